Context: an optimization exercise on an open-source flow, tuned for small area, a short achievable clock period and few clock cycles per item. The choices shown serve that exercise and are no tape-out recipe. At most, simulation tests tie the RTL to the original design; equivalence was not proved. Runs are listed by start time; runs that overlapped did not see each other's results, and the first one shown may already differ from the original design. The series may have gaps, and a smaller design here may also do less where the tests do not look. No functional check of the RTL was part of run 4. Power figures rest on the tool's default switching activity, not on a simulated workload.

===== flow/design.v =====
package iir_pkg;
    typedef enum logic [1:0] {
        ST_IDLE = 2'd0,
        ST_MAC  = 2'd1,
        ST_NORM = 2'd2,
        ST_OUT  = 2'd3
    } iir_state_e;
    function automatic integer acc_width(input integer w, input integer frac, input integer n);
        acc_width = w + frac + w + $clog2(n) + 1;
    endfunction
endpackage
module iir_round_sat
#(
    parameter int W     = 16,
    parameter int FRAC  = 14,
    parameter int ACC_W = 51
) (
    input  logic signed [ACC_W-1:0] acc,
    output logic signed [W-1:0]     sat_data,
    output logic                    sat_ovf
);
    localparam logic signed [ACC_W-1:0] RND   = ACC_W'(1) <<< (FRAC - 1);
    localparam logic signed [ACC_W-1:0] MAX_V = {{(ACC_W-W+1){1'b0}}, {(W-1){1'b1}}};
    localparam logic signed [ACC_W-1:0] MIN_V = ~MAX_V;
    logic signed [ACC_W-1:0] rounded;
    logic signed [ACC_W-1:0] shifted;
    assign rounded = acc + RND;
    assign shifted = rounded >>> FRAC;
    always_comb begin
        sat_data = shifted[W-1:0];
        sat_ovf  = 1'b0;
        if (shifted > MAX_V) begin
            sat_data = MAX_V[W-1:0];
            sat_ovf  = 1'b1;
        end else if (shifted < MIN_V) begin
            sat_data = MIN_V[W-1:0];
            sat_ovf  = 1'b1;
        end
    end
endmodule
module iir_allpole
#(
    parameter int N    = 10,
    parameter int W    = 16,
    parameter int FRAC = 14
) (
    input  logic                clock,
    input  logic                reset,
    input  logic signed [W-1:0] in_data,
    input  logic                in_valid,
    output logic                in_ready,
    input  logic [N-1:0][W-1:0] coef,
    output logic signed [W-1:0] out_data,
    output logic                out_valid,
    input  logic                out_ready,
    output logic                busy,
    output logic                ovf
);
    localparam int ACC_W = iir_pkg::acc_width(W, FRAC, N);
    localparam int K_W   = (N > 1) ? $clog2(N) : 1;
    localparam logic [K_W-1:0] K_LAST = K_W'(N - 1);
    iir_pkg::iir_state_e state_q, state_d;
    logic signed [ACC_W-1:0] acc_q, acc_d;
    logic [K_W-1:0]          k_q, k_d;
    logic [N-1:0][W-1:0]     hist_q, hist_d;   
    logic signed [W-1:0]     out_data_q, out_data_d;
    logic                    ovf_q, ovf_d;
    logic signed [W-1:0]     mac_coef;
    logic signed [W-1:0]     mac_hist;
    logic signed [2*W-1:0]   product;
    logic signed [ACC_W-1:0] prod_ext;
    logic signed [ACC_W-1:0] x_ext;
    logic signed [W-1:0]     sat_data;
    logic                    sat_ovf;
    assign mac_coef = coef[k_q];
    assign mac_hist = hist_q[k_q];
    assign product  = mac_coef * mac_hist;
    assign prod_ext = {{(ACC_W-2*W){product[2*W-1]}}, product};
    assign x_ext    = {{(ACC_W-W){in_data[W-1]}}, in_data};
    iir_round_sat #(
        .W     (W),
        .FRAC  (FRAC),
        .ACC_W (ACC_W)
    ) u_round_sat (
        .acc      (acc_q),
        .sat_data (sat_data),
        .sat_ovf  (sat_ovf)
    );
    always_ff @(posedge clock) begin
        if (reset) begin
            state_q    <= iir_pkg::ST_IDLE;
            acc_q      <= '0;
            k_q        <= '0;
            hist_q     <= '0;
            out_data_q <= '0;
            ovf_q      <= 1'b0;
        end else begin
            state_q    <= state_d;
            acc_q      <= acc_d;
            k_q        <= k_d;
            hist_q     <= hist_d;
            out_data_q <= out_data_d;
            ovf_q      <= ovf_d;
        end
    end
    always_comb begin
        state_d = state_q;
        case (state_q)
            iir_pkg::ST_IDLE: if (in_valid)        state_d = iir_pkg::ST_MAC;
            iir_pkg::ST_MAC:  if (k_q == K_LAST)   state_d = iir_pkg::ST_NORM;
            iir_pkg::ST_NORM:                      state_d = iir_pkg::ST_OUT;
            iir_pkg::ST_OUT:  if (out_ready)       state_d = iir_pkg::ST_IDLE;
            default:                      state_d = iir_pkg::ST_IDLE;
        endcase
    end
    always_comb begin
        in_ready  = (state_q == iir_pkg::ST_IDLE) && !reset;
        out_valid = (state_q == iir_pkg::ST_OUT) && !reset;
        busy      = (state_q != iir_pkg::ST_IDLE) && !reset;
        out_data  = out_data_q;
        ovf       = ovf_q;
    end
    always_comb begin
        acc_d      = acc_q;
        k_d        = k_q;
        hist_d     = hist_q;
        out_data_d = out_data_q;
        ovf_d      = ovf_q;
        case (state_q)
            iir_pkg::ST_IDLE: begin
                if (in_valid) begin
                    acc_d = x_ext <<< FRAC;
                    k_d   = '0;
                end
            end
            iir_pkg::ST_MAC: begin
                acc_d = acc_q - prod_ext;
                k_d   = k_q + K_W'(1);
            end
            iir_pkg::ST_NORM: begin
                out_data_d = sat_data;
                ovf_d      = ovf_q | sat_ovf;
            end
            iir_pkg::ST_OUT: begin
                if (out_ready) begin
                    for (int i = N - 1; i > 0; i--) begin
                        hist_d[i] = hist_q[i-1];
                    end
                    hist_d[0] = out_data_q;
                end
            end
            default: begin
                acc_d = acc_q;
            end
        endcase
    end
endmodule

===== flow/constraint.sdc =====
create_clock -name core_clock -period 11.0 [get_ports {clock}]
set_input_delay 2.2000 -clock core_clock [delete_from_list [all_inputs] [get_ports {clock}]]
set_output_delay 2.2000 -clock core_clock [all_outputs]
set_load 0.01 [all_outputs]

===== flow/run.sh =====
#!/bin/bash
# synth_recipe.tcl (not shown) runs the flow's synth.tcl, then flattens the netlist and writes it again
# the make line also repeats each setting of config.mk as NAME=value (left out here)
make -C /OpenROAD-flow-scripts/flow DESIGN_CONFIG=/design/flow/config.mk WORK_HOME=/design/flow/orfs CLKGATE_MAP_FILE= SYNTH_SCRIPT=/design/flow/synth_recipe.tcl finish

===== flow/config.mk =====
export PLATFORM = sky130hd
export DESIGN_NAME = iir_allpole
export DESIGN_NICKNAME = iir_allpole
export VERILOG_FILES = /design/flow/design.v
export SDC_FILE = /design/flow/constraint.sdc
export NUM_CORES = 4
export LEC_CHECK = 0
export CAP_MARGIN = 20
export CORE_MARGIN = 2
export CORE_UTILIZATION = 40
export SLEW_MARGIN = 20

==> results_dict.tcl, run 1 <==
set metrics [dict create \
    dieArea_um2 70200 \
    min_path_type "flop to flop" \
    cp.arrival_ns 10.32 \
    clkSlewWorstSetupHoldPaths_ns 0.06 \
    crit_path_end "acc_q[45]" \
    cts_tree "built" \
    nNetsFinal 3975 \
    cp.depth 24 \
    antenna_cells 0 \
    synth_fa_ha_area_share_pct 34.9 \
    final.setup_skew_ns 0.0369 \
    drtAntennaViolNets 0 \
    cp-start-kind "primary input" \
    path_buf_inv 6 \
    die_w_um 265 \
    rrSetupSlack_ns 1.86 \
    async_flop_share_pct 0 \
    cp_slowest_cell "fa_1" \
    slew_violations 0 \
    synth_comb_area_leader "adder cells" \
    wire_per_inst_um 19.4 \
    dr.pass1.iters 6 \
    slew_headroom_pct 29.1 \
    ys_seq_area_share_pct 17.2 \
    synth-edff-count 0 \
    crit-reg2reg-launch "k_q[0]" \
    instances_no_fill 4169 \
    vias 22000 \
    cts_buffers 28 \
    io_pins 200 \
    grt_pass1_vias 22200 \
    cts_buffer_depth 3 \
    criticalPathCategory "primary input to flop" \
    cp_top_family "adder cells" \
    cp_data_required_time_ns 11.48 \
    mostFrequentLayoutCells "inv_1, nand2_1, fa_1" \
    end_kind "flop" \
    syn_inst 3179 \
    start_util_pct 40.5 \
    p_total_mw 6.19 \
    design.core.area_um2 67300 \
    layout_commonest_cell "inv_1" \
    synth_area_leaders "fa_1, dfxtp_1, inv_1" \
    ys.flop_type "dfxtp_1" \
    max_freq_ghz 0.102 \
    gr-usage-all-layers_pct 23.1 \
    setup_tns_ns 0 \
    place.gp.congestion 0.915 \
    outcome "no timing/DRC/antenna violations" \
    synth_warnings 2 \
    die_h_um 265 \
    finalSetupViolCount 0 \
    fin_crit_sh_pct 89.4 \
    grt_pass1_wl_mm 128 \
    place_inst 4118 \
    grt.overflow.total 0 \
    slowest_delay_ns 0.99 \
    drt-initial-drc-count 1798 \
    synth.avg_cell_area_um2 8.56 \
    peakVddDrop_mv 0.314 \
    finalCriticalPeriod_ns 9.84 \
    wl_mm 80.9 \
    r2r_end "acc_q[47]" \
    hold_violations 0 \
    h-tree-depth 1 \
    vias_per_cell 5.27 \
    cts-hold-fix-buffers 0 \
    critPathLaunch "coef[127]" \
    crit_top_cell "fa_1" \
    crit_fanout 11 \
    worstPathCellList "clkdlybuf4s50_1 > mux4_2 > mux2i_1 > o22a_1 > or2_2 > inv_1 > fa_1 > fa_1 > inv_1 > fa_1 > fa_1 > buf_4 > fa_1 > inv_1 > fa_1 > inv_1 > ha_1 > nand2_1 > o21ai_0 > nand2b_1 > o22ai_1 > a21oi_1 > mux2i_1 > or3_1" \
    synthMuxAreaShare_pct 7.94 \
    worst_slew_pin_slew_ns 1.06 \
    grt_start_max_net_pins 115 \
    portBuffers 199 \
    drcViolationCount 0 \
    rows 95 \
    powerDensity_nw_per_um2 200 \
    fin_ws_ns 1.16 \
    reg2reg_depth 26 \
    synth_compound_area_share_pct 12.2 \
    synth-xor-area-share_pct 2.61 \
    netlist_area_um2 27200 \
    synth.top_cell.area_share_pct 29.3 \
    cap_violations 0 \
    ys_seq_elements 234 \
    dp_hpwl_mm 63.3 \
    yosys.area_share.simple_pct 14.2 \
    synth_largest_area_cell "fa_1" \
    synthToLayoutAreaGrowth_pct 13.5 \
    post-cts-setup-buffers 0 \
    antenna_found_initial 0 \
    ys_types 74 \
    layout-drive-gt1-share_pct 6.07 \
    clkSinkCount 234 \
    rsz0062_at_grt "false" \
    root_buffer "clkbuf_16" \
    pre_cts_slack_ns 0.509 \
    cts_resized 0 \
    leakage_nw 12.6 \
    clk_latency_ns 0.60 \
]
==> metrics by stage <==
step / util, % / hold WS (ns) / cell area [um2]
3_3_place_gp: 44.5 / 0.440 / 30000
4_1_cts: 45.9 / 0.454 / 30900
2_1_floorplan: - / 0.425 / 27200
5_1_grt: 45.9 / 0.472 / 30900
3_5_place_dp: 44.5 / 0.445 / 30000
6_report: 45.9 / 0.449 / 30900
==> worst reg2reg max path, delay by kind of cell, from the launching register on <==
kind	cells	cell delay, ns
fa+ha+maj	7	3.89
compound gates	10	2.45
mux	3	0.88
buf+inv	5	0.79
flops	1	0.78
simple gates	1	0.29
==> sequential cells by signal, summed over array words and instances (netlist names) <==
| register | flops |
|---|---|
| k_q | 4 |
| state_q | 2 |
| hist_q | 160 |
| out_data_q | 16 |
| ovf_q | 1 |
| acc_q | 51 |
==> metal layers <==
metal  vias to the layer above  global-route usage (%)  routed length (um)
li1                      10300                       -                   -
met1                     10900                    33.2               36800
met2                       631                    37.1               37000
met3                        89                    3.44                5550
met4                         0                    4.75                1600
met5                         -                       0                   0
==> logic make-up (layout without fill, tap and decap cells) <==
family	after synthesis	in the layout
and+or+nand+nor	899	899
buffers and inverters	772	889
AOI/OAI and AO/OA	537	537
adders and majority gates	520	520
DFF	234	234
muxes	136	136
xor gates and xnor gates	81	81
==> where the power goes <==
part | switching, mW | internal [mW] | total (mW)
sequential | 0.197 | 0.950 | 1.15
combinational | 2.52 | 1.58 | 4.11
clock | 0.392 | 0.546 | 0.938
==> worst min path at each step <==
stage           startpoint     endpoint  slack (ns)  cells past startpoint
6_report          acc_q[1]     acc_q[1]        0.45                      2
5_1_grt        hist_q[150]  hist_q[150]        0.47                      2
4_1_cts           acc_q[1]     acc_q[1]        0.45                      2
3_5_place_dp      acc_q[1]     acc_q[1]        0.44                      2
3_3_place_gp      acc_q[3]     acc_q[3]        0.44                      2
2_1_floorplan     acc_q[3]     acc_q[3]        0.43                      2
==> cell usage after synthesis, types with 5 or more instances <==
library cell  count
a221oi_1          7
inv_1           586
fa_1            398
a22oi_1          10
buf_4            17
xor2_1           17
o31ai_1           5
and4_1            7
nor4_1            9
a221o_1          14
nor2_1          215
clkbuf_1        138
or4_1             5
nand2b_1          7
o22a_1           22
a211oi_1         14
a21o_1           31
buf_2            15
o21ai_0          52
nand2_1         491
o2111ai_1         6
o21bai_1         14
and2_1           12
a21oi_1         273
o22ai_1          30
mux4_2           64
ha_1            122
or2_2            12
and3_1            9
nor3_1           29
nand3_1          44
nand4_1          20
a31oi_1          16
xnor2_1          64
buf_1            14
mux2i_1          72
dfxtp_1         234
nor2b_1           9
o211ai_1          6
or3_1            12
==> area by class of cell <==
class | count | area (um2)
Clock buffer | 41 | 790
Clock inverter | 10 | 135
Fill cell | 6623 | 36400
Inverter | 586 | 2200
Multi-Input combinational cell | 2173 | 19600
Sequential cell | 234 | 4690
Tap cell | 873 | 1090
Timing Repair Buffer | 252 | 2410
Testbench counts, summed over its fixed seeds: cycles 39,960, items 3,072.
==> run 2: changes to the inputs <==
==> flow/design.v (replaced) <==
package iir_pkg;
    typedef enum logic [1:0] {
        ST_IDLE = 2'd0,
        ST_MAC  = 2'd1,
        ST_NORM = 2'd2,
        ST_OUT  = 2'd3
    } iir_state_e;
    function automatic integer acc_width(input integer w, input integer frac, input integer n);
        acc_width = w + frac + w + $clog2(n) + 1;
    endfunction
endpackage
module iir_round_sat
#(
    parameter int W     = 16,
    parameter int FRAC  = 14,
    parameter int ACC_W = 51
) (
    input  logic signed [ACC_W-1:0] acc,
    output logic signed [W-1:0]     sat_data,
    output logic                    sat_ovf
);
    localparam logic signed [ACC_W-1:0] RND   = ACC_W'(1) <<< (FRAC - 1);
    localparam logic signed [ACC_W-1:0] MAX_V = {{(ACC_W-W+1){1'b0}}, {(W-1){1'b1}}};
    localparam logic signed [ACC_W-1:0] MIN_V = ~MAX_V;
    logic signed [ACC_W-1:0] rounded;
    logic signed [ACC_W-1:0] shifted;
    assign rounded = acc + RND;
    assign shifted = rounded >>> FRAC;
    always_comb begin
        sat_data = shifted[W-1:0];
        sat_ovf  = 1'b0;
        if (shifted > MAX_V) begin
            sat_data = MAX_V[W-1:0];
            sat_ovf  = 1'b1;
        end else if (shifted < MIN_V) begin
            sat_data = MIN_V[W-1:0];
            sat_ovf  = 1'b1;
        end
    end
endmodule
module iir_allpole
#(
    parameter int N    = 10,
    parameter int W    = 16,
    parameter int FRAC = 14
) (
    input  logic                clock,
    input  logic                reset,
    input  logic signed [W-1:0] in_data,
    input  logic                in_valid,
    output logic                in_ready,
    input  logic [N-1:0][W-1:0] coef,
    output logic signed [W-1:0] out_data,
    output logic                out_valid,
    input  logic                out_ready,
    output logic                busy,
    output logic                ovf
);
    localparam int ACC_W = 35;
    logic [N-1:0][W-1:0]     coef_q;    
    logic [N-1:0][W-1:0]     hist_q;    
    logic                    pend_q;    
    logic                    ovf_q;
    logic                    fire;
    logic signed [ACC_W-1:0] acc;
    logic signed [W-1:0]     sat_data;
    logic                    sat_ovf;
    logic signed [W-1:0]     a_s [N];
    logic signed [W-1:0]     h_s [N];
    logic signed [ACC_W-1:0] x_ext;
    assign x_ext = in_data;
    always_comb begin
        for (int k = 0; k < N; k++) begin
            a_s[k] = coef_q[k];
            h_s[k] = hist_q[k];
        end
        acc = x_ext <<< FRAC;
        for (int k = 0; k < N; k++)
            acc = acc - a_s[k] * h_s[k];
    end
    iir_round_sat #(
        .W     (W),
        .FRAC  (FRAC),
        .ACC_W (ACC_W)
    ) u_round_sat (
        .acc      (acc),
        .sat_data (sat_data),
        .sat_ovf  (sat_ovf)
    );
    assign in_ready  = !reset && (!pend_q || out_ready);
    assign fire      = in_valid && in_ready;
    assign out_valid = pend_q && !reset;
    assign busy      = pend_q && !reset;
    assign out_data  = hist_q[0];
    assign ovf       = ovf_q;
    always_ff @(posedge clock) begin
        coef_q <= coef;
        if (reset) begin
            hist_q <= '0;
            pend_q <= 1'b0;
            ovf_q  <= 1'b0;
        end else begin
            if (fire) begin
                for (int i = N - 1; i > 0; i--) hist_q[i] <= hist_q[i-1];
                hist_q[0] <= sat_data;
                ovf_q     <= ovf_q | sat_ovf;
                pend_q    <= 1'b1;
            end else if (out_ready) begin
                pend_q    <= 1'b0;
            end
        end
    end
endmodule
==> run 2 against run 1 <==
Against the previous run: area after synthesis grew to 4.1 times the previous value; setup slack lost 0.91 ns; wire length grew to 4.4 times the previous value; first-iteration DRC count grew to 2.9 times the previous value; design area grew to 4.0 times the previous value; hold slack gained 0.031 ns; global-route usage grew 2.7 points; non-clock buffer count grew 438; clock skew grew 0.0040 ns; via count grew to 3.4 times the previous value; cell count grew to 3.7 times the previous value; die area grew to 4.1 times the previous value; highest routed layer is now met5.
==> results_dict.tcl, run 2 <==
set metrics [dict create \
    reg.largest.list "coef_q (160), hist_q (160)" \
    grt_pass1_wl_mm 539 \
    cts_tree "built" \
    dp_hpwl_mm 313 \
    min_path_type "flop to flop" \
    hold_violations 0 \
    multi_input_area_um2 91700 \
    slew_violations 0 \
    async_flop_share_pct 0 \
    synthMuxAreaShare_pct 0 \
    grt.overflow.total 0 \
    layout-drive-gt1-share_pct 5.65 \
    whs_ns 0.480 \
    place.gp.congestion 0.976 \
    cp_slowest_cell "fa_2" \
    drtAntennaViolNets 0 \
    synth.top_cell.area_share_pct 58.9 \
    grt_start_max_net_pins 112 \
    drt-initial-drc-count 5234 \
    die_w_um 534 \
    root_buffer "clkbuf_16" \
    dieArea_um2 285000 \
    register_area_um2 6450 \
    max_freq_ghz 0.0930 \
    reg2reg_depth 32 \
    wl_mm 356 \
    ys_seq_area_share_pct 5.74 \
    min_from "hist_q[45]" \
    antenna_found_initial 13 \
    crit_top_cell "fa_1" \
    fin_area_um2 123000 \
    synth-xor-area-share_pct 0.691 \
    slew_headroom_pct 29.8 \
    gr-usage-all-layers_pct 25.8 \
    synth_largest_area_cell "fa_1" \
    r2r_end "hist_q[3]" \
    io_pins 200 \
    cts_buffers 54 \
    cp.arrival_ns 11.38 \
    nNetsFinal 15800 \
    drcViolationCount 0 \
    vias 75000 \
    finalCriticalPeriod_ns 10.75 \
    netlist_area_um2 112000 \
    mostFrequentLayoutCells "inv_1, fa_1, nand2_1" \
    cts_buffer_depth 3 \
    synth_comb_area_leader "adder cells" \
    grt_pass1_vias 82400 \
    portBuffers 199 \
    finalSetupViolCount 0 \
    wire_per_inst_um 23.1 \
    die_h_um 534 \
    synthTopCellsByCount "inv_1, fa_1, nand2_1" \
    synth_compound_area_share_pct 0.747 \
    ys_types 64 \
    synth.avg_cell_area_um2 9.88 \
    synth_area_leaders "fa_1, inv_1, ha_1" \
    crit_fanout 7 \
    outcome "no timing/DRC/antenna violations" \
    layout_commonest_cell "inv_1" \
    syn_inst 11400 \
    yosysMostFrequentCell "inv_1" \
    cap_violations 0 \
    ys_seq_elements 322 \
    synthToLayoutAreaGrowth_pct 9.74 \
    place_area_um2 121000 \
    hold_depth 2 \
    synth_fa_ha_area_share_pct 66.1 \
    slowest_delay_ns 0.61 \
    start_util_pct 40.2 \
    fin_util_pct 44.1 \
    h-tree-depth 2 \
    clk_latency_ns 0.75 \
    worst_slew_pin_slew_ns 1.05 \
    crit-reg2reg-launch "hist_q[104]" \
    cp_data_required_time_ns 11.63 \
    final.setup_skew_ns 0.0409 \
    design.core.area_um2 279000 \
    criticalPathCategory "primary input to flop" \
    synth-edff-count 0 \
    fillers 27000 \
    cp-start-kind "primary input" \
    dr.pass1.iters 7 \
    fin_crit_sh_pct 97.7 \
    rows 194 \
    vias_per_cell 4.85 \
    synth_warnings 4 \
    yosys.area_share.simple_pct 13.9 \
    clkSlewWorstSetupHoldPaths_ns 0.06 \
    min_to "hist_q[45]" \
    cts-hold-fix-buffers 0 \
    rrSetupSlack_ns 0.28 \
    ys.flop_type "dfxtp_1" \
    end_kind "flop" \
    clkSinkCount 322 \
]
run 2: cell count changes in the layout (fill, tap and decap cells not counted), sizes merged, moves of 141 or more:
cell	previous run	this run
a21oi	273	36
and2	12	1211
buf	54	491
fa	398	3304
ha	122	648
inv	587	3392
nand2	491	1499
nand3b	1	142
nor2	216	40
run 2: what timing repair did:
action | in CTS | in global routing
setup endpoints to repair | 15 | 16
pin swaps | 0 | 52
setup buffers | 0 | 8
gates resized for setup | 2 | 49
gates cloned | 0 | 1
run 2: cells by family (layout without fill, tap and decap cells):
group	count (synthesis)	count (layout)
adders and majority gates	3952	3952
other	2	6
AOI/OAI and AO/OA	113	113
DFF	322	322
xor gates and xnor gates	86	86
buffers and inverters	3822	4180
and+or+nand+nor	3072	3072
run 2: metal layers:
metal / global-route usage [%] / routed length [um] / vias to the layer above
li1: - / - / 32000
met5: 0 / 14 / -
met1: 34.6 / 145000 / 39700
met4: 10.4 / 17700 / 2
met2: 41.3 / 165000 / 2749
met3: 5.06 / 28200 / 519
run 2: stage by stage:
| step | setup TNS [ns] | std cells | setup slack [ns] |
|---|---|---|---|
| after detailed placement | -15.22 | 15300 | -0.977 |
| final | 0 | 15500 | 0.253 |
| after global routing | -0.0745 | 15500 | -0.0161 |
| after floorplan | 0 | 11400 | 0.181 |
| after global placement | -14.75 | 15300 | -0.943 |
| after CTS | 0 | 15400 | 0.0503 |
run 2: how the worst max path moves through the flow:
stage / from / end / cells past startpoint
6_report: in_data[1] / hist_q[3] / 30
3_3_place_gp: in_data[2] / hist_q[0] / 29
3_5_place_dp: in_data[2] / hist_q[9] / 29
4_1_cts: in_data[15] / hist_q[14] / 31
5_1_grt: in_data[9] / hist_q[14] / 33
2_1_floorplan: in_data[11] / hist_q[10] / 30
run 2: cell type report:
class                           count  share of cell area, %
Multi-Input combinational cell   7225                   74.4
Sequential cell                   322                   5.23
Inverter                         3389                   10.3
Tap cell                         3724                   3.78
Clock inverter                     32                  0.313
Clock buffer                       69                   1.23
Timing Repair Buffer              690                   4.72
Antenna cell                        4                0.00812
run 2: critical path: cells and delay by family:
kind	cells	cell delay, ns
AOI/OAI and AO/OA	7	1.21
adders and majority gates	13	6.38
and+or+nand+nor	3	0.50
buffers and inverters	7	1.06
Testbench counts for the RTL of run 2, summed over its fixed seeds: cycles 3,128, items 3,072.
Power of run 2 is left out: the tool's default activity adds up to more than one toggle a clock period on the data nets, which glitch-free logic cannot reach.
--- run 3: outline of the changes from run 2 ---
flow/design.v: 113 -> 6556 lines; modules unchanged: 1
  iir_allpole: edited, 73 -> 6516 lines, shown in part
==> module iir_allpole, changes in run 3, first 52 of 6543 lines <==
@@ -16,57 +16,6500 @@
     output logic                busy,
     output logic                ovf
 );
-    localparam int ACC_W = 35;
-    logic [N-1:0][W-1:0]     coef_q;    
-    logic [N-1:0][W-1:0]     hist_q;    
-    logic                    pend_q;    
-    logic                    ovf_q;
-    logic                    fire;
-    logic signed [ACC_W-1:0] acc;
-    logic signed [W-1:0]     sat_data;
-    logic                    sat_ovf;
-    logic signed [W-1:0]     a_s [N];
-    logic signed [W-1:0]     h_s [N];
-    logic signed [ACC_W-1:0] x_ext;
-    assign x_ext = in_data;
+    logic [N-1:0][23:0]  enc_q;     
+    logic [N-1:0][W-1:0] hist_q;    
+    logic [W-1:0]        x_q;       
+    logic [2:1]          v_q;       
+    logic [2:0]          cnt_q;     
+    logic [2:0]          ovfh_q;    
+    logic                fire, xfer;
+    logic [34:0] ps0_q, pc0_q;   
+    logic [34:0] ps1_q, pc1_q;   
+    wire one0_0 = enc_q[0][0];
+    wire two0_0 = enc_q[0][1];
+    wire neg0_0 = enc_q[0][2];
+    wire one0_1 = enc_q[0][3];
+    wire two0_1 = enc_q[0][4];
+    wire neg0_1 = enc_q[0][5];
+    wire one0_2 = enc_q[0][6];
+    wire two0_2 = enc_q[0][7];
+    wire neg0_2 = enc_q[0][8];
+    wire one0_3 = enc_q[0][9];
+    wire two0_3 = enc_q[0][10];
+    wire neg0_3 = enc_q[0][11];
+    wire one0_4 = enc_q[0][12];
+    wire two0_4 = enc_q[0][13];
+    wire neg0_4 = enc_q[0][14];
+    wire one0_5 = enc_q[0][15];
+    wire two0_5 = enc_q[0][16];
+    wire neg0_5 = enc_q[0][17];
+    wire one0_6 = enc_q[0][18];
+    wire two0_6 = enc_q[0][19];
+    wire neg0_6 = enc_q[0][20];
+    wire one0_7 = enc_q[0][21];
+    wire two0_7 = enc_q[0][22];
+    wire neg0_7 = enc_q[0][23];
+    wire one1_0 = enc_q[1][0];
+    wire two1_0 = enc_q[1][1];
--- a/flow/config.mk
+++ b/flow/config.mk
@@ -5,6 +5,7 @@
 export SDC_FILE = /design/flow/constraint.sdc
 export NUM_CORES = 4
 export LEC_CHECK = 0
+export ABC_AREA = 1
 export CAP_MARGIN = 20
 export CORE_MARGIN = 2
 export CORE_UTILIZATION = 40
==> run 3 against run 2 <==
Against the previous run: still clean; clock skew shrank 0.0023 ns; sequential cell count grew 236; design area shrank 30%; fmax grew 35%; area after synthesis shrank 30%; non-clock buffer count shrank 405; sequential share of layout area grew 7.7 points; highest routed layer unchanged.
==> results_dict.tcl, run 3 <==
set metrics [dict create \
    slew_headroom_pct 22.2 \
    nNetsFinal 10800 \
    wl_met2_mm 155 \
    end_kind "flop" \
    hold_violations 0 \
    outcome "no timing/DRC/antenna violations" \
    synthTopCellsByCount "inv_1, fa_1, o22ai_1" \
    cp.arrival_ns 8.58 \
    criticalPathCategory "flop to flop" \
    synth.top_cell.area_share_pct 35.3 \
    clkSlewWorstSetupHoldPaths_ns 0.06 \
    rows 163 \
    cp-start-kind "flop" \
    die_w_um 449 \
    synth_warnings 1 \
    finalSetupViolCount 0 \
    cts-hold-fix-buffers 0 \
    dr.pass1.iters 5 \
    layout-drive-gt1-share_pct 5.04 \
    whs_ns 0.465 \
    start_util_pct 40.2 \
    fin_ws_ns 3.02 \
    yosysMostFrequentCell "inv_1" \
    die_h_um 449 \
    pre_cts_slack_ns 3.05 \
    drcViolationCount 0 \
    wl_mm 329 \
    post-cts-setup-buffers 0 \
    synth_largest_area_cell "fa_1" \
    clkSinkCount 558 \
    async_flop_share_pct 0 \
    h-tree-depth 3 \
    syn_inst 9012 \
    final.setup_skew_ns 0.0386 \
    clk_latency_ns 0.73 \
    design.core.area_um2 197000 \
    fin_area_um2 86300 \
    cap_violations 0 \
    worst_slew_pin_slew_ns 1.16 \
    slew_violations 0 \
    grt.overflow.total 0 \
    rsz0062_at_grt "false" \
    fin_crit_sh_pct 72.5 \
    largest_reg_flops 240 \
    root_buffer "clkbuf_16" \
    drtAntennaViolNets 0 \
    portBuffers 199 \
    reg.largest.list "enc_q (240), hist_q (160)" \
    layout_commonest_cell "inv_1" \
    finalCriticalPeriod_ns 7.98 \
    drt-initial-drc-count 6045 \
    antenna_found_initial 8 \
    cp_data_required_time_ns 11.60 \
    regMostFlops "enc_q" \
    io_pins 200 \
    grt_pass1_vias 65200 \
    place_area_um2 83600 \
    wl_met3_mm 19.2 \
    fillers 19900 \
    place.gp.congestion 1.01 \
    grt_pass1_wl_mm 468 \
    setup_tns_ns 0 \
    cts_tree "built" \
    max_freq_ghz 0.125 \
    wirelength_met1_mm 128 \
    cts_resized 0 \
    synthToLayoutAreaGrowth_pct 9.03 \
    netlist_area_um2 79100 \
    highest_layer "met5" \
    vias_per_cell 5.43 \
    dieArea_um2 201000 \
    synth_area_leaders "fa_1, dfxtp_1, xor2_1" \
    dp_hpwl_mm 286 \
    cts_buffers 76 \
    ys_types 54 \
    cts_buffer_depth 3 \
    ys.flop_type "dfxtp_1" \
    ys_seq_elements 558 \
    wire_per_inst_um 28.1 \
    vias 63400 \
    synth.avg_cell_area_um2 8.78 \
    grt_start_max_net_pins 109 \
    synth-edff-count 0 \
    gr-usage-all-layers_pct 32.4 \
    crit_fanout 55 \
    mostFrequentLayoutCells "inv_1, fa_1, o22ai_1" \
    ys_seq_area_share_pct 14.1 \
    min_path_type "flop to flop" \
]
## run 3: layer usage
metal  track usage (%)  up-vias
met5                 0        -
met4              21.0        4
met3              4.27      662
met2              53.7     2498
met1              39.8    32100
li1                  -    28100
## run 3: metrics by stage
stage | std cells | utilization, %
5_1_grt | 11700 | 43.8
4_1_cts | 11700 | 43.8
3_3_place_gp | 11500 | 42.4
2_1_floorplan | 9012 | -
6_report | 11700 | 43.8
3_5_place_dp | 11500 | 42.4
## run 3: final timing paths
| check | slack (ns) | depth (start not counted) | start | end |
|---|---|---|---|---|
| max | 3.02 | 20 | v_q[2] | pc0_q[21] |
| min | 0.46 | 2 | hist_q[144] | hist_q[144] |
| max reg2reg | 3.02 | 20 | v_q[2] | pc0_q[21] |
| min reg2reg | 0.46 | 2 | hist_q[144] | hist_q[144] |
## run 3: cell families (layout without fill, tap and decap cells)
logic type / after synthesis / count (layout) / synth area share (%)
AND/OR/NAND/NOR: 915 / 915 / 4.99
other: 0 / 5 / 0
adder cells (fa/ha/maj): 1596 / 1596 / 38.5
buffers and inverters: 2821 / 2851 / 13.5
multiplexers: 2 / 2 / 0.0253
XOR/XNOR: 1295 / 1295 / 14.3
flip-flops: 558 / 558 / 14.1
AO/OA/AOI/OAI: 1825 / 1825 / 14.6
## run 3: layout make-up
class	instances	area [um2]	share of cell area [%]
Multi-Input combinational cell	5633	57300	66.5
Sequential cell	558	11200	13.0
Inverter	2425	9110	10.6
Tap cell	2640	3300	3.83
Timing Repair Buffer	285	2640	3.06
Clock buffer	98	2140	2.48
Clock inverter	43	558	0.647
Antenna cell	5	12.5	0.0145
## run 3: critical path: stages (launching register included)
cell and delay [ns]:
dfxtp_4 0.60, nand2_4 0.50, inv_2 0.88, buf_4 0.38
o21ai_0 0.10, o21ai_0 0.14, o21ai_2 0.25, xor2_1 0.25
o22ai_1 0.19, inv_1 0.09, fa_1 0.54, fa_1 0.47
fa_1 0.53, fa_1 0.53, fa_1 0.59, inv_1 0.08
fa_1 0.45, fa_1 0.55, inv_1 0.06, fa_1 0.53
inv_1 0.04
Testbench counts for the RTL of run 3, summed over its fixed seeds: cycles 3,192, items 3,072.
Power of run 3 is left out for the same reason.
==> run 4: changes to the inputs <==
--- a/flow/design.v
+++ b/flow/design.v
@@ -305,8 +305,14 @@
     wire one9_7 = enc_q[9][21];
     wire two9_7 = enc_q[9][22];
     wire neg9_7 = enc_q[9][23];
+    logic [2:1] v_d;
+    assign v_d = {v_q[1:1], fire};
+    logic [2:0] sel0_q;    
+    wire [2:0] shn0 = {2'd0, v_d[1]} + {2'd0, v_d[2]};
+    logic [1:0] sel1_q;    
+    wire [2:0] shn1 = {2'd0, v_d[2]};
     logic [W-1:0] h0_5;
-    assign h0_5 = (v_q[1] & v_q[2]) ? hist_q[3] : (v_q[1] | v_q[2]) ? hist_q[4] : hist_q[5];
+    assign h0_5 = ({W{sel0_q[0]}} & hist_q[5]) | ({W{sel0_q[1]}} & hist_q[4]) | ({W{sel0_q[2]}} & hist_q[3]);
     wire [16:0] w5_0 = {h0_5[15], h0_5} ^ {17{neg5_0}};
     wire pp5_0_0 = (one5_0 & w5_0[0]) | (two5_0 & neg5_0);
     wire pp5_0_1 = (one5_0 & w5_0[1]) | (two5_0 & w5_0[0]);
@@ -452,7 +458,7 @@
     wire pp5_7_15 = (one5_7 & w5_7[15]) | (two5_7 & w5_7[14]);
     wire pp5_7_16 = (one5_7 & w5_7[16]) | (two5_7 & w5_7[15]);
     logic [W-1:0] h0_6;
-    assign h0_6 = (v_q[1] & v_q[2]) ? hist_q[4] : (v_q[1] | v_q[2]) ? hist_q[5] : hist_q[6];
+    assign h0_6 = ({W{sel0_q[0]}} & hist_q[6]) | ({W{sel0_q[1]}} & hist_q[5]) | ({W{sel0_q[2]}} & hist_q[4]);
     wire [16:0] w6_0 = {h0_6[15], h0_6} ^ {17{neg6_0}};
     wire pp6_0_0 = (one6_0 & w6_0[0]) | (two6_0 & neg6_0);
     wire pp6_0_1 = (one6_0 & w6_0[1]) | (two6_0 & w6_0[0]);
@@ -598,7 +604,7 @@
     wire pp6_7_15 = (one6_7 & w6_7[15]) | (two6_7 & w6_7[14]);
     wire pp6_7_16 = (one6_7 & w6_7[16]) | (two6_7 & w6_7[15]);
     logic [W-1:0] h0_7;
-    assign h0_7 = (v_q[1] & v_q[2]) ? hist_q[5] : (v_q[1] | v_q[2]) ? hist_q[6] : hist_q[7];
+    assign h0_7 = ({W{sel0_q[0]}} & hist_q[7]) | ({W{sel0_q[1]}} & hist_q[6]) | ({W{sel0_q[2]}} & hist_q[5]);
     wire [16:0] w7_0 = {h0_7[15], h0_7} ^ {17{neg7_0}};
     wire pp7_0_0 = (one7_0 & w7_0[0]) | (two7_0 & neg7_0);
     wire pp7_0_1 = (one7_0 & w7_0[1]) | (two7_0 & w7_0[0]);
@@ -744,7 +750,7 @@
     wire pp7_7_15 = (one7_7 & w7_7[15]) | (two7_7 & w7_7[14]);
     wire pp7_7_16 = (one7_7 & w7_7[16]) | (two7_7 & w7_7[15]);
     logic [W-1:0] h0_8;
-    assign h0_8 = (v_q[1] & v_q[2]) ? hist_q[6] : (v_q[1] | v_q[2]) ? hist_q[7] : hist_q[8];
+    assign h0_8 = ({W{sel0_q[0]}} & hist_q[8]) | ({W{sel0_q[1]}} & hist_q[7]) | ({W{sel0_q[2]}} & hist_q[6]);
     wire [16:0] w8_0 = {h0_8[15], h0_8} ^ {17{neg8_0}};
     wire pp8_0_0 = (one8_0 & w8_0[0]) | (two8_0 & neg8_0);
     wire pp8_0_1 = (one8_0 & w8_0[1]) | (two8_0 & w8_0[0]);
@@ -890,7 +896,7 @@
     wire pp8_7_15 = (one8_7 & w8_7[15]) | (two8_7 & w8_7[14]);
     wire pp8_7_16 = (one8_7 & w8_7[16]) | (two8_7 & w8_7[15]);
     logic [W-1:0] h0_9;
-    assign h0_9 = (v_q[1] & v_q[2]) ? hist_q[7] : (v_q[1] | v_q[2]) ? hist_q[8] : hist_q[9];
+    assign h0_9 = ({W{sel0_q[0]}} & hist_q[9]) | ({W{sel0_q[1]}} & hist_q[8]) | ({W{sel0_q[2]}} & hist_q[7]);
     wire [16:0] w9_0 = {h0_9[15], h0_9} ^ {17{neg9_0}};
     wire pp9_0_0 = (one9_0 & w9_0[0]) | (two9_0 & neg9_0);
     wire pp9_0_1 = (one9_0 & w9_0[1]) | (two9_0 & w9_0[0]);
@@ -3108,7 +3114,7 @@
     wire [34:0] r0_a = {1'b1, 1'b1, t0_c632, t0_c662, t0_c661, t0_c660, t0_c659, t0_c658, t0_c657, t0_c656, t0_c655, t0_c654, t0_c653, t0_c652, t0_c651, t0_c650, t0_c649, t0_c648, t0_c647, t0_c646, t0_c645, t0_c644, t0_c643, t0_c642, t0_c641, t0_c640, t0_c639, t0_c638, t0_c637, t0_c636, t0_c635, t0_c634, t0_c633, t0_hc25, t0_s542};
     wire [34:0] r0_b = {1'b0, 1'b0, t0_c663, t0_s663, t0_s662, t0_s661, t0_s660, t0_s659, t0_s658, t0_s657, t0_s656, t0_s655, t0_s654, t0_s653, t0_s652, t0_s651, t0_s650, t0_s649, t0_s648, t0_s647, t0_s646, t0_s645, t0_s644, t0_s643, t0_s642, t0_s641, t0_s640, t0_s639, t0_s638, t0_s637, t0_s636, t0_s635, t0_s634, t0_s633, t0_hs25};
     logic [W-1:0] h1_1;
-    assign h1_1 = v_q[2] ? hist_q[0] : hist_q[1];
+    assign h1_1 = ({W{sel1_q[0]}} & hist_q[1]) | ({W{sel1_q[1]}} & hist_q[0]);
     wire [16:0] w1_0 = {h1_1[15], h1_1} ^ {17{neg1_0}};
     wire pp1_0_0 = (one1_0 & w1_0[0]) | (two1_0 & neg1_0);
     wire pp1_0_1 = (one1_0 & w1_0[1]) | (two1_0 & w1_0[0]);
@@ -3254,7 +3260,7 @@
     wire pp1_7_15 = (one1_7 & w1_7[15]) | (two1_7 & w1_7[14]);
     wire pp1_7_16 = (one1_7 & w1_7[16]) | (two1_7 & w1_7[15]);
     logic [W-1:0] h1_2;
-    assign h1_2 = v_q[2] ? hist_q[1] : hist_q[2];
+    assign h1_2 = ({W{sel1_q[0]}} & hist_q[2]) | ({W{sel1_q[1]}} & hist_q[1]);
     wire [16:0] w2_0 = {h1_2[15], h1_2} ^ {17{neg2_0}};
     wire pp2_0_0 = (one2_0 & w2_0[0]) | (two2_0 & neg2_0);
     wire pp2_0_1 = (one2_0 & w2_0[1]) | (two2_0 & w2_0[0]);
@@ -3400,7 +3406,7 @@
     wire pp2_7_15 = (one2_7 & w2_7[15]) | (two2_7 & w2_7[14]);
     wire pp2_7_16 = (one2_7 & w2_7[16]) | (two2_7 & w2_7[15]);
     logic [W-1:0] h1_3;
-    assign h1_3 = v_q[2] ? hist_q[2] : hist_q[3];
+    assign h1_3 = ({W{sel1_q[0]}} & hist_q[3]) | ({W{sel1_q[1]}} & hist_q[2]);
     wire [16:0] w3_0 = {h1_3[15], h1_3} ^ {17{neg3_0}};
     wire pp3_0_0 = (one3_0 & w3_0[0]) | (two3_0 & neg3_0);
     wire pp3_0_1 = (one3_0 & w3_0[1]) | (two3_0 & w3_0[0]);
@@ -3546,7 +3552,7 @@
     wire pp3_7_15 = (one3_7 & w3_7[15]) | (two3_7 & w3_7[14]);
     wire pp3_7_16 = (one3_7 & w3_7[16]) | (two3_7 & w3_7[15]);
     logic [W-1:0] h1_4;
-    assign h1_4 = v_q[2] ? hist_q[3] : hist_q[4];
+    assign h1_4 = ({W{sel1_q[0]}} & hist_q[4]) | ({W{sel1_q[1]}} & hist_q[3]);
     wire [16:0] w4_0 = {h1_4[15], h1_4} ^ {17{neg4_0}};
     wire pp4_0_0 = (one4_0 & w4_0[0]) | (two4_0 & neg4_0);
     wire pp4_0_1 = (one4_0 & w4_0[1]) | (two4_0 & w4_0[0]);
@@ -6542,8 +6548,12 @@
             v_q    <= '0;
             cnt_q  <= 3'd0;
             ovfh_q <= '0;
+            sel0_q <= 3'd1;
+            sel1_q <= 2'd1;
         end else begin
-            v_q    <= {v_q[1:1], fire};
+            for (int c = 0; c <= 2; c++) sel0_q[c] <= (shn0 == 3'(c));
+            for (int c = 0; c <= 1; c++) sel1_q[c] <= (shn1 == 3'(c));
+            v_q    <= v_d;
             cnt_q  <= cnt_q + {2'd0, v_q[2]} - {2'd0, xfer};
             if (v_q[2]) begin
                 for (int i = N - 1; i > 0; i--) hist_q[i] <= hist_q[i-1];
--- a/flow/config.mk
+++ b/flow/config.mk
@@ -8,5 +8,6 @@
 export ABC_AREA = 1
 export CAP_MARGIN = 20
 export CORE_MARGIN = 2
-export CORE_UTILIZATION = 40
+export CORE_UTILIZATION = 55
+export SETUP_SLACK_MARGIN = 4.5
 export SLEW_MARGIN = 20
==> run 4 against run 3 <==
Against the previous run: first-iteration DRC count is 11% higher; register-to-register slack better by 1.6 ns; wire length is 2.5% lower; cell count is 4.9% lower; global-route usage is 11 points higher; critical path depth is 4 lower; count of clock-buffer cells in the layout is 11 lower; sequential cell count is 4 higher; via count is 3.9% higher; setup slack better by 1.6 ns; fmax is 25% higher; synthesized cell count is 2.0% higher; largest cell class unchanged.
==> results_dict.tcl, run 4 <==
set metrics [dict create \
    instances_no_fill 11100 \
    grt.overflow.total 0 \
    hold_depth 2 \
    syn_inst 9189 \
    slew_violations 0 \
    netlist_area_um2 78900 \
    clkSlewWorstSetupHoldPaths_ns 0.06 \
    place_inst 10900 \
    outcome "no timing/DRC/antenna violations" \
    yosysMostFrequentCell "inv_1" \
    cap_violations 0 \
    die_w_um 383 \
    vias_per_cell 5.92 \
    grt_pass1_wl_mm 458 \
    nNetsFinal 10900 \
    final.setup_skew_ns 0.0554 \
    rsz0062_at_grt "true" \
    cp-start-kind "flop" \
    synth.avg_cell_area_um2 8.59 \
    dieArea_um2 147000 \
    synth_warnings 1 \
    crit-reg2reg-launch "hist_q[5]" \
    wire_per_inst_um 28.8 \
    synth_largest_area_cell "fa_1" \
    ys_seq_area_share_pct 14.3 \
    portBuffers 199 \
    largest_reg_flops 240 \
    synth.top_cell.area_share_pct 35.4 \
    reg.largest.list "enc_q (240), hist_q (160)" \
    place_area_um2 82100 \
    cp.arrival_ns 6.92 \
    drt-initial-drc-count 6697 \
    place.gp.congestion 1.07 \
    cp_data_required_time_ns 11.52 \
    async_flop_share_pct 0 \
    rrSetupSlack_ns 4.60 \
    dp_hpwl_mm 272 \
    min_path_type "flop to flop" \
    antenna_found_initial 13 \
    critPathLaunch "hist_q[5]" \
    synth_area_leaders "fa_1, dfxtp_1, xor2_1" \
    die_h_um 383 \
    clk_latency_ns 0.74 \
    cts_buffer_depth 3 \
    fin_crit_sh_pct 58.2 \
    end_kind "flop" \
    fillers 12700 \
    drtAntennaViolNets 0 \
    io_pins 200 \
    setup_tns_ns 0 \
    clkSinkCount 562 \
    finalCriticalPeriod_ns 6.40 \
    layout_commonest_cell "inv_1" \
    crit_path_end "pc1_q[20]" \
    drcViolationCount 0 \
    criticalPathCategory "flop to flop" \
    ys.flop_type "dfxtp_1" \
    layout-drive-gt1-share_pct 4.48 \
    synth-edff-count 0 \
    reg2reg_depth 16 \
    whs_ns 0.499 \
    dr.pass1.iters 6 \
    cts_tree "built" \
    mostFrequentLayoutCells "inv_1, fa_1, o22ai_1" \
    design.core.area_um2 142000 \
    vias 65800 \
    ys_seq_elements 562 \
    synthTopCellsByCount "inv_1, fa_1, o22ai_1" \
    regMostFlops "enc_q" \
    r2r_end "pc1_q[20]" \
    rows 138 \
    slew_headroom_pct 21.5 \
    h-tree-depth 3 \
    root_buffer "clkbuf_16" \
    grt_start_max_net_pins 91 \
    max_freq_ghz 0.156 \
    cts_buffers 71 \
    grt_pass1_vias 67200 \
    start_util_pct 55.6 \
    finalSetupViolCount 0 \
    synthToLayoutAreaGrowth_pct 8.03 \
    worst_slew_pin_slew_ns 1.16 \
    ys_types 46 \
    wl_mm 320 \
    fin_area_um2 85200 \
    hold_violations 0 \
    gr-usage-all-layers_pct 43.9 \
    crit_fanout 10 \
]
[run 4: final cells by class]
class	instances	area [um2]	area share [%]
Antenna cell	23	57.6	0.0675
Multi-Input combinational cell	5933	57900	67.9
Sequential cell	562	11300	13.2
Timing Repair Buffer	240	2370	2.78
Inverter	2338	8790	10.3
Tap cell	1890	2360	2.77
Clock buffer	87	1920	2.25
Clock inverter	44	542	0.636
[run 4: critical path, cell delays in order, from the launching register on]
cell     delay, ns
dfxtp_1       0.84
nand2_1       0.17
nand2_1       0.75
xor2_1        0.22
o22ai_1       0.20
inv_1         0.08
fa_1          0.40
fa_1          0.48
fa_1          0.47
fa_1          0.51
fa_1          0.51
inv_1         0.06
fa_1          0.35
inv_1         0.08
fa_1          0.41
inv_1         0.09
fa_1          0.54
[run 4: cells by family (layout without fill, tap and decap cells)]
group,count (synthesis),after routing,share of synthesized area (%)
flip-flops,562,562,14.3
XOR/XNOR,1295,1295,14.4
AND/OR/NAND/NOR,1431,1432,7.61
other,0,23,0
adder cells (fa/ha/maj),1598,1598,38.6
AO/OA/AOI/OAI,1608,1608,12.3
buffers and inverters,2695,2709,12.9
[run 4: worst min path at each step]
stage | startpoint | to | slack, ns
after floorplan | ovfh_q[0] | ovfh_q[1] | 0.45
after global placement | hist_q[158] | hist_q[158] | 0.48
after detailed placement | ovfh_q[2] | ovfh_q[2] | 0.49
after CTS | hist_q[43] | hist_q[43] | 0.50
after global routing | hist_q[44] | hist_q[44] | 0.52
final | ovfh_q[2] | ovfh_q[2] | 0.50
[run 4: stage by stage]
stage                     worst slack (ns)  utilization [%]
after floorplan                       5.03                -
after global placement                3.95             57.8
final                                 4.60             60.1
after global routing                  4.48             60.0
after CTS                             4.43             59.7
after detailed placement              4.01             57.8
[run 4: repair_timing]
action / 4_1_cts / 5_1_grt
resized for setup: 30 / 96
gates cloned: 0 / 1
pin swaps: 0 / 3
endpoints found under the setup margin: 60 / 53
hold buffers: 0 / 0
setup buffers: 1 / 13
[run 4: per-layer routing]
layer / track usage [%] / wire length, um / vias up
met5: 0 / 38 / -
met2: 68.9 / 144000 / 3564
met4: 38.8 / 35300 / 6
met1: 49.8 / 111000 / 32600
met3: 11.0 / 29500 / 1151
li1: - / - / 28500
Power of run 4 is left out for the same reason.
## Run 5: large edit since run 4, in outline
flow/design.v: 6566 -> 6566 lines; modules unchanged: 1
  iir_allpole: edited, 6526 -> 6526 lines, shown in part
==> module iir_allpole, changes in run 5, first 30 of 3240 lines <==
@@ -273,734 +273,734 @@
     wire [2:0] shn1 = {2'd0, v_d[2]};
     logic [W-1:0] h0_5;
     assign h0_5 = ({W{sel0_q[0]}} & hist_q[5]) | ({W{sel0_q[1]}} & hist_q[4]) | ({W{sel0_q[2]}} & hist_q[3]);
-    wire [16:0] w5_0 = {h0_5[15], h0_5} ^ {17{neg5_0}};
-    wire pp5_0_0 = (one5_0 & w5_0[0]) | (two5_0 & neg5_0);
-    wire pp5_0_1 = (one5_0 & w5_0[1]) | (two5_0 & w5_0[0]);
-    wire pp5_0_2 = (one5_0 & w5_0[2]) | (two5_0 & w5_0[1]);
-    wire pp5_0_3 = (one5_0 & w5_0[3]) | (two5_0 & w5_0[2]);
-    wire pp5_0_4 = (one5_0 & w5_0[4]) | (two5_0 & w5_0[3]);
-    wire pp5_0_5 = (one5_0 & w5_0[5]) | (two5_0 & w5_0[4]);
-    wire pp5_0_6 = (one5_0 & w5_0[6]) | (two5_0 & w5_0[5]);
-    wire pp5_0_7 = (one5_0 & w5_0[7]) | (two5_0 & w5_0[6]);
-    wire pp5_0_8 = (one5_0 & w5_0[8]) | (two5_0 & w5_0[7]);
-    wire pp5_0_9 = (one5_0 & w5_0[9]) | (two5_0 & w5_0[8]);
-    wire pp5_0_10 = (one5_0 & w5_0[10]) | (two5_0 & w5_0[9]);
-    wire pp5_0_11 = (one5_0 & w5_0[11]) | (two5_0 & w5_0[10]);
-    wire pp5_0_12 = (one5_0 & w5_0[12]) | (two5_0 & w5_0[11]);
-    wire pp5_0_13 = (one5_0 & w5_0[13]) | (two5_0 & w5_0[12]);
-    wire pp5_0_14 = (one5_0 & w5_0[14]) | (two5_0 & w5_0[13]);
-    wire pp5_0_15 = (one5_0 & w5_0[15]) | (two5_0 & w5_0[14]);
-    wire pp5_0_16 = (one5_0 & w5_0[16]) | (two5_0 & w5_0[15]);
-    wire [16:0] w5_1 = {h0_5[15], h0_5} ^ {17{neg5_1}};
-    wire pp5_1_0 = (one5_1 & w5_1[0]) | (two5_1 & neg5_1);
-    wire pp5_1_1 = (one5_1 & w5_1[1]) | (two5_1 & w5_1[0]);
-    wire pp5_1_2 = (one5_1 & w5_1[2]) | (two5_1 & w5_1[1]);
-    wire pp5_1_3 = (one5_1 & w5_1[3]) | (two5_1 & w5_1[2]);
-    wire pp5_1_4 = (one5_1 & w5_1[4]) | (two5_1 & w5_1[3]);
-    wire pp5_1_5 = (one5_1 & w5_1[5]) | (two5_1 & w5_1[4]);
-    wire pp5_1_6 = (one5_1 & w5_1[6]) | (two5_1 & w5_1[5]);
--- a/flow/config.mk
+++ b/flow/config.mk
@@ -8,6 +8,6 @@
 export ABC_AREA = 1
 export CAP_MARGIN = 20
 export CORE_MARGIN = 2
-export CORE_UTILIZATION = 55
-export SETUP_SLACK_MARGIN = 4.5
+export CORE_UTILIZATION = 60
+export SETUP_SLACK_MARGIN = 5
 export SLEW_MARGIN = 20
==> run 5 against run 4 <==
Against the previous run: still clean on timing, DRC and antenna; critical path depth grew 2; register-to-register slack improved by 0.14 ns; count of clock-buffer cells in the layout increased by 4; fmax grew 2.2%; critical path type unchanged; highest routed layer unchanged.
==> results_dict.tcl, run 5 <==
set metrics [dict create \
    syn_inst 8791 \
    drtAntennaViolNets 0 \
    ys_seq_elements 562 \
    yosysMostFrequentCell "inv_1" \
    final.setup_skew_ns 0.0310 \
    async_flop_share_pct 0 \
    io_pins 200 \
    design.core.area_um2 128000 \
    ys_types 43 \
    cp_slowest_cell "dfxtp_1" \
    cp_top_family "adder cells" \
    finalSetupViolCount 0 \
    criticalPathCategory "flop to flop" \
    synth-xor-area-share_pct 14.6 \
    synth_warnings 1 \
    vias 66700 \
    cts_buffers 73 \
    slew_violations 0 \
    crit_top_cell "fa_1" \
    cp.arrival_ns 6.88 \
    synth.avg_cell_area_um2 8.81 \
    path_buf_inv 6 \
    fin_crit_sh_pct 57.0 \
    synthMuxAreaShare_pct 0 \
    worstPathCellList "nand2_1 > nand3_4 > buf_4 > xor2_1 > o22ai_1 > inv_1 > fa_1 > inv_1 > fa_1 > fa_1 > fa_1 > fa_1 > inv_1 > fa_1 > fa_1 > inv_1 > fa_1 > inv_1" \
    max_freq_ghz 0.160 \
    crit_fanout 6 \
    fillers 10400 \
    synth_largest_area_cell "fa_1" \
    regMostFlops "enc_q" \
    layout-drive-gt1-share_pct 7.72 \
    ys_seq_area_share_pct 14.5 \
    clkSlewWorstSetupHoldPaths_ns 0.06 \
    synth_compound_area_share_pct 12.5 \
    yosys.area_share.simple_pct 8.16 \
    grt.overflow.total 0 \
    dr.pass1.iters 8 \
    layout_commonest_cell "inv_1" \
    rows 131 \
    mostFrequentLayoutCells "inv_1, fa_1, xor2_1" \
    cap_violations 0 \
    multi_input_area_um2 59200 \
    vias_per_cell 6.33 \
    gr-usage-all-layers_pct 47.7 \
    cp_data_required_time_ns 11.61 \
    slew_headroom_pct 15.8 \
    antenna_found_initial 14 \
    slowest_delay_ns 0.78 \
    cts-hold-fix-buffers 0 \
    grt_start_max_net_pins 83 \
    register_area_um2 11300 \
    h-tree-depth 3 \
    largest_reg_flops 240 \
    dp_hpwl_mm 257 \
    start_util_pct 60.6 \
    nNetsFinal 10600 \
    grt_pass1_wl_mm 449 \
    end_kind "flop" \
    place.gp.congestion 1.14 \
    synthToLayoutAreaGrowth_pct 10.8 \
    ys.flop_type "dfxtp_1" \
    synth.top_cell.area_share_pct 36.1 \
    outcome "no timing/DRC/antenna violations" \
    hold_violations 0 \
    synth_fa_ha_area_share_pct 39.3 \
    whs_ns 0.490 \
    cts_tree "built" \
    clkSinkCount 562 \
    synthTopCellsByCount "inv_1, fa_1, xor2_1" \
    cts_buffer_depth 3 \
    reg.largest.list "enc_q (240), hist_q (160)" \
    synth_area_leaders "fa_1, dfxtp_1, xor2_1" \
    wl_mm 314 \
    die_h_um 363 \
    die_w_um 363 \
    synth-edff-count 0 \
    dieArea_um2 132000 \
    portBuffers 199 \
    cp-start-kind "flop" \
    finalCriticalPeriod_ns 6.26 \
    rsz0062_at_grt "true" \
    clk_latency_ns 0.73 \
    wire_per_inst_um 29.8 \
    grt_pass1_vias 67500 \
    drt-initial-drc-count 7778 \
    synth_comb_area_leader "adder cells" \
    netlist_area_um2 77400 \
    root_buffer "clkbuf_16" \
    setup_tns_ns 0 \
    worst_slew_pin_slew_ns 1.26 \
    min_path_type "flop to flop" \
    drcViolationCount 0 \
]
run 5: cell types whose count changed after synthesis, moves of 56 or more:
cell,previous run,this run
inv_1,2195,1747
nand2_1,802,891
inv_2,78,2
or2_2,1,71
nand3_1,243,184
clkbuf_1,304,362
xnor2_1,128,71
xor2_1,1167,1223
run 5: routing by layer:
metal | global-route usage (%) | part of all wire, % | routed length [um] | vias to the layer above
met5 | 0 | 0.022 | 68 | -
met4 | 43.0 | 12 | 36800 | 10
met3 | 14.3 | 11 | 35400 | 1442
met2 | 72.7 | 44 | 138000 | 4506
met1 | 54.1 | 33 | 104000 | 33000
li1 | - | - | - | 27800
run 5: cell type report:
cell class | instances | share of cell area (%)
Antenna cell | 17 | 0.0496
Clock buffer | 91 | 2.40
Clock inverter | 43 | 0.734
Inverter | 1790 | 7.87
Multi-Input combinational cell | 6011 | 69.0
Sequential cell | 562 | 13.2
Tap cell | 1662 | 2.42
Timing Repair Buffer | 371 | 4.29
run 5: stage by stage:
step / setup slack (ns) / util [%] / cells / cell area (um2)
global placement: 4.22 / 62.8 / 10300 / 80300
global route: 4.64 / 67.1 / 10500 / 85800
finish: 4.74 / 67.1 / 10500 / 85800
floorplan: 5.18 / - / 8791 / 77400
detailed placement: 4.22 / 62.8 / 10300 / 80300
CTS: 4.95 / 66.1 / 10500 / 84500
run 5: kinds of logic after synthesis:
kind of cell             after synthesis
XOR/XNOR                            1294
adder cells (fa/ha/maj)             1598
buffers and inverters               2220
AND/OR/NAND/NOR                     1507
AO/OA/AOI/OAI                       1610
flip-flops                           562
run 5: repair_timing:
action,4_1_cts,5_1_grt
endpoints found under the setup margin,88,63
setup buffers,24,75
gates cloned,8,2
pin swaps,18,63
resized for setup,236,156
run 5: worst paths after layout:
kind,startpoint,to,slack [ns],cells after the start
worst max-delay path,hist_q[119],pc0_q[16],4.74,18
worst min-delay path,ovfh_q[0],ovfh_q[0],0.49,2
worst max register to register,hist_q[119],pc0_q[16],4.74,18
worst min register to register,ovfh_q[0],ovfh_q[0],0.49,2
run 5: tightest hold or removal path, stage by stage (launching register included):
cell and delay (ns):
dfxtp_1 0.29, inv_1 0.08, a21oi_1 0.07
Testbench counts for the RTL of run 5, summed over its fixed seeds: cycles 3,192, items 3,072.
Power of run 5 is left out for the same reason.
==> run 6: too many edits to list; what changed since run 5 <==
flow/design.v: 6566 -> 5117 lines; modules unchanged: 1
  iir_allpole: edited, 6526 -> 5058 lines, shown in part
  iir_fa: new, 10 lines
  iir_ha: new, 9 lines
==> module iir_allpole, changes in run 6, first 54 of 9762 lines <==
@@ -25,245 +25,245 @@
     logic                fire, xfer;
     logic [34:0] ps0_q, pc0_q;   
     logic [34:0] ps1_q, pc1_q;   
-    wire one0_0 = enc_q[0][0];
-    wire two0_0 = enc_q[0][1];
+    wire none0_0 = enc_q[0][0];
+    wire ntwo0_0 = enc_q[0][1];
     wire neg0_0 = enc_q[0][2];
-    wire one0_1 = enc_q[0][3];
-    wire two0_1 = enc_q[0][4];
+    wire none0_1 = enc_q[0][3];
+    wire ntwo0_1 = enc_q[0][4];
     wire neg0_1 = enc_q[0][5];
-    wire one0_2 = enc_q[0][6];
-    wire two0_2 = enc_q[0][7];
+    wire none0_2 = enc_q[0][6];
+    wire ntwo0_2 = enc_q[0][7];
     wire neg0_2 = enc_q[0][8];
-    wire one0_3 = enc_q[0][9];
-    wire two0_3 = enc_q[0][10];
+    wire none0_3 = enc_q[0][9];
+    wire ntwo0_3 = enc_q[0][10];
     wire neg0_3 = enc_q[0][11];
-    wire one0_4 = enc_q[0][12];
-    wire two0_4 = enc_q[0][13];
+    wire none0_4 = enc_q[0][12];
+    wire ntwo0_4 = enc_q[0][13];
     wire neg0_4 = enc_q[0][14];
-    wire one0_5 = enc_q[0][15];
-    wire two0_5 = enc_q[0][16];
+    wire none0_5 = enc_q[0][15];
+    wire ntwo0_5 = enc_q[0][16];
     wire neg0_5 = enc_q[0][17];
-    wire one0_6 = enc_q[0][18];
-    wire two0_6 = enc_q[0][19];
+    wire none0_6 = enc_q[0][18];
+    wire ntwo0_6 = enc_q[0][19];
     wire neg0_6 = enc_q[0][20];
-    wire one0_7 = enc_q[0][21];
-    wire two0_7 = enc_q[0][22];
+    wire none0_7 = enc_q[0][21];
+    wire ntwo0_7 = enc_q[0][22];
     wire neg0_7 = enc_q[0][23];
-    wire one1_0 = enc_q[1][0];
-    wire two1_0 = enc_q[1][1];
+    wire none1_0 = enc_q[1][0];
+    wire ntwo1_0 = enc_q[1][1];
     wire neg1_0 = enc_q[1][2];
-    wire one1_1 = enc_q[1][3];
-    wire two1_1 = enc_q[1][4];
+    wire none1_1 = enc_q[1][3];
+    wire ntwo1_1 = enc_q[1][4];
     wire neg1_1 = enc_q[1][5];
==> module iir_fa as of run 6 <==
module iir_fa (
    input  logic a,
    input  logic b,
    input  logic c,
    output logic s,
    output logic co
);
    assign s  = a ^ b ^ c;
    assign co = (a & b) | (c & (a ^ b));
endmodule
==> module iir_ha as of run 6 <==
module iir_ha (
    input  logic a,
    input  logic b,
    output logic s,
    output logic co
);
    assign s  = a ^ b;
    assign co = a & b;
endmodule
--- a/flow/config.mk
+++ b/flow/config.mk
@@ -11,3 +11,4 @@
 export CORE_UTILIZATION = 60
 export SETUP_SLACK_MARGIN = 5
 export SLEW_MARGIN = 20
+export SYNTH_HIERARCHICAL = 1
==> run 6 against run 5 <==
Against the previous run: core utilization decreased by 2.3 points; area after synthesis decreased by 5.5%; design area decreased by 8.3%; via count decreased by 8.5%.
==> results_dict.tcl, run 6 <==
set metrics [dict create \
    portBuffers 199 \
    start_util_pct 60.3 \
    criticalPathCategory "flop to flop" \
    synth.top_cell.area_share_pct 38.2 \
    clkSinkCount 564 \
    cts-hold-fix-buffers 0 \
    crit_top_cell "fa_1" \
    cp_top_family "adder cells" \
    vias_per_cell 6.65 \
    path_buf_inv 0 \
    synthTopCellsByCount "fa_1, o22ai_1, xor2_1" \
    grt_pass1_wl_mm 428 \
    synth.avg_cell_area_um2 9.55 \
    worst_slew_pin_slew_ns 1.32 \
    place.gp.congestion 1.09 \
    cts_buffer_depth 3 \
    vias 61100 \
    gr-usage-all-layers_pct 48.0 \
    h-tree-depth 3 \
    place_area_um2 75400 \
    place_inst 9002 \
    slowest_delay_ns 0.81 \
    clk_latency_ns 0.70 \
    netlist_area_um2 73200 \
    dp_hpwl_mm 248 \
    cp_data_required_time_ns 11.58 \
    max_freq_ghz 0.167 \
    layout_commonest_cell "fa_1" \
    syn_inst 7663 \
    ys_types 49 \
    rows 128 \
    design.core.area_um2 121000 \
    cts_buffers 71 \
    final.setup_skew_ns 0.0363 \
    layout-drive-gt1-share_pct 6.00 \
    async_flop_share_pct 0 \
    crit_fanout 8 \
    slew_violations 0 \
    largest_reg_flops 240 \
    hold_violations 0 \
    fin_ws_ns 5.02 \
    grt.overflow.total 0 \
    ys_seq_elements 564 \
    drcViolationCount 0 \
    dr.pass1.iters 9 \
    rsz0062_at_grt "false" \
    regMostFlops "enc_q" \
    synth-edff-count 0 \
    finalSetupViolCount 0 \
    cp_slowest_cell "dfxtp_1" \
    min_path_type "flop to flop" \
    yosysMostFrequentCell "fa_1" \
    ys.flop_type "dfxtp_1" \
    setup_tns_ns 0 \
    cts_tree "built" \
    slew_headroom_pct 11.8 \
    finalCriticalPeriod_ns 5.98 \
    clkSlewWorstSetupHoldPaths_ns 0.06 \
    io_pins 200 \
    fin_area_um2 78700 \
    cp.arrival_ns 6.56 \
    grt_start_max_net_pins 103 \
    synth_warnings 7 \
    die_h_um 353 \
    fin_crit_sh_pct 54.4 \
    root_buffer "clkbuf_16" \
    reg.largest.list "enc_q (240), hist_q (160)" \
    instances_no_fill 9180 \
    cp-start-kind "flop" \
    pre_cts_slack_ns 4.17 \
    drtAntennaViolNets 0 \
    cap_violations 0 \
    die_w_um 353 \
    synth_largest_area_cell "fa_1" \
    nNetsFinal 9243 \
    antenna_found_initial 17 \
    drt-initial-drc-count 7821 \
    dieArea_um2 125000 \
    outcome "no timing/DRC/antenna violations" \
    worstPathCellList "nand2_1 > nand3_2 > xor2_1 > o22ai_1 > fa_1 > fa_1 > fa_1 > fa_1 > fa_1 > fa_1 > fa_1 > fa_1" \
    synth_area_leaders "fa_1, dfxtp_1, xor2_1" \
    wl_mm 299 \
    ys_seq_area_share_pct 15.4 \
    mostFrequentLayoutCells "fa_1, o22ai_1, xor2_1" \
    synthToLayoutAreaGrowth_pct 7.53 \
    grt_pass1_vias 61800 \
    end_kind "flop" \
    wire_per_inst_um 32.6 \
]
run 6: timing repair:
item,CTS,global route
gates cloned,0,1
endpoints found under the setup margin,65,76
setup buffers,0,11
pin swaps,0,2
resized for setup,65,114
run 6: Yosys stat by module (local to each module, per instance):
module       times used  flip-flops and latches
iir_allpole           1                     564
iir_fa             1396                       0
iir_ha               72                       0
run 6: cell families (layout without fill, tap and decap cells):
family	Yosys count	after routing	synth area share (%)
AOI/OAI and AO/OA	1679	1679	13.7
adders and majority gates	1601	1601	41.7
and+or+nand+nor	1448	1449	8.05
xor gates and xnor gates	1295	1295	15.5
buffers and inverters	1074	925	5.58
DFF	564	564	15.4
other	2	42	0.0103
run 6: layout make-up:
class	count	area, um2
diodes	37	92.6
multi-input cells	6029	58300
clock buffers	89	1990
clock inverters	40	428
repair buffers	237	2350
flip-flops and latches	564	11300
fillers	10000	42700
inverters	559	2110
well taps	1625	2030
run 6: per-layer routing:
layer,track usage (%),wire (um)
met1,54.8,99100
met2,73.3,131000
met3,14.1,33400
met4,43.1,34800
met5,0,37
run 6: metrics by stage:
stage                     util [%]  hold WS (ns)
after global routing          64.8         0.522
after detailed placement      62.1         0.491
final                         64.8         0.500
after CTS                     64.3         0.499
after floorplan                  -         0.454
after global placement        62.1         0.476
run 6: final timing paths:
| path | depth (start not counted) | endpoint | from | slack (ns) |
|---|---|---|---|---|
| setup / recovery | 12 | pc0_q[20] | hist_q[110] | 5.02 |
| hold / removal | 2 | hist_q[47] | hist_q[47] | 0.50 |
| setup reg to reg | 12 | pc0_q[20] | hist_q[110] | 5.02 |
| hold reg to reg | 2 | hist_q[47] | hist_q[47] | 0.50 |
run 6: worst reg2reg max path: stages (launching register included):
cell,delay [ns]
dfxtp_1,0.81
nand2_1,0.14
nand3_2,0.31
xor2_1,0.13
o22ai_1,0.60
fa_1,0.61
fa_1,0.47
fa_1,0.54
fa_1,0.43
fa_1,0.49
fa_1,0.39
fa_1,0.53
fa_1,0.41
Testbench counts for the RTL of run 6, summed over its fixed seeds: cycles 3,192, items 3,072.
Power of run 6 is left out for the same reason.
--- run 7: outline of the changes from run 6 ---
flow/design.v: 5117 -> 5574 lines; modules unchanged: 3
  iir_allpole: edited, 5058 -> 5485 lines, shown in part
  iir_nand2: new, 7 lines
  iir_nor2: new, 7 lines
  iir_aoi21: new, 8 lines
  iir_oai21: new, 8 lines
==> module iir_allpole, changes in run 7, first 30 of 5151 lines <==
@@ -1002,1397 +1002,1304 @@
     wire pp9_7_15 = ~((none9_7 | w9_7[15]) & (ntwo9_7 | w9_7[14]));
     wire pp9_7_16 = ~((none9_7 | w9_7[16]) & (ntwo9_7 | w9_7[15]));
     wire t0_s0, t0_c0;
-    iir_fa u_t0_s0 (.a(neg5_7), .b(neg6_7), .c(neg7_7), .s(t0_s0), .co(t0_c0));
-    wire t0_hs0, t0_hc0;
-    iir_ha u_t0_hs0 (.a(neg8_7), .b(neg9_7), .s(t0_hs0), .co(t0_hc0));
+    iir_fa u_t0_s0 (.a(pp5_0_10), .b(pp5_1_8), .c(pp5_2_6), .s(t0_s0), .co(t0_c0));
     wire t0_s1, t0_c1;
-    iir_fa u_t0_s1 (.a(neg5_4), .b(neg6_4), .c(neg7_4), .s(t0_s1), .co(t0_c1));
+    iir_fa u_t0_s1 (.a(pp5_0_11), .b(pp5_1_9), .c(pp5_2_7), .s(t0_s1), .co(t0_c1));
+    wire t0_hs0, t0_hc0;
+    iir_ha u_t0_hs0 (.a(pp5_3_5), .b(pp5_4_3), .s(t0_hs0), .co(t0_hc0));
     wire t0_s2, t0_c2;
-    iir_fa u_t0_s2 (.a(neg5_5), .b(neg6_5), .c(neg7_5), .s(t0_s2), .co(t0_c2));
+    iir_fa u_t0_s2 (.a(pp5_0_12), .b(pp5_1_10), .c(pp5_2_8), .s(t0_s2), .co(t0_c2));
     wire t0_s3, t0_c3;
-    iir_fa u_t0_s3 (.a(neg8_5), .b(neg9_5), .c(pp5_0_10), .s(t0_s3), .co(t0_c3));
+    iir_fa u_t0_s3 (.a(pp5_3_6), .b(pp5_4_4), .c(pp5_5_2), .s(t0_s3), .co(t0_c3));
     wire t0_s4, t0_c4;
-    iir_fa u_t0_s4 (.a(pp5_1_8), .b(pp5_2_6), .c(pp5_3_4), .s(t0_s4), .co(t0_c4));
-    wire t0_hs1, t0_hc1;
-    iir_ha u_t0_hs1 (.a(pp5_4_2), .b(pp5_5_0), .s(t0_hs1), .co(t0_hc1));
+    iir_fa u_t0_s4 (.a(pp5_6_0), .b(pp6_0_12), .c(pp6_1_10), .s(t0_s4), .co(t0_c4));
     wire t0_s5, t0_c5;
-    iir_fa u_t0_s5 (.a(pp5_0_11), .b(pp5_1_9), .c(pp5_2_7), .s(t0_s5), .co(t0_c5));
+    iir_fa u_t0_s5 (.a(pp6_2_8), .b(pp6_3_6), .c(pp6_4_4), .s(t0_s5), .co(t0_c5));
+    wire t0_hs1, t0_hc1;
+    iir_ha u_t0_hs1 (.a(pp6_5_2), .b(pp6_6_0), .s(t0_hs1), .co(t0_hc1));
     wire t0_s6, t0_c6;
==> module iir_nand2 as of run 7 <==
module iir_nand2 (
    input  logic a,
    input  logic b,
    output logic y
);
    assign y = ~(a & b);
endmodule
==> module iir_nor2 as of run 7 <==
module iir_nor2 (
    input  logic a,
    input  logic b,
    output logic y
);
    assign y = ~(a | b);
endmodule
==> module iir_aoi21 as of run 7 <==
module iir_aoi21 (
    input  logic a1,
    input  logic a2,
    input  logic b1,
    output logic y
);
    assign y = ~((a1 & a2) | b1);
endmodule
==> module iir_oai21 as of run 7 <==
module iir_oai21 (
    input  logic a1,
    input  logic a2,
    input  logic b1,
    output logic y
);
    assign y = ~((a1 | a2) & b1);
endmodule
==> run 7 against run 6 <==
Against the previous run: still clean; critical path depth increased by 1; core utilization decreased by 0.62 points; die area increased by 0.77%.
==> results_dict.tcl, run 7 <==
set metrics [dict create \
    outcome "no timing/DRC/antenna violations" \
    design.core.area_um2 122000 \
    critPathLaunch "sel0_q[2]" \
    setup_tns_ns 0 \
    root_buffer "clkbuf_16" \
    rsz0062_at_grt "true" \
    yosysMostFrequentCell "fa_1" \
    end_kind "flop" \
    crit_path_end "ps0_q[19]" \
    drtAntennaViolNets 0 \
    portBuffers 199 \
    vias 60300 \
    syn_inst 7630 \
    layout-drive-gt1-share_pct 6.68 \
    synthTopCellsByCount "fa_1, o22ai_1, xor2_1" \
    fin_area_um2 78200 \
    synth_largest_area_cell "fa_1" \
    crit_top_cell "fa_1" \
    drcViolationCount 0 \
    synth-xor-area-share_pct 15.7 \
    cts_buffers 68 \
    cp.arrival_ns 6.45 \
    async_flop_share_pct 0 \
    drt-initial-drc-count 6905 \
    cp_top_family "adder cells" \
    synth_area_leaders "fa_1, dfxtp_1, xor2_1" \
    cp_slowest_cell "fa_1" \
    die_w_um 355 \
    synth_compound_area_share_pct 14.4 \
    r2r_end "ps0_q[19]" \
    path_buf_inv 1 \
    place.gp.congestion 1.08 \
    die_h_um 355 \
    grt_pass1_wl_mm 417 \
    synth_warnings 7 \
    crit_fanout 80 \
    reg2reg_depth 13 \
    synthToLayoutAreaGrowth_pct 6.09 \
    cap_violations 0 \
    vias_per_cell 6.64 \
    mostFrequentLayoutCells "fa_1, o22ai_1, xor2_1" \
    cp-start-kind "flop" \
    grt_start_max_net_pins 114 \
    place_area_um2 75600 \
    final.setup_skew_ns 0.0605 \
    max_freq_ghz 0.169 \
    hold_violations 0 \
    ys_seq_elements 564 \
    synth_comb_area_leader "adder cells" \
    clkSlewWorstSetupHoldPaths_ns 0.06 \
    fin_crit_sh_pct 53.8 \
    synth.avg_cell_area_um2 9.66 \
    layout_commonest_cell "fa_1" \
    reg.largest.list "enc_q (240), hist_q (160), pc1_q (35)" \
    grt_pass1_vias 62600 \
    worst_slew_pin_slew_ns 0.972 \
    cts_tree "built" \
    slew_violations 0 \
    ys_seq_area_share_pct 15.3 \
    ys_types 36 \
    synth_fa_ha_area_share_pct 40.6 \
    cp_data_required_time_ns 11.53 \
    wl_mm 289 \
    cp.depth 13 \
    slowest_delay_ns 0.59 \
    whs_ns 0.497 \
    antenna_found_initial 6 \
    finalCriticalPeriod_ns 5.92 \
    cts_buffer_depth 3 \
    gr-usage-all-layers_pct 46.0 \
    synth.top_cell.area_share_pct 37.7 \
    register_area_um2 11300 \
    dr.pass1.iters 8 \
    yosys.area_share.simple_pct 8.34 \
    synthMuxAreaShare_pct 0 \
    clkSinkCount 564 \
    largest_reg_flops 240 \
    rows 128 \
    multi_input_area_um2 58500 \
    io_pins 200 \
    fillers 9886 \
    start_util_pct 60.5 \
    netlist_area_um2 73700 \
    min_path_type "flop to flop" \
    h-tree-depth 3 \
    rrSetupSlack_ns 5.08 \
    worstPathCellList "buf_8 > nand2_1 > nand3_4 > xor2_1 > o21ai_0 > fa_1 > fa_1 > fa_1 > fa_1 > fa_1 > fa_1 > fa_1 > fa_1" \
    dieArea_um2 126000 \
    regMostFlops "enc_q" \
    nNetsFinal 9144 \
    dp_hpwl_mm 247 \
    wire_per_inst_um 31.8 \
    fin_util_pct 64.2 \
    clk_latency_ns 0.72 \
    slew_headroom_pct 35.1 \
    crit-reg2reg-launch "sel0_q[2]" \
    finalSetupViolCount 0 \
    ys.flop_type "dfxtp_1" \
    grt.overflow.total 0 \
    criticalPathCategory "flop to flop" \
    synth-edff-count 0 \
]
==> run 7: worst min-delay path by stage <==
stage	slack [ns]	from	cells past startpoint	endpoint
final	0.50	hist_q[26]	2	hist_q[26]
after global routing	0.52	hist_q[145]	2	hist_q[145]
after CTS	0.49	hist_q[24]	2	hist_q[24]
after detailed placement	0.48	hist_q[24]	2	hist_q[24]
after global placement	0.48	hist_q[147]	2	hist_q[147]
after floorplan	0.45	ovfh_q[0]	2	ovfh_q[1]
==> run 7: stage by stage <==
stage / setup WS [ns] / instances
after global routing: 4.97 / 9078
after floorplan: 5.84 / 7630
after CTS: 5.02 / 9076
after detailed placement: 4.23 / 8954
final: 5.08 / 9083
after global placement: 4.19 / 8954
==> run 7: Yosys stat by module (local to each module, per instance) <==
module       copies in the design  area (um2)
iir_allpole                     1       43500
iir_nor2                       60        3.75
iir_ha                         78        12.5
iir_fa                       1387        20.0
iir_aoi21                      60        8.76
iir_nand2                      82        3.75
iir_oai21                      81        5.00
==> run 7: cell families (layout without fill, tap and decap cells) <==
logic type,after synthesis,count (layout)
other,1,6
AOI/OAI and AO/OA,1755,1755
DFF,564,564
and+or+nand+nor,1414,1414
adders and majority gates,1561,1561
xor gates and xnor gates,1323,1323
buffers and inverters,1012,835
==> run 7: area by class of cell <==
cell class / instances / area share, %
Multi-Input combinational cell: 6054 / 74.7
Timing Repair Buffer: 218 / 2.88
Clock inverter: 29 / 0.472
Inverter: 497 / 2.39
Sequential cell: 564 / 14.5
Antenna cell: 5 / 0.0160
Clock buffer: 91 / 2.44
Tap cell: 1625 / 2.60
==> run 7: worst reg2reg max path: cells and delay by family (launching register included) <==
kind	cells	cell delay (ns)
compound gates	1	0.52
xor+xnor	1	0.14
fa+ha+maj	8	3.86
buf+inv	1	0.40
flops	1	0.33
simple gates	2	0.48
==> run 7: layer usage <==
metal / track usage [%] / share of wire (%)
met3: 13.6 / 11
met2: 72.3 / 45
met4: 34.8 / 9.3
met5: 0 / 0.0066
met1: 53.2 / 34
==> run 7: repair_timing <==
| action | in CTS | in global routing |
|---|---|---|
| pin swaps | 0 | 1 |
| hold buffers | 0 | 0 |
| setup buffers | 1 | 2 |
| endpoints found under the setup margin | 59 | 51 |
| cloned | 1 | 0 |
| gates resized for setup | 24 | 51 |
Testbench counts for the RTL of run 7, summed over its fixed seeds: cycles 3,192, items 3,072.
Power of run 7 is left out for the same reason.
==> run 8: changes to the inputs <==
==> flow/flow/run.sh (new file) <==
#!/bin/bash
set -euo pipefail
bash standard.sh SETUP_SLACK_MARGIN=5.5 finish > layout.log 2>&1
==> flow/standard.sh (new file) <==
#!/bin/bash
# synth_recipe.tcl (not shown) runs the flow's synth.tcl, then flattens the netlist and writes it again
# the make line also repeats each setting of config.mk as NAME=value (left out here)
make -C /OpenROAD-flow-scripts/flow DESIGN_CONFIG=/design/flow/config.mk WORK_HOME=/design/flow/orfs CLKGATE_MAP_FILE= SYNTH_SCRIPT=/design/flow/synth_recipe.tcl "${@:-finish}"
--- a/flow/config.mk
+++ b/flow/config.mk
@@ -9,6 +9,5 @@
 export CAP_MARGIN = 20
 export CORE_MARGIN = 2
 export CORE_UTILIZATION = 60
-export SETUP_SLACK_MARGIN = 5
 export SLEW_MARGIN = 20
 export SYNTH_HIERARCHICAL = 1
removed: flow/run.sh
==> run 8 against run 7 <==
Against the previous run: via count up 3.8%; setup slack improved by 0.28 ns; still clean; critical path type unchanged; largest cell class unchanged; fmax rose by 4.9%.
==> results_dict.tcl, run 8 <==
set metrics [dict create \
    grt_pass1_vias 63700 \
    wire_per_inst_um 32.2 \
    min_from "hist_q[31]" \
    reg.largest.list "enc_q (240), hist_q (160), pc1_q (35)" \
    die_w_um 355 \
    slowest_delay_ns 0.56 \
    worst_slew_pin_slew_ns 0.953 \
    place_inst 8954 \
    grt.overflow.total 0 \
    drcViolationCount 0 \
    vias_per_cell 6.71 \
    design.core.area_um2 122000 \
    regMostFlops "enc_q" \
    synth_warnings 7 \
    cts_buffers 68 \
    cp_data_required_time_ns 11.55 \
    largest_reg_flops 240 \
    grt_pass1_wl_mm 426 \
    critPathLaunch "sel0_q[0]" \
    antenna_found_initial 7 \
    vias 62500 \
    slew_headroom_pct 36.4 \
    synth_area_leaders "fa_1, dfxtp_1, xor2_1" \
    die_h_um 355 \
    mostFrequentLayoutCells "fa_1, o22ai_1, xor2_1" \
    finalSetupViolCount 0 \
    cp.arrival_ns 6.19 \
    synth.top_cell.area_share_pct 37.7 \
    layout_commonest_cell "fa_1" \
    fillers 9292 \
    cp-start-kind "flop" \
    synth-edff-count 0 \
    clk_latency_ns 0.72 \
    dieArea_um2 126000 \
    netlist_area_um2 73700 \
    hold_violations 0 \
    drt-initial-drc-count 7589 \
    slew_violations 0 \
    place_area_um2 75600 \
    clkSinkCount 564 \
    place.gp.congestion 1.08 \
    instances_no_fill 9325 \
    setup_tns_ns 0 \
    ys_seq_area_share_pct 15.3 \
    min_path_type "flop to flop" \
    cp_slowest_cell "fa_2" \
    async_flop_share_pct 0 \
    clkSlewWorstSetupHoldPaths_ns 0.06 \
    gr-usage-all-layers_pct 47.0 \
    synthToLayoutAreaGrowth_pct 12.4 \
    syn_inst 7630 \
    dp_hpwl_mm 247 \
    end_kind "flop" \
    final.setup_skew_ns 0.0607 \
    yosysMostFrequentCell "fa_1" \
    ys_types 36 \
    wl_mm 301 \
    rows 128 \
    criticalPathCategory "flop to flop" \
    fin_crit_sh_pct 51.3 \
    dr.pass1.iters 7 \
    synthTopCellsByCount "fa_1, o22ai_1, xor2_1" \
    cts_tree "built" \
    worstPathCellList "buf_12 > nand2_1 > nand3_4 > buf_4 > xor2_1 > o22ai_1 > fa_2 > fa_2 > fa_2 > fa_1 > fa_1 > fa_1 > fa_2 > fa_1" \
    io_pins 200 \
    grt_start_max_net_pins 114 \
    cts_buffer_depth 3 \
    drtAntennaViolNets 0 \
    layout-drive-gt1-share_pct 13.4 \
    synth_largest_area_cell "fa_1" \
    fin_area_um2 82900 \
    synth.avg_cell_area_um2 9.66 \
    cts-hold-fix-buffers 0 \
    portBuffers 199 \
    max_freq_ghz 0.177 \
    root_buffer "clkbuf_16" \
    cap_violations 0 \
    outcome "no timing/DRC/antenna violations" \
    start_util_pct 60.5 \
    rsz0062_at_grt "true" \
    finalCriticalPeriod_ns 5.64 \
    nNetsFinal 9389 \
    ys_seq_elements 564 \
    crit_fanout 10 \
    crit-reg2reg-launch "sel0_q[0]" \
    h-tree-depth 3 \
    ys.flop_type "dfxtp_1" \
]
run 8: layer usage:
layer	wire length [um]	up-vias	track usage (%)	share of wire, %
li1	-	25400	-	-
met1	99700	31200	54.1	33
met2	134000	4549	73.5	45
met3	36700	1367	14.1	12
met4	29800	8	36.6	9.9
met5	50	-	0	0.017
run 8: kinds of logic (layout without fill, tap and decap cells):
| family | count (synthesis) | after routing | share of synthesized area [%] |
|---|---|---|---|
| AOI/OAI and AO/OA | 1755 | 1755 | 14.4 |
| xor gates and xnor gates | 1323 | 1323 | 15.7 |
| adders and majority gates | 1561 | 1561 | 40.6 |
| buffers and inverters | 1012 | 1079 | 5.63 |
| DFF | 564 | 564 | 15.3 |
| other | 1 | 3 | 0.00509 |
| and+or+nand+nor | 1414 | 1415 | 8.34 |
run 8: final cells by class:
cell class | instances | area [um2] | area share, %
multi-input combinational | 6055 | 60600 | 73.1
sequential | 564 | 11400 | 13.8
timing repair buffer | 462 | 4650 | 5.61
tap | 1625 | 2030 | 2.45
clock buffer | 91 | 1910 | 2.30
inverter | 497 | 1880 | 2.26
clock inverter | 29 | 369 | 0.445
antenna | 2 | 5.00 | 0.00604
run 8: Yosys stat by module (local to each module, per instance):
module | cell area, um2 | flops+latches | times used
iir_aoi21 | 8.76 | 0 | 60
iir_oai21 | 5.00 | 0 | 81
iir_fa | 20.0 | 0 | 1387
iir_ha | 12.5 | 0 | 78
iir_allpole | 43500 | 564 | 1
iir_nand2 | 3.75 | 0 | 82
iir_nor2 | 3.75 | 0 | 60
run 8: worst paths after layout:
kind / to / slack, ns / cells past startpoint
max: pc0_q[23] / 5.36 / 14
min: hist_q[31] / 0.50 / 2
max reg2reg: pc0_q[23] / 5.36 / 14
min reg2reg: hist_q[31] / 0.50 / 2
run 8: worst max-delay path, delay by kind of cell (launching register included):
kind	cells	cell delay (ns)
AOI/OAI and AO/OA	1	0.27
xor gates and xnor gates	1	0.15
adders and majority gates	8	3.76
buffers and inverters	2	0.44
DFF	1	0.43
and+or+nand+nor	2	0.40
run 8: repair_timing:
| action | 4_1_cts | 5_1_grt |
|---|---|---|
| hold endpoints to repair | 0 | 0 |
| setup endpoints to repair | 91 | 68 |
| gates resized for setup | 227 | 316 |
| setup buffers | 86 | 143 |
| pin swaps | 51 | 94 |
| gates cloned | 10 | 10 |
run 8: metrics by stage:
stage,setup WS [ns],util [%],hold slack [ns]
final,5.36,68.0,0.499
after global routing,5.25,68.0,0.517
after CTS,5.37,65.7,0.495
after detailed placement,4.23,62.0,0.485
after global placement,4.19,62.0,0.477
after floorplan,5.84,-,0.454
Power of run 8 is left out for the same reason.
==> run 9: changes to the inputs <==
--- a/flow/design.v
+++ b/flow/design.v
@@ -2073,273 +2073,263 @@
     wire t0_s492, t0_c492;
     iir_fa u_t0_s492 (.a(t0_s414), .b(t0_c410), .c(t0_c411), .s(t0_s492), .co(t0_c492));
     wire t0_s493, t0_c493;
-    assign t0_s493 = 1'b1 ^ pp5_7_15 ^ pp6_7_15;
-    assign t0_c493 = (1'b1 & pp5_7_15) | (pp6_7_15 & (1'b1 ^ pp5_7_15));
+    iir_fa u_t0_s493 (.a(pp5_7_15), .b(pp6_7_15), .c(pp7_7_15), .s(t0_s493), .co(t0_c493));
     wire t0_s494, t0_c494;
-    iir_fa u_t0_s494 (.a(pp7_7_15), .b(pp8_7_15), .c(pp9_7_15), .s(t0_s494), .co(t0_c494));
-    wire t0_s495, t0_c495;
-    iir_fa u_t0_s495 (.a(t0_c412), .b(t0_c413), .c(t0_c414), .s(t0_s495), .co(t0_c495));
-    wire t0_s496, t0_c496;
-    assign t0_s496 = 1'b1 ^ ~pp5_7_16 ^ ~pp6_7_16;
-    assign t0_c496 = (1'b1 & ~pp5_7_16) | (~pp6_7_16 & (1'b1 ^ ~pp5_7_16));
+    iir_fa u_t0_s494 (.a(pp8_7_15), .b(pp9_7_15), .c(t0_c412), .s(t0_s494), .co(t0_c494));
     wire t0_hs22, t0_hc22;
-    iir_ha u_t0_hs22 (.a(~pp7_7_16), .b(~pp8_7_16), .s(t0_hs22), .co(t0_hc22));
+    iir_ha u_t0_hs22 (.a(t0_c413), .b(t0_c414), .s(t0_hs22), .co(t0_hc22));
+    wire t0_s495, t0_c495;
+    iir_fa u_t0_s495 (.a(~pp5_7_16), .b(~pp6_7_16), .c(~pp7_7_16), .s(t0_s495), .co(t0_c495));
     wire t0_hs23, t0_hc23;
     iir_ha u_t0_hs23 (.a(pp5_0_0), .b(pp6_0_0), .s(t0_hs23), .co(t0_hc23));
+    wire t0_s496, t0_c496;
+    iir_fa u_t0_s496 (.a(pp5_0_1), .b(pp6_0_1), .c(pp7_0_1), .s(t0_s496), .co(t0_c496));
     wire t0_s497, t0_c497;
-    iir_fa u_t0_s497 (.a(pp5_0_1), .b(pp6_0_1), .c(pp7_0_1), .s(t0_s497), .co(t0_c497));
-    wire t0_s498, t0_c498;
-    iir_fa u_t0_s498 (.a(pp8_1_0), .b(pp9_0_2), .c(pp9_1_0), .s(t0_s498), .co(t0_c498));
+    iir_fa u_t0_s497 (.a(pp8_1_0), .b(pp9_0_2), .c(pp9_1_0), .s(t0_s497), .co(t0_c497));
     wire t0_hs24, t0_hc24;
     iir_ha u_t0_hs24 (.a(t0_hs17), .b(t0_hs20), .s(t0_hs24), .co(t0_hc24));
+    wire t0_s498, t0_c498;
+    iir_fa u_t0_s498 (.a(t0_hc20), .b(t0_c415), .c(t0_s318), .s(t0_s498), .co(t0_c498));
     wire t0_s499, t0_c499;
-    iir_fa u_t0_s499 (.a(t0_hc20), .b(t0_c415), .c(t0_s318), .s(t0_s499), .co(t0_c499));
+    iir_fa u_t0_s499 (.a(t0_s416), .b(t0_s417), .c(t0_hs21), .s(t0_s499), .co(t0_c499));
     wire t0_s500, t0_c500;
-    iir_fa u_t0_s500 (.a(t0_s416), .b(t0_s417), .c(t0_hs21), .s(t0_s500), .co(t0_c500));
+    iir_fa u_t0_s500 (.a(t0_c416), .b(t0_c417), .c(t0_hc21), .s(t0_s500), .co(t0_c500));
     wire t0_s501, t0_c501;
-    iir_fa u_t0_s501 (.a(t0_c416), .b(t0_c417), .c(t0_hc21), .s(t0_s501), .co(t0_c501));
+    iir_fa u_t0_s501 (.a(t0_s418), .b(t0_s419), .c(t0_s420), .s(t0_s501), .co(t0_c501));
     wire t0_s502, t0_c502;
-    iir_fa u_t0_s502 (.a(t0_s418), .b(t0_s419), .c(t0_s420), .s(t0_s502), .co(t0_c502));
+    iir_fa u_t0_s502 (.a(t0_c418), .b(t0_c419), .c(t0_c420), .s(t0_s502), .co(t0_c502));
     wire t0_s503, t0_c503;
-    iir_fa u_t0_s503 (.a(t0_c418), .b(t0_c419), .c(t0_c420), .s(t0_s503), .co(t0_c503));
+    iir_fa u_t0_s503 (.a(t0_s421), .b(t0_s422), .c(t0_s423), .s(t0_s503), .co(t0_c503));
     wire t0_s504, t0_c504;
-    iir_fa u_t0_s504 (.a(t0_s421), .b(t0_s422), .c(t0_s423), .s(t0_s504), .co(t0_c504));
+    iir_fa u_t0_s504 (.a(t0_c421), .b(t0_c422), .c(t0_s424), .s(t0_s504), .co(t0_c504));
     wire t0_s505, t0_c505;
-    iir_fa u_t0_s505 (.a(t0_c421), .b(t0_c422), .c(t0_s424), .s(t0_s505), .co(t0_c505));
+    iir_fa u_t0_s505 (.a(t0_c423), .b(t0_s425), .c(t0_s426), .s(t0_s505), .co(t0_c505));
     wire t0_s506, t0_c506;
-    iir_fa u_t0_s506 (.a(t0_c423), .b(t0_s425), .c(t0_s426), .s(t0_s506), .co(t0_c506));
+    iir_fa u_t0_s506 (.a(t0_c424), .b(t0_c425), .c(t0_s427), .s(t0_s506), .co(t0_c506));
     wire t0_s507, t0_c507;
-    iir_fa u_t0_s507 (.a(t0_c424), .b(t0_c425), .c(t0_s427), .s(t0_s507), .co(t0_c507));
+    iir_fa u_t0_s507 (.a(t0_c426), .b(t0_s428), .c(t0_s429), .s(t0_s507), .co(t0_c507));
     wire t0_s508, t0_c508;
-    iir_fa u_t0_s508 (.a(t0_c426), .b(t0_s428), .c(t0_s429), .s(t0_s508), .co(t0_c508));
+    iir_fa u_t0_s508 (.a(t0_c427), .b(t0_c428), .c(t0_s430), .s(t0_s508), .co(t0_c508));
     wire t0_s509, t0_c509;
-    iir_fa u_t0_s509 (.a(t0_c427), .b(t0_c428), .c(t0_s430), .s(t0_s509), .co(t0_c509));
+    iir_fa u_t0_s509 (.a(t0_c429), .b(t0_s431), .c(t0_s432), .s(t0_s509), .co(t0_c509));
     wire t0_s510, t0_c510;
-    iir_fa u_t0_s510 (.a(t0_c429), .b(t0_s431), .c(t0_s432), .s(t0_s510), .co(t0_c510));
+    iir_fa u_t0_s510 (.a(t0_c430), .b(t0_c431), .c(t0_s433), .s(t0_s510), .co(t0_c510));
     wire t0_s511, t0_c511;
-    iir_fa u_t0_s511 (.a(t0_c430), .b(t0_c431), .c(t0_s433), .s(t0_s511), .co(t0_c511));
+    iir_fa u_t0_s511 (.a(t0_s434), .b(t0_c432), .c(t0_s435), .s(t0_s511), .co(t0_c511));
     wire t0_s512, t0_c512;
-    iir_fa u_t0_s512 (.a(t0_s434), .b(t0_c432), .c(t0_s435), .s(t0_s512), .co(t0_c512));
+    iir_fa u_t0_s512 (.a(t0_c433), .b(t0_c434), .c(t0_s436), .s(t0_s512), .co(t0_c512));
     wire t0_s513, t0_c513;
-    iir_fa u_t0_s513 (.a(t0_c433), .b(t0_c434), .c(t0_s436), .s(t0_s513), .co(t0_c513));
+    iir_fa u_t0_s513 (.a(t0_s437), .b(t0_c435), .c(t0_s438), .s(t0_s513), .co(t0_c513));
     wire t0_s514, t0_c514;
-    iir_fa u_t0_s514 (.a(t0_s437), .b(t0_c435), .c(t0_s438), .s(t0_s514), .co(t0_c514));
+    iir_fa u_t0_s514 (.a(t0_c436), .b(t0_c437), .c(t0_s439), .s(t0_s514), .co(t0_c514));
     wire t0_s515, t0_c515;
-    iir_fa u_t0_s515 (.a(t0_c436), .b(t0_c437), .c(t0_s439), .s(t0_s515), .co(t0_c515));
+    iir_fa u_t0_s515 (.a(t0_c438), .b(t0_s440), .c(t0_s441), .s(t0_s515), .co(t0_c515));
     wire t0_s516, t0_c516;
-    iir_fa u_t0_s516 (.a(t0_c438), .b(t0_s440), .c(t0_s441), .s(t0_s516), .co(t0_c516));
+    iir_fa u_t0_s516 (.a(t0_c439), .b(t0_c440), .c(t0_s442), .s(t0_s516), .co(t0_c516));
     wire t0_s517, t0_c517;
-    iir_fa u_t0_s517 (.a(t0_c439), .b(t0_c440), .c(t0_s442), .s(t0_s517), .co(t0_c517));
+    iir_fa u_t0_s517 (.a(t0_c441), .b(t0_s443), .c(t0_s444), .s(t0_s517), .co(t0_c517));
     wire t0_s518, t0_c518;
-    iir_fa u_t0_s518 (.a(t0_c441), .b(t0_s443), .c(t0_s444), .s(t0_s518), .co(t0_c518));
+    iir_fa u_t0_s518 (.a(t0_c442), .b(t0_c443), .c(t0_s445), .s(t0_s518), .co(t0_c518));
     wire t0_s519, t0_c519;
-    iir_fa u_t0_s519 (.a(t0_c442), .b(t0_c443), .c(t0_s445), .s(t0_s519), .co(t0_c519));
+    iir_fa u_t0_s519 (.a(t0_c444), .b(t0_s446), .c(t0_s447), .s(t0_s519), .co(t0_c519));
     wire t0_s520, t0_c520;
-    iir_fa u_t0_s520 (.a(t0_c444), .b(t0_s446), .c(t0_s447), .s(t0_s520), .co(t0_c520));
+    iir_fa u_t0_s520 (.a(t0_c445), .b(t0_c446), .c(t0_s448), .s(t0_s520), .co(t0_c520));
     wire t0_s521, t0_c521;
-    iir_fa u_t0_s521 (.a(t0_c445), .b(t0_c446), .c(t0_s448), .s(t0_s521), .co(t0_c521));
+    iir_fa u_t0_s521 (.a(t0_s449), .b(t0_c447), .c(t0_s450), .s(t0_s521), .co(t0_c521));
     wire t0_s522, t0_c522;
-    iir_fa u_t0_s522 (.a(t0_s449), .b(t0_c447), .c(t0_s450), .s(t0_s522), .co(t0_c522));
+    iir_fa u_t0_s522 (.a(t0_c448), .b(t0_c449), .c(t0_s451), .s(t0_s522), .co(t0_c522));
     wire t0_s523, t0_c523;
-    iir_fa u_t0_s523 (.a(t0_c448), .b(t0_c449), .c(t0_s451), .s(t0_s523), .co(t0_c523));
+    iir_fa u_t0_s523 (.a(t0_s452), .b(t0_c450), .c(t0_s453), .s(t0_s523), .co(t0_c523));
     wire t0_s524, t0_c524;
-    iir_fa u_t0_s524 (.a(t0_s452), .b(t0_c450), .c(t0_s453), .s(t0_s524), .co(t0_c524));
+    iir_fa u_t0_s524 (.a(t0_c451), .b(t0_c452), .c(t0_s454), .s(t0_s524), .co(t0_c524));
     wire t0_s525, t0_c525;
-    iir_fa u_t0_s525 (.a(t0_c451), .b(t0_c452), .c(t0_s454), .s(t0_s525), .co(t0_c525));
+    iir_fa u_t0_s525 (.a(t0_c453), .b(t0_s455), .c(t0_s456), .s(t0_s525), .co(t0_c525));
     wire t0_s526, t0_c526;
-    iir_fa u_t0_s526 (.a(t0_c453), .b(t0_s455), .c(t0_s456), .s(t0_s526), .co(t0_c526));
+    iir_fa u_t0_s526 (.a(t0_c454), .b(t0_s457), .c(t0_c455), .s(t0_s526), .co(t0_c526));
     wire t0_s527, t0_c527;
-    iir_fa u_t0_s527 (.a(t0_c454), .b(t0_s457), .c(t0_c455), .s(t0_s527), .co(t0_c527));
+    iir_fa u_t0_s527 (.a(t0_c456), .b(t0_s458), .c(t0_s459), .s(t0_s527), .co(t0_c527));
     wire t0_s528, t0_c528;
-    iir_fa u_t0_s528 (.a(t0_c456), .b(t0_s458), .c(t0_s459), .s(t0_s528), .co(t0_c528));
+    iir_fa u_t0_s528 (.a(t0_c457), .b(t0_s460), .c(t0_c458), .s(t0_s528), .co(t0_c528));
     wire t0_s529, t0_c529;
-    iir_fa u_t0_s529 (.a(t0_c457), .b(t0_s460), .c(t0_c458), .s(t0_s529), .co(t0_c529));
+    iir_fa u_t0_s529 (.a(t0_c459), .b(t0_s461), .c(t0_s462), .s(t0_s529), .co(t0_c529));
     wire t0_s530, t0_c530;
-    iir_fa u_t0_s530 (.a(t0_c459), .b(t0_s461), .c(t0_s462), .s(t0_s530), .co(t0_c530));
+    iir_fa u_t0_s530 (.a(t0_c460), .b(t0_s463), .c(t0_c461), .s(t0_s530), .co(t0_c530));
     wire t0_s531, t0_c531;
-    iir_fa u_t0_s531 (.a(t0_c460), .b(t0_s463), .c(t0_c461), .s(t0_s531), .co(t0_c531));
+    iir_fa u_t0_s531 (.a(t0_s464), .b(t0_c462), .c(t0_s465), .s(t0_s531), .co(t0_c531));
     wire t0_s532, t0_c532;
-    iir_fa u_t0_s532 (.a(t0_s464), .b(t0_c462), .c(t0_s465), .s(t0_s532), .co(t0_c532));
+    iir_fa u_t0_s532 (.a(t0_c463), .b(t0_s466), .c(t0_c464), .s(t0_s532), .co(t0_c532));
     wire t0_s533, t0_c533;
-    iir_fa u_t0_s533 (.a(t0_c463), .b(t0_s466), .c(t0_c464), .s(t0_s533), .co(t0_c533));
+    iir_fa u_t0_s533 (.a(t0_s467), .b(t0_c465), .c(t0_s468), .s(t0_s533), .co(t0_c533));
     wire t0_s534, t0_c534;
-    iir_fa u_t0_s534 (.a(t0_s467), .b(t0_c465), .c(t0_s468), .s(t0_s534), .co(t0_c534));
+    iir_fa u_t0_s534 (.a(t0_c466), .b(t0_s469), .c(t0_c467), .s(t0_s534), .co(t0_c534));
     wire t0_s535, t0_c535;
-    iir_fa u_t0_s535 (.a(t0_c466), .b(t0_s469), .c(t0_c467), .s(t0_s535), .co(t0_c535));
+    iir_fa u_t0_s535 (.a(t0_s470), .b(t0_c468), .c(t0_s471), .s(t0_s535), .co(t0_c535));
     wire t0_s536, t0_c536;
-    iir_fa u_t0_s536 (.a(t0_s470), .b(t0_c468), .c(t0_s471), .s(t0_s536), .co(t0_c536));
+    iir_fa u_t0_s536 (.a(t0_c469), .b(t0_s472), .c(t0_c470), .s(t0_s536), .co(t0_c536));
     wire t0_s537, t0_c537;
-    iir_fa u_t0_s537 (.a(t0_c469), .b(t0_s472), .c(t0_c470), .s(t0_s537), .co(t0_c537));
+    iir_fa u_t0_s537 (.a(t0_s473), .b(t0_c471), .c(t0_s474), .s(t0_s537), .co(t0_c537));
     wire t0_s538, t0_c538;
-    iir_fa u_t0_s538 (.a(t0_s473), .b(t0_c471), .c(t0_s474), .s(t0_s538), .co(t0_c538));
+    iir_fa u_t0_s538 (.a(t0_c472), .b(t0_s475), .c(t0_c473), .s(t0_s538), .co(t0_c538));
     wire t0_s539, t0_c539;
-    iir_fa u_t0_s539 (.a(t0_c472), .b(t0_s475), .c(t0_c473), .s(t0_s539), .co(t0_c539));
+    iir_fa u_t0_s539 (.a(t0_s476), .b(t0_c474), .c(t0_s477), .s(t0_s539), .co(t0_c539));
     wire t0_s540, t0_c540;
-    iir_fa u_t0_s540 (.a(t0_s476), .b(t0_c474), .c(t0_s477), .s(t0_s540), .co(t0_c540));
+    iir_fa u_t0_s540 (.a(t0_s478), .b(t0_c475), .c(t0_c476), .s(t0_s540), .co(t0_c540));
     wire t0_s541, t0_c541;
-    iir_fa u_t0_s541 (.a(t0_s478), .b(t0_c475), .c(t0_c476), .s(t0_s541), .co(t0_c541));
+    iir_fa u_t0_s541 (.a(t0_s479), .b(t0_s480), .c(t0_c477), .s(t0_s541), .co(t0_c541));
     wire t0_s542, t0_c542;
-    iir_fa u_t0_s542 (.a(t0_s479), .b(t0_s480), .c(t0_c477), .s(t0_s542), .co(t0_c542));
+    iir_fa u_t0_s542 (.a(t0_c478), .b(t0_s481), .c(t0_s482), .s(t0_s542), .co(t0_c542));
     wire t0_s543, t0_c543;
-    iir_fa u_t0_s543 (.a(t0_c478), .b(t0_s481), .c(t0_s482), .s(t0_s543), .co(t0_c543));
+    iir_fa u_t0_s543 (.a(t0_c479), .b(t0_c480), .c(t0_s483), .s(t0_s543), .co(t0_c543));
     wire t0_s544, t0_c544;
-    iir_fa u_t0_s544 (.a(t0_c479), .b(t0_c480), .c(t0_s483), .s(t0_s544), .co(t0_c544));
+    iir_fa u_t0_s544 (.a(t0_c481), .b(t0_s484), .c(t0_c482), .s(t0_s544), .co(t0_c544));
     wire t0_s545, t0_c545;
-    iir_fa u_t0_s545 (.a(t0_c481), .b(t0_s484), .c(t0_c482), .s(t0_s545), .co(t0_c545));
+    iir_fa u_t0_s545 (.a(t0_s485), .b(t0_c483), .c(t0_s486), .s(t0_s545), .co(t0_c545));
     wire t0_s546, t0_c546;
-    iir_fa u_t0_s546 (.a(t0_s485), .b(t0_c483), .c(t0_s486), .s(t0_s546), .co(t0_c546));
+    iir_fa u_t0_s546 (.a(t0_s487), .b(t0_c484), .c(t0_c485), .s(t0_s546), .co(t0_c546));
     wire t0_s547, t0_c547;
-    iir_fa u_t0_s547 (.a(t0_s487), .b(t0_c484), .c(t0_c485), .s(t0_s547), .co(t0_c547));
+    iir_fa u_t0_s547 (.a(t0_s488), .b(t0_s489), .c(t0_c486), .s(t0_s547), .co(t0_c547));
     wire t0_s548, t0_c548;
-    iir_fa u_t0_s548 (.a(t0_s488), .b(t0_s489), .c(t0_c486), .s(t0_s548), .co(t0_c548));
+    iir_fa u_t0_s548 (.a(t0_c487), .b(t0_s490), .c(t0_s491), .s(t0_s548), .co(t0_c548));
     wire t0_s549, t0_c549;
-    iir_fa u_t0_s549 (.a(t0_c487), .b(t0_s490), .c(t0_s491), .s(t0_s549), .co(t0_c549));
+    iir_fa u_t0_s549 (.a(t0_c488), .b(t0_c489), .c(t0_s492), .s(t0_s549), .co(t0_c549));
     wire t0_s550, t0_c550;
-    iir_fa u_t0_s550 (.a(t0_c488), .b(t0_c489), .c(t0_s492), .s(t0_s550), .co(t0_c550));
+    iir_fa u_t0_s550 (.a(t0_s493), .b(t0_hs22), .c(t0_c490), .s(t0_s550), .co(t0_c550));
     wire t0_s551, t0_c551;
-    iir_fa u_t0_s551 (.a(t0_s493), .b(t0_s494), .c(t0_c490), .s(t0_s551), .co(t0_c551));
+    iir_fa u_t0_s551 (.a(t0_c491), .b(t0_s494), .c(t0_c492), .s(t0_s551), .co(t0_c551));
     wire t0_s552, t0_c552;
-    iir_fa u_t0_s552 (.a(t0_c491), .b(t0_s495), .c(t0_c492), .s(t0_s552), .co(t0_c552));
+    iir_fa u_t0_s552 (.a(~pp8_7_16), .b(~pp9_7_16), .c(t0_c493), .s(t0_s552), .co(t0_c552));
     wire t0_s553, t0_c553;
-    iir_fa u_t0_s553 (.a(~pp9_7_16), .b(t0_hs22), .c(t0_c493), .s(t0_s553), .co(t0_c553));
-    wire t0_s554, t0_c554;
-    iir_fa u_t0_s554 (.a(t0_c494), .b(t0_s496), .c(t0_c495), .s(t0_s554), .co(t0_c554));
+    iir_fa u_t0_s553 (.a(t0_s495), .b(t0_hc22), .c(t0_c494), .s(t0_s553), .co(t0_c553));
     wire t0_hs25, t0_hc25;
-    assign t0_hs25 = 1'b1 ^ t0_hc22;
-    assign t0_hc25 = 1'b1 & t0_hc22;
-    wire t0_hs26, t0_hc26;
-    iir_ha u_t0_hs26 (.a(pp7_0_0), .b(pp8_0_0), .s(t0_hs26), .co(t0_hc26));
+    iir_ha u_t0_hs25 (.a(pp7_0_0), .b(pp8_0_0), .s(t0_hs25), .co(t0_hc25));
+    wire t0_s554, t0_c554;
+    iir_fa u_t0_s554 (.a(pp8_0_1), .b(pp9_0_1), .c(t0_hc23), .s(t0_s554), .co(t0_c554));
     wire t0_s555, t0_c555;
-    iir_fa u_t0_s555 (.a(pp8_0_1), .b(pp9_0_1), .c(t0_hc23), .s(t0_s555), .co(t0_c555));
+    iir_fa u_t0_s555 (.a(t0_c496), .b(t0_s415), .c(t0_s497), .s(t0_s555), .co(t0_c555));
     wire t0_s556, t0_c556;
-    iir_fa u_t0_s556 (.a(t0_c497), .b(t0_s415), .c(t0_s498), .s(t0_s556), .co(t0_c556));
+    iir_fa u_t0_s556 (.a(t0_c497), .b(t0_hc24), .c(t0_s498), .s(t0_s556), .co(t0_c556));
     wire t0_s557, t0_c557;
-    iir_fa u_t0_s557 (.a(t0_c498), .b(t0_hc24), .c(t0_s499), .s(t0_s557), .co(t0_c557));
+    iir_fa u_t0_s557 (.a(t0_c498), .b(t0_c499), .c(t0_s500), .s(t0_s557), .co(t0_c557));
     wire t0_s558, t0_c558;
-    iir_fa u_t0_s558 (.a(t0_c499), .b(t0_c500), .c(t0_s501), .s(t0_s558), .co(t0_c558));
+    iir_fa u_t0_s558 (.a(t0_c500), .b(t0_c501), .c(t0_s502), .s(t0_s558), .co(t0_c558));
     wire t0_s559, t0_c559;
-    iir_fa u_t0_s559 (.a(t0_c501), .b(t0_c502), .c(t0_s503), .s(t0_s559), .co(t0_c559));
+    iir_fa u_t0_s559 (.a(t0_c502), .b(t0_s504), .c(t0_c503), .s(t0_s559), .co(t0_c559));
     wire t0_s560, t0_c560;
-    iir_fa u_t0_s560 (.a(t0_c503), .b(t0_s505), .c(t0_c504), .s(t0_s560), .co(t0_c560));
+    iir_fa u_t0_s560 (.a(t0_c504), .b(t0_s506), .c(t0_c505), .s(t0_s560), .co(t0_c560));
     wire t0_s561, t0_c561;
-    iir_fa u_t0_s561 (.a(t0_c505), .b(t0_s507), .c(t0_c506), .s(t0_s561), .co(t0_c561));
+    iir_fa u_t0_s561 (.a(t0_c506), .b(t0_s508), .c(t0_c507), .s(t0_s561), .co(t0_c561));
     wire t0_s562, t0_c562;
-    iir_fa u_t0_s562 (.a(t0_c507), .b(t0_s509), .c(t0_c508), .s(t0_s562), .co(t0_c562));
+    iir_fa u_t0_s562 (.a(t0_c508), .b(t0_s510), .c(t0_c509), .s(t0_s562), .co(t0_c562));
     wire t0_s563, t0_c563;
-    iir_fa u_t0_s563 (.a(t0_c509), .b(t0_s511), .c(t0_c510), .s(t0_s563), .co(t0_c563));
+    iir_fa u_t0_s563 (.a(t0_c510), .b(t0_s512), .c(t0_c511), .s(t0_s563), .co(t0_c563));
     wire t0_s564, t0_c564;
-    iir_fa u_t0_s564 (.a(t0_c511), .b(t0_s513), .c(t0_c512), .s(t0_s564), .co(t0_c564));
+    iir_fa u_t0_s564 (.a(t0_c512), .b(t0_s514), .c(t0_c513), .s(t0_s564), .co(t0_c564));
     wire t0_s565, t0_c565;
-    iir_fa u_t0_s565 (.a(t0_c513), .b(t0_s515), .c(t0_c514), .s(t0_s565), .co(t0_c565));
+    iir_fa u_t0_s565 (.a(t0_c514), .b(t0_s516), .c(t0_c515), .s(t0_s565), .co(t0_c565));
     wire t0_s566, t0_c566;
-    iir_fa u_t0_s566 (.a(t0_c515), .b(t0_s517), .c(t0_c516), .s(t0_s566), .co(t0_c566));
+    iir_fa u_t0_s566 (.a(t0_c516), .b(t0_s518), .c(t0_c517), .s(t0_s566), .co(t0_c566));
     wire t0_s567, t0_c567;
-    iir_fa u_t0_s567 (.a(t0_c517), .b(t0_s519), .c(t0_c518), .s(t0_s567), .co(t0_c567));
+    iir_fa u_t0_s567 (.a(t0_c518), .b(t0_s520), .c(t0_c519), .s(t0_s567), .co(t0_c567));
     wire t0_s568, t0_c568;
-    iir_fa u_t0_s568 (.a(t0_c519), .b(t0_s521), .c(t0_c520), .s(t0_s568), .co(t0_c568));
+    iir_fa u_t0_s568 (.a(t0_c520), .b(t0_s522), .c(t0_c521), .s(t0_s568), .co(t0_c568));
     wire t0_s569, t0_c569;
-    iir_fa u_t0_s569 (.a(t0_c521), .b(t0_s523), .c(t0_c522), .s(t0_s569), .co(t0_c569));
+    iir_fa u_t0_s569 (.a(t0_c522), .b(t0_s524), .c(t0_c523), .s(t0_s569), .co(t0_c569));
     wire t0_s570, t0_c570;
-    iir_fa u_t0_s570 (.a(t0_c523), .b(t0_s525), .c(t0_c524), .s(t0_s570), .co(t0_c570));
+    iir_fa u_t0_s570 (.a(t0_c524), .b(t0_s526), .c(t0_c525), .s(t0_s570), .co(t0_c570));
     wire t0_s571, t0_c571;
-    iir_fa u_t0_s571 (.a(t0_c525), .b(t0_s527), .c(t0_c526), .s(t0_s571), .co(t0_c571));
+    iir_fa u_t0_s571 (.a(t0_c526), .b(t0_s528), .c(t0_c527), .s(t0_s571), .co(t0_c571));
     wire t0_s572, t0_c572;
-    iir_fa u_t0_s572 (.a(t0_c527), .b(t0_s529), .c(t0_c528), .s(t0_s572), .co(t0_c572));
+    iir_fa u_t0_s572 (.a(t0_c528), .b(t0_s530), .c(t0_c529), .s(t0_s572), .co(t0_c572));
     wire t0_s573, t0_c573;
-    iir_fa u_t0_s573 (.a(t0_c529), .b(t0_s531), .c(t0_c530), .s(t0_s573), .co(t0_c573));
+    iir_fa u_t0_s573 (.a(t0_c530), .b(t0_s532), .c(t0_c531), .s(t0_s573), .co(t0_c573));
     wire t0_s574, t0_c574;
-    iir_fa u_t0_s574 (.a(t0_c531), .b(t0_s533), .c(t0_c532), .s(t0_s574), .co(t0_c574));
+    iir_fa u_t0_s574 (.a(t0_c532), .b(t0_s534), .c(t0_c533), .s(t0_s574), .co(t0_c574));
     wire t0_s575, t0_c575;
-    iir_fa u_t0_s575 (.a(t0_c533), .b(t0_s535), .c(t0_c534), .s(t0_s575), .co(t0_c575));
+    iir_fa u_t0_s575 (.a(t0_c534), .b(t0_s536), .c(t0_c535), .s(t0_s575), .co(t0_c575));
     wire t0_s576, t0_c576;
-    iir_fa u_t0_s576 (.a(t0_c535), .b(t0_s537), .c(t0_c536), .s(t0_s576), .co(t0_c576));
+    iir_fa u_t0_s576 (.a(t0_c536), .b(t0_s538), .c(t0_c537), .s(t0_s576), .co(t0_c576));
     wire t0_s577, t0_c577;
-    iir_fa u_t0_s577 (.a(t0_c537), .b(t0_s539), .c(t0_c538), .s(t0_s577), .co(t0_c577));
+    iir_fa u_t0_s577 (.a(t0_c538), .b(t0_s540), .c(t0_c539), .s(t0_s577), .co(t0_c577));
     wire t0_s578, t0_c578;
-    iir_fa u_t0_s578 (.a(t0_c539), .b(t0_s541), .c(t0_c540), .s(t0_s578), .co(t0_c578));
+    iir_fa u_t0_s578 (.a(t0_s542), .b(t0_c540), .c(t0_s543), .s(t0_s578), .co(t0_c578));
     wire t0_s579, t0_c579;
-    iir_fa u_t0_s579 (.a(t0_s543), .b(t0_c541), .c(t0_s544), .s(t0_s579), .co(t0_c579));
+    iir_fa u_t0_s579 (.a(t0_c542), .b(t0_s544), .c(t0_c543), .s(t0_s579), .co(t0_c579));
     wire t0_s580, t0_c580;
-    iir_fa u_t0_s580 (.a(t0_c543), .b(t0_s545), .c(t0_c544), .s(t0_s580), .co(t0_c580));
+    iir_fa u_t0_s580 (.a(t0_c544), .b(t0_s546), .c(t0_c545), .s(t0_s580), .co(t0_c580));
     wire t0_s581, t0_c581;
-    iir_fa u_t0_s581 (.a(t0_c545), .b(t0_s547), .c(t0_c546), .s(t0_s581), .co(t0_c581));
+    iir_fa u_t0_s581 (.a(t0_s548), .b(t0_c546), .c(t0_s549), .s(t0_s581), .co(t0_c581));
     wire t0_s582, t0_c582;
-    iir_fa u_t0_s582 (.a(t0_s549), .b(t0_c547), .c(t0_s550), .s(t0_s582), .co(t0_c582));
+    iir_fa u_t0_s582 (.a(t0_s550), .b(t0_c548), .c(t0_c549), .s(t0_s582), .co(t0_c582));
     wire t0_s583, t0_c583;
-    iir_fa u_t0_s583 (.a(t0_s551), .b(t0_c549), .c(t0_c550), .s(t0_s583), .co(t0_c583));
-    wire t0_s584, t0_c584;
-    iir_fa u_t0_s584 (.a(t0_s553), .b(t0_c551), .c(t0_s554), .s(t0_s584), .co(t0_c584));
-    wire t0_s585, t0_c585;
-    iir_fa u_t0_s585 (.a(t0_c496), .b(t0_hs25), .c(t0_c553), .s(t0_s585), .co(t0_c585));
+    iir_fa u_t0_s583 (.a(t0_s552), .b(t0_c550), .c(t0_s553), .s(t0_s583), .co(t0_c583));
+    wire t0_hs26, t0_hc26;
+    iir_ha u_t0_hs26 (.a(t0_c495), .b(t0_c552), .s(t0_hs26), .co(t0_hc26));
     wire t0_hs27, t0_hc27;
     iir_ha u_t0_hs27 (.a(pp9_0_0), .b(t0_hs23), .s(t0_hs27), .co(t0_hc27));
+    wire t0_s584, t0_c584;
+    iir_fa u_t0_s584 (.a(t0_hc25), .b(t0_s496), .c(t0_s554), .s(t0_s584), .co(t0_c584));
+    wire t0_s585, t0_c585;
+    iir_fa u_t0_s585 (.a(t0_hs24), .b(t0_c554), .c(t0_s555), .s(t0_s585), .co(t0_c585));
     wire t0_s586, t0_c586;
-    iir_fa u_t0_s586 (.a(t0_hc26), .b(t0_s497), .c(t0_s555), .s(t0_s586), .co(t0_c586));
+    iir_fa u_t0_s586 (.a(t0_c555), .b(t0_s499), .c(t0_s556), .s(t0_s586), .co(t0_c586));
     wire t0_s587, t0_c587;
-    iir_fa u_t0_s587 (.a(t0_hs24), .b(t0_c555), .c(t0_s556), .s(t0_s587), .co(t0_c587));
+    iir_fa u_t0_s587 (.a(t0_c556), .b(t0_s501), .c(t0_s557), .s(t0_s587), .co(t0_c587));
     wire t0_s588, t0_c588;
-    iir_fa u_t0_s588 (.a(t0_c556), .b(t0_s500), .c(t0_s557), .s(t0_s588), .co(t0_c588));
+    iir_fa u_t0_s588 (.a(t0_c557), .b(t0_s503), .c(t0_s558), .s(t0_s588), .co(t0_c588));
     wire t0_s589, t0_c589;
-    iir_fa u_t0_s589 (.a(t0_c557), .b(t0_s502), .c(t0_s558), .s(t0_s589), .co(t0_c589));
+    iir_fa u_t0_s589 (.a(t0_c558), .b(t0_s559), .c(t0_s505), .s(t0_s589), .co(t0_c589));
     wire t0_s590, t0_c590;
-    iir_fa u_t0_s590 (.a(t0_c558), .b(t0_s504), .c(t0_s559), .s(t0_s590), .co(t0_c590));
+    iir_fa u_t0_s590 (.a(t0_c559), .b(t0_s507), .c(t0_s560), .s(t0_s590), .co(t0_c590));
     wire t0_s591, t0_c591;
-    iir_fa u_t0_s591 (.a(t0_c559), .b(t0_s560), .c(t0_s506), .s(t0_s591), .co(t0_c591));
+    iir_fa u_t0_s591 (.a(t0_s509), .b(t0_c560), .c(t0_s561), .s(t0_s591), .co(t0_c591));
     wire t0_s592, t0_c592;
-    iir_fa u_t0_s592 (.a(t0_c560), .b(t0_s508), .c(t0_s561), .s(t0_s592), .co(t0_c592));
+    iir_fa u_t0_s592 (.a(t0_c561), .b(t0_s511), .c(t0_s562), .s(t0_s592), .co(t0_c592));
     wire t0_s593, t0_c593;
-    iir_fa u_t0_s593 (.a(t0_s510), .b(t0_c561), .c(t0_s562), .s(t0_s593), .co(t0_c593));
+    iir_fa u_t0_s593 (.a(t0_s513), .b(t0_c562), .c(t0_s563), .s(t0_s593), .co(t0_c593));
     wire t0_s594, t0_c594;
-    iir_fa u_t0_s594 (.a(t0_c562), .b(t0_s512), .c(t0_s563), .s(t0_s594), .co(t0_c594));
+    iir_fa u_t0_s594 (.a(t0_s515), .b(t0_c563), .c(t0_s564), .s(t0_s594), .co(t0_c594));
     wire t0_s595, t0_c595;
-    iir_fa u_t0_s595 (.a(t0_s514), .b(t0_c563), .c(t0_s564), .s(t0_s595), .co(t0_c595));
+    iir_fa u_t0_s595 (.a(t0_s517), .b(t0_c564), .c(t0_s565), .s(t0_s595), .co(t0_c595));
     wire t0_s596, t0_c596;
-    iir_fa u_t0_s596 (.a(t0_s516), .b(t0_c564), .c(t0_s565), .s(t0_s596), .co(t0_c596));
+    iir_fa u_t0_s596 (.a(t0_s519), .b(t0_c565), .c(t0_s566), .s(t0_s596), .co(t0_c596));
     wire t0_s597, t0_c597;
-    iir_fa u_t0_s597 (.a(t0_s518), .b(t0_c565), .c(t0_s566), .s(t0_s597), .co(t0_c597));
+    iir_fa u_t0_s597 (.a(t0_c566), .b(t0_s521), .c(t0_s567), .s(t0_s597), .co(t0_c597));
     wire t0_s598, t0_c598;
-    iir_fa u_t0_s598 (.a(t0_s520), .b(t0_c566), .c(t0_s567), .s(t0_s598), .co(t0_c598));
+    iir_fa u_t0_s598 (.a(t0_s523), .b(t0_c567), .c(t0_s568), .s(t0_s598), .co(t0_c598));
     wire t0_s599, t0_c599;
-    iir_fa u_t0_s599 (.a(t0_c567), .b(t0_s522), .c(t0_s568), .s(t0_s599), .co(t0_c599));
+    iir_fa u_t0_s599 (.a(t0_s525), .b(t0_c568), .c(t0_s569), .s(t0_s599), .co(t0_c599));
     wire t0_s600, t0_c600;
-    iir_fa u_t0_s600 (.a(t0_s524), .b(t0_c568), .c(t0_s569), .s(t0_s600), .co(t0_c600));
+    iir_fa u_t0_s600 (.a(t0_s527), .b(t0_c569), .c(t0_s570), .s(t0_s600), .co(t0_c600));
     wire t0_s601, t0_c601;
-    iir_fa u_t0_s601 (.a(t0_s526), .b(t0_c569), .c(t0_s570), .s(t0_s601), .co(t0_c601));
+    iir_fa u_t0_s601 (.a(t0_s529), .b(t0_c570), .c(t0_s571), .s(t0_s601), .co(t0_c601));
     wire t0_s602, t0_c602;
-    iir_fa u_t0_s602 (.a(t0_s528), .b(t0_c570), .c(t0_s571), .s(t0_s602), .co(t0_c602));
+    iir_fa u_t0_s602 (.a(t0_s531), .b(t0_c571), .c(t0_s572), .s(t0_s602), .co(t0_c602));
     wire t0_s603, t0_c603;
-    iir_fa u_t0_s603 (.a(t0_s530), .b(t0_c571), .c(t0_s572), .s(t0_s603), .co(t0_c603));
+    iir_fa u_t0_s603 (.a(t0_s533), .b(t0_c572), .c(t0_s573), .s(t0_s603), .co(t0_c603));
     wire t0_s604, t0_c604;
-    iir_fa u_t0_s604 (.a(t0_s532), .b(t0_c572), .c(t0_s573), .s(t0_s604), .co(t0_c604));
+    iir_fa u_t0_s604 (.a(t0_s535), .b(t0_c573), .c(t0_s574), .s(t0_s604), .co(t0_c604));
     wire t0_s605, t0_c605;
-    iir_fa u_t0_s605 (.a(t0_s534), .b(t0_c573), .c(t0_s574), .s(t0_s605), .co(t0_c605));
+    iir_fa u_t0_s605 (.a(t0_s537), .b(t0_c574), .c(t0_s575), .s(t0_s605), .co(t0_c605));
     wire t0_s606, t0_c606;
-    iir_fa u_t0_s606 (.a(t0_s536), .b(t0_c574), .c(t0_s575), .s(t0_s606), .co(t0_c606));
+    iir_fa u_t0_s606 (.a(t0_s539), .b(t0_c575), .c(t0_s576), .s(t0_s606), .co(t0_c606));
     wire t0_s607, t0_c607;
-    iir_fa u_t0_s607 (.a(t0_s538), .b(t0_c575), .c(t0_s576), .s(t0_s607), .co(t0_c607));
+    iir_fa u_t0_s607 (.a(t0_s541), .b(t0_s577), .c(t0_c576), .s(t0_s607), .co(t0_c607));
     wire t0_s608, t0_c608;
-    iir_fa u_t0_s608 (.a(t0_s540), .b(t0_c576), .c(t0_s577), .s(t0_s608), .co(t0_c608));
+    iir_fa u_t0_s608 (.a(t0_c541), .b(t0_s578), .c(t0_c577), .s(t0_s608), .co(t0_c608));
     wire t0_s609, t0_c609;
-    iir_fa u_t0_s609 (.a(t0_s542), .b(t0_s578), .c(t0_c577), .s(t0_s609), .co(t0_c609));
+    iir_fa u_t0_s609 (.a(t0_s545), .b(t0_c578), .c(t0_s579), .s(t0_s609), .co(t0_c609));
     wire t0_s610, t0_c610;
-    iir_fa u_t0_s610 (.a(t0_c542), .b(t0_s579), .c(t0_c578), .s(t0_s610), .co(t0_c610));
+    iir_fa u_t0_s610 (.a(t0_s547), .b(t0_c579), .c(t0_s580), .s(t0_s610), .co(t0_c610));
     wire t0_s611, t0_c611;
-    iir_fa u_t0_s611 (.a(t0_s546), .b(t0_c579), .c(t0_s580), .s(t0_s611), .co(t0_c611));
+    iir_fa u_t0_s611 (.a(t0_c547), .b(t0_s581), .c(t0_c580), .s(t0_s611), .co(t0_c611));
     wire t0_s612, t0_c612;
-    iir_fa u_t0_s612 (.a(t0_s548), .b(t0_c580), .c(t0_s581), .s(t0_s612), .co(t0_c612));
+    iir_fa u_t0_s612 (.a(t0_s551), .b(t0_c581), .c(t0_s582), .s(t0_s612), .co(t0_c612));
     wire t0_s613, t0_c613;
-    iir_fa u_t0_s613 (.a(t0_c548), .b(t0_s582), .c(t0_c581), .s(t0_s613), .co(t0_c613));
+    iir_fa u_t0_s613 (.a(t0_c551), .b(t0_s583), .c(t0_c582), .s(t0_s613), .co(t0_c613));
     wire t0_s614, t0_c614;
-    iir_fa u_t0_s614 (.a(t0_s552), .b(t0_c582), .c(t0_s583), .s(t0_s614), .co(t0_c614));
-    wire t0_s615, t0_c615;
-    iir_fa u_t0_s615 (.a(t0_c552), .b(t0_s584), .c(t0_c583), .s(t0_s615), .co(t0_c615));
-    wire t0_s616, t0_c616;
-    iir_fa u_t0_s616 (.a(t0_c554), .b(t0_s585), .c(t0_c584), .s(t0_s616), .co(t0_c616));
-    wire t0_s617, t0_c617;
-    assign t0_s617 = 1'b1 ^ t0_hc25 ^ t0_c585;
-    assign t0_c617 = (1'b1 & t0_hc25) | (t0_c585 & (1'b1 ^ t0_hc25));
-    wire [34:0] r0_a = {1'b1, 1'b1, t0_c616, t0_c615, t0_c614, t0_c613, t0_c612, t0_c611, t0_c610, t0_c609, t0_c608, t0_c607, t0_c606, t0_c605, t0_c604, t0_c603, t0_c602, t0_c601, t0_c600, t0_c599, t0_c598, t0_c597, t0_c596, t0_c595, t0_c594, t0_c593, t0_c592, t0_c591, t0_c590, t0_c589, t0_c588, t0_c587, t0_c586, t0_hc27, t0_hs26};
-    wire [34:0] r0_b = {1'b0, t0_c617, t0_s617, t0_s616, t0_s615, t0_s614, t0_s613, t0_s612, t0_s611, t0_s610, t0_s609, t0_s608, t0_s607, t0_s606, t0_s605, t0_s604, t0_s603, t0_s602, t0_s601, t0_s600, t0_s599, t0_s598, t0_s597, t0_s596, t0_s595, t0_s594, t0_s593, t0_s592, t0_s591, t0_s590, t0_s589, t0_s588, t0_s587, t0_s586, t0_hs27};
+    iir_fa u_t0_s614 (.a(t0_hs26), .b(t0_c553), .c(t0_c583), .s(t0_s614), .co(t0_c614));
+    wire [34:0] r0_a = {1'b0, 1'b0, t0_hc26, t0_c613, t0_c612, t0_c611, t0_c610, t0_c609, t0_c608, t0_c607, t0_c606, t0_c605, t0_c604, t0_c603, t0_c602, t0_c601, t0_c600, t0_c599, t0_c598, t0_c597, t0_c596, t0_c595, t0_c594, t0_c593, t0_c592, t0_c591, t0_c590, t0_c589, t0_c588, t0_c587, t0_c586, t0_c585, t0_c584, t0_hc27, t0_hs25};
+    wire [34:0] r0_b = {1'b0, 1'b0, t0_c614, t0_s614, t0_s613, t0_s612, t0_s611, t0_s610, t0_s609, t0_s608, t0_s607, t0_s606, t0_s605, t0_s604, t0_s603, t0_s602, t0_s601, t0_s600, t0_s599, t0_s598, t0_s597, t0_s596, t0_s595, t0_s594, t0_s593, t0_s592, t0_s591, t0_s590, t0_s589, t0_s588, t0_s587, t0_s586, t0_s585, t0_s584, t0_hs27};
     logic [W-1:0] h1_1;
     assign h1_1 = ({W{sel1_q[0]}} & hist_q[1]) | ({W{sel1_q[1]}} & hist_q[0]);
     wire [16:0] w1_0 = ~({h1_1[15], h1_1} ^ {17{neg1_0}});    
@@ -5235,8 +5225,10 @@
     wire [34:0] ks_c = {ks_g6[33:0], 1'b1};
     wire [34:0] ks_sum = ks_np ^ ks_c;
     wire [34:0] acc = ks_sum;
-    wire sat_ovf = ~((&acc[34:29]) | ~(|acc[34:29]));
-    wire [W-1:0] sat_data = sat_ovf ? {acc[34], {(W-1){~acc[34]}}} : acc[29:14];
+    wire zd_hi = ~(r2_a[31] ^ r2_b[31] ^ (r2_a[30] | r2_b[30])) & ~(r2_a[32] ^ r2_b[32] ^ (r2_a[31] | r2_b[31])) & ~(r2_a[33] ^ r2_b[33] ^ (r2_a[32] | r2_b[32])) & ~(r2_a[34] ^ r2_b[34] ^ (r2_a[33] | r2_b[33]));
+    wire sat_ok = ~acc[30] & zd_hi;
+    wire sat_ovf = ~sat_ok;
+    wire [W-1:0] sat_data = sat_ok ? {~acc[29], acc[28:14]} : {acc[34], {(W-1){~acc[34]}}};
     logic [2:0] inflight;
     always_comb begin
         inflight = 3'd0;
==> flow/run.sh (new file) <==
#!/bin/bash
# synth_recipe.tcl (not shown) runs the flow's synth.tcl, then flattens the netlist and writes it again
# the make line also repeats each setting of config.mk as NAME=value (left out here)
make -C /OpenROAD-flow-scripts/flow DESIGN_CONFIG=/design/flow/config.mk WORK_HOME=/design/flow/orfs CLKGATE_MAP_FILE= SYNTH_SCRIPT=/design/flow/synth_recipe.tcl finish
--- a/flow/config.mk
+++ b/flow/config.mk
@@ -9,5 +9,6 @@
 export CAP_MARGIN = 20
 export CORE_MARGIN = 2
 export CORE_UTILIZATION = 60
+export SETUP_SLACK_MARGIN = 5
 export SLEW_MARGIN = 20
 export SYNTH_HIERARCHICAL = 1
removed: flow/flow/run.sh
removed: flow/standard.sh
==> run 9 against run 8 <==
Against the previous run: still clean; register-to-register slack worse by 0.27 ns; setup slack worse by 0.28 ns; die area is 0.23% higher; global-route usage is 0.94 points lower; cell count is 2.4% lower; first-iteration DRC count is 4.8% lower; design area is 5.1% lower; via count is 3.5% lower; sequential share of layout area is 0.59 points higher; area after synthesis is 0.24% higher; sequential cell count is 1 lower; core utilization is 3.5 points lower.
==> results_dict.tcl, run 9 <==
set metrics [dict create \
    outcome "no timing/DRC/antenna violations" \
    hold_violations 0 \
    drt-initial-drc-count 7226 \
    synth-edff-count 0 \
    root_buffer "clkbuf_16" \
    cts-hold-fix-buffers 0 \
    cp_data_required_time_ns 8.80 \
    async_flop_share_pct 0 \
    slew_violations 0 \
    start_util_pct 60.6 \
    synthToLayoutAreaGrowth_pct 6.43 \
    vias_per_cell 6.62 \
    rsz0062_at_grt "false" \
    drcViolationCount 0 \
    end_kind "output pin" \
    crit_fanout 2 \
    final.setup_skew_ns 0.0386 \
    ys.flop_type "dfxtp_1" \
    grt_pass1_vias 62200 \
    cts_tree "built" \
    grt.overflow.total 0 \
    fin_crit_sh_pct 53.8 \
    grt_start_max_net_pins 102 \
    cp.arrival_ns 3.72 \
    wire_per_inst_um 31.7 \
    antenna_found_initial 7 \
    vias 60300 \
    clkSlewWorstSetupHoldPaths_ns 0.06 \
    netlist_area_um2 73900 \
    yosysMostFrequentCell "fa_1" \
    mostFrequentLayoutCells "fa_1, o22ai_1, xor2_1" \
    synth_area_leaders "fa_1, dfxtp_1, xor2_1" \
    clk_latency_ns 0.71 \
    criticalPathCategory "primary input to output pin" \
    fillers 9868 \
    wl_mm 289 \
    reg.largest.list "enc_q (240), hist_q (160), pc1_q (35)" \
    finalSetupViolCount 0 \
    synth_warnings 7 \
    dr.pass1.iters 8 \
    nNetsFinal 9164 \
    layout_commonest_cell "fa_1" \
    regMostFlops "enc_q" \
    min_path_type "flop to flop" \
    largest_reg_flops 240 \
    drtAntennaViolNets 0 \
    portBuffers 199 \
    syn_inst 7642 \
    synth_largest_area_cell "fa_1" \
    ys_seq_elements 563 \
    cts_buffers 72 \
    slew_headroom_pct 32.6 \
    synth.avg_cell_area_um2 9.67 \
    cp-start-kind "primary input" \
    dp_hpwl_mm 249 \
    die_h_um 355 \
    synth.top_cell.area_share_pct 37.6 \
    ys_types 34 \
    max_freq_ghz 0.169 \
    design.core.area_um2 122000 \
    synthTopCellsByCount "fa_1, o22ai_1, xor2_1" \
    die_w_um 355 \
    h-tree-depth 3 \
    dieArea_um2 126000 \
    ys_seq_area_share_pct 15.2 \
    gr-usage-all-layers_pct 46.0 \
    rows 128 \
    grt_pass1_wl_mm 417 \
    whs_ns 0.494 \
    cap_violations 0 \
    io_pins 200 \
    worst_slew_pin_slew_ns 1.01 \
    layout-drive-gt1-share_pct 6.69 \
    cts_buffer_depth 3 \
    finalCriticalPeriod_ns 5.92 \
    clkSinkCount 563 \
    setup_tns_ns 0 \
    place.gp.congestion 1.07 \
]
-- run 9: cell types whose count changed in the layout (fill, tap and decap cells not counted), sizes merged, moves of 3 or more --
cell      change
clkinvlp      +3
a21oi         +4
bufbuf        -4
clkbuf        +4
nand2         -9
o211ai       +15
a22oi        -15
nor2          -4
buf         -230
or2          +16
o21ai         -6
xnor2        -13
inv          +23
-- run 9: cell type report --
class | count | area, um2 | share of cell area, %
Clock buffer | 104 | 2190 | 2.78
Clock inverter | 26 | 305 | 0.388
Timing Repair Buffer | 220 | 2230 | 2.83
Tap cell | 1625 | 2030 | 2.58
Antenna cell | 3 | 7.51 | 0.00954
Multi-Input combinational cell | 6040 | 58700 | 74.5
Inverter | 524 | 1970 | 2.50
Sequential cell | 563 | 11300 | 14.4
-- run 9: worst paths after layout --
check / start / end / slack (ns) / cells past startpoint
max reg2reg: sel0_q[1] / ps0_q[19] / 5.09 / 13
min: hist_q[149] / hist_q[149] / 0.49 / 2
min reg2reg: hist_q[149] / hist_q[149] / 0.49 / 2
max: out_ready / in_ready / 5.08 / 7
-- run 9: kinds of logic after synthesis --
family	share of synthesized area [%]
fa+ha+maj	40.6
compound gates	14.2
flops	15.2
other cells	0.00507
xor+xnor	15.5
simple gates	8.79
buf+inv	5.67
-- run 9: metrics by stage --
step | util (%) | setup WS (ns) | cells | area, um2
after floorplan | - | 5.84 | 7643 | 73900
after global placement | 62.1 | 4.60 | 8966 | 75800
after detailed placement | 62.1 | 4.53 | 8966 | 75800
after CTS | 64.3 | 5.00 | 9097 | 78400
after global routing | 64.5 | 4.98 | 9102 | 78700
final | 64.5 | 5.08 | 9105 | 78700
-- run 9: per-module statistics from Yosys, one instance, submodules excluded --
module | times used | area [um2] | cells
iir_fa | 1387 | 20.0 | 1
iir_aoi21 | 53 | 8.76 | 1
iir_nor2 | 54 | 3.75 | 1
iir_ha | 79 | 12.5 | 1
iir_nand2 | 76 | 3.75 | 1
iir_allpole | 1 | 43800 | 5920
iir_oai21 | 73 | 5.00 | 1
-- run 9: critical path, cell delays in order --
cell and delay, ns:
clkdlybuf4s50_1 0.46, inv_1 0.04, nor2_1 0.17, ha_1 0.27, nor3b_2 0.21, a211oi_2 0.08
dlygate4sd2_1 0.29
-- run 9: timing repair --
item                                    4_1_cts  5_1_grt
gates resized for setup                      18       52
pin swaps                                     0        0
setup buffers                                 1        5
endpoints found under the setup margin       68       44
-- run 9: layer usage --
layer  track usage, %  routed length, um  vias up
met3             12.1              31300     1274
met2             72.4             131000     4158
met1             53.6              98000    29900
met5                0                 34        -
li1                 -                  -    25000
met4             36.5              28900        6
Testbench counts for the RTL of run 9, summed over its fixed seeds: cycles 3,192, items 3,072.
Power of run 9 is left out for the same reason.
==> run 10: changes to the inputs <==
--- a/flow/config.mk
+++ b/flow/config.mk
@@ -8,7 +8,7 @@
 export ABC_AREA = 1
 export CAP_MARGIN = 20
 export CORE_MARGIN = 2
-export CORE_UTILIZATION = 60
+export CORE_UTILIZATION = 70
 export SETUP_SLACK_MARGIN = 5
 export SLEW_MARGIN = 20
 export SYNTH_HIERARCHICAL = 1
==> run 10 against run 9 <==
Against the previous run: critical path depth up 6; cell count fell by 2.7%; area after synthesis stayed put; clock skew shrank 0.0019 ns; sequential cell count did not move; still clean on timing, DRC and antenna; critical endpoint is now pc0_q[19]; core utilization increased by 10 points; non-clock buffer count decreased by 6.
==> results_dict.tcl, run 10 <==
set metrics [dict create \
    outcome "no timing/DRC/antenna violations" \
    start_util_pct 70.4 \
    synth.avg_cell_area_um2 9.67 \
    max_freq_ghz 0.166 \
    clkSinkCount 563 \
    dp_hpwl_mm 239 \
    layout_commonest_cell "fa_1" \
    synthToLayoutAreaGrowth_pct 5.73 \
    ys_seq_elements 563 \
    drtAntennaViolNets 0 \
    clk_latency_ns 0.68 \
    h-tree-depth 3 \
    dieArea_um2 108000 \
    grt_pass1_vias 65200 \
    ys_types 34 \
    wire_per_inst_um 32.6 \
    root_buffer "clkbuf_16" \
    pre_cts_slack_ns 4.02 \
    instances_no_fill 8857 \
    io_pins 200 \
    cts_tree "built" \
    antenna_found_initial 10 \
    largest_reg_flops 240 \
    portBuffers 199 \
    rrSetupSlack_ns 4.97 \
    clkSlewWorstSetupHoldPaths_ns 0.07 \
    fin_ws_ns 4.97 \
    synth_largest_area_cell "fa_1" \
    whs_ns 0.497 \
    syn_inst 7642 \
    synth.top_cell.area_share_pct 37.6 \
    criticalPathCategory "flop to flop" \
    worst_slew_pin_slew_ns 0.894 \
    die_w_um 329 \
    drcViolationCount 0 \
    cp-start-kind "flop" \
    rsz0062_at_grt "false" \
    nNetsFinal 9154 \
    grt_start_max_net_pins 104 \
    dr.pass1.iters 9 \
    synth-edff-count 0 \
    drt-initial-drc-count 8538 \
    slew_headroom_pct 40.4 \
    crit_fanout 80 \
    layout-drive-gt1-share_pct 6.58 \
    grt_pass1_wl_mm 418 \
    cp.arrival_ns 6.56 \
    cts_buffers 67 \
    synth_warnings 7 \
    synthTopCellsByCount "fa_1, o22ai_1, xor2_1" \
    wl_mm 289 \
    mostFrequentLayoutCells "fa_1, o22ai_1, xor2_1" \
    cp_data_required_time_ns 11.53 \
    regMostFlops "enc_q" \
    finalCriticalPeriod_ns 6.03 \
    end_kind "flop" \
    finalSetupViolCount 0 \
    final.setup_skew_ns 0.0367 \
    gr-usage-all-layers_pct 53.5 \
    reg.largest.list "enc_q (240), hist_q (160), pc1_q (35)" \
    yosysMostFrequentCell "fa_1" \
    vias_per_cell 7.11 \
    netlist_area_um2 73900 \
    hold_violations 0 \
    async_flop_share_pct 0 \
    cap_violations 0 \
    ys_seq_area_share_pct 15.2 \
    ys.flop_type "dfxtp_1" \
    cts_buffer_depth 3 \
    min_path_type "flop to flop" \
    fin_crit_sh_pct 54.8 \
    grt.overflow.total 0 \
    vias 63000 \
    place.gp.congestion 1.08 \
    setup_tns_ns 0 \
    synth_area_leaders "fa_1, dfxtp_1, xor2_1" \
    design.core.area_um2 105000 \
    rows 119 \
    place_inst 8727 \
    slew_violations 0 \
    die_h_um 329 \
    fillers 7016 \
]
==> run 10: what timing repair did <==
action                     in CTS  in global routing
setup buffers                   4                  1
hold buffers                    0                  0
setup endpoints to repair      66                 50
gates resized for setup        23                 41
cloned                          1                  0
pin swaps                       1                  1
==> run 10: worst max-delay path, cell delays in order, from the launching register on <==
cell	delay [ns]
dfxtp_2	0.32
buf_8	0.23
nand2_1	0.15
nand3_2	0.51
xor2_1	0.34
o22ai_1	0.41
fa_1	0.54
fa_1	0.43
fa_1	0.57
fa_1	0.44
fa_1	0.47
fa_1	0.40
fa_1	0.54
fa_1	0.46
==> run 10: layout make-up <==
| cell class | instances | area [um2] | share of cell area [%] |
|---|---|---|---|
| clock buffer | 83 | 1880 | 2.40 |
| timing repair inverter | 1 | 8.76 | 0.0112 |
| multi-input combinational | 6040 | 58600 | 75.0 |
| tap | 1391 | 1740 | 2.23 |
| antenna | 5 | 12.5 | 0.0160 |
| clock inverter | 36 | 435 | 0.557 |
| timing repair buffer | 214 | 2180 | 2.79 |
| sequential | 563 | 11300 | 14.5 |
| inverter | 524 | 1990 | 2.54 |
==> run 10: Yosys stat by module (local to each module, per instance) <==
module | copies in the design | flops+latches
iir_allpole | 1 | 563
iir_fa | 1387 | 0
iir_ha | 79 | 0
iir_aoi21 | 53 | 0
iir_oai21 | 73 | 0
iir_nand2 | 76 | 0
iir_nor2 | 54 | 0
==> run 10: path summary, 6_finish.rpt <==
| check | startpoint | end | cells after the start |
|---|---|---|---|
| min | hist_q[146] | hist_q[146] | 2 |
| max | sel0_q[0] | pc0_q[19] | 13 |
| min reg2reg | hist_q[146] | hist_q[146] | 2 |
| max reg2reg | sel0_q[0] | pc0_q[19] | 13 |
==> run 10: per-stage QoR <==
| step | util (%) | cell area [um2] |
|---|---|---|
| final | 74.5 | 78200 |
| after global routing | 74.4 | 78100 |
| after CTS | 74.3 | 78000 |
| after detailed placement | 71.9 | 75500 |
| after global placement | 71.9 | 75500 |
| after floorplan | - | 73900 |
==> run 10: logic make-up (layout without fill, tap and decap cells) <==
family / count (synthesis) / in the layout / synth area share, %
XOR/XNOR: 1309 / 1309 / 15.5
buffers and inverters: 1040 / 858 / 5.67
other: 1 / 7 / 0.00507
AO/OA/AOI/OAI: 1751 / 1751 / 14.2
flip-flops: 563 / 563 / 15.2
AND/OR/NAND/NOR: 1415 / 1415 / 8.79
adder cells (fa/ha/maj): 1563 / 1563 / 40.6
==> run 10: metal layers <==
| layer | vias to the layer above | track usage [%] | part of all wire (%) |
|---|---|---|---|
| li1 | 25000 | - | - |
| met1 | 30500 | 58.1 | 31 |
| met2 | 5536 | 80.8 | 44 |
| met3 | 1936 | 20.3 | 14 |
| met4 | 6 | 50.1 | 12 |
| met5 | - | 0 | 0.013 |
Power of run 10 is left out for the same reason.
==> run 11: changes to the inputs <==
==> flow/flow/run.sh (new file) <==
#!/bin/bash
# The standard layout with two changes: the port buffers are the smallest
# plain buffer (buf_1) instead of the delay buffer buffer_ports picks by
# default, and timing repair aims 5.0 ns below the clock period. make's output,
# which includes every tool's, goes to layout.log here; ORFS also keeps each
# step's log under orfs/logs.
set -euo pipefail
bash standard.sh "BUFFER_PORTS_ARGS=-buffer_cell sky130_fd_sc_hd__buf_1" SETUP_SLACK_MARGIN=5.0 finish > layout.log 2>&1
==> flow/standard.sh (new file) <==
#!/bin/bash
# synth_recipe.tcl (not shown) runs the flow's synth.tcl, then flattens the netlist and writes it again
# the make line also repeats each setting of config.mk as NAME=value (left out here)
make -C /OpenROAD-flow-scripts/flow DESIGN_CONFIG=/design/flow/config.mk WORK_HOME=/design/flow/orfs CLKGATE_MAP_FILE= SYNTH_SCRIPT=/design/flow/synth_recipe.tcl "${@:-finish}"
--- a/flow/config.mk
+++ b/flow/config.mk
@@ -8,7 +8,6 @@
 export ABC_AREA = 1
 export CAP_MARGIN = 20
 export CORE_MARGIN = 2
-export CORE_UTILIZATION = 70
-export SETUP_SLACK_MARGIN = 5
+export CORE_UTILIZATION = 60
 export SLEW_MARGIN = 20
 export SYNTH_HIERARCHICAL = 1
removed: flow/run.sh
==> run 11 against run 10 <==
Against the previous run: wire length is 1.9% lower; critical path type unchanged; sequential share of layout area is 0.13 points higher; highest routed layer unchanged; setup slack better by 0.070 ns.
==> results_dict.tcl, run 11 <==
set metrics [dict create \
    cts_tree "built" \
    finalCriticalPeriod_ns 5.96 \
    outcome "no timing/DRC/antenna violations" \
    drtAntennaViolNets 0 \
    wl_mm 283 \
    fin_crit_sh_pct 54.2 \
    io_pins 200 \
    place.gp.congestion 1.12 \
    vias 59900 \
    hold_depth 2 \
    wl_met3_mm 31.5 \
    end_kind "flop" \
    nNetsFinal 9163 \
    instances_no_fill 9110 \
    layout-drive-gt1-share_pct 6.78 \
    clkSlewWorstSetupHoldPaths_ns 0.07 \
    regMostFlops "enc_q" \
    dieArea_um2 126000 \
    reg2reg_depth 13 \
    place_inst 8968 \
    finalSetupViolCount 0 \
    cts-hold-fix-buffers 0 \
    crit_fanout 65 \
    clkSinkCount 563 \
    synth.avg_cell_area_um2 9.67 \
    start_util_pct 60.6 \
    max_freq_ghz 0.168 \
    synth.top_cell.area_share_pct 37.6 \
    min_path_type "flop to flop" \
    grt_pass1_wl_mm 410 \
    cts_buffer_depth 3 \
    ys_seq_area_share_pct 15.2 \
    design.core.area_um2 122000 \
    cp_data_required_time_ns 11.56 \
    cts_buffers 71 \
    dp_hpwl_mm 245 \
    wire_per_inst_um 31.1 \
    criticalPathCategory "flop to flop" \
    min_to "hist_q[147]" \
    synth_largest_area_cell "fa_1" \
    worst_slew_pin_slew_ns 1.01 \
    ys_seq_elements 563 \
    mostFrequentLayoutCells "fa_1, o22ai_1, xor2_1" \
    synth_warnings 7 \
    rows 128 \
    netlist_area_um2 73900 \
    portBuffers 199 \
    root_buffer "clkbuf_16" \
    dr.pass1.iters 8 \
    grt_pass1_vias 61700 \
    highest_layer "met5" \
    hold_violations 0 \
    die_h_um 355 \
    grt.overflow.total 0 \
    antenna_found_initial 14 \
    slew_violations 0 \
    gr-usage-all-layers_pct 45.1 \
    async_flop_share_pct 0 \
    die_w_um 355 \
    wl_met2_mm 130 \
    drt-initial-drc-count 6185 \
    yosysMostFrequentCell "fa_1" \
    synthToLayoutAreaGrowth_pct 4.88 \
    reg.largest.list "enc_q (240), hist_q (160), pc1_q (35)" \
    ys_types 34 \
    layout_commonest_cell "fa_1" \
    synth_area_leaders "fa_1, dfxtp_1, xor2_1" \
    h-tree-depth 3 \
    largest_reg_flops 240 \
    cap_violations 0 \
    min_from "hist_q[147]" \
    synth-edff-count 0 \
    clk_latency_ns 0.71 \
    slew_headroom_pct 31.9 \
    synthTopCellsByCount "fa_1, o22ai_1, xor2_1" \
    rrSetupSlack_ns 5.04 \
    cp.arrival_ns 6.51 \
    vias_per_cell 6.57 \
    wirelength_met1_mm 96.3 \
    drcViolationCount 0 \
    setup_tns_ns 0 \
    syn_inst 7642 \
    grt_start_max_net_pins 90 \
    ys.flop_type "dfxtp_1" \
    rsz0062_at_grt "false" \
    final.setup_skew_ns 0.0311 \
    r2r_end "pc0_q[18]" \
    crit-reg2reg-launch "sel0_q[0]" \
    cp-start-kind "flop" \
]
-- run 11: cell counts after synthesis --
Identical to the previous run, type by type.
-- run 11: worst max-delay path by stage --
stage,startpoint,cells past startpoint,slack (ns),to
floorplan,out_ready,5,5.84,in_ready
global placement,enc_q[23],22,4.03,hist_q[0]
detailed placement,enc_q[23],22,4.09,hist_q[0]
CTS,sel0_q[0],13,5.00,ps0_q[19]
global route,enc_q[23],22,5.00,hist_q[11]
finish,sel0_q[0],13,5.04,pc0_q[18]
-- run 11: critical path, cell delays in order, from the launching register on --
cell     delay (ns)
dfxtp_2        0.52
buf_12         0.30
nand2_1        0.15
nand3_4        0.25
xor2_1         0.30
o22ai_1        0.14
fa_1           0.62
fa_1           0.54
fa_1           0.50
fa_1           0.54
fa_1           0.46
fa_1           0.44
fa_1           0.54
fa_1           0.44
-- run 11: metrics by stage --
stage / hold WS [ns] / area (um2) / setup WS (ns) / utilization [%]
floorplan: 0.453 / 73900 / 5.84 / -
global placement: 0.477 / 74600 / 4.03 / 61.1
detailed placement: 0.484 / 74600 / 4.09 / 61.1
CTS: 0.502 / 77200 / 5.00 / 63.3
global route: 0.525 / 77500 / 5.00 / 63.5
finish: 0.500 / 77500 / 5.04 / 63.5
-- run 11: cells by family after synthesis --
kind of cell               share of synthesized area [%]
AOI/OAI and AO/OA                                   14.2
xor gates and xnor gates                            15.5
adders and majority gates                           40.6
buffers and inverters                               5.67
DFF                                                 15.2
other                                            0.00507
and+or+nand+nor                                     8.79
-- run 11: Yosys stat by module (local to each module, per instance) --
module       area, um2  flops+latches  cells
iir_nand2         3.75              0      1
iir_allpole      43800            563   5920
iir_nor2          3.75              0      1
iir_fa            20.0              0      1
iir_aoi21         8.76              0      1
iir_ha            12.5              0      1
iir_oai21         5.00              0      1
-- run 11: repair_timing --
action | in CTS | in global routing
endpoints found under the setup margin | 74 | 56
hold endpoints to repair | 0 | 0
pin swaps | 0 | 0
resized for setup | 30 | 51
setup buffers | 2 | 2
-- run 11: layer usage --
metal	vias up	GRT usage, %
met5	-	0
met4	12	32.6
met3	1125	12.8
met2	3786	71.8
met1	30000	52.2
li1	25000	-
-- run 11: cell type report --
cell class / count / area (um2)
Multi-Input combinational cell: 6040 / 58700
Fill cell: 10200 / 44500
Sequential cell: 563 / 11300
Clock buffer: 96 / 2040
Tap cell: 1625 / 2030
Inverter: 524 / 2000
Timing Repair Buffer: 220 / 1010
Clock inverter: 35 / 410
Antenna cell: 7 / 17.5
Power of run 11 is left out for the same reason.
==> run 12: changes to the inputs <==
==> flow/flow/run.sh (replaced) <==
#!/bin/bash
# The standard layout with two changes: the port buffers are the smallest
# plain buffer (buf_1) instead of the delay buffer buffer_ports picks by
# default, and timing repair aims 5.4 ns below the clock period. make's output,
# which includes every tool's, goes to layout.log here; ORFS also keeps each
# step's log under orfs/logs.
set -euo pipefail
bash standard.sh "BUFFER_PORTS_ARGS=-buffer_cell sky130_fd_sc_hd__buf_1" SETUP_SLACK_MARGIN=5.4 finish > layout.log 2>&1
==> run 12 against run 11 <==
Against the previous run: still clean; clock skew grew 0.0031 ns; non-clock buffer count grew 169; count of clock-buffer cells in the layout is the same; critical path depth is the same; first-iteration DRC count grew 10%; hold slack gained 0.0016 ns; wire length grew 1.9%; area after synthesis is the same; register-to-register slack gained 0.39 ns; sequential cell count is the same; critical path type unchanged; largest cell class unchanged; highest routed layer unchanged.
==> results_dict.tcl, run 12 <==
set metrics [dict create \
    hold_violations 0 \
    start_util_pct 60.6 \
    ys_seq_area_share_pct 15.2 \
    vias_per_cell 6.58 \
    outcome "no timing/DRC/antenna violations" \
    dr.pass1.iters 8 \
    dieArea_um2 126000 \
    cap_violations 0 \
    vias 61100 \
    nNetsFinal 9334 \
    synth.avg_cell_area_um2 9.67 \
    synth_largest_area_cell "fa_1" \
    worst_slew_pin_slew_ns 1.01 \
    portBuffers 199 \
    cts_tree "built" \
    synthTopCellsByCount "fa_1, o22ai_1, xor2_1" \
    antenna_found_initial 13 \
    ys_seq_elements 563 \
    worstPathCellList "buf_16 > nand2_1 > nand3_2 > xor2_1 > o22ai_1 > fa_1 > fa_1 > fa_1 > fa_1 > fa_1 > fa_1 > fa_1 > fa_2" \
    crit_top_cell "fa_1" \
    cp_top_family "adder cells" \
    syn_inst 7642 \
    criticalPathCategory "flop to flop" \
    grt.overflow.total 0 \
    max_freq_ghz 0.180 \
    synth_area_leaders "fa_1, dfxtp_1, xor2_1" \
    slew_headroom_pct 31.9 \
    die_w_um 355 \
    fin_util_pct 65.3 \
    synth.top_cell.area_share_pct 37.6 \
    layout-drive-gt1-share_pct 9.57 \
    design.core.area_um2 122000 \
    crit-reg2reg-launch "sel0_q[1]" \
    grt_start_max_net_pins 91 \
    layout_commonest_cell "fa_1" \
    gr-usage-all-layers_pct 45.5 \
    clkSlewWorstSetupHoldPaths_ns 0.06 \
    netlist_area_um2 73900 \
    root_buffer "clkbuf_16" \
    io_pins 200 \
    mostFrequentLayoutCells "fa_1, o22ai_1, xor2_1" \
    grt_pass1_vias 62400 \
    die_h_um 355 \
    clk_latency_ns 0.71 \
    ys.flop_type "dfxtp_1" \
    crit_fanout 40 \
    regMostFlops "enc_q" \
    rsz0062_at_grt "true" \
    whs_ns 0.502 \
    setup_tns_ns 0 \
    h-tree-depth 3 \
    fin_ws_ns 5.43 \
    ys_types 34 \
    final.setup_skew_ns 0.0343 \
    slew_violations 0 \
    yosysMostFrequentCell "fa_1" \
    finalSetupViolCount 0 \
    cp_data_required_time_ns 11.55 \
    fillers 9981 \
    async_flop_share_pct 0 \
    cp_slowest_cell "fa_1" \
    min_from "hist_q[150]" \
    dp_hpwl_mm 245 \
    reg.largest.list "enc_q (240), hist_q (160), pc1_q (35)" \
    cts_buffer_depth 3 \
    wl_mm 289 \
    cp.arrival_ns 6.11 \
    largest_reg_flops 240 \
    slowest_delay_ns 0.54 \
    finalCriticalPeriod_ns 5.57 \
    drtAntennaViolNets 0 \
    cts_buffers 71 \
    clkSinkCount 563 \
    path_buf_inv 1 \
    fin_crit_sh_pct 50.6 \
    drcViolationCount 0 \
    grt_pass1_wl_mm 414 \
    min_path_type "flop to flop" \
    end_kind "flop" \
    synth_warnings 7 \
    synth-edff-count 0 \
    cp-start-kind "flop" \
    pre_cts_slack_ns 4.09 \
    wire_per_inst_um 31.1 \
    critPathLaunch "sel0_q[1]" \
    place.gp.congestion 1.12 \
    synthToLayoutAreaGrowth_pct 7.82 \
    rows 128 \
    drt-initial-drc-count 6833 \
]
==> run 12: final cells by class <==
cell class                      instances  area, um2  area share, %
Sequential cell                       563      11300           14.2
Timing Repair Buffer                  389       2570           3.23
Inverter                              524       2000           2.50
Timing Repair inverter                  2       20.0         0.0251
Clock inverter                         35        410          0.515
Tap cell                             1625       2030           2.55
Multi-Input combinational cell       6040      59300           74.4
Clock buffer                           96       2040           2.56
Antenna cell                            4       10.0         0.0126
==> run 12: kinds of logic after synthesis <==
family                   after synthesis  synth area share [%]
AO/OA/AOI/OAI                       1751                  14.2
XOR/XNOR                            1309                  15.5
adder cells (fa/ha/maj)             1563                  40.6
buffers and inverters               1040                  5.67
flip-flops                           563                  15.2
other                                  1               0.00507
AND/OR/NAND/NOR                     1415                  8.79
==> run 12: modules after synthesis, one instance, submodules excluded <==
module       flops+latches  cells  copies in the design
iir_oai21                0      1                    73
iir_nor2                 0      1                    54
iir_fa                   0      1                  1387
iir_ha                   0      1                    79
iir_allpole            563   5920                     1
iir_aoi21                0      1                    53
iir_nand2                0      1                    76
==> run 12: path summary, 6_finish.rpt <==
check / depth (start not counted) / slack, ns / endpoint
min: 2 / 0.50 / hist_q[150]
max reg2reg: 13 / 5.43 / pc0_q[16]
min reg2reg: 2 / 0.50 / hist_q[150]
max: 13 / 5.43 / pc0_q[16]
==> run 12: tightest hold or removal path, cell delays in order (launching register included) <==
cell and delay, ns:
dfxtp_1 0.32, o21ai_0 0.07, nor2_1 0.07
==> run 12: metal layers <==
layer | global-route usage, % | wire [um] | vias up
li1 | - | - | 25300
met1 | 52.9 | 97300 | 30400
met2 | 72.8 | 132000 | 4141
met3 | 12.7 | 33600 | 1168
met4 | 32.2 | 25500 | 16
met5 | 0 | 107 | -
==> run 12: what timing repair did <==
item                                    4_1_cts  5_1_grt
gates resized for setup                     124       88
hold buffers                                  0        0
hold endpoints to repair                      0        0
setup buffers                                23      142
pin swaps                                     8       37
cloned                                        4        6
endpoints found under the setup margin       95       58
==> run 12: per-stage QoR <==
| step | std cells | area, um2 |
|---|---|---|
| global placement | 8968 | 74600 |
| finish | 9278 | 79700 |
| global route | 9274 | 79700 |
| floorplan | 7643 | 73900 |
| detailed placement | 8968 | 74600 |
| CTS | 9126 | 78100 |
Power of run 12 is left out for the same reason.
==> run 13: changes to the inputs <==
==> flow/flow/run.sh (replaced) <==
#!/bin/bash
# The standard layout with two changes: the port buffers are the smallest
# plain buffer (buf_1) instead of the delay buffer buffer_ports picks by
# default, and timing repair aims 5.7 ns below the clock period. make's output,
# which includes every tool's, goes to layout.log here; ORFS also keeps each
# step's log under orfs/logs.
set -euo pipefail
bash standard.sh "BUFFER_PORTS_ARGS=-buffer_cell sky130_fd_sc_hd__buf_1" SETUP_SLACK_MARGIN=5.7 finish > layout.log 2>&1
--- a/flow/config.mk
+++ b/flow/config.mk
@@ -9,5 +9,6 @@
 export CAP_MARGIN = 20
 export CORE_MARGIN = 2
 export CORE_UTILIZATION = 60
+export CTS_BUF_LIST = sky130_fd_sc_hd__clkbuf_4 sky130_fd_sc_hd__clkbuf_8
 export SLEW_MARGIN = 20
 export SYNTH_HIERARCHICAL = 1
==> run 13 against run 12 <==
Against the previous run: via count grew 2.5%; first-iteration DRC count grew 4.8%; die area is the same; setup slack lost 0.12 ns; sequential cell count is the same; wire length grew 3.6%; clock skew grew 0.062 ns; non-clock buffer count grew 162; global-route usage grew 1.1 points; cell count grew 2.4%; critical path type unchanged; critical endpoint is now pc0_q[17].
==> results_dict.tcl, run 13 <==
set metrics [dict create \
    min_path_type "flop to flop" \
    drt-initial-drc-count 7164 \
    cts_buffer_depth 3 \
    netlist_area_um2 73900 \
    fin_crit_sh_pct 51.7 \
    grt.overflow.total 0 \
    slowest_delay_ns 0.55 \
    ys_types 34 \
    rsz0062_at_grt "true" \
    async_flop_share_pct 0 \
    final.setup_skew_ns 0.0960 \
    worst_slew_pin_slew_ns 1.15 \
    end_kind "flop" \
    crit_fanout 16 \
    cts_buffers 102 \
    synth-edff-count 0 \
    slew_violations 0 \
    slew_headroom_pct 22.5 \
    drcViolationCount 0 \
    wire_per_inst_um 31.5 \
    reg.largest.list "enc_q (240), hist_q (160), pc1_q (35)" \
    place.gp.congestion 1.12 \
    start_util_pct 60.6 \
    hold_violations 0 \
    gr-usage-all-layers_pct 46.5 \
    antenna_found_initial 15 \
    syn_inst 7642 \
    cp_slowest_cell "fa_2" \
    dieArea_um2 126000 \
    vias 62600 \
    drtAntennaViolNets 0 \
    yosysMostFrequentCell "fa_1" \
    outcome "no timing/DRC/antenna violations" \
    dp_hpwl_mm 245 \
    synth.top_cell.area_share_pct 37.6 \
    grt_start_max_net_pins 84 \
    cp-start-kind "flop" \
    setup_tns_ns 0 \
    worstPathCellList "bufbuf_16 > nand2_1 > nand3_4 > xor2_4 > o21ai_2 > fa_1 > fa_2 > fa_1 > fa_1 > fa_1 > fa_1 > fa_2 > fa_1" \
    largest_reg_flops 240 \
    grt_pass1_vias 63500 \
    design.core.area_um2 122000 \
    rows 128 \
    layout_commonest_cell "fa_1" \
    die_h_um 355 \
    synth_warnings 7 \
    max_freq_ghz 0.176 \
    whs_ns 0.505 \
    root_buffer "clkbuf_8" \
    cp.arrival_ns 6.43 \
    ys.flop_type "dfxtp_1" \
    die_w_um 355 \
    layout-drive-gt1-share_pct 17.4 \
    finalCriticalPeriod_ns 5.69 \
    clkSlewWorstSetupHoldPaths_ns 0.06 \
    ys_seq_elements 563 \
    cts_tree "built" \
    mostFrequentLayoutCells "fa_1, o22ai_1, xor2_1" \
    vias_per_cell 6.59 \
    synth.avg_cell_area_um2 9.67 \
    portBuffers 199 \
    synthToLayoutAreaGrowth_pct 13.8 \
    synthTopCellsByCount "fa_1, o22ai_1, xor2_1" \
    clkSinkCount 563 \
    dr.pass1.iters 8 \
    io_pins 200 \
    synth_largest_area_cell "fa_1" \
    synth_area_leaders "fa_1, dfxtp_1, xor2_1" \
    finalSetupViolCount 0 \
    grt_pass1_wl_mm 423 \
    fillers 9385 \
    criticalPathCategory "flop to flop" \
    cap_violations 0 \
    clk_latency_ns 0.91 \
    ys_seq_area_share_pct 15.2 \
    crit_top_cell "fa_1" \
    h-tree-depth 3 \
    regMostFlops "enc_q" \
    cts-hold-fix-buffers 0 \
    nNetsFinal 9528 \
    cp_data_required_time_ns 11.74 \
    wl_mm 299 \
]
## run 13: cell types whose count changed in the layout (fill, tap and decap cells not counted), sizes merged, moves of 4 or more
cell / delta
buf: +153
bufbuf: +4
diode: +6
bufinv: +6
inv: -6
clkbuf: +63
## run 13: layer usage
layer  global-route usage [%]  part of all wire, %  up-vias  wire (um)
met4                     34.9                  9.7        6      28900
met3                     13.6                   12     1382      35600
li1                         -                    -    25600          -
met1                     53.6                   33    31100      99200
met5                        0                0.013        -         38
met2                     73.7                   45     4507     135000
## run 13: area by class of cell
| type | instances | area (um2) | share of cell area (%) |
|---|---|---|---|
| Clock inverter | 33 | 499 | 0.594 |
| Sequential cell | 563 | 11400 | 13.5 |
| Antenna cell | 10 | 25.0 | 0.0297 |
| Multi-Input combinational cell | 6041 | 61800 | 73.5 |
| Timing Repair inverter | 2 | 17.5 | 0.0208 |
| Clock buffer | 154 | 1940 | 2.31 |
| Inverter | 524 | 2000 | 2.38 |
| Tap cell | 1625 | 2030 | 2.42 |
| Timing Repair Buffer | 551 | 4380 | 5.20 |
## run 13: final timing paths
path	startpoint	endpoint	slack, ns	cells past startpoint
min reg2reg	hist_q[157]	hist_q[157]	0.51	2
min	hist_q[157]	hist_q[157]	0.51	2
max reg2reg	sel0_q[0]	pc0_q[17]	5.31	13
max	sel0_q[0]	pc0_q[17]	5.31	13
## run 13: cells by family after synthesis
kind of cell | share of synthesized area [%]
flops | 15.2
simple gates | 8.79
other cells | 0.00507
xor+xnor | 15.5
buf+inv | 5.67
compound gates | 14.2
fa+ha+maj | 40.6
## run 13: critical path: cells and delay by family, from the launching register on
family,cells,cell delay (ns)
adders and majority gates,8,3.88
buffers and inverters,1,0.32
xor gates and xnor gates,1,0.26
DFF,1,0.41
AOI/OAI and AO/OA,1,0.34
and+or+nand+nor,2,0.32
## run 13: Yosys stat by module (local to each module, per instance)
| module | flops+latches | cell area [um2] | copies in the design |
|---|---|---|---|
| iir_allpole | 563 | 43800 | 1 |
| iir_fa | 0 | 20.0 | 1387 |
| iir_ha | 0 | 12.5 | 79 |
| iir_aoi21 | 0 | 8.76 | 53 |
| iir_oai21 | 0 | 5.00 | 73 |
| iir_nand2 | 0 | 3.75 | 76 |
| iir_nor2 | 0 | 3.75 | 54 |
## run 13: timing repair
item                       4_1_cts  5_1_grt
pin swaps                      100      157
gates cloned                    18       10
gates resized for setup        321      408
setup endpoints to repair      112       80
setup buffers                  114      196
## run 13: per-stage QoR
step	instances	util, %	worst slack, ns	instance area [um2]
after floorplan	7643	-	5.84	73900
after global placement	8968	61.1	4.03	74600
after detailed placement	8968	61.1	4.09	74600
after CTS	9287	65.6	5.55	80000
after global routing	9497	68.9	5.29	84100
final	9503	68.9	5.31	84100
Power of run 13 is left out for the same reason.
==> run 14: changes to the inputs <==
--- a/flow/config.mk
+++ b/flow/config.mk
@@ -9,6 +9,5 @@
 export CAP_MARGIN = 20
 export CORE_MARGIN = 2
 export CORE_UTILIZATION = 60
-export CTS_BUF_LIST = sky130_fd_sc_hd__clkbuf_4 sky130_fd_sc_hd__clkbuf_8
 export SLEW_MARGIN = 20
 export SYNTH_HIERARCHICAL = 1
==> run 14 against run 13 <==
Against the previous run: still clean on timing, DRC and antenna; count of clock-buffer cells in the layout fell by 58; fmax grew 3.0%; sequential share of layout area decreased by 0.10 points; clock skew is 0.057 ns lower; largest cell class unchanged.
==> results_dict.tcl, run 14 <==
set metrics [dict create \
    yosysMostFrequentCell "fa_1" \
    rsz0062_at_grt "true" \
    rrSetupSlack_ns 5.47 \
    nNetsFinal 9481 \
    max_freq_ghz 0.181 \
    grt_pass1_vias 63900 \
    gr-usage-all-layers_pct 46.8 \
    fin_crit_sh_pct 50.2 \
    wire_per_inst_um 31.8 \
    end_kind "flop" \
    outcome "no timing/DRC/antenna violations" \
    synth_largest_area_cell "fa_1" \
    synth_warnings 7 \
    clk_latency_ns 0.73 \
    finalCriticalPeriod_ns 5.53 \
    setup_tns_ns 0 \
    synth-edff-count 0 \
    finalSetupViolCount 0 \
    worst_slew_pin_slew_ns 0.998 \
    synth.top_cell.area_share_pct 37.6 \
    cp.arrival_ns 6.09 \
    portBuffers 199 \
    cap_violations 0 \
    criticalPathCategory "flop to flop" \
    antenna_found_initial 11 \
    wl_mm 300 \
    cts-hold-fix-buffers 0 \
    slew_headroom_pct 33.0 \
    critPathLaunch "sel0_q[1]" \
    ys_seq_elements 563 \
    crit-reg2reg-launch "sel0_q[1]" \
    min_to "hist_q[149]" \
    cts_tree "built" \
    crit_fanout 10 \
    cp_data_required_time_ns 11.57 \
    io_pins 200 \
    hold_violations 0 \
    dr.pass1.iters 8 \
    cp_slowest_cell "fa_2" \
    h-tree-depth 3 \
    grt_pass1_wl_mm 425 \
    whs_ns 0.503 \
    slew_violations 0 \
    min_from "hist_q[149]" \
    largest_reg_flops 240 \
    drt-initial-drc-count 7070 \
    synth_area_leaders "fa_1, dfxtp_1, xor2_1" \
    root_buffer "clkbuf_16" \
    syn_inst 7642 \
    die_h_um 355 \
    async_flop_share_pct 0 \
    fin_area_um2 84800 \
    regMostFlops "enc_q" \
    ys_seq_area_share_pct 15.2 \
    synthTopCellsByCount "fa_1, o22ai_1, xor2_1" \
    crit_top_cell "fa_1" \
    dieArea_um2 126000 \
    start_util_pct 60.6 \
    r2r_end "pc0_q[18]" \
    slowest_delay_ns 0.60 \
    die_w_um 355 \
    design.core.area_um2 122000 \
    place.gp.congestion 1.12 \
    worstPathCellList "bufbuf_16 > nand2_1 > nand3_4 > xor2_1 > o22ai_1 > fa_2 > fa_1 > fa_1 > fa_1 > fa_1 > fa_1 > fa_2" \
    ys_types 34 \
    grt.overflow.total 0 \
    final.setup_skew_ns 0.0394 \
    grt_start_max_net_pins 84 \
    rows 128 \
    place_area_um2 74600 \
    dp_hpwl_mm 245 \
    synth.avg_cell_area_um2 9.67 \
    mostFrequentLayoutCells "fa_1, o22ai_1, xor2_1" \
    synthToLayoutAreaGrowth_pct 14.7 \
    cts_buffer_depth 3 \
    layout-drive-gt1-share_pct 18.0 \
    layout_commonest_cell "fa_1" \
    clkSinkCount 563 \
    vias_per_cell 6.63 \
    cp-start-kind "flop" \
    min_path_type "flop to flop" \
    ys.flop_type "dfxtp_1" \
    netlist_area_um2 73900 \
    drtAntennaViolNets 0 \
    clkSlewWorstSetupHoldPaths_ns 0.06 \
    drcViolationCount 0 \
    vias 62500 \
    reg2reg_depth 12 \
    cts_buffers 71 \
    reg.largest.list "enc_q (240), hist_q (160), pc1_q (35)" \
    hold_depth 2 \
]
-- run 14: timing repair --
| action | CTS | global route |
|---|---|---|
| setup buffers | 142 | 151 |
| gates resized for setup | 406 | 456 |
| pin swaps | 127 | 117 |
| setup endpoints to repair | 112 | 76 |
| gates cloned | 20 | 9 |
-- run 14: how the worst max path moves through the flow --
stage / end / slack [ns] / depth (start not counted)
finish: pc0_q[18] / 5.47 / 12
global route: pc0_q[18] / 5.40 / 14
CTS: hist_q[0] / 5.56 / 22
detailed placement: hist_q[0] / 4.09 / 22
global placement: hist_q[0] / 4.03 / 22
floorplan: in_ready / 5.84 / 5
-- run 14: area by class of cell --
| cell class | count | area, um2 |
|---|---|---|
| multi-input cells | 6041 | 62500 |
| fillers | 9235 | 37300 |
| clock inverters | 35 | 410 |
| repair buffers | 535 | 4350 |
| flip-flops and latches | 563 | 11400 |
| diodes | 5 | 12.5 |
| well taps | 1625 | 2030 |
| clock buffers | 96 | 2040 |
| inverters | 524 | 2000 |
| repair inverters | 2 | 17.5 |
-- run 14: metrics by stage --
stage	std cells	util (%)	setup slack (ns)
2_1_floorplan	7643	-	5.84
3_5_place_dp	8968	61.1	4.09
5_1_grt	9422	69.5	5.40
3_3_place_gp	8968	61.1	4.03
6_report	9426	69.5	5.47
4_1_cts	9261	66.3	5.56
-- run 14: critical path, delay by kind of cell, from the launching register on --
family	cells	cell delay, ns
compound gates	1	0.59
flops	1	0.39
simple gates	2	0.26
xor+xnor	1	0.19
buf+inv	1	0.30
fa+ha+maj	7	3.66
-- run 14: logic make-up (layout without fill, tap and decap cells) --
family                   after synthesis  after routing  synth area share (%)
AO/OA/AOI/OAI                       1751           1751                  14.2
XOR/XNOR                            1309           1309                  15.5
adder cells (fa/ha/maj)             1563           1563                  40.6
buffers and inverters               1040           1192                  5.67
flip-flops                           563            563                  15.2
other                                  1              7               0.00507
AND/OR/NAND/NOR                     1415           1416                  8.79
-- run 14: layer usage --
| metal | GRT usage (%) | wire, um | vias to the layer above |
|---|---|---|---|
| li1 | - | - | 25500 |
| met1 | 53.7 | 98600 | 31300 |
| met2 | 74.3 | 136000 | 4365 |
| met3 | 13.8 | 36300 | 1365 |
| met4 | 35.0 | 28900 | 6 |
| met5 | 0 | 34 | - |
-- run 14: modules after synthesis (local to each module, per instance) --
module | cell area (um2) | times used
iir_fa | 20.0 | 1387
iir_ha | 12.5 | 79
iir_nand2 | 3.75 | 76
iir_allpole | 43800 | 1
iir_nor2 | 3.75 | 54
iir_aoi21 | 8.76 | 53
iir_oai21 | 5.00 | 73
Power of run 14 is left out for the same reason.
==> run 15: changes to the inputs <==
==> flow/flow/run.sh (replaced) <==
#!/bin/bash
# The standard layout with two changes: the port buffers are the smallest
# plain buffer (buf_1) instead of the delay buffer buffer_ports picks by
# default, and timing repair aims 5.3 ns below the clock period. make's output,
# which includes every tool's, goes to layout.log here; ORFS also keeps each
# step's log under orfs/logs.
set -euo pipefail
bash standard.sh "BUFFER_PORTS_ARGS=-buffer_cell sky130_fd_sc_hd__buf_1" SETUP_SLACK_MARGIN=5.3 finish > layout.log 2>&1
==> run 15 against run 14 <==
Against the previous run: still clean; die area unchanged; register-to-register slack worse by 0.17 ns; area after synthesis unchanged; global-route usage down 1.5 points; cell count fell by 2.6%; design area fell by 7.1%; clock skew decreased by 0.0074 ns; setup slack got worse by 0.17 ns; fmax decreased by 3.0%; critical path depth grew 1; first-iteration DRC count decreased by 11%.
==> results_dict.tcl, run 15 <==
set metrics [dict create \
    whs_ns 0.500 \
    end_kind "flop" \
    gr-usage-all-layers_pct 45.3 \
    layout-drive-gt1-share_pct 8.08 \
    io_pins 200 \
    design.core.area_um2 122000 \
    drtAntennaViolNets 0 \
    grt_pass1_wl_mm 413 \
    regMostFlops "enc_q" \
    outcome "no timing/DRC/antenna violations" \
    vias 60400 \
    nNetsFinal 9239 \
    fin_util_pct 64.5 \
    ys_types 34 \
    cp.arrival_ns 6.23 \
    use_met3_pct 12.7 \
    die_w_um 355 \
    fin_ws_ns 5.30 \
    start_util_pct 60.6 \
    synth.avg_cell_area_um2 9.67 \
    ys.flop_type "dfxtp_1" \
    ys_seq_elements 563 \
    cp_data_required_time_ns 11.53 \
    root_buffer "clkbuf_16" \
    hold_violations 0 \
    r2r_end "ps0_q[19]" \
    cts_tree "built" \
    cts_buffer_depth 3 \
    drt-initial-drc-count 6272 \
    rows 128 \
    top_usage_layer "met2" \
    ys_seq_area_share_pct 15.2 \
    slew_headroom_pct 36.1 \
    dp_hpwl_mm 245 \
    crit_fanout 40 \
    clkSlewWorstSetupHoldPaths_ns 0.06 \
    grt_pass1_vias 62100 \
    setup_tns_ns 0 \
    reg2reg_depth 13 \
    slew_violations 0 \
    min_path_type "flop to flop" \
    wl_mm 287 \
    synth_area_leaders "fa_1, dfxtp_1, xor2_1" \
    yosysMostFrequentCell "fa_1" \
    dr.pass1.iters 9 \
    fin_crit_sh_pct 51.8 \
    portBuffers 199 \
    die_h_um 355 \
    pre_cts_slack_ns 4.09 \
    use_met1_pct 52.6 \
    rrSetupSlack_ns 5.30 \
    grt.overflow.total 0 \
    synthToLayoutAreaGrowth_pct 6.50 \
    synth.top_cell.area_share_pct 37.6 \
    antenna_found_initial 11 \
    vias_per_cell 6.58 \
    reg.largest.list "enc_q (240), hist_q (160), pc1_q (35)" \
    rsz0062_at_grt "false" \
    finalCriticalPeriod_ns 5.70 \
    criticalPathCategory "flop to flop" \
    grt_start_max_net_pins 91 \
    critPathLaunch "sel0_q[2]" \
    synth_largest_area_cell "fa_1" \
    cap_violations 0 \
    mostFrequentLayoutCells "fa_1, o22ai_1, xor2_1" \
    cp-start-kind "flop" \
    place.gp.congestion 1.12 \
    crit_path_end "ps0_q[19]" \
    drcViolationCount 0 \
    syn_inst 7642 \
    cts-hold-fix-buffers 0 \
    finalSetupViolCount 0 \
    clkSinkCount 563 \
    synthTopCellsByCount "fa_1, o22ai_1, xor2_1" \
    final.setup_skew_ns 0.0320 \
    synth_warnings 7 \
    dieArea_um2 126000 \
    synth-edff-count 0 \
    cts_buffers 71 \
    crit-reg2reg-launch "sel0_q[2]" \
    async_flop_share_pct 0 \
    max_freq_ghz 0.176 \
    largest_reg_flops 240 \
    clk_latency_ns 0.72 \
    use_met2_pct 72.3 \
    layout_commonest_cell "fa_1" \
    h-tree-depth 3 \
    wire_per_inst_um 31.3 \
    worst_slew_pin_slew_ns 0.949 \
    netlist_area_um2 73900 \
]
run 15: modules after synthesis (local to each module, per instance):
module | flops+latches | copies in the design | cell area (um2) | cells inside
iir_oai21 | 0 | 73 | 5.00 | 1
iir_nand2 | 0 | 76 | 3.75 | 1
iir_fa | 0 | 1387 | 20.0 | 1
iir_ha | 0 | 79 | 12.5 | 1
iir_aoi21 | 0 | 53 | 8.76 | 1
iir_allpole | 563 | 1 | 43800 | 5920
iir_nor2 | 0 | 54 | 3.75 | 1
run 15: cell type report:
cell class,instances,area (um2)
diodes,3,7.51
multi-input cells,6040,59100
inverters,524,2000
flip-flops and latches,563,11300
clock buffers,96,2040
fillers,10100,43300
repair buffers,295,1760
well taps,1625,2030
repair inverters,1,8.76
clock inverters,35,410
run 15: per-layer routing:
metal	vias up	wire length (um)
met3	1172	32400
met4	12	26100
met2	3843	131000
met1	30300	97600
met5	-	82
li1	25100	-
run 15: cells by family (layout without fill, tap and decap cells):
group                      count (synthesis)  after routing  share of synthesized area, %
AOI/OAI and AO/OA                       1751           1751                          14.2
adders and majority gates               1563           1563                          40.6
and+or+nand+nor                         1415           1415                          8.79
xor gates and xnor gates                1309           1309                          15.5
buffers and inverters                   1040            951                          5.67
DFF                                      563            563                          15.2
other                                      1              5                       0.00507
run 15: metrics by stage:
stage	area (um2)	cells
floorplan	73900	7643
global placement	74600	8968
detailed placement	74600	8968
CTS	77600	9112
global route	78700	9179
finish	78700	9182
run 15: worst min path at each step:
stage | from | to | depth (start not counted)
floorplan | ovfh_q[0] | ovfh_q[1] | 2
detailed placement | hist_q[149] | hist_q[149] | 2
global route | ovfh_q[1] | ovfh_q[2] | 2
CTS | hist_q[149] | hist_q[149] | 2
finish | hist_q[147] | hist_q[147] | 2
global placement | hist_q[148] | hist_q[148] | 2
run 15: timing repair:
action / in CTS / in global routing
endpoints found under the setup margin: 86 / 54
setup buffers: 11 / 62
resized for setup: 86 / 88
pin swaps: 3 / 25
cloned: 2 / 5
run 15: critical path, cell delays in order, from the launching register on:
cell and delay [ns]:
dfxtp_4 0.43, buf_16 0.23, nand2_1 0.12, nand3_4 0.28
xor2_1 0.30, o22ai_1 0.15, fa_2 0.56, fa_1 0.52
fa_1 0.50, fa_1 0.54, fa_1 0.45, fa_1 0.43
fa_1 0.49, fa_1 0.47
Power of run 15 is left out for the same reason.
==> run 16: changes to the inputs <==
==> flow/flow/run.sh (replaced) <==
#!/bin/bash
# The standard layout with two changes: the port buffers are the smallest
# plain buffer (buf_1) instead of the delay buffer buffer_ports picks by
# default, and timing repair aims 5.5 ns below the clock period. make's output,
# which includes every tool's, goes to layout.log here; ORFS also keeps each
# step's log under orfs/logs.
set -euo pipefail
bash standard.sh "BUFFER_PORTS_ARGS=-buffer_cell sky130_fd_sc_hd__buf_1" SETUP_SLACK_MARGIN=5.5 finish > layout.log 2>&1
==> run 16 against run 15 <==
Against the previous run: wire length rose by 2.4%; sequential share of layout area fell by 0.40 points; highest routed layer unchanged; count of clock-buffer cells in the layout did not move; via count rose by 1.8%; design area rose by 3.0%; critical endpoint is now pc0_q[18]; largest cell class unchanged; synthesized cell count did not move; fmax rose by 1.9%.
==> results_dict.tcl, run 16 <==
set metrics [dict create \
    grt_pass1_vias 62900 \
    fin_crit_sh_pct 50.8 \
    mostFrequentLayoutCells "fa_1, o22ai_1, xor2_1" \
    hold_depth 2 \
    place.gp.congestion 1.12 \
    finalSetupViolCount 0 \
    grt_start_max_net_pins 92 \
    async_flop_share_pct 0 \
    cts_buffers 71 \
    crit_top_cell "fa_1" \
    rsz0062_at_grt "true" \
    layout_commonest_cell "fa_1" \
    synth_warnings 7 \
    cp_slowest_cell "fa_1" \
    final.setup_skew_ns 0.0331 \
    gr-usage-all-layers_pct 45.9 \
    ys_seq_elements 563 \
    root_buffer "clkbuf_16" \
    outcome "no timing/DRC/antenna violations" \
    whs_ns 0.502 \
    finalCriticalPeriod_ns 5.59 \
    rows 128 \
    drt-initial-drc-count 6533 \
    vias_per_cell 6.60 \
    min_to "hist_q[150]" \
    cts_tree "built" \
    criticalPathCategory "flop to flop" \
    grt.overflow.total 0 \
    die_h_um 355 \
    cp.arrival_ns 6.15 \
    end_kind "flop" \
    slew_headroom_pct 30.6 \
    io_pins 200 \
    slowest_delay_ns 0.58 \
    regMostFlops "enc_q" \
    ys.flop_type "dfxtp_1" \
    portBuffers 199 \
    cts-hold-fix-buffers 0 \
    dr.pass1.iters 8 \
    drtAntennaViolNets 0 \
    die_w_um 355 \
    place_area_um2 74600 \
    ys_seq_area_share_pct 15.2 \
    dp_hpwl_mm 245 \
    reg2reg_depth 14 \
    antenna_found_initial 13 \
    synth_largest_area_cell "fa_1" \
    netlist_area_um2 73900 \
    synthToLayoutAreaGrowth_pct 9.71 \
    clkSlewWorstSetupHoldPaths_ns 0.06 \
    layout-drive-gt1-share_pct 11.8 \
    worstPathCellList "buf_12 > clkbuf_16 > nand2_1 > nand3_4 > xor2_1 > o22ai_1 > fa_1 > fa_1 > fa_1 > fa_1 > fa_1 > fa_1 > fa_1 > fa_2" \
    largest_reg_flops 240 \
    worst_slew_pin_slew_ns 1.03 \
    reg.largest.list "enc_q (240), hist_q (160), pc1_q (35)" \
    fin_area_um2 81100 \
    ys_types 34 \
    drcViolationCount 0 \
    synth_area_leaders "fa_1, dfxtp_1, xor2_1" \
    start_util_pct 60.6 \
    clk_latency_ns 0.71 \
    synth.avg_cell_area_um2 9.67 \
    grt_pass1_wl_mm 418 \
    synth-edff-count 0 \
    rrSetupSlack_ns 5.41 \
    r2r_end "pc0_q[18]" \
    wire_per_inst_um 31.5 \
    min_path_type "flop to flop" \
    min_from "hist_q[150]" \
    design.core.area_um2 122000 \
    wl_mm 294 \
    crit_fanout 10 \
    setup_tns_ns 0 \
    hold_violations 0 \
    cp-start-kind "flop" \
    max_freq_ghz 0.179 \
    syn_inst 7642 \
    cts_buffer_depth 3 \
    slew_violations 0 \
    nNetsFinal 9374 \
    vias 61500 \
    h-tree-depth 3 \
    cap_violations 0 \
    cp_data_required_time_ns 11.55 \
    clkSinkCount 563 \
    synthTopCellsByCount "fa_1, o22ai_1, xor2_1" \
    crit-reg2reg-launch "sel0_q[2]" \
    synth.top_cell.area_share_pct 37.6 \
    dieArea_um2 126000 \
    yosysMostFrequentCell "fa_1" \
]
==> run 16: cell counts after synthesis <==
Identical to the previous run, type by type.
==> run 16: through the flow <==
step | std cells | worst slack (ns) | utilization [%]
4_1_cts | 9192 | 5.47 | 64.7
3_3_place_gp | 8968 | 4.03 | 61.1
6_report | 9319 | 5.41 | 66.5
5_1_grt | 9315 | 5.35 | 66.4
3_5_place_dp | 8968 | 4.09 | 61.1
2_1_floorplan | 7643 | 5.84 | -
==> run 16: cells by family (layout without fill, tap and decap cells) <==
| kind of cell | count (synthesis) | after routing | synth area share [%] |
|---|---|---|---|
| AO/OA/AOI/OAI | 1751 | 1751 | 14.2 |
| XOR/XNOR | 1309 | 1309 | 15.5 |
| adder cells (fa/ha/maj) | 1563 | 1563 | 40.6 |
| buffers and inverters | 1040 | 1086 | 5.67 |
| flip-flops | 563 | 563 | 15.2 |
| other | 1 | 7 | 0.00507 |
| AND/OR/NAND/NOR | 1415 | 1415 | 8.79 |
==> run 16: worst max path at each step <==
stage | slack (ns) | from | endpoint
floorplan | 5.84 | out_ready | in_ready
global placement | 4.03 | enc_q[23] | hist_q[0]
detailed placement | 4.09 | enc_q[23] | hist_q[0]
CTS | 5.47 | sel0_q[2] | pc0_q[20]
global route | 5.35 | sel0_q[2] | pc0_q[18]
finish | 5.41 | sel0_q[2] | pc0_q[18]
==> run 16: final cells by class <==
cell class | instances | area [um2]
Sequential cell | 563 | 11300
Clock inverter | 35 | 410
Tap cell | 1625 | 2030
Inverter | 524 | 2000
Timing Repair inverter | 2 | 17.5
Timing Repair Buffer | 429 | 3190
Multi-Input combinational cell | 6040 | 60000
Clock buffer | 96 | 2040
Antenna cell | 5 | 12.5
Fill cell | 9772 | 40900
==> run 16: Yosys stat by module, one instance, submodules excluded <==
| module | flip-flops and latches | cell area (um2) |
|---|---|---|
| iir_allpole | 563 | 43800 |
| iir_fa | 0 | 20.0 |
| iir_ha | 0 | 12.5 |
| iir_aoi21 | 0 | 8.76 |
| iir_oai21 | 0 | 5.00 |
| iir_nand2 | 0 | 3.75 |
| iir_nor2 | 0 | 3.75 |
==> run 16: critical path, delay by kind of cell (launching register included) <==
| kind | cells | cell delay (ns) |
|---|---|---|
| adders and majority gates | 8 | 4.00 |
| DFF | 1 | 0.39 |
| buffers and inverters | 2 | 0.35 |
| and+or+nand+nor | 2 | 0.31 |
| xor gates and xnor gates | 1 | 0.24 |
| AOI/OAI and AO/OA | 1 | 0.16 |
==> run 16: metal layers <==
layer / wire length (um) / vias up / GRT usage [%]
li1: - / 25300 / -
met1: 97000 / 30600 / 53.0
met3: 35700 / 1296 / 13.5
met4: 27400 / 14 / 33.6
met5: 268 / - / 0
met2: 133000 / 4258 / 73.0
==> run 16: timing repair <==
action,4_1_cts,5_1_grt
setup buffers,85,106
setup endpoints to repair,103,67
pin swaps,49,58
gates cloned,8,16
resized for setup,187,176
Power of run 16 is left out for the same reason.

what the ideal ports hide:
In the flow no input, the clock included, has a driving cell. The finished layouts below were timed again as built, in two steps. Step 1 sets driving cells, clkbuf_16 on the clock port and buf_2 on the other inputs (assumed; they add their load-dependent delay and slew). Step 2 adds t to the input delays and takes it off the output delays; t is the mean of the earliest and latest rising clock arrival at the registers after step 1. Input paths then give back, and output paths get back, about the clock's delay inside the block. a / b / c = no drivers / after step 1 / after step 2; a / b = the first two.
run	t (ns)	setup WS [ns]	worst setup path at the end	latest minus earliest clock arrival (ns)	worst data-port slew with drivers (ns)
run 1	0.629	1.162 / 1.186 / 0.558	input to register	0.037 / 0.037	0.06
run 2	0.828	0.253 / 0.278 / -0.511	input to register	0.059 / 0.059	0.05
run 3	0.807	3.022 / 3.022 / 3.022	register to register	0.041 / 0.042	0.08
run 4	0.803	4.597 / 4.597 / 4.597	register to register	0.055 / 0.056	0.19
run 5	0.802	4.735 / 4.735 / 4.735	register to register	0.032 / 0.032	0.07
run 6	0.778	5.019 / 5.019 / 5.019	register to register	0.038 / 0.038	0.07
run 7	0.772	5.083 / 5.083 / 5.083	input to output	0.063 / 0.064	0.20
run 8	0.775	5.360 / 5.360 / 5.360	register to register	0.064 / 0.064	0.19
run 9	0.778	5.083 / 5.061 / 5.061	input to output	0.043 / 0.043	0.22
run 10	0.750	4.971 / 4.971 / 4.971	register to register	0.040 / 0.041	0.21
run 11	0.780	5.040 / 5.040 / 5.040	register to register	0.032 / 0.031	0.20
run 12	0.780	5.434 / 5.434 / 5.434	register to register	0.036 / 0.035	0.20
run 13	0.953	5.309 / 5.309 / 5.309	register to register	0.096 / 0.096	0.20
run 14	0.789	5.473 / 5.473 / 5.473	register to register	0.040 / 0.040	0.21
run 15	0.782	5.304 / 5.304 / 5.304	register to register	0.036 / 0.036	0.18
run 16	0.774	5.408 / 5.408 / 5.408	register to register	0.034 / 0.034	0.19
With both steps, setup timing fails in run 2, where it was met with ideal ports. For run 2, which loses most, drivers alone change the setup slack by +0.025 ns; drivers and shift together by -0.764 ns.
